Background: an optimization exercise with open tools, aiming at small area. Do not read the settings as production practice.
At most, simulation tests tie the RTL to the original design; equivalence was not proved.
Runs are listed by start time; runs that overlapped did not see each other's results, and the first one shown may already differ from the original design.
Not every run is shown, and edits may drop behaviour that the tests do not exercise.
The RTL of run 2 was laid out without a check of its function.
No activity file was given, so power comes from the tool's default toggle rates.

File: flow/config.mk
export PLATFORM = sky130hd
export DESIGN_NAME = processor
export DESIGN_NICKNAME = processor
export VERILOG_FILES = /design/flow/design.v
export SDC_FILE = /design/flow/constraint.sdc
export NUM_CORES = 4
export LEC_CHECK = 0
export ABC_AREA = 1
export CAP_MARGIN = 20
export CORE_MARGIN = 2
export CORE_UTILIZATION = 40
export SLEW_MARGIN = 20
File: flow/constraint.sdc
create_clock -name core_clock -period 7.0 [get_ports {clock_i}]
set_input_delay 1.4000 -clock core_clock [delete_from_list [all_inputs] [get_ports {clock_i}]]
set_output_delay 1.4000 -clock core_clock [all_outputs]
set_load 0.01 [all_outputs]
File: flow/design.v
`default_nettype none
package pipe_pkg;
    localparam int XLEN  = 32;   
    localparam int REG_W = 5;    
endpackage
`default_nettype wire
`timescale 1ns/1ns
`default_nettype none
module alu #(
    parameter int K = 4
) (
    input  wire logic [31:0] a_i,
    input  wire logic [31:0] b_i,
    input  wire logic        cin_i,
    output logic [31:0]      sum_o,
    output logic [31:0]      g_o,
    output logic [31:0]      p_o
);
    localparam int NB = 32 / K;
    logic [31:0]   g, p;
    logic [NB-1:0] bg, bp, cg, cp;
    logic [32:0]   c;
    always_comb begin
        g = a_i & b_i;
        p = a_i ^ b_i;
        for (int j = 0; j < NB; j++) begin
            bg[j] = g[j*K];
            bp[j] = p[j*K];
            for (int k = 1; k < K; k++) begin
                bg[j] = g[j*K+k] | (p[j*K+k] & bg[j]);
                bp[j] = bp[j] & p[j*K+k];
            end
        end
        cg = bg;
        cp = bp;
        cg[0] = bg[0] | (bp[0] & cin_i);
        for (int d = 1; d < NB; d = d * 2) begin
            for (int i = 2*d-1; i < NB; i = i + 2*d) begin
                cg[i] = cg[i] | (cp[i] & cg[i-d]);
                cp[i] = cp[i] & cp[i-d];
            end
        end
        for (int d = NB / 4; d >= 1; d = d / 2) begin
            for (int i = 3*d-1; i < NB; i = i + 2*d) begin
                cg[i] = cg[i] | (cp[i] & cg[i-d]);
                cp[i] = cp[i] & cp[i-d];
            end
        end
        c[0] = cin_i;
        for (int j = 0; j < NB; j++) begin
            for (int k = 0; k < K; k++) begin
                if (k == K-1) c[j*K+k+1] = cg[j];
                else          c[j*K+k+1] = g[j*K+k] | (p[j*K+k] & c[j*K+k]);
            end
        end
    end
    assign sum_o = p ^ c[31:0];
    assign g_o   = g;
    assign p_o   = p;
endmodule
`default_nettype wire
`timescale 1ns/1ns
`default_nettype none
import pipe_pkg::*;
module processor (
    input  wire logic             clock_i,
    input  wire logic             reset_i,
    output logic [XLEN-1:0]       imem_addr_o,
    input  wire logic [XLEN-1:0]  imem_data_i,
    output logic [XLEN-1:0]       dmem_addr_o,
    output logic [XLEN-1:0]       dmem_wdata_o,
    output logic                  dmem_wren_o,
    input  wire logic [XLEN-1:0]  dmem_rdata_i,
    output logic                  rf_write_en_o,
    output logic [REG_W-1:0]      rf_write_reg_o,
    output logic [XLEN-1:0]       rf_write_data_o,
    output logic [REG_W-1:0]      rf_read_reg_a_o,
    output logic [REG_W-1:0]      rf_read_reg_b_o,
    input  wire logic [XLEN-1:0]  rf_read_data_a_i,
    input  wire logic [XLEN-1:0]  rf_read_data_b_i
);
    logic [XLEN-1:0] pc_q;
    logic [XLEN-1:0] res_q;   
    logic            ph_q;    
    logic            tk_q;    
    logic [4:0]  opc, fn, shamt, rd, rs, rt;
    logic [31:0] imm, tgt;
    logic        is_rtype, is_j, is_bne, is_blt, is_addi, is_sw, is_lw;
    assign opc   = imem_data_i[31:27];
    assign rd    = imem_data_i[26:22];
    assign rs    = imem_data_i[21:17];
    assign rt    = imem_data_i[16:12];
    assign shamt = imem_data_i[11:7];
    assign fn    = imem_data_i[6:2];
    assign imm   = {{15{imem_data_i[16]}}, imem_data_i[16:0]};
    assign tgt   = {5'd0, imem_data_i[26:0]};
    assign is_rtype = (opc == 5'd0);
    assign is_j     = (opc == 5'd1);
    assign is_bne   = (opc == 5'd2);
    assign is_addi  = (opc == 5'd5);
    assign is_blt   = (opc == 5'd6);
    assign is_sw    = (opc == 5'd7);
    assign is_lw    = (opc == 5'd8);
    assign imem_addr_o     = pc_q;
    assign rf_read_reg_a_o = rs;
    assign rf_read_reg_b_o = is_rtype ? rt : rd;   
    logic        jmp, sub;
    logic [31:0] add_a, add_b, sum;
    assign jmp   = tk_q && is_j;
    assign sub   = !ph_q && ((is_rtype && fn == 5'd1) || is_bne || is_blt);
    always_comb begin
        if (ph_q) begin
            add_a = jmp ? 32'd0 : pc_q;
            add_b = !tk_q ? 32'd0 : (is_j ? tgt : imm);
        end else begin
            add_a = rf_read_data_a_i;
            add_b = (is_addi || is_sw || is_lw) ? imm : rf_read_data_b_i;
        end
    end
    logic [31:0] g, p;
    alu u_add (
        .a_i   (add_a),
        .b_i   (add_b ^ {32{sub}}),
        .cin_i (sub | (ph_q & !jmp)),
        .sum_o (sum),
        .g_o   (g),
        .p_o   (p)
    );
    logic ne, lt_ab, lt;
    assign ne    = !(&p);   
    assign lt_ab = (rf_read_data_a_i[31] ^ rf_read_data_b_i[31]) ? rf_read_data_a_i[31] : sum[31];
    assign lt    = ne && !lt_ab;   
    logic [31:0] shl, sra;
    assign shl = rf_read_data_a_i << shamt;
    assign sra = $signed(rf_read_data_a_i) >>> shamt;
    logic [31:0] rres;
    always_comb begin
        case (fn)
            5'd0, 5'd1: rres = sum;
            5'd2:       rres = g;   
            5'd3:       rres = g | p;
            5'd4:       rres = shl;
            5'd5:       rres = sra;
            default:    rres = '0;
        endcase
    end
    assign rf_write_reg_o  = rd;
    assign rf_write_data_o = is_lw ? dmem_rdata_i : res_q;
    assign rf_write_en_o   = ph_q && rd != 5'd0 && (is_rtype || is_addi || is_lw);
    assign dmem_addr_o     = res_q;
    assign dmem_wdata_o    = rf_read_data_b_i;
    assign dmem_wren_o     = ph_q && is_sw;
    always_ff @(posedge clock_i) begin
        res_q <= (is_rtype ? rres : sum);
        tk_q  <= is_j || (is_bne && ne) || (is_blt && lt);
        if (reset_i) begin
            pc_q <= '0;
            ph_q <= 1'b0;
        end else begin
            ph_q <= !ph_q;
            if (ph_q) pc_q <= sum;
        end
    end
endmodule
`default_nettype wire
File: flow/run.sh
#!/bin/bash
# synth_recipe.tcl (not shown) runs the flow's synth.tcl, then flattens the netlist and writes it again
# the make line also repeats each setting of config.mk as NAME=value (left out here)
make -C /OpenROAD-flow-scripts/flow DESIGN_CONFIG=/design/flow/config.mk WORK_HOME=/design/flow/orfs CLKGATE_MAP_FILE= SYNTH_SCRIPT=/design/flow/synth_recipe.tcl finish
==> impl_results.md, run 1 <==
- Outcome: complete, no violations
- Clock Power Share: 18.3%
- Final instance area: 13300 sq um
- Sw power: 1.15 mW
- Post-route ant nets: 0
- Starting Density: 40.9%
- Setup TNS: 0 ns
- Largest cells by area after synthesis: nand2_1 20%, dfxtp_1 13%, ha_1 7.7%, inv_1 7.3%, o21ai_1 5.8%
- Period utilization: 94.7%
- Logic gate share of total power: 60.5%
- Global route overflow: 0
- Post-synthesis register bit count: 66
- Dpl cells: 2234
- Maximum vdd drop: 0.000154 V
- Slew headroom: 37.7%
- Setup ws final: 0.374 ns
- Area of the multi-input gates: 7260 sq um
- Core ar.: 25300 sq um
- Clock latency (worst-skew pair): 0.35 ns
- Vias per cell: 5.49
- Synth async-reset ratio: 0%
- Post-synthesis cell count: 1734
- Die width: 165 um
- Placed Instance Area: 13000 sq um
- Leak: 6.36 nW
- Crit start category: input port
- Fin cells: 2250
- Via count: 12400
- MaxCap Viol Count: 0
- Power Internal: 1.49 mW
- Destination of the critical timing path: res_q[27]$_DFF_P_
- Crit path max fanout: 7
- CTS tree: built
- Share of layout cells above drive strength 1: 7.55%
- Bufs on Longest Clock Path: 2
- Net Sw Frac: 43.6%
- RePlAce Congestion: 0.959
- Met2 wire len: 20400 um
- Synth cell count leaders: 544 x nand2_1, 200 x inv_1, 119 x o21ai_1, 97 x nand3_1, 84 x o22ai_1
- Clk Tree Root Cell: clkbuf_16
- Area leader, netlist: nand2_1
- RR Startpoint: ph_q$_SDFF_PP0_
- Met3 wire length: 4180 um
- Worst path arrival time: 6.87 ns
- Largest net degree at the start of global routing: 81
- GRT Util Overall: 34.1%
- Syn_nets: 1952
- Uppermost layer routed: met4
- Num ports: 275
- Clk pin slew, worst setup/hold paths: 0.06 ns
- Primary FF master, synth: dfxtp_1
- Hold_buf cts: 0
- Worst path max stage delay: 0.55 ns
- Reg2reg end: res_q[27]$_DFF_P_
- Initial antenna violation count: 0
- WL final: 46900 um
- CP max stage cell: clkdlybuf4s50_1
- CP Data Required Time: 7.24 ns
- Ant diodes: 0
- Port Buf Inserts: 274
- Synth top area share: 19.7%
- Total iterations of the first detailed-routing run: 6
- Reg power frac: 21.3%
- Post-synthesis sequential area ratio: 12.8%
- Maximum clock frequency: 151 MHz
- Wl on met1: 20000 um
- Die height: 165 um
- Std cell rows: 58
- Cell mode on critical path: nand2_1
- PostCTS Resize Cnt: 0
- Post-synth cell types: 57
- Setup bufs post-CTS: 0
- Clock sink count: 66
- Final hold vios: 0
- Syn_area_per_cell: 5.97 sq um
- Global-route wire length before repair: 68400 um
- Min-delay worst type: register to register
- Setup CP Type: input port to register
- Final Setup Violations: 0
- CP startpoint: imem_data_i[27]
- CTS HTree Levels: 3
- Fillers: 2724
- Crit path time final: 6.63 ns
- WL per Instance: 20.8 um
- Reg area: 1320 sq um
- Critical path capture point type: register
- Layout net count: 2133
- FF-to-FF setup slack: 1.41 ns
- TritonCTS buffer count: 9
- RSZ-0062 raised after global routing: false
- Pins Over Slew Limit: 0
- Dpl ws: 0.0910 ns
- Initial DRC count: 1227
- Die Area: 27200 sq um
- Worst r2r path cells: 24
- Power Dens Cells: 199 nW/um^2
- DRC Markers: 0
- Clock Skew: 0.0108 ns
- Most common cell in the netlist: nand2_1
- Number of global-route vias before repair: 11700
- Post-synthesis instance area: 10300 sq um
- Area growth from synthesis to layout: 28.5%
- Tightest Pin Transition: 0.933 ns
- Hpwl dp: 38100 um
- Synth Warn #: 2
- Post-synth EDFFs: 0
sequential cells by signal, indices dropped and copies added, names as in the netlist:
| register | count |
|---|---|
| res_q | 32 |
| pc_q | 32 |
| tk_q | 1 |
| ph_q | 1 |
metrics by stage:
step	power [mW]	hold slack, ns	utilization, %
5_1_grt	2.81	0.516	52.5
3_5_place_dp	2.14	0.488	51.3
6_report	2.64	0.502	52.5
4_1_cts	2.63	0.504	52.5
3_3_place_gp	2.14	0.486	51.3
2_1_floorplan	1.36	0.514	-
worst min-delay path by stage:
stage / cells after the start / from / to
floorplan: 2 / pc_q[15]$_SDFFE_PP0P_ / pc_q[15]$_SDFFE_PP0P_
global placement: 2 / pc_q[31]$_SDFFE_PP0P_ / pc_q[31]$_SDFFE_PP0P_
detailed placement: 2 / pc_q[31]$_SDFFE_PP0P_ / pc_q[31]$_SDFFE_PP0P_
CTS: 2 / pc_q[31]$_SDFFE_PP0P_ / pc_q[31]$_SDFFE_PP0P_
global route: 2 / pc_q[31]$_SDFFE_PP0P_ / pc_q[31]$_SDFFE_PP0P_
finish: 2 / pc_q[29]$_SDFFE_PP0P_ / pc_q[29]$_SDFFE_PP0P_
layer usage:
layer	global-route usage, %	vias up
li1	-	5972
met1	44.9	5657
met2	53.7	643
met3	6.18	81
met4	16.4	0
met5	0	-
area by class of cell:
class	instances	share of cell area, %
clock buffer	9	1.69
clock inverter	7	0.574
inverter	242	6.92
multi-input combinational	1279	54.6
sequential	66	9.94
tap	330	3.10
timing repair buffer	317	23.2
cells in the final DEF (no fill, tap or decap), types with 10 or more instances in the layout:
cell and n:
nand3_1 97, o21a_1 13, o21ai_1 119, dfxtp_1 65, fa_1 24, a21oi_1 54, xor2_1 24, xor2_2 10
ha_1 64, o21ai_0 45, o211ai_1 39, or2_1 11, nor2_1 63, inv_1 200, clkdlybuf4s50_1 272, inv_2 38
o22ai_1 84, nand2_1 544, buf_4 41
power groups by stage:
stage                     combinational (mW)  sequential (mW)  clock (mW)
after floorplan                        0.771            0.591           0
after global placement                  1.57            0.565           0
after detailed placement                1.58            0.567           0
after CTS                               1.58            0.560       0.489
after global routing                    1.74            0.574       0.502
final                                   1.60            0.562       0.482
cells by family after synthesis:
logic type / after synthesis / synth area share (%)
AND/OR/NAND/NOR: 751 / 30.1
AO/OA/AOI/OAI: 395 / 23.1
buffers and inverters: 389 / 17.0
adder cells (fa/ha/maj): 88 / 12.4
flip-flops: 66 / 12.8
XOR/XNOR: 36 / 3.77
multiplexers: 9 / 0.870
worst max-delay path: cells and delay by family:
| kind | cells | cell delay (ns) |
|---|---|---|
| simple gates | 13 | 1.28 |
| compound gates | 4 | 0.67 |
| xor+xnor | 2 | 0.53 |
| fa+ha+maj | 4 | 1.68 |
| buf+inv | 6 | 1.31 |
==> inputs of run 2 (changes only) <==
--- a/flow/design.v
+++ b/flow/design.v
@@ -130,17 +130,27 @@
     assign ne    = !(&p);   
     assign lt_ab = (rf_read_data_a_i[31] ^ rf_read_data_b_i[31]) ? rf_read_data_a_i[31] : sum[31];
     assign lt    = ne && !lt_ab;   
-    logic [31:0] shl, sra;
-    assign shl = rf_read_data_a_i << shamt;
-    assign sra = $signed(rf_read_data_a_i) >>> shamt;
+    logic        left, fill;
+    logic [31:0] sh_in, sh_out;
+    assign left  = (fn == 5'd4);
+    assign fill  = !left && rf_read_data_a_i[31];
+    always_comb begin
+        for (int i = 0; i < 32; i++) sh_in[i] = left ? rf_read_data_a_i[31-i] : rf_read_data_a_i[i];
+        sh_out = sh_in;
+        if (shamt[0]) sh_out = {{1{fill}},  sh_out[31:1]};
+        if (shamt[1]) sh_out = {{2{fill}},  sh_out[31:2]};
+        if (shamt[2]) sh_out = {{4{fill}},  sh_out[31:4]};
+        if (shamt[3]) sh_out = {{8{fill}},  sh_out[31:8]};
+        if (shamt[4]) sh_out = {{16{fill}}, sh_out[31:16]};
+    end
     logic [31:0] rres;
     always_comb begin
         case (fn)
             5'd0, 5'd1: rres = sum;
             5'd2:       rres = g;   
             5'd3:       rres = g | p;
-            5'd4:       rres = shl;
-            5'd5:       rres = sra;
+            5'd4:       for (int i = 0; i < 32; i++) rres[i] = sh_out[31-i];
+            5'd5:       rres = sh_out;
             default:    rres = '0;
         endcase
     end
==> flow/flow/run.sh (new file) <==
#!/bin/bash
# Own layout flow: the standard flow (standard.sh), with two changes to
# how the layout is made:
#  - ABC maps the logic for area alone (abc_area.script beside this file),
#    leaving timing to OpenROAD's repair after placement;
#  - the port buffers placed on every input and output are buf_1 cells.
# Every tool's output goes to the log files ORFS writes under orfs/logs, and
# standard.sh's own output to standard.log in the work folder.
set -euo pipefail
W=$(pwd)
rm -rf "$W/scripts"
cp -r "$FLOW_HOME/scripts" "$W/scripts"
cp "$W/flow/abc_area.script" "$W/scripts/abc_area.script"
export SCRIPTS_DIR="$W/scripts"
export BUFFER_PORTS_ARGS="-buffer_cell sky130_fd_sc_hd__buf_1"
bash standard.sh > "$W/standard.log" 2>&1
==> flow/flow/abc_area.script (new file) <==
strash
dch
amap
topo
stime -c
==> flow/standard.sh (new file) <==
#!/bin/bash
# synth_recipe.tcl (not shown) runs the flow's synth.tcl, then flattens the netlist and writes it again
# the make line also repeats each setting of config.mk as NAME=value (left out here)
make -C /OpenROAD-flow-scripts/flow DESIGN_CONFIG=/design/flow/config.mk WORK_HOME=/design/flow/orfs CLKGATE_MAP_FILE= SYNTH_SCRIPT=/design/flow/synth_recipe.tcl "${@:-finish}"
removed: flow/run.sh
==> run 2 against run 1 <==
Effect of this change: critical path depth down 1; clock power down 12%; synthesized cell count down 40%; global-route usage down 2.4 points; clock skew down 0.0044 ns; power down 24%; die area down 23%; combinational power down 34%; critical path type unchanged; largest cell class unchanged.
==> impl_results.md, run 2 <==
- Clock latency (worst-skew pair): 0.35 ns (about the same)
- Critical path capture point type: register
- Num ports: 275 (unchanged)
- Worst path arrival time: 6.71 ns (-0.16 ns)
- Fillers: 2001 (-27%)
- Synth async-reset ratio: 0% (unchanged)
- MaxCap Viol Count: 0 (unchanged)
- Synth cell count leaders: 131 x clkinv_1, 110 x o21ai_0, 101 x o22a_1, 85 x o22ai_1, 76 x nand2_1
- Synth top area share: 16.7% (-3.0 points)
- Post-route ant nets: 0 (unchanged)
- Via count: 9729 (-21%)
- Core ar.: 19400 sq um (-23%)
- RSZ-0062 raised after global routing: false
- Initial antenna violation count: 0 (unchanged)
- Share of layout cells above drive strength 1: 8.28% (+0.73 points)
- Setup ws final: 0.489 ns (+0.116 ns)
- Die Area: 20900 sq um (-23%)
- PostCTS Resize Cnt: 0 (unchanged)
- Period utilization: 93.0% (-1.7 points)
- Highest-count cells in the layout ignoring fill and taps: 274 x buf_1, 126 x clkinv_1, 101 x o21ai_0, 101 x o22a_1, 85 x o22ai_1
- WL per Instance: 21.0 um (+0.96%)
- Post-synth EDFFs: 0 (unchanged)
- Crit path time final: 6.51 ns (-0.116 ns)
- Clk pin slew, worst setup/hold paths: 0.06 ns (about the same)
- Post-synthesis sequential area ratio: 16.7% (+4.0 points)
- Largest family of logic cells by synthesized area: compound AO/OA/AOI/OAI gates
- Worst hold margin: 0.480 ns (-0.0220 ns)
- Placed Instance Area: 9580 sq um (-26%)
- Top Registers: pc_q (32), res_q (32)
- Post-synthesis mux area share: 0% (-0.87 points)
- Post-synthesis instance area: 7900 sq um (-24%)
- Area of the multi-input gates: 5950 sq um (-18%)
- Vias per cell: 6.02 (+9.6%)
- Setup bufs post-CTS: 0 (unchanged)
- CTS tree: built
- Final hold vios: 0 (unchanged)
- Reg area: 1320 sq um (about the same)
- Min-delay worst type: register to register
- Dpl ws: 0.206 ns (+0.115 ns)
- WL final: 34000 um (-27%)
- Largest cells by area after synthesis: dfxtp_1 17%, o22a_1 11%, ha_1 10%, o21ai_0 7.0%, o22ai_1 6.7%
- Maximum clock frequency: 154 MHz (+1.8%)
- Bufs on Longest Clock Path: 2 (unchanged)
- Setup CP Type: input port to register
- Total power: 2.01 mW (-24%)
- Primary FF master, synth: dfxtp_1
- Syn_area_per_cell: 7.53 sq um (+26%)
- Leak: 3.55 nW (-44%)
- Clk Tree Root Cell: clkbuf_16
- Pins Over Slew Limit: 0 (unchanged)
- Port Buf Inserts: 274 (unchanged)
- Starting Density: 40.7% (-0.13 points)
- Area leader, netlist: dfxtp_1
- Syn_nets: 1267 (-35%)
- Post-synth cell types: 34 (-40%)
- DRC Markers: 0 (unchanged)
- CTS HTree Levels: 3 (unchanged)
- RePlAce Congestion: 0.932 (-2.8%)
- Total iterations of the first detailed-routing run: 6 (unchanged)
- Hpwl dp: 26000 um (-32%)
- Final instance area: 9840 sq um (-26%)
- Final Setup Violations: 0 (unchanged)
- Hold_buf cts: 0 (unchanged)
- Number of global-route vias before repair: 8731 (-25%)
- Global route overflow: 0 (unchanged)
- Slew headroom: 33.5% (-4.3 points)
- Post-synthesis cell count: 1049 (-40%)
- GRT Util Overall: 31.7% (-2.4 points)
- Die width: 145 um (-12%)
- Tightest Pin Transition: 0.987 ns (+0.0545 ns)
- Die height: 145 um (-12%)
- Post-synthesis compound-gate area fraction: 45.2% (+22 points)
- Area growth from synthesis to layout: 24.5%
- Crit start category: input port
- Maximum vdd drop: 0.000115 V (-26%)
- Power Dens Cells: 204 nW/um^2 (+2.7%)
- Ant diodes: 0 (unchanged)
- TritonCTS buffer count: 9 (unchanged)
- Global-route wire length before repair: 50300 um (-26%)
- Commonest non-fill, non-tap cell in the layout: buf_1
- Largest net degree at the start of global routing: 43 (-47%)
- Clock Skew: 0.00633 ns (-0.00442 ns)
- Adder-Cell Fraction of Synth Area: 16.2% (+3.8 points)
- Synth Warn #: 2 (unchanged)
- Clock sink count: 66 (unchanged)
- Layout net count: 1565 (-27%)
- Initial DRC count: 904 (-26%)
- CP Data Required Time: 7.20 ns (-0.04 ns)
- Post-synthesis register bit count: 66 (unchanged)
- Most common cell in the netlist: clkinv_1
- Simple-Gate Fraction of Synth Area: 11.6% (-18 points)
- Crit path max fanout: 10 (+3)
- Std cell rows: 51 (-12%)
- Xor and xnor area share after synthesis: 0% (-3.8 points)
- Outcome: complete, no violations
-- run 2: changes by cell type after synthesis, sizes merged, moves of 43 or more --
cell,delta
clkbuf,-43
clkinv,+128
inv,-239
o21ai,-58
buf,-62
nand3,-93
nand2,-475
o22a,+101
-- run 2: worst paths after layout --
kind,startpoint,endpoint,slack (ns),cells past startpoint
worst max register to register,ph_q$_SDFF_PP0_,res_q[31]$_DFF_P_,1.55,23
worst min register to register,pc_q[28]$_SDFFE_PP0P_,pc_q[28]$_SDFFE_PP0P_,0.48,2
worst max-delay path,imem_data_i[29],res_q[31]$_DFF_P_,0.49,28
worst min-delay path,pc_q[28]$_SDFFE_PP0P_,pc_q[28]$_SDFFE_PP0P_,0.48,2
-- run 2: final cells by class --
class | count | share of cell area (%)
Clock buffer | 11 | 2.37
Clock inverter | 5 | 0.318
Inverter | 131 | 5.14
Multi-Input combinational cell | 810 | 60.5
Sequential cell | 66 | 13.4
Tap cell | 265 | 3.37
Timing Repair Buffer | 329 | 14.9
-- run 2: kinds of logic after synthesis --
family / Yosys count
flip-flops: 66
buffers and inverters: 173
adder cells (fa/ha/maj): 88
AO/OA/AOI/OAI: 511
AND/OR/NAND/NOR: 211
-- run 2: worst max-delay path, cell delays in order --
cell and delay [ns]:
buf_1 0.09, clkinv_1 0.10, or3_1 0.37, nor2b_1 0.22, nor2_2 0.11, o21ai_2 0.26, buf_12 0.18, a32oi_1 0.08
a21oi_1 0.24, clkinv_1 0.10, ha_1 0.36, nand4_1 0.16, o221ai_2 0.27, a221oi_2 0.10, buf_4 0.17, o2111ai_2 0.22
clkinv_2 0.12, o2111ai_4 0.24, clkinv_2 0.08, o221ai_2 0.22, fa_2 0.25, fa_2 0.21, clkinv_2 0.06, fa_1 0.43
a21oi_2 0.25, o221ai_1 0.14, nor3_1 0.17, o22ai_1 0.10
-- run 2: power by group --
part	leakage [nW]	switching, mW	internal [mW]
Combinational	2.88	0.635	0.411
Sequential	0.549	0.0624	0.474
Clock	0.129	0.186	0.239
-- run 2: per-layer routing --
metal	track usage [%]	vias up	share of wire, %
met4	8.89	0	2.7
met5	0	-	0
met3	5.40	58	7.5
met1	42.2	4607	44
li1	-	4612	-
met2	52.7	452	46
-- run 2: through the flow --
step | cells | utilization [%] | TNS, ns
after global routing | 1617 | 50.7 | 0
final | 1617 | 50.7 | 0
after CTS | 1617 | 50.7 | 0
after detailed placement | 1601 | 49.4 | 0
after global placement | 1601 | 49.4 | 0
after floorplan | 1049 | - | -0.167
==> inputs of run 3 (changes only) <==
==> flow/design.v (replaced) <==
`default_nettype none
package pipe_pkg;
    localparam int XLEN  = 32;   
    localparam int REG_W = 5;    
endpackage
`default_nettype wire
`timescale 1ns/1ns
`default_nettype none
import pipe_pkg::*;
module processor (
    input  wire logic             clock_i,
    input  wire logic             reset_i,
    output logic [XLEN-1:0]       imem_addr_o,
    input  wire logic [XLEN-1:0]  imem_data_i,
    output logic [XLEN-1:0]       dmem_addr_o,
    output logic [XLEN-1:0]       dmem_wdata_o,
    output logic                  dmem_wren_o,
    input  wire logic [XLEN-1:0]  dmem_rdata_i,
    output logic                  rf_write_en_o,
    output logic [REG_W-1:0]      rf_write_reg_o,
    output logic [XLEN-1:0]       rf_write_data_o,
    output logic [REG_W-1:0]      rf_read_reg_a_o,
    output logic [REG_W-1:0]      rf_read_reg_b_o,
    input  wire logic [XLEN-1:0]  rf_read_data_a_i,
    input  wire logic [XLEN-1:0]  rf_read_data_b_i
);
    localparam logic [1:0] S_E = 2'd0;
    localparam logic [1:0] S_W = 2'd1;
    localparam logic [1:0] S_P = 2'd2;
    logic [1:0]  st_q;
    logic [31:0] pc_q;
    logic [31:0] r_q;     
    logic [1:0]  cnt_q;   
    logic        cy_q;    
    logic        ne_q;    
    logic        lt_q;    
    logic        tk_q;    
    logic        jmp_q;   
    logic [4:0] opc, fn, shamt, rd, rs, rt;
    logic       is_rtype, is_j, is_bne, is_blt, is_addi, is_sw, is_lw;
    logic       is_shift, right, use_imm, sub;
    assign opc   = imem_data_i[31:27];
    assign rd    = imem_data_i[26:22];
    assign rs    = imem_data_i[21:17];
    assign rt    = imem_data_i[16:12];
    assign shamt = imem_data_i[11:7];
    assign fn    = imem_data_i[6:2];
    assign is_rtype = (opc == 5'd0);
    assign is_j     = (opc == 5'd1);
    assign is_bne   = (opc == 5'd2);
    assign is_addi  = (opc == 5'd5);
    assign is_blt   = (opc == 5'd6);
    assign is_sw    = (opc == 5'd7);
    assign is_lw    = (opc == 5'd8);
    assign is_shift = is_rtype && (fn == 5'd4 || fn == 5'd5);
    assign right    = (fn == 5'd5);
    assign use_imm  = is_addi || is_sw || is_lw;
    assign sub      = (is_rtype && fn == 5'd1) || is_bne || is_blt;
    assign imem_addr_o     = pc_q;
    assign rf_read_reg_a_o = rs;
    assign rf_read_reg_b_o = is_shift ? rs : (is_rtype ? rt : rd);
    logic [1:0] dig;
    logic       first, fill;
    logic [3:0] hi_idx, lo_idx;
    logic [2:0] fsh;
    logic [7:0] d_hi, d_lo;
    assign dig   = ~cnt_q;   
    assign first = (cnt_q == 2'b11);
    assign fill  = is_shift && right && rf_read_data_a_i[31];
    always_comb begin
        if (!is_shift) begin
            hi_idx = {2'b00, dig};
            fsh    = 3'd0;
        end else if (right) begin
            hi_idx = {2'b00, dig} + {2'b00, shamt[4:3]} + 4'd1;
            fsh    = shamt[2:0];
        end else begin
            hi_idx = {2'b00, dig} - {2'b00, shamt[4:3]} + {3'd0, shamt[2:0] == 3'd0};
            fsh    = -shamt[2:0];
        end
        lo_idx = is_shift ? hi_idx - 4'd1 : {2'b00, dig};
    end
    always_comb begin
        if (hi_idx[3:2] != 2'b00) d_hi = {8{fill}};
        else                      d_hi = rf_read_data_a_i[{hi_idx[1:0], 3'b000} +: 8];
        if (lo_idx[3:2] != 2'b00) d_lo = {8{fill}};
        else                      d_lo = rf_read_data_b_i[{lo_idx[1:0], 3'b000} +: 8];
    end
    logic [15:0] pair;
    logic [7:0]  win;
    assign pair = {d_hi, d_lo} >> fsh;
    assign win  = pair[7:0];
    logic [7:0] b_imm, a_d, b_raw, b_d, sum_d;
    logic       cin, cout;
    always_comb begin
        case (dig)
            2'd0: b_imm = imem_data_i[7:0];
            2'd1: b_imm = imem_data_i[15:8];
            2'd2: b_imm = {{7{imem_data_i[16]}}, imem_data_i[16]};
            default: b_imm = {8{imem_data_i[16]}};
        endcase
    end
    always_comb begin
        if (st_q == S_P) begin
            a_d   = jmp_q ? 8'd0 : pc_q[7:0];
            b_raw = tk_q ? r_q[7:0] : 8'd0;
            b_d   = b_raw;
            cin   = first ? !jmp_q : cy_q;
        end else begin
            a_d   = d_hi;
            b_raw = use_imm ? b_imm : d_lo;
            b_d   = b_raw ^ {8{sub}};
            cin   = first ? sub : cy_q;
        end
    end
    assign {cout, sum_d} = {1'b0, a_d} + {1'b0, b_d} + {8'd0, cin};
    logic [7:0] alu_d;
    always_comb begin
        if (is_rtype && st_q == S_E) begin
            case (fn)
                5'd0, 5'd1: alu_d = sum_d;
                5'd2:       alu_d = a_d & b_d;
                5'd3:       alu_d = a_d | b_d;
                5'd4, 5'd5: alu_d = win;
                default:    alu_d = 8'd0;
            endcase
        end else begin
            alu_d = sum_d;
        end
    end
    logic dne, ne_all, lt_ab;
    assign dne    = (a_d != b_raw);
    assign ne_all = ne_q || dne;
    assign lt_ab  = (a_d[7] ^ b_raw[7]) ? a_d[7] : sum_d[7];   
    always_ff @(posedge clock_i) begin
        case (st_q)
            S_E: begin
                r_q   <= {alu_d, r_q[31:8]};
                cy_q  <= cout;
                ne_q  <= !first && ne_all || first && dne;
                lt_q  <= ne_all && !lt_ab;
                cnt_q <= cnt_q - 2'd1;
                if (cnt_q == 2'd0) st_q <= S_W;
            end
            S_W: begin
                r_q   <= is_j ? {5'd0, imem_data_i[26:0]} : {{15{imem_data_i[16]}}, imem_data_i[16:0]};
                tk_q  <= is_j || (is_bne && ne_q) || (is_blt && lt_q);
                jmp_q <= is_j;
                cnt_q <= 2'd3;
                st_q  <= S_P;
            end
            default: begin   
                pc_q  <= {sum_d, pc_q[31:8]};
                r_q   <= {sum_d, r_q[31:8]};
                cy_q  <= cout;
                cnt_q <= cnt_q - 2'd1;
                if (cnt_q == 2'd0) st_q <= S_E;
            end
        endcase
        if (reset_i) begin
            st_q  <= S_P;
            cnt_q <= 2'd3;
            tk_q  <= 1'b0;
            jmp_q <= 1'b1;
        end
    end
    assign rf_write_reg_o  = rd;
    assign rf_write_data_o = is_lw ? dmem_rdata_i : r_q;
    assign rf_write_en_o   = (st_q == S_W) && rd != 5'd0 && (is_rtype || is_addi || is_lw);
    assign dmem_addr_o     = r_q;
    assign dmem_wdata_o    = rf_read_data_b_i;
    assign dmem_wren_o     = (st_q == S_W) && is_sw;
endmodule
`default_nettype wire
==> flow/run.sh (new file) <==
#!/bin/bash
# synth_recipe.tcl (not shown) runs the flow's synth.tcl, then flattens the netlist and writes it again
# the make line also repeats each setting of config.mk as NAME=value (left out here)
make -C /OpenROAD-flow-scripts/flow DESIGN_CONFIG=/design/flow/config.mk WORK_HOME=/design/flow/orfs CLKGATE_MAP_FILE= SYNTH_SCRIPT=/design/flow/synth_recipe.tcl finish
removed: flow/flow/run.sh
removed: flow/flow/abc_area.script
removed: flow/standard.sh
==> run 3 against run 2 <==
Effect of this change: critical path type unchanged; still clean on timing, DRC and antenna; clock power increased by 11%; cell area decreased by 4.0%; synthesized cell count decreased by 10%; hold slack worse by 0.035 ns; global-route usage shrank 5.0 points; via count down 27%; sequential cell count rose by 7.
==> impl_results.md, run 3 <==
- Outcome: complete, no violations
- Area leader, netlist: nand2_1
- FF-to-FF setup slack: 1.67 ns (+0.12 ns)
- Total iterations of the first detailed-routing run: 5 (-1)
- RSZ-0062 raised after global routing: false
- Simple-Gate Fraction of Synth Area: 35.1% (+23 points)
- MaxCap Viol Count: 0 (unchanged)
- Final Setup Violations: 0 (unchanged)
- Clock latency (worst-skew pair): 0.34 ns (about the same)
- Clk pin slew, worst setup/hold paths: 0.06 ns (about the same)
- Crit path buffers/inverters: 4 (-4)
- Synth Warn #: 1 (-1)
- Primary FF master, synth: dfxtp_1
- Leak: 4.33 nW (+22%)
- Period utilization: 91.5% (-1.5 points)
- Largest net degree at the start of global routing: 42 (-2.3%)
- WHS Path Cells: 0 (-2)
- Port Buf Inserts: 274 (unchanged)
- Worst path max stage delay: 0.52 ns (+0.09 ns)
- Slew headroom: 38.6% (+5.1 points)
- Worst r2r path cells: 34 (+48%)
- Worst path arrival time: 6.69 ns (-0.02 ns)
- Bufs on Longest Clock Path: 2 (unchanged)
- Maximum vdd drop: 0.000125 V (+9.2%)
- Via count: 7131 (-27%)
- Tightest Pin Transition: 0.921 ns (-0.0663 ns)
- Hold_sp: pc_q[21]$_DFFE_PP_
- Post-synthesis sequential area ratio: 27.8% (+11 points)
- Share of layout cells above drive strength 1: 8.55% (+0.26 points)
- Highest-count cells in the layout ignoring fill and taps: 283 x nand2_1, 274 x clkdlybuf4s50_1, 132 x nand3_1
- Setup CP Type: input port to register
- Clock Skew: 0.00583 ns (-0.000504 ns)
- Critical path capture point type: register
- Synth top area share: 16.3% (-0.44 points)
- WL per Instance: 16.8 um (-20%)
- Crit path max fanout: 9 (-1)
- Crit path time final: 6.41 ns (-0.105 ns)
- Post-synthesis mux area share: 5.00% (+5.0 points)
- Post-synthesis register bit count: 73 (+11%)
- Maximum clock frequency: 156 MHz (+1.6%)
- Post-synth EDFFs: 35 (+35)
- Total power: 1.73 mW (-14%)
- Clk Tree Root Cell: clkbuf_16
- Largest family of logic cells by synthesized area: simple AND/OR/NAND/NOR gates
- Vias per cell: 5.15 (-14%)
- Setup TNS: 0 ns (unchanged)
- Ant diodes: 0 (unchanged)
- Hpwl dp: 19100 um (-26%)
- RR Startpoint: cnt_q[0]$_SDFF_PP1_
- Hold Path End: pc_q[13]$_DFFE_PP_
- Synth cell count leaders: 283 x nand2_1, 132 x nand3_1, 116 x inv_1, 43 x buf_4, 38 x dfxtp_1
- Syn_area_per_cell: 6.94 sq um (-7.8%)
- Layout net count: 1325 (-15%)
- RePlAce Congestion: 0.946 (+1.5%)
- CP max stage cell: clkdlybuf4s50_1
- Starting Density: 40.9% (+0.20 points)
- Power Dens Cells: 183 nW/um^2 (-10%)
- Commonest non-fill, non-tap cell in the layout: nand2_1
- Num ports: 275 (unchanged)
- PostCTS Resize Cnt: 0 (unchanged)
- Top Registers: pc_q (32), r_q (32)
- Reg2reg end: r_q[31]$_DFF_P_
- GRT Util Overall: 26.6% (-5.0 points)
- Synth async-reset ratio: 0% (unchanged)
- Initial DRC count: 589 (-35%)
- Die height: 132 um (-8.9%)
- WL final: 23300 um (-31%)
- Global route overflow: 0 (unchanged)
- Syn_nets: 1100 (-13%)
- Hold_buf cts: 0 (unchanged)
- Final hold vios: 0 (unchanged)
- CTS HTree Levels: 3 (unchanged)
- Post-synth cell types: 50 (+47%)
- CP Data Required Time: 7.28 ns (+0.08 ns)
- CTS tree: built
- Core ar.: 15900 sq um (-18%)
- Pins Over Slew Limit: 0 (unchanged)
- Min-delay worst type: register to register
- Post-synthesis compound-gate area fraction: 10.2% (-35 points)
- Top Family by Delay on Critical Path: simple AND/OR/NAND/NOR gates
- Crit start category: input port
- TritonCTS buffer count: 9 (unchanged)
- Global-route wire length before repair: 36800 um (-27%)
- Die width: 132 um (-8.9%)
- Most common cell in the netlist: nand2_1
- Setup bufs post-CTS: 0 (unchanged)
- Fillers: 1533 (-23%)
- Area growth from synthesis to layout: 44.8%
- Die Area: 17400 sq um (-17%)
- Xor and xnor area share after synthesis: 1.07% (+1.1 points)
- DRC Markers: 0 (unchanged)
- Post-synthesis cell count: 940 (-10%)
- Cell mode on critical path: nand2_1
- Clock sink count: 73 (+11%)
- Adder-Cell Fraction of Synth Area: 6.21% (-10 points)
- Post-route ant nets: 0 (unchanged)
- Post-synthesis instance area: 6530 sq um (-17%)
- Initial antenna violation count: 0 (unchanged)
- Std cell rows: 46 (-9.8%)
- Largest cells by area after synthesis: nand2_1 16%, edfxtp_1 16%, dfxtp_1 12%, nand3_1 10%, inv_1 6.7%
- Number of global-route vias before repair: 6959 (-20%)
[run 3: metal layers]
| metal | up-vias | wire length, um | GRT usage [%] |
|---|---|---|---|
| li1 | 3518 | - | - |
| met4 | 0 | 237 | 5.07 |
| met5 | - | 0 | 0 |
| met1 | 3250 | 9810 | 33.7 |
| met3 | 19 | 1940 | 6.25 |
| met2 | 344 | 11300 | 46.7 |
[run 3: worst max path at each step]
| stage | start | endpoint | slack (ns) | cells past startpoint |
|---|---|---|---|---|
| 2_1_floorplan | imem_data_i[10] | r_q[31]$_DFF_P_ | 1.11 | 35 |
| 3_3_place_gp | imem_data_i[10] | r_q[31]$_DFF_P_ | 0.41 | 35 |
| 3_5_place_dp | imem_data_i[8] | r_q[31]$_DFF_P_ | 0.30 | 36 |
| 4_1_cts | imem_data_i[8] | r_q[31]$_DFF_P_ | 0.64 | 36 |
| 5_1_grt | imem_data_i[10] | r_q[30]$_DFF_P_ | 0.10 | 37 |
| 6_report | imem_data_i[8] | r_q[31]$_DFF_P_ | 0.59 | 36 |
[run 3: logic make-up after synthesis]
group / after synthesis
simple gates: 499
mux: 29
compound gates: 104
fa+ha+maj: 30
xor+xnor: 8
buf+inv: 197
flops: 73
[run 3: cell type report]
type / instances / area [sq um] / share of cell area [%]
Clock buffer: 12 / 279 / 2.95
Clock inverter: 4 / 28.8 / 0.305
Inverter: 127 / 482 / 5.10
Multi-Input combinational cell: 670 / 3760 / 39.8
Sequential cell: 73 / 1810 / 19.2
Tap cell: 216 / 270 / 2.86
Timing Repair Buffer: 284 / 2820 / 29.8
[run 3: per-stage QoR]
step	hold WS [ns]	instance area (sq um)	utilization (%)	setup WS, ns	cells
after floorplan	0.425	6530	-	1.11	940
after global placement	0.428	9140	57.3	0.413	1370
after detailed placement	0.433	9140	57.3	0.302	1370
after CTS	0.446	9450	59.3	0.639	1386
after global routing	0.450	9450	59.3	0.101	1386
final	0.446	9450	59.3	0.595	1386
[run 3: where the power goes]
group / internal [mW] / switching (mW)
combinational: 0.353 / 0.314
sequential: 0.532 / 0.0624
clock: 0.285 / 0.185
total: 1.17 / 0.561
==> inputs of run 4 (changes only) <==
==> flow/flow/run.sh (new file) <==
#!/bin/bash
# Own layout flow: the standard flow (standard.sh), with two changes to
# how the layout is made:
#  - ABC maps the logic for area alone (abc_area.script beside this file),
#    leaving timing to OpenROAD's repair after placement;
#  - the port buffers placed on every input and output are buf_1 cells.
# Every tool's output goes to the log files ORFS writes under orfs/logs, and
# standard.sh's own output to standard.log in the work folder.
set -euo pipefail
W=$(pwd)
rm -rf "$W/scripts"
cp -r "$FLOW_HOME/scripts" "$W/scripts"
cp "$W/flow/abc_area.script" "$W/scripts/abc_area.script"
export SCRIPTS_DIR="$W/scripts"
export BUFFER_PORTS_ARGS="-buffer_cell sky130_fd_sc_hd__buf_1"
bash standard.sh > "$W/standard.log" 2>&1
==> flow/flow/abc_area.script (new file) <==
strash
dch
amap
topo
stime -c
==> flow/standard.sh (new file) <==
#!/bin/bash
# synth_recipe.tcl (not shown) runs the flow's synth.tcl, then flattens the netlist and writes it again
# the make line also repeats each setting of config.mk as NAME=value (left out here)
make -C /OpenROAD-flow-scripts/flow DESIGN_CONFIG=/design/flow/config.mk WORK_HOME=/design/flow/orfs CLKGATE_MAP_FILE= SYNTH_SCRIPT=/design/flow/synth_recipe.tcl "${@:-finish}"
removed: flow/run.sh
==> run 4 against run 3 <==
Effect of this change: synthesized cell count decreased by 25%; critical endpoint is now r_q[30]$_DFF_P_; utilization decreased by 4.5 points; first-iteration DRC count decreased by 41%; still clean; via count decreased by 8.4%; synthesized area decreased by 16%; critical path depth decreased by 4; combinational power decreased by 29%; highest routed layer unchanged.
==> impl_results.md, run 4 <==
- Outcome: complete, no violations
- Power Dens Cells: 210 nW/um^2 (+15%)
- Post-synthesis cell count: 705 (-25%)
- Syn_area_per_cell: 7.76 sq um (+12%)
- Final Setup Violations: 0 (unchanged)
- Highest-count cells in the layout ignoring fill and taps: 273 x buf_1, 104 x clkinv_1, 78 x nand2_1
- Initial DRC count: 345 (-41%)
- Clock sink count: 73 (unchanged)
- Most common cell in the netlist: clkinv_1
- Setup ws final: 0.407 ns (-0.188 ns)
- CP Data Required Time: 7.21 ns (-0.07 ns)
- Via count: 6534 (-8.4%)
- MaxCap Viol Count: 0 (unchanged)
- Top Registers: pc_q (32), r_q (32)
- WL per Instance: 17.1 um (+1.7%)
- RePlAce Congestion: 0.937 (-0.96%)
- Worst path arrival time: 6.80 ns (+0.11 ns)
- Area leader, netlist: edfxtp_1
- Largest cells by area after synthesis: edfxtp_1 19%, dfxtp_1 14%, clkinv_1 7.5%, o21ai_0 7.0%, ha_1 5.9%
- Crit start category: input port
- CP max stage cell: fa_1
- Worst path max stage delay: 0.46 ns (-0.06 ns)
- Largest net degree at the start of global routing: 64 (+52%)
- Clk pin slew, worst setup/hold paths: 0.06 ns (about the same)
- Clock latency (worst-skew pair): 0.34 ns (about the same)
- Finished Core Util: 54.7% (-4.5 points)
- Cell mode on critical path: ha_1
- Slew headroom: 43.3% (+4.7 points)
- Num ports: 275 (unchanged)
- Maximum clock frequency: 152 MHz (-2.8%)
- Worst hold margin: 0.440 ns (-0.00509 ns)
- Post-synth EDFFs: 35 (unchanged)
- Post-route ant nets: 0 (unchanged)
- Primary FF master, synth: dfxtp_1
- Min-delay worst type: register to register
- Synth Warn #: 1 (unchanged)
- Clk Tree Root Cell: clkbuf_16
- Global route overflow: 0 (unchanged)
- Synth top area share: 19.2% (+2.9 points)
- Area growth from synthesis to layout: 33.0%
- Dpl ws: -0.218 ns (-0.520 ns)
- GRT Util Overall: 27.0% (+0.33 points)
- Crit path max fanout: 5 (-4)
- Fillers: 1351 (-12%)
- WL final: 20300 um (-13%)
- Maximum vdd drop: 0.000120 V (-4.5%)
- Vias per cell: 5.51 (+7.2%)
- Core ar.: 13300 sq um (-17%)
- Leak: 2.54 nW (-41%)
- Setup CP Type: input port to register
- Pins Over Slew Limit: 0 (unchanged)
- Period utilization: 94.2% (+2.7 points)
- Number of global-route vias before repair: 5941 (-15%)
- CTS HTree Levels: 3 (unchanged)
- Layout net count: 1163 (-12%)
- Post-synth cell types: 41 (-18%)
- Die Area: 14600 sq um (-16%)
- Post-synthesis instance area: 5470 sq um (-16%)
- Total iterations of the first detailed-routing run: 6 (+1)
- Initial antenna violation count: 0 (unchanged)
- Synth cell count leaders: 110 x clkinv_1, 80 x nor2_1, 78 x nand2_1, 77 x o21ai_0, 42 x buf_4
- Commonest non-fill, non-tap cell in the layout: buf_1
- Std cell rows: 42 (-8.7%)
- Global-route wire length before repair: 30500 um (-17%)
- Critical path capture point type: register
- Post-synthesis sequential area ratio: 33.1% (+5.3 points)
- Hpwl dp: 16100 um (-16%)
- Die height: 121 um (-8.2%)
- Synth async-reset ratio: 0% (unchanged)
- Final instance area: 7280 sq um (-23%)
- Hold_buf cts: 0 (unchanged)
- Crit path time final: 6.59 ns (+0.188 ns)
- Share of layout cells above drive strength 1: 10.2% (+1.7 points)
- Clock Skew: 0.00858 ns (+0.00275 ns)
- Starting Density: 41.2% (+0.23 points)
- CTS tree: built
- Die width: 121 um (-8.2%)
- Port Buf Inserts: 274 (unchanged)
- Tightest Pin Transition: 0.845 ns (-0.0759 ns)
- Placed Instance Area: 6850 sq um (-25%)
- DRC Markers: 0 (unchanged)
- Final hold vios: 0 (unchanged)
- Post-synthesis register bit count: 73 (unchanged)
- Bufs on Longest Clock Path: 2 (unchanged)
- TritonCTS buffer count: 9 (unchanged)
- Syn_nets: 865 (-21%)
==> run 4: cells by family after synthesis <==
family	Yosys count	share of synthesized area (%)
AOI/OAI and AO/OA	265	32.5
and+or+nand+nor	183	13.4
buffers and inverters	153	13.4
DFF	73	33.1
adders and majority gates	30	7.41
xor gates and xnor gates	1	0.160
==> run 4: report_power, final <==
| part | internal, mW | total [mW] | switching [mW] |
|---|---|---|---|
| clock network | 0.294 | 0.482 | 0.189 |
| registers | 0.532 | 0.577 | 0.0448 |
| logic | 0.175 | 0.471 | 0.296 |
| total | 1.00 | 1.53 | 0.530 |
==> run 4: metrics by stage <==
stage	std cells	setup TNS (ns)	power, mW
floorplan	705	-0.0307	0.847
global placement	1166	0	1.04
detailed placement	1166	-0.528	1.04
CTS	1182	0	1.53
global route	1184	-0.0751	1.61
finish	1185	0	1.53
==> run 4: routing by layer <==
layer	vias up	GRT usage, %	wire (um)
li1	3171	-	-
met5	-	0	0
met2	322	48.0	10000
met1	3012	34.0	8410
met3	29	3.62	1530
met4	0	7.56	321
==> run 4: area by class of cell <==
| type | count | area (sq um) | area share [%] |
|---|---|---|---|
| Clock inverter | 4 | 28.8 | 0.396 |
| Tap cell | 176 | 220 | 3.03 |
| Inverter | 110 | 420 | 5.78 |
| Clock buffer | 12 | 289 | 3.97 |
| Multi-Input combinational cell | 479 | 3050 | 42.0 |
| Timing Repair Buffer | 330 | 1450 | 19.9 |
| Antenna cell | 1 | 2.50 | 0.0344 |
| Sequential cell | 73 | 1810 | 24.9 |
==> run 4: critical path: cells and delay by family <==
family	cells	cell delay [ns]
compound gates	14	2.49
fa+ha+maj	5	1.51
buf+inv	7	0.71
simple gates	6	0.67
==> run 4: worst paths after layout <==
| check | start | endpoint | slack (ns) | depth (start not counted) |
|---|---|---|---|---|
| setup / recovery | imem_data_i[10] | r_q[30]$_DFF_P_ | 0.41 | 32 |
| hold / removal | pc_q[10]$_DFFE_PP_ | pc_q[2]$_DFFE_PP_ | 0.44 | 0 |
| setup reg to reg | cnt_q[0]$_SDFF_PP1_ | r_q[30]$_DFF_P_ | 1.04 | 31 |
| hold reg to reg | pc_q[10]$_DFFE_PP_ | pc_q[2]$_DFFE_PP_ | 0.44 | 0 |
==> run 4: what timing repair did <==
item / CTS / global route
resized for setup: 0 / 31
endpoints found under the hold margin: 0 / 0
setup endpoints to repair: 0 / 9
setup buffers: 0 / 2
==> inputs of run 5 (changes only) <==
--- a/flow/design.v
+++ b/flow/design.v
@@ -27,13 +27,13 @@
     localparam logic [1:0] S_E = 2'd0;
     localparam logic [1:0] S_W = 2'd1;
     localparam logic [1:0] S_P = 2'd2;
+    localparam logic [1:0] S_M = 2'd3;
     logic [1:0]  st_q;
     logic [31:0] pc_q;
     logic [31:0] r_q;     
     logic [1:0]  cnt_q;   
     logic        cy_q;    
     logic        ne_q;    
-    logic        lt_q;    
     logic        tk_q;    
     logic        jmp_q;   
     logic [4:0] opc, fn, shamt, rd, rs, rt;
@@ -129,7 +129,7 @@
         end
     end
     logic dne, ne_all, lt_ab;
-    assign dne    = (a_d != b_raw);
+    assign dne    = |sum_d;
     assign ne_all = ne_q || dne;
     assign lt_ab  = (a_d[7] ^ b_raw[7]) ? a_d[7] : sum_d[7];   
     always_ff @(posedge clock_i) begin
@@ -138,14 +138,17 @@
                 r_q   <= {alu_d, r_q[31:8]};
                 cy_q  <= cout;
                 ne_q  <= !first && ne_all || first && dne;
-                lt_q  <= ne_all && !lt_ab;
+                tk_q  <= is_j || (is_bne && ne_all) || (is_blt && ne_all && !lt_ab);
+                jmp_q <= is_j;
                 cnt_q <= cnt_q - 2'd1;
-                if (cnt_q == 2'd0) st_q <= S_W;
+                if (cnt_q == 2'd0) st_q <= is_lw ? S_M : S_W;
+            end
+            S_M: begin
+                r_q   <= dmem_rdata_i;
+                st_q  <= S_W;
             end
             S_W: begin
                 r_q   <= is_j ? {5'd0, imem_data_i[26:0]} : {{15{imem_data_i[16]}}, imem_data_i[16:0]};
-                tk_q  <= is_j || (is_bne && ne_q) || (is_blt && lt_q);
-                jmp_q <= is_j;
                 cnt_q <= 2'd3;
                 st_q  <= S_P;
             end
@@ -165,7 +168,7 @@
         end
     end
     assign rf_write_reg_o  = rd;
-    assign rf_write_data_o = is_lw ? dmem_rdata_i : r_q;
+    assign rf_write_data_o = r_q;
     assign rf_write_en_o   = (st_q == S_W) && rd != 5'd0 && (is_rtype || is_addi || is_lw);
     assign dmem_addr_o     = r_q;
     assign dmem_wdata_o    = rf_read_data_b_i;
--- a/flow/flow/run.sh
+++ b/flow/flow/run.sh
@@ -13,4 +13,5 @@
 cp "$W/flow/abc_area.script" "$W/scripts/abc_area.script"
 export SCRIPTS_DIR="$W/scripts"
 export BUFFER_PORTS_ARGS="-buffer_cell sky130_fd_sc_hd__buf_1"
+export ADDER_MAP_FILE=
 bash standard.sh > "$W/standard.log" 2>&1
==> flow/flow/abc_area.script (replaced) <==
strash
dc2
dc2
dch -f
amap
topo
stime -c
--- a/flow/config.mk
+++ b/flow/config.mk
@@ -9,4 +9,6 @@
 export CAP_MARGIN = 20
 export CORE_MARGIN = 2
 export CORE_UTILIZATION = 40
+export CTS_BUF_LIST = sky130_fd_sc_hd__clkbuf_4 sky130_fd_sc_hd__clkbuf_8
+export GPL_TIMING_DRIVEN = 0
 export SLEW_MARGIN = 20
==> run 5 against run 4 <==
Effect of this change: sequential share of layout area increased by 0.15 points; worst setup slack got worse by 0.087 ns; power increased by 2.0%; clock skew increased by 0.0024 ns; sequential power increased by 8.0%; utilization increased by 1.9 points; sequential cell count decreased by 1; count of clock-buffer cells in the layout decreased by 1; non-clock buffer count increased by 47; cell area decreased by 2.2%; clock power decreased by 24%; critical path depth increased by 4; still clean.
==> impl_results.md, run 5 <==
- Final instance area: 7110 sq um (-2.2%)
- Clk Tree Root Cell: clkbuf_8
- CTS tree: built
- Synth top area share: 20.0% (+0.75 points)
- Worst path max stage delay: 0.40 ns (-0.06 ns)
- CP max stage cell: or3_4
- Num ports: 275 (unchanged)
- Synth cell count leaders: 108 x nor2_1, 74 x buf_4, 64 x clkinv_1, 50 x o21ai_0, 45 x o22ai_1
- Slew headroom: 18.8% (-25 points)
- DRC Markers: 0 (unchanged)
- Post-synth cell types: 40 (-2.4%)
- Post-synthesis register bit count: 72 (-1.4%)
- Via count: 6143 (-6.0%)
- Post-route ant nets: 0 (unchanged)
- WL per Instance: 17.7 um (+3.2%)
- Leak: 2.56 nW (+0.82%)
- Period utilization: 95.4% (+1.2 points)
- Crit start category: input port
- Clock latency (worst-skew pair): 0.35 ns (about the same)
- Min-delay worst type: register to register
- Largest net degree at the start of global routing: 31 (-52%)
- Total power: 1.56 mW (+2.0%)
- Highest-count cells in the layout ignoring fill and taps: 272 x buf_1, 98 x buf_4, 92 x nor2_1
- Finished Core Util: 56.6% (+1.9 points)
- Most common cell in the netlist: nor2_1
- Outcome: complete, no violations
- Post-synthesis instance area: 5110 sq um (-6.5%)
- Top Registers: pc_q (32), r_q (32)
- Port Buf Inserts: 274 (unchanged)
- WL final: 20100 um (-1.0%)
- Placed Instance Area: 6460 sq um (-5.7%)
- Post-synthesis sequential area ratio: 34.8% (+1.7 points)
- Std cell rows: 41 (-2.4%)
- Clk pin slew, worst setup/hold paths: 0.08 ns (+0.02 ns)
- TritonCTS buffer count: 9 (unchanged)
- Area leader, netlist: edfxtp_1
- Crit path time final: 6.68 ns (+0.0865 ns)
- Share of layout cells above drive strength 1: 18.3% (+8.0 points)
- Die height: 117 um (-3.2%)
- Initial antenna violation count: 0 (unchanged)
- Clock sink count: 72 (-1.4%)
- Crit path max fanout: 12 (+7)
- Hold_buf cts: 0 (unchanged)
- Largest cells by area after synthesis: edfxtp_1 20%, dfxtp_1 15%, buf_4 11%, nor2_1 7.9%, o22ai_1 5.5%
- Worst path arrival time: 6.92 ns (+0.12 ns)
- Die Area: 13700 sq um (-6.3%)
- CP startpoint: imem_data_i[29]
- Synth async-reset ratio: 0% (unchanged)
- Primary FF master, synth: dfxtp_1
- Layout net count: 1089 (-6.4%)
- Post-synth EDFFs: 34 (-2.9%)
- Starting Density: 40.7% (-0.46 points)
- Clock Skew: 0.0110 ns (+0.00244 ns)
- Hold_sp: pc_q[20]$_DFFE_PN_
- Fillers: 1250 (-7.5%)
- Dpl cells: 1093 (-6.3%)
- Syn_nets: 775 (-10%)
- Die width: 117 um (-3.2%)
- Reg area: 1780 sq um (-1.7%)
- Number of global-route vias before repair: 5483 (-7.7%)
- RePlAce Congestion: 0.904 (-3.6%)
- Ant diodes: 0 (-1)
- Total iterations of the first detailed-routing run: 5 (-1)
- Maximum vdd drop: 0.000160 V (+33%)
- Worst hold margin: 0.444 ns (+0.00363 ns)
- Tightest Pin Transition: 1.20 ns (+0.356 ns)
- Syn_area_per_cell: 7.93 sq um (+2.2%)
- Initial DRC count: 332 (-3.8%)
- MaxCap Viol Count: 0 (unchanged)
- Vias per cell: 5.41 (-1.9%)
- Commonest non-fill, non-tap cell in the layout: buf_1
- Setup CP Type: input port to register
- Global-route wire length before repair: 28700 um (-5.9%)
- CP Data Required Time: 7.24 ns (+0.03 ns)
- Area growth from synthesis to layout: 39.1%
- Synth Warn #: 1 (unchanged)
- Power Dens Cells: 219 nW/um^2 (+4.4%)
- Final Setup Violations: 0 (unchanged)
- CTS HTree Levels: 3 (unchanged)
- Maximum clock frequency: 150 MHz (-1.3%)
- Area of the multi-input gates: 2810 sq um (-7.9%)
- Pins Over Slew Limit: 0 (unchanged)
- Critical path capture point type: register
- RR Startpoint: cnt_q[1]$_SDFFE_PP1N_
- Global route overflow: 0 (unchanged)
- Final hold vios: 0 (unchanged)
- Fin cells: 1136 (-4.1%)
- Core ar.: 12600 sq um (-5.5%)
- Bufs on Longest Clock Path: 2 (unchanged)
- Post-synthesis cell count: 645 (-8.5%)
- Hpwl dp: 15500 um (-3.7%)
- GRT Util Overall: 27.6% (+0.58 points)
run 5: changes by cell type after synthesis, sizes merged, moves of 10 or more:
cell | previous run | this run
clkinv | 110 | 64
nand2 | 78 | 38
buf | 43 | 74
nor2 | 80 | 108
o221ai | 35 | 7
o21ai | 77 | 50
ha | 26 | 0
nor3 | 6 | 17
o221a | 6 | 17
a211oi | 1 | 11
a21oi | 37 | 27
run 5: where the power goes:
part / total [mW] / switching, mW / leakage [nW] / internal [mW]
logic: 0.574 / 0.329 / 1.75 / 0.245
registers: 0.623 / 0.0730 / 0.702 / 0.550
clock network: 0.365 / 0.155 / 0.114 / 0.209
total: 1.56 / 0.557 / 2.56 / 1.00
run 5: cell type report:
| type | instances | share of cell area (%) |
|---|---|---|
| multi-input combinational | 435 | 39.5 |
| sequential | 72 | 25.0 |
| timing repair buffer | 303 | 17.9 |
| buffer | 74 | 7.81 |
| inverter | 64 | 3.61 |
| tap | 172 | 3.03 |
| clock buffer | 11 | 1.95 |
| clock inverter | 5 | 1.16 |
run 5: cells by family (layout without fill, tap and decap cells):
| family | after synthesis | in the layout | synth area share, % |
|---|---|---|---|
| buf+inv | 138 | 457 | 15.6 |
| compound gates | 236 | 236 | 32.8 |
| flops | 72 | 72 | 34.8 |
| simple gates | 199 | 199 | 16.9 |
run 5: path summary, 6_finish.rpt:
kind	to	slack (ns)	cells past startpoint
setup reg to reg	tk_q$_SDFFE_PP0P_	0.82	33
setup / recovery	tk_q$_SDFFE_PP0P_	0.32	36
hold reg to reg	pc_q[12]$_DFFE_PN_	0.44	0
hold / removal	pc_q[12]$_DFFE_PN_	0.44	0
run 5: stage by stage:
| stage | setup slack (ns) | TNS [ns] |
|---|---|---|
| 2_1_floorplan | 0.0442 | 0 |
| 3_3_place_gp | -2.10 | -19.95 |
| 3_5_place_dp | -1.79 | -13.88 |
| 4_1_cts | 0.00313 | 0 |
| 5_1_grt | -0.0776 | -0.0776 |
| 6_report | 0.320 | 0 |
run 5: what timing repair did:
item                       in CTS  in global routing
hold endpoints to repair        0                  0
resized for setup              23                 43
setup buffers                   6                 20
setup endpoints to repair      14                  6
pin swaps                       6                 21
run 5: worst max-delay path, delay by kind of cell:
family | cells | cell delay, ns
AOI/OAI and AO/OA | 9 | 1.64
buffers and inverters | 10 | 1.32
and+or+nand+nor | 17 | 2.55
run 5: layer usage:
| metal | global-route usage [%] | share of wire, % | up-vias |
|---|---|---|---|
| li1 | - | - | 2984 |
| met4 | 10.3 | 2.6 | 0 |
| met5 | 0 | 0 | - |
| met2 | 49.0 | 49 | 288 |
| met1 | 34.0 | 42 | 2836 |
| met3 | 3.76 | 6.5 | 35 |
==> inputs of run 6 (changes only) <==
--- a/flow/config.mk
+++ b/flow/config.mk
@@ -9,6 +9,4 @@
 export CAP_MARGIN = 20
 export CORE_MARGIN = 2
 export CORE_UTILIZATION = 40
-export CTS_BUF_LIST = sky130_fd_sc_hd__clkbuf_4 sky130_fd_sc_hd__clkbuf_8
-export GPL_TIMING_DRIVEN = 0
 export SLEW_MARGIN = 20
==> run 6 against run 5 <==
Effect of this change: still clean on timing, DRC and antenna; synthesized cell count did not move; worst setup slack improved by 0.23 ns; combinational power down 14%; sequential cell count did not move; synthesized area is the same; fmax up 3.6%; via count down 1.7%; clock power is 16% higher; cell count is 6.0% lower; die area did not move; sequential share of layout area up 2.2 points; largest cell class unchanged; highest routed layer unchanged.
==> impl_results.md, run 6 <==
- Post-synthesis sequential area ratio: 34.8% (unchanged)
- Commonest non-fill, non-tap cell in the layout: buf_1
- Most common cell in the netlist: nor2_1
- Area growth from synthesis to layout: 27.6%
- Post-synth EDFFs: 34 (unchanged)
- Tightest Pin Transition: 1.05 ns (-0.147 ns)
- Post-synthesis cell count: 645 (unchanged)
- Period utilization: 92.1% (-3.4 points)
- CP max stage cell: or3_4
- Critical path capture point type: register
- Setup CP Type: input port to register
- Largest net degree at the start of global routing: 51 (+65%)
- Synth Warn #: 1 (unchanged)
- Core ar.: 12600 sq um (unchanged)
- Post-synthesis compound-gate area fraction: 32.8% (unchanged)
- Synth cell count leaders: 108 x nor2_1, 74 x buf_4, 64 x clkinv_1, 50 x o21ai_0, 45 x o22ai_1
- Clock sink count: 72 (unchanged)
- Crit start category: input port
- Share of layout cells above drive strength 1: 9.60% (-8.7 points)
- Layout net count: 1021 (-6.2%)
- Global route overflow: 0 (unchanged)
- Vias per cell: 5.65 (+4.5%)
- Via count: 6037 (-1.7%)
- CTS tree: built
- WL per Instance: 18.5 um (+4.7%)
- Setup TNS: 0 ns (unchanged)
- Maximum vdd drop: 0.000137 V (-14%)
- Simple-Gate Fraction of Synth Area: 16.9% (unchanged)
- Final instance area: 6530 sq um (-8.2%)
- Clk pin slew, worst setup/hold paths: 0.06 ns (-0.02 ns)
- Final hold vios: 0 (unchanged)
- RePlAce Congestion: 0.887 (-1.8%)
- MaxCap Viol Count: 0 (unchanged)
- Power Dens Cells: 236 nW/um^2 (+7.6%)
- Crit path max fanout: 12 (unchanged)
- Global-route wire length before repair: 28500 um (-0.48%)
- Hpwl dp: 15700 um (+0.83%)
- CTS HTree Levels: 3 (unchanged)
- Clock latency (worst-skew pair): 0.34 ns (about the same)
- Pins Over Slew Limit: 0 (unchanged)
- Clock Skew: 0.00881 ns (-0.00221 ns)
- Clk Tree Root Cell: clkbuf_16
- Outcome: complete, no violations
- Largest cells by area after synthesis: edfxtp_1 20%, dfxtp_1 15%, buf_4 11%, nor2_1 7.9%, o22ai_1 5.5%
- Port Buf Inserts: 274 (unchanged)
- Worst path max stage delay: 0.39 ns (about the same)
- Initial DRC count: 442 (+33%)
- Adder-Cell Fraction of Synth Area: 0% (unchanged)
- Slew headroom: 29.0% (+10 points)
- Starting Density: 40.7% (unchanged)
- Highest-count cells in the layout ignoring fill and taps: 273 x buf_1, 98 x nor2_1, 58 x clkinv_1
- Placed Instance Area: 6100 sq um (-5.6%)
- Post-route ant nets: 0 (unchanged)
- Number of global-route vias before repair: 5367 (-2.1%)
- Hold_buf cts: 0 (unchanged)
- Post-synthesis instance area: 5110 sq um (unchanged)
- Maximum clock frequency: 155 MHz (+3.6%)
- Top Registers: pc_q (32), r_q (32)
- Total iterations of the first detailed-routing run: 5 (unchanged)
- Primary FF master, synth: dfxtp_1
- GRT Util Overall: 27.8% (+0.29 points)
- Largest family of logic cells by synthesized area: compound AO/OA/AOI/OAI gates
- Min-delay worst type: register to register
- Setup ws final: 0.555 ns (+0.235 ns)
- Final Setup Violations: 0 (unchanged)
- Bufs on Longest Clock Path: 2 (unchanged)
- Dpl ws: -0.00845 ns (+1.78 ns)
- Xor and xnor area share after synthesis: 0% (unchanged)
- Ant diodes: 0 (unchanged)
- Syn_nets: 775 (unchanged)
- Die Area: 13700 sq um (unchanged)
- Crit path time final: 6.44 ns (-0.235 ns)
- TritonCTS buffer count: 9 (unchanged)
- Die height: 117 um (unchanged)
- Fin cells: 1068 (-6.0%)
- Cell mode on critical path: nand2_1
- Initial antenna violation count: 0 (unchanged)
- Synth async-reset ratio: 0% (unchanged)
- Std cell rows: 41 (unchanged)
- CP Data Required Time: 7.23 ns (about the same)
- Dpl cells: 1048 (-4.1%)
- Syn_area_per_cell: 7.93 sq um (unchanged)
- Synth top area share: 20.0% (unchanged)
- Area leader, netlist: edfxtp_1
- Num ports: 275 (unchanged)
- Die width: 117 um (unchanged)
- DRC Markers: 0 (unchanged)
- WL final: 19800 um (-1.5%)
- Post-synthesis register bit count: 72 (unchanged)
- Total power: 1.54 mW (-1.2%)
- Leak: 2.21 nW (-14%)
- Worst path arrival time: 6.67 ns (-0.25 ns)
- Post-synthesis mux area share: 0% (unchanged)
- Post-synth cell types: 40 (unchanged)
-- run 6: cell counts after synthesis --
Identical to the previous run, type by type.
-- run 6: final cells by class --
class	count	area, sq um
clock buffer	10	229
clock inverter	6	42.5
fill	1319	6040
inverter	64	249
multi-input combinational	435	2720
sequential	72	1780
tap	172	215
timing repair buffer	309	1300
-- run 6: cell families after synthesis --
kind of cell,Yosys count
and+or+nand+nor,199
DFF,72
buffers and inverters,138
AOI/OAI and AO/OA,236
-- run 6: where the power goes --
part	switching, mW	internal [mW]	total [mW]
Clock	0.184	0.241	0.425
Sequential	0.0732	0.551	0.624
Combinational	0.311	0.182	0.494
-- run 6: metal layers --
metal | vias to the layer above | GRT usage, % | part of all wire (%)
met5 | - | 0 | 0
met4 | 0 | 8.31 | 1.7
met1 | 2843 | 34.6 | 41
met3 | 27 | 3.09 | 6.6
met2 | 304 | 50.7 | 51
li1 | 2863 | - | -
-- run 6: worst paths after layout --
check             slack (ns)                  start  cells past startpoint           endpoint
setup / recovery        0.56        imem_data_i[28]                     40  tk_q$_SDFFE_PP0P_
hold reg to reg         0.45     pc_q[15]$_DFFE_PN_                      0  pc_q[7]$_DFFE_PN_
hold / removal          0.45     pc_q[15]$_DFFE_PN_                      0  pc_q[7]$_DFFE_PN_
setup reg to reg        1.03  cnt_q[1]$_SDFFE_PP1N_                     38  tk_q$_SDFFE_PP0P_
-- run 6: timing repair --
item / CTS / global route
setup endpoints to repair: 0 / 4
resized for setup: 0 / 39
setup buffers: 0 / 4
hold endpoints to repair: 0 / 0
-- run 6: critical path, delay by kind of cell --
family                 cells  cell delay (ns)
AND/OR/NAND/NOR           24             2.84
AO/OA/AOI/OAI              9             1.61
buffers and inverters      7             0.81
-- run 6: through the flow --
step,hold slack (ns),utilization (%)
CTS,0.450,50.7
floorplan,0.436,-
detailed placement,0.437,48.5
global route,0.459,51.9
finish,0.450,51.9
global placement,0.430,48.5
==> inputs of run 7 (changes only) <==
--- a/flow/config.mk
+++ b/flow/config.mk
@@ -9,4 +9,7 @@
 export CAP_MARGIN = 20
 export CORE_MARGIN = 2
 export CORE_UTILIZATION = 40
+export CTS_BUF_LIST = sky130_fd_sc_hd__clkbuf_2 sky130_fd_sc_hd__clkbuf_4 sky130_fd_sc_hd__clkbuf_8
+export CTS_CLUSTER_DIAMETER = 100
+export CTS_CLUSTER_SIZE = 40
 export SLEW_MARGIN = 20
==> run 7 against run 6 <==
Effect of this change: via count fell by 1.1%; largest cell class unchanged; count of clock-buffer cells in the layout did not move; sequential share of layout area rose by 0.40 points; power fell by 7.9%; worst setup slack got worse by 0.013 ns; synthesized cell count did not move; clock power fell by 28%; non-clock buffer count rose by 1.
==> impl_results.md, run 7 <==
- Outcome: complete, no violations
- Synth Warn #: 1 (unchanged)
- GRT Util Overall: 27.8% (about the same)
- Global-route wire length before repair: 28500 um (-0.17%)
- Dpl cells: 1048 (unchanged)
- Clock sink count: 72 (unchanged)
- Share of layout cells above drive strength 1: 9.92% (+0.32 points)
- Area leader, netlist: edfxtp_1
- Slew headroom: 27.5% (-1.5 points)
- Primary FF master, synth: dfxtp_1
- Number of global-route vias before repair: 5373 (+0.11%)
- Die height: 117 um (unchanged)
- Std cell rows: 41 (unchanged)
- Critical path capture point type: register
- Clk Tree Root Cell: clkbuf_8
- Area growth from synthesis to layout: 25.8%
- Syn_area_per_cell: 7.93 sq um (unchanged)
- CP Data Required Time: 7.26 ns (+0.03 ns)
- Via count: 5972 (-1.1%)
- Most common cell in the netlist: nor2_1
- Total iterations of the first detailed-routing run: 6 (+1)
- CTS tree: built
- CP max stage cell: or3_4
- Die Area: 13700 sq um (unchanged)
- Largest net degree at the start of global routing: 51 (unchanged)
- Crit path time final: 6.46 ns (+0.0125 ns)
- Pins Over Slew Limit: 0 (unchanged)
- MaxCap Viol Count: 0 (unchanged)
- Post-synth EDFFs: 34 (unchanged)
- Period utilization: 92.2% (+0.18 points)
- Clock latency (worst-skew pair): 0.37 ns (+0.03 ns)
- Synth cell count leaders: 108 x nor2_1, 74 x buf_4, 64 x clkinv_1, 50 x o21ai_0, 45 x o22ai_1
- WL final: 19700 um (-0.19%)
- Min-delay worst type: register to register
- Largest cells by area after synthesis: edfxtp_1 20%, dfxtp_1 15%, buf_4 11%, nor2_1 7.9%, o22ai_1 5.5%
- Worst r2r path cells: 37 (-2.6%)
- Die width: 117 um (unchanged)
- Met1 usage: 34.6% (unchanged)
- Grt met3 use: 3.19% (+0.10 points)
- Vias per cell: 5.59 (-1.2%)
- Maximum clock frequency: 155 MHz (-0.19%)
- Bufs on Longest Clock Path: 2 (unchanged)
- Crit path buffers/inverters: 7 (unchanged)
- Syn_nets: 775 (unchanged)
- Instance count on the critical path: 39 (-2.5%)
- Hpwl dp: 15700 um (unchanged)
- RR Startpoint: cnt_q[1]$_SDFFE_PP1N_
- Tightest Pin Transition: 1.08 ns (+0.0225 ns)
- Post-synthesis instance area: 5110 sq um (unchanged)
- Finished Core Util: 51.2% (-0.76 points)
- TritonCTS buffer count: 9 (unchanged)
- Leak: 2.17 nW (-1.6%)
- Fin cells: 1069 (+0.094%)
- Starting Density: 40.7% (unchanged)
- Final Setup Violations: 0 (unchanged)
- Initial DRC count: 489 (+11%)
- Busiest grt layer: met2
- Power Dens Cells: 221 nW/um^2 (-6.6%)
- Post-route ant nets: 0 (unchanged)
- Top Registers: pc_q (32), r_q (32)
- CTS HTree Levels: 3 (unchanged)
- CP startpoint: imem_data_i[28]
- Initial antenna violation count: 0 (unchanged)
- Port Buf Inserts: 274 (unchanged)
- Worst path arrival time: 6.72 ns (+0.05 ns)
- Final hold vios: 0 (unchanged)
- Highest-count cells in the layout ignoring fill and taps: 273 x buf_1, 98 x nor2_1, 58 x clkinv_1
- Core ar.: 12600 sq um (unchanged)
- Synth top area share: 20.0% (unchanged)
- Crit path max fanout: 11 (-1)
- Top Family by Delay on Critical Path: simple AND/OR/NAND/NOR gates
- Post-synth cell types: 40 (unchanged)
- Worst path max stage delay: 0.39 ns (about the same)
- WL per Instance: 18.4 um (-0.28%)
- Setup CP Type: input port to register
- Clk pin slew, worst setup/hold paths: 0.09 ns (+0.03 ns)
- Cell mode on critical path: nand2_1
- Layout net count: 1022 (+0.098%)
- Global route overflow: 0 (unchanged)
- Post-synthesis cell count: 645 (unchanged)
- FF-to-FF setup slack: 0.97 ns (-0.06 ns)
- Post-synthesis sequential area ratio: 34.8% (unchanged)
- GR Util met2: 50.4% (-0.31 points)
- Num ports: 275 (unchanged)
- Synth async-reset ratio: 0% (unchanged)
- Reg2reg end: tk_q$_SDFFE_PP0P_
- Ant diodes: 0 (unchanged)
- Hold_buf cts: 0 (unchanged)
- RePlAce Congestion: 0.887 (unchanged)
- Clock Skew: 0.0129 ns (+0.00408 ns)
- Commonest non-fill, non-tap cell in the layout: buf_1
- Maximum vdd drop: 0.000136 V (-1.1%)
- Post-synthesis register bit count: 72 (unchanged)
- Crit start category: input port
- Destination of the critical timing path: tk_q$_SDFFE_PP0P_
- DRC Markers: 0 (unchanged)
## run 7: changes by cell type in the layout (fill, tap and decap cells not counted), moves of 2 or more
cell	previous run	this run
buf_4	34	36
clkbuf_16	9	0
clkbuf_8	0	9
o21ai_1	3	1
## run 7: kinds of logic after synthesis
logic type             after synthesis  synth area share, %
AND/OR/NAND/NOR                    199                 16.9
flip-flops                          72                 34.8
buffers and inverters              138                 15.6
AO/OA/AOI/OAI                      236                 32.8
## run 7: worst register-to-register path, delay by kind of cell (launching register included)
kind / cells / cell delay (ns)
compound gates: 13 / 2.14
buf+inv: 4 / 0.84
flops: 1 / 0.59
simple gates: 20 / 2.36
## run 7: final cells by class
type	instances	area (sq um)
Fill cell	1333	6130
Clock buffer	10	131
Clock inverter	6	42.5
Inverter	64	248
Timing Repair Buffer	310	1300
Tap cell	172	215
Multi-Input combinational cell	435	2720
Sequential cell	72	1780
## run 7: worst min-delay path by stage
| stage | startpoint | slack, ns | to | depth (start not counted) |
|---|---|---|---|---|
| after floorplan | jmp_q$_SDFFE_PP1P_ | 0.44 | jmp_q$_SDFFE_PP1P_ | 1 |
| after global placement | pc_q[22]$_DFFE_PN_ | 0.43 | pc_q[14]$_DFFE_PN_ | 0 |
| after detailed placement | pc_q[21]$_DFFE_PN_ | 0.44 | pc_q[13]$_DFFE_PN_ | 0 |
| after CTS | pc_q[21]$_DFFE_PN_ | 0.45 | pc_q[13]$_DFFE_PN_ | 0 |
| after global routing | pc_q[21]$_DFFE_PN_ | 0.46 | pc_q[13]$_DFFE_PN_ | 0 |
| final | pc_q[21]$_DFFE_PN_ | 0.45 | pc_q[13]$_DFFE_PN_ | 0 |
## run 7: layer usage
| metal | share of wire, % | wire length [um] |
|---|---|---|
| met3 | 6.5 | 1290 |
| met2 | 51 | 9970 |
| met4 | 1.7 | 342 |
| met1 | 41 | 8120 |
| met5 | 0 | 0 |
## run 7: what timing repair did
action	4_1_cts	5_1_grt
setup endpoints to repair	0	3
setup buffers	0	5
resized for setup	0	37
## run 7: power by group
group          switching (mW)  internal (mW)  total, mW
logic                   0.310          0.183      0.493
clock network           0.170          0.134      0.304
registers              0.0738          0.550      0.623
## run 7: stage by stage
stage               hold WS (ns)  power, mW  setup slack (ns)  cell area (sq um)  setup TNS (ns)
finish                     0.452       1.42             0.543               6430               0
global route               0.465       1.50           -0.0467               6430         -0.0467
CTS                        0.453       1.41             0.340               6270               0
detailed placement         0.437       1.11          -0.00845               6100        -0.00845
global placement           0.430       1.11             0.143               6100               0
floorplan                  0.436      0.949            0.0442               5170               0
==> inputs of run 8 (changes only) <==
--- a/flow/config.mk
+++ b/flow/config.mk
@@ -9,7 +9,7 @@
 export CAP_MARGIN = 20
 export CORE_MARGIN = 2
 export CORE_UTILIZATION = 40
-export CTS_BUF_LIST = sky130_fd_sc_hd__clkbuf_2 sky130_fd_sc_hd__clkbuf_4 sky130_fd_sc_hd__clkbuf_8
-export CTS_CLUSTER_DIAMETER = 100
-export CTS_CLUSTER_SIZE = 40
+export CTS_BUF_LIST = sky130_fd_sc_hd__clkbuf_4 sky130_fd_sc_hd__clkbuf_8
+export CTS_CLUSTER_DIAMETER = 60
+export CTS_CLUSTER_SIZE = 25
 export SLEW_MARGIN = 20
==> run 8 against run 7 <==
Effect of this change: still clean on timing, DRC and antenna; clock skew unchanged; die area unchanged; sequential share of layout area unchanged; synthesized area unchanged; cell area unchanged; via count unchanged; sequential power about the same; cell count unchanged; hold slack unchanged; sequential cell count unchanged; register-to-register slack about the same; combinational power about the same.
==> impl_results.md, run 8 <==
- Initial antenna violation count: 0 (unchanged)
- Bufs on Longest Clock Path: 2 (unchanged)
- Period utilization: 92.2% (unchanged)
- Post-route ant nets: 0 (unchanged)
- RePlAce Congestion: 0.887 (unchanged)
- Post-synthesis instance area: 5110 sq um (unchanged)
- Power Dens Cells: 221 nW/um^2 (unchanged)
- Clock sink count: 72 (unchanged)
- DRC Markers: 0 (unchanged)
- Crit path buffers/inverters: 7 (unchanged)
- Synth top area share: 20.0% (unchanged)
- Synth Warn #: 1 (unchanged)
- Pins Over Slew Limit: 0 (unchanged)
- Port Buf Inserts: 274 (unchanged)
- FF-to-FF setup slack: 0.97 ns (about the same)
- Crit path time final: 6.46 ns (unchanged)
- Final instance area: 6430 sq um (unchanged)
- Cell mode on critical path: nand2_1
- Clock latency (worst-skew pair): 0.37 ns (about the same)
- Reg area: 1780 sq um (unchanged)
- Via count: 5972 (unchanged)
- Commonest non-fill, non-tap cell in the layout: buf_1
- Hold_buf cts: 0 (unchanged)
- Hold_sp: pc_q[21]$_DFFE_PN_
- Area growth from synthesis to layout: 25.8% (unchanged)
- Maximum vdd drop: 0.000136 V (unchanged)
- Reg2reg end: tk_q$_SDFFE_PP0P_
- Min-delay worst type: register to register
- Setup TNS: 0 ns (unchanged)
- Clk pin slew, worst setup/hold paths: 0.09 ns (about the same)
- Largest cells by area after synthesis: edfxtp_1 20%, dfxtp_1 15%, buf_4 11%, nor2_1 7.9%, o22ai_1 5.5%
- Crit start category: input port
- Maximum clock frequency: 155 MHz (unchanged)
- Share of layout cells above drive strength 1: 9.92% (unchanged)
- Outcome: complete, no violations
- Syn_nets: 775 (unchanged)
- Highest-count cells in the layout ignoring fill and taps: 273 x buf_1, 98 x nor2_1, 58 x clkinv_1
- CP Data Required Time: 7.26 ns (about the same)
- Final hold vios: 0 (unchanged)
- Hpwl dp: 15700 um (unchanged)
- CP max stage cell: or3_4
- Syn_area_per_cell: 7.93 sq um (unchanged)
- Num ports: 275 (unchanged)
- Worst r2r path cells: 37 (unchanged)
- Synth cell count leaders: 108 x nor2_1, 74 x buf_4, 64 x clkinv_1, 50 x o21ai_0, 45 x o22ai_1
- Die height: 117 um (unchanged)
- Total iterations of the first detailed-routing run: 6 (unchanged)
- CTS tree: built
- GRT Util Overall: 27.8% (unchanged)
- Global route overflow: 0 (unchanged)
- Crit path max fanout: 11 (unchanged)
- Clock Skew: 0.0129 ns (unchanged)
- Post-synthesis sequential area ratio: 34.8% (unchanged)
- Most common cell in the netlist: nor2_1
- Area leader, netlist: edfxtp_1
- Leak: 2.17 nW (unchanged)
- Primary FF master, synth: dfxtp_1
- Placed Instance Area: 6100 sq um (unchanged)
- Critical path capture point type: register
- Worst path arrival time: 6.72 ns (about the same)
- Hold Path End: pc_q[13]$_DFFE_PN_
- Ant diodes: 0 (unchanged)
- WHS Path Cells: 0 (unchanged)
- Tightest Pin Transition: 1.08 ns (unchanged)
- Final Setup Violations: 0 (unchanged)
- WL per Instance: 18.4 um (unchanged)
- Std cell rows: 41 (unchanged)
- Layout net count: 1022 (unchanged)
- Post-synthesis cell count: 645 (unchanged)
- Top Family by Delay on Critical Path: simple AND/OR/NAND/NOR gates
- Slew headroom: 27.5% (unchanged)
- Number of global-route vias before repair: 5373 (unchanged)
- Post-synth EDFFs: 34 (unchanged)
- Core ar.: 12600 sq um (unchanged)
- WL final: 19700 um (unchanged)
- Initial DRC count: 489 (unchanged)
- Fillers: 1333 (unchanged)
- Top Registers: pc_q (32), r_q (32)
- Global-route wire length before repair: 28500 um (unchanged)
- CTS HTree Levels: 3 (unchanged)
- Post-synthesis register bit count: 72 (unchanged)
- Post-synth cell types: 40 (unchanged)
- Die Area: 13700 sq um (unchanged)
- MaxCap Viol Count: 0 (unchanged)
- Setup CP Type: input port to register
- Largest net degree at the start of global routing: 51 (unchanged)
- TritonCTS buffer count: 9 (unchanged)
- Area of the multi-input gates: 2720 sq um (unchanged)
- Die width: 117 um (unchanged)
- RR Startpoint: cnt_q[1]$_SDFFE_PP1N_
- Worst path max stage delay: 0.39 ns (about the same)
- Vias per cell: 5.59 (unchanged)
- Starting Density: 40.7% (unchanged)
- Synth async-reset ratio: 0% (unchanged)
- Clk Tree Root Cell: clkbuf_8
==> run 8: per-stage QoR <==
stage / power, mW / hold WS (ns) / cells / utilization, % / setup WS, ns
2_1_floorplan: 0.949 / 0.436 / 645 / - / 0.0442
3_3_place_gp: 1.11 / 0.430 / 1048 / 48.5 / 0.143
3_5_place_dp: 1.11 / 0.437 / 1048 / 48.5 / -0.00845
4_1_cts: 1.41 / 0.453 / 1064 / 49.9 / 0.340
5_1_grt: 1.50 / 0.465 / 1069 / 51.2 / -0.0467
6_report: 1.42 / 0.452 / 1069 / 51.2 / 0.543
==> run 8: cell type report <==
class | count | area share [%]
Inverter | 64 | 3.85
Sequential cell | 72 | 27.7
Timing Repair Buffer | 310 | 20.2
Multi-Input combinational cell | 435 | 42.2
Clock inverter | 6 | 0.661
Tap cell | 172 | 3.34
Clock buffer | 10 | 2.04
==> run 8: repair_timing <==
item / in CTS / in global routing
hold endpoints to repair: 0 / 0
gates resized for setup: 0 / 37
setup buffers: 0 / 5
endpoints found under the setup margin: 0 / 3
==> run 8: worst max-delay path by stage <==
stage	cells past startpoint	endpoint	slack, ns	start
after floorplan	40	tk_q$_SDFFE_PP0P_	0.04	imem_data_i[29]
after global placement	41	tk_q$_SDFFE_PP0P_	0.14	imem_data_i[28]
after detailed placement	41	tk_q$_SDFFE_PP0P_	-0.008	imem_data_i[28]
after CTS	41	tk_q$_SDFFE_PP0P_	0.34	imem_data_i[28]
after global routing	42	tk_q$_SDFFE_PP0P_	-0.05	imem_data_i[6]
final	39	tk_q$_SDFFE_PP0P_	0.54	imem_data_i[28]
==> run 8: cell families after synthesis <==
kind of cell,share of synthesized area [%]
flops,34.8
compound gates,32.8
buf+inv,15.6
simple gates,16.9
==> run 8: layer usage <==
layer  part of all wire (%)  track usage [%]  up-vias
met1                     41             34.6     2792
met2                     51             50.4      292
met3                    6.5             3.19       27
met5                      0                0        -
met4                    1.7             8.71        0
li1                       -                -     2861
==> run 8: report_power, final <==
part	internal [mW]	switching (mW)	total (mW)
sequential	0.550	0.0738	0.623
clock	0.134	0.170	0.304
combinational	0.183	0.310	0.493
==> inputs of run 9 (changes only) <==
==> flow/config.mk (replaced) <==
export PLATFORM = sky130hd
export DESIGN_NAME = processor
export DESIGN_NICKNAME = processor
export VERILOG_FILES = /design/flow/design.v
export SDC_FILE = /design/flow/constraint.sdc
export NUM_CORES = 4
export LEC_CHECK = 0
export ABC_AREA = 1
export CAP_MARGIN = 20
export CORE_MARGIN = 2
export CORE_UTILIZATION = 65
export CTS_BUF_LIST = sky130_fd_sc_hd__clkbuf_8
export SLEW_MARGIN = 20
==> run 9 against run 8 <==
Effect of this change: still clean on timing, DRC and antenna; clock power grew 8.2%; cell area shrank 2.0%; power grew 2.3%; count of clock-buffer cells in the layout shrank 1; critical endpoint unchanged.
==> impl_results.md, run 9 <==
- Initial DRC count: 743 (+52%)
- Die Area: 8590 sq um (-37%)
- GRT Util Overall: 40.3% (+12 points)
- Primary FF master, synth: dfxtp_1
- Instance count on the critical path: 42 (+7.7%)
- Final hold vios: 0 (unchanged)
- Hold_buf cts: 0 (unchanged)
- Std cell rows: 32 (-22%)
- Post-synth cell types: 40 (unchanged)
- Highest-count cells in the layout ignoring fill and taps: 274 x buf_1, 99 x nor2_1, 61 x clkinv_1
- Post-synthesis sequential area ratio: 34.8% (unchanged)
- Worst path arrival time: 6.98 ns (+0.26 ns)
- Post-synthesis cell count: 645 (unchanged)
- Min-delay worst type: register to register
- Setup TNS: 0 ns (unchanged)
- WL per Instance: 18.6 um (+0.75%)
- Final Setup Violations: 0 (unchanged)
- Worst r2r path cells: 39 (+5.4%)
- Synth cell count leaders: 108 x nor2_1, 74 x buf_4, 64 x clkinv_1, 50 x o21ai_0, 45 x o22ai_1
- Die width: 92.7 um (-21%)
- Clk Tree Root Cell: clkbuf_8
- Worst path max stage delay: 0.40 ns (about the same)
- Crit start category: input port
- Largest net degree at the start of global routing: 51 (unchanged)
- Share of layout cells above drive strength 1: 8.44% (-1.5 points)
- Most common cell in the netlist: nor2_1
- Global-route wire length before repair: 27300 um (-4.2%)
- Area growth from synthesis to layout: 23.2%
- Starting Density: 66.5% (+26 points)
- Syn_area_per_cell: 7.93 sq um (unchanged)
- Syn_nets: 775 (unchanged)
- Die height: 92.7 um (-21%)
- Top Registers: pc_q (32), r_q (32)
- Leak: 2.12 nW (-2.4%)
- Clock sink count: 72 (unchanged)
- TritonCTS buffer count: 9 (unchanged)
- Slew headroom: 29.6% (+2.1 points)
- Synth async-reset ratio: 0% (unchanged)
- Top Family by Delay on Critical Path: simple AND/OR/NAND/NOR gates
- Maximum vdd drop: 0.000200 V (+47%)
- MaxCap Viol Count: 0 (unchanged)
- Clock latency (worst-skew pair): 0.37 ns (about the same)
- Crit path max fanout: 8 (-3)
- RePlAce Congestion: 1.04 (+17%)
- Total iterations of the first detailed-routing run: 7 (+1)
- Critical path capture point type: register
- Initial antenna violation count: 0 (unchanged)
- Post-synthesis instance area: 5110 sq um (unchanged)
- Number of global-route vias before repair: 5588 (+4.0%)
- Layout net count: 1014 (-0.78%)
- Post-synthesis register bit count: 72 (unchanged)
- Post-route ant nets: 0 (unchanged)
- CTS tree: built
- Commonest non-fill, non-tap cell in the layout: buf_1
- Tightest Pin Transition: 1.04 ns (-0.0313 ns)
- Power Dens Cells: 231 nW/um^2 (+4.4%)
- Area leader, netlist: edfxtp_1
- Via count: 6366 (+6.6%)
- Setup CP Type: input port to register
- DRC Markers: 0 (unchanged)
- Largest cells by area after synthesis: edfxtp_1 20%, dfxtp_1 15%, buf_4 11%, nor2_1 7.9%, o22ai_1 5.5%
- Pins Over Slew Limit: 0 (unchanged)
- WHS Path Cells: 0 (unchanged)
- CP max stage cell: or3_4
- CTS HTree Levels: 3 (unchanged)
- Maximum clock frequency: 149 MHz (-3.9%)
- Hpwl dp: 13900 um (-11%)
- Bufs on Longest Clock Path: 2 (unchanged)
- Num ports: 275 (unchanged)
- Port Buf Inserts: 274 (unchanged)
- Synth Warn #: 1 (unchanged)
- Synth top area share: 20.0% (unchanged)
- Crit path buffers/inverters: 6 (-1)
- WL final: 18400 um (-6.6%)
- Clk pin slew, worst setup/hold paths: 0.09 ns (about the same)
- Ant diodes: 0 (unchanged)
- Cell mode on critical path: nand2_1
- Global route overflow: 0 (unchanged)
- Clock Skew: 0.0124 ns (-0.000525 ns)
- CP Data Required Time: 7.26 ns (about the same)
- Outcome: complete, no violations
- Vias per cell: 6.42 (+15%)
- Fillers: 522 (-61%)
- Period utilization: 96.0% (+3.8 points)
- Core ar.: 7690 sq um (-39%)
- Crit path time final: 6.72 ns (+0.263 ns)
- Total power: 1.45 mW (+2.3%)
- Post-synth EDFFs: 34 (unchanged)
run 9: final timing paths:
check | from | endpoint | slack [ns]
max | imem_data_i[29] | tk_q$_SDFFE_PP0P_ | 0.28
min | pc_q[12]$_DFFE_PN_ | pc_q[4]$_DFFE_PN_ | 0.45
max reg2reg | cnt_q[1]$_SDFFE_PP1N_ | tk_q$_SDFFE_PP0P_ | 0.71
min reg2reg | pc_q[12]$_DFFE_PN_ | pc_q[4]$_DFFE_PN_ | 0.45
run 9: area by class of cell:
class / instances / area, sq um / share of cell area [%]
clock buffer: 9 / 124 / 1.97
tap: 102 / 128 / 2.02
clock inverter: 7 / 62.6 / 0.992
multi-input combinational: 435 / 2720 / 43.2
sequential: 72 / 1780 / 28.3
timing repair buffer: 302 / 1240 / 19.7
inverter: 64 / 246 / 3.91
run 9: cell families (layout without fill, tap and decap cells):
kind of cell           count (synthesis)  in the layout  synth area share [%]
buffers and inverters                138            382                  15.6
DFF                                   72             72                  34.8
AOI/OAI and AO/OA                    236            236                  32.8
and+or+nand+nor                      199            199                  16.9
run 9: metrics by stage:
stage               instance area, sq um  hold WS (ns)  worst slack [ns]  std cells  util, %
floorplan                           5170         0.436            0.0442        645        -
global placement                    5970         0.427             0.113        973     77.7
detailed placement                  5970         0.431            -0.229        973     77.7
CTS                                 6160         0.449             0.107        989     80.1
global route                        6300         0.459            -0.112        991     82.0
finish                              6300         0.448             0.279        991     82.0
run 9: what timing repair did:
item	in CTS	in global routing
setup buffers	0	2
endpoints found under the setup margin	0	5
gates resized for setup	0	33
run 9: per-layer routing:
metal / track usage, % / vias up / wire (um)
li1: - / 2828 / -
met3: 8.30 / 94 / 2170
met2: 68.2 / 526 / 8870
met4: 20.8 / 0 / 885
met5: 0 / - / 0
met1: 48.6 / 2918 / 6490
run 9: worst reg2reg max path: cells and delay by family (launching register included):
| kind | cells | cell delay [ns] |
|---|---|---|
| AOI/OAI and AO/OA | 14 | 2.37 |
| DFF | 1 | 0.57 |
| and+or+nand+nor | 22 | 2.53 |
| buffers and inverters | 3 | 0.68 |
run 9: report_power, final:
part / switching (mW) / total, mW / internal (mW)
Combinational: 0.318 / 0.497 / 0.179
Clock: 0.193 / 0.329 / 0.136
Sequential: 0.0778 / 0.627 / 0.550
Total: 0.589 / 1.45 / 0.864
==> inputs of run 10 (changes only) <==
--- a/flow/config.mk
+++ b/flow/config.mk
@@ -6,8 +6,8 @@
 export NUM_CORES = 4
 export LEC_CHECK = 0
 export ABC_AREA = 1
-export CAP_MARGIN = 20
+export CAP_MARGIN = 0
 export CORE_MARGIN = 2
-export CORE_UTILIZATION = 65
+export CORE_UTILIZATION = 40
 export CTS_BUF_LIST = sky130_fd_sc_hd__clkbuf_8
-export SLEW_MARGIN = 20
+export SLEW_MARGIN = 0
==> run 10 against run 9 <==
Effect of this change: largest power group unchanged; clock skew about the same; synthesized area unchanged; critical path depth decreased by 3; hold slack improved by 0.0035 ns; highest routed layer unchanged; routed wire length increased by 7.1%; fmax increased by 4.1%; clock power decreased by 9.1%; utilization decreased by 31 points; still clean on timing, DRC and antenna.
==> impl_results.md, run 10 <==
- Leak: 2.17 nW (+2.5%)
- CP startpoint: imem_data_i[28]
- Critical path capture point type: register
- Via count: 5977 (-6.1%)
- Worst path max stage delay: 0.39 ns (about the same)
- Synth Warn #: 1 (unchanged)
- GRT Util Overall: 27.8% (-12 points)
- Highest-count cells in the layout ignoring fill and taps: 273 x buf_1, 98 x nor2_1, 58 x clkinv_1
- MaxCap Viol Count: 0 (unchanged)
- Clock latency (worst-skew pair): 0.37 ns (about the same)
- Post-synthesis sequential area ratio: 34.8% (unchanged)
- Vias per cell: 5.59 (-13%)
- RePlAce Congestion: 0.887 (-15%)
- Post-synth EDFFs: 34 (unchanged)
- Hpwl dp: 15700 um (+12%)
- Clock Skew: 0.0128 ns (+0.000457 ns)
- Logic gate share of total power: 34.8% (+0.6 points)
- Final hold vios: 0 (unchanged)
- Power Dens Cells: 220 nW/um^2 (-4.5%)
- Synth cell count leaders: 108 x nor2_1, 74 x buf_4, 64 x clkinv_1, 50 x o21ai_0, 45 x o22ai_1
- Std cell rows: 41 (+28%)
- Area leader, netlist: edfxtp_1
- Die height: 117 um (+26%)
- Post-route ant nets: 0 (unchanged)
- Setup CP Type: input port to register
- CTS HTree Levels: 3 (unchanged)
- Clk pin slew, worst setup/hold paths: 0.09 ns (about the same)
- Largest cells by area after synthesis: edfxtp_1 20%, dfxtp_1 15%, buf_4 11%, nor2_1 7.9%, o22ai_1 5.5%
- Post-synth cell types: 40 (unchanged)
- Placed Instance Area: 6100 sq um (+2.1%)
- Initial antenna violation count: 0 (unchanged)
- Period utilization: 92.2% (-3.8 points)
- CP Data Required Time: 7.26 ns (about the same)
- Maximum clock frequency: 155 MHz (+4.1%)
- DRC Markers: 0 (unchanged)
- Commonest non-fill, non-tap cell in the layout: buf_1
- Num ports: 275 (unchanged)
- Post-synthesis cell count: 645 (unchanged)
- Post-synthesis register bit count: 72 (unchanged)
- Ant diodes: 0 (unchanged)
- Syn_nets: 775 (unchanged)
- Tightest Pin Transition: 1.08 ns (+0.0313 ns)
- Bufs on Longest Clock Path: 2 (unchanged)
- Area growth from synthesis to layout: 25.7%
- Largest net degree at the start of global routing: 51 (unchanged)
- Maximum vdd drop: 0.000136 V (-32%)
- RR Startpoint: cnt_q[1]$_SDFFE_PP1N_
- Crit start category: input port
- Initial DRC count: 489 (-34%)
- Hold_sp: pc_q[21]$_DFFE_PN_
- Primary FF master, synth: dfxtp_1
- Fin cells: 1069 (+7.9%)
- Global route overflow: 0 (unchanged)
- Most common cell in the netlist: nor2_1
- Net Sw Frac: 39.2% (-1.4 points)
- Port Buf Inserts: 274 (unchanged)
- Global-route wire length before repair: 28500 um (+4.4%)
- Hold_buf cts: 0 (unchanged)
- Final instance area: 6430 sq um (+2.0%)
- Total iterations of the first detailed-routing run: 6 (-1)
- Dpl cells: 1048 (+7.7%)
- Top Family by Delay on Critical Path: simple AND/OR/NAND/NOR gates
- Post-synthesis instance area: 5110 sq um (unchanged)
- CP max stage cell: or3_4
- Share of layout cells above drive strength 1: 9.81% (+1.4 points)
- WL per Instance: 18.4 um (-0.75%)
- Layout net count: 1022 (+0.79%)
- Die width: 117 um (+26%)
- Crit path time final: 6.46 ns (-0.266 ns)
- Top Registers: pc_q (32), r_q (32)
- Clock Power Share: 21.1% (-1.5 points)
- Sw power: 554 uW (-5.9%)
- Clk Tree Root Cell: clkbuf_8
- Core ar.: 12600 sq um (+63%)
- WL final: 19700 um (+7.1%)
- Cell mode on critical path: nand2_1
- Crit path buffers/inverters: 7 (+1)
- TritonCTS buffer count: 9 (unchanged)
- Clock sink count: 72 (unchanged)
- Pins Over Slew Limit: 0 (unchanged)
- Crit path max fanout: 11 (+3)
- Power Internal: 861 uW (-0.39%)
- Min-delay worst type: register to register
- Reg power frac: 44.1% (+0.9 points)
- Final Setup Violations: 0 (unchanged)
- Worst path arrival time: 6.72 ns (-0.26 ns)
- Syn_area_per_cell: 7.93 sq um (unchanged)
- Outcome: complete, no violations
- CTS tree: built
- Synth top area share: 20.0% (unchanged)
- Starting Density: 40.7% (-26 points)
- Synth async-reset ratio: 0% (unchanged)
- Slew headroom: 27.5% (-2.1 points)
- Die Area: 13700 sq um (+59%)
- Number of global-route vias before repair: 5373 (-3.8%)
## run 10: cell counts after synthesis
Identical to the previous run, type by type.
## run 10: stage by stage
stage	power, mW	setup WS, ns	hold slack, ns	utilization, %	TNS (ns)
3_5_place_dp	1.11	-0.00845	0.437	48.5	-0.00845
5_1_grt	1.49	-0.0467	0.464	51.2	-0.0467
2_1_floorplan	0.949	0.0442	0.436	-	0
6_report	1.41	0.545	0.452	51.2	0
3_3_place_gp	1.11	0.143	0.430	48.5	0
4_1_cts	1.41	0.340	0.453	49.9	0
## run 10: power groups by stage
stage / clock [mW] / combinational [mW] / sequential (mW)
after floorplan: 0 / 0.291 / 0.658
after global placement: 0 / 0.480 / 0.628
after detailed placement: 0 / 0.476 / 0.633
after CTS: 0.304 / 0.479 / 0.624
after global routing: 0.316 / 0.543 / 0.635
final: 0.299 / 0.493 / 0.623
## run 10: cells by family after synthesis
| logic type | share of synthesized area [%] |
|---|---|
| buffers and inverters | 15.6 |
| AOI/OAI and AO/OA | 32.8 |
| and+or+nand+nor | 16.9 |
| DFF | 34.8 |
## run 10: timing repair
action                                  4_1_cts  5_1_grt
gates resized for setup                       0       37
endpoints found under the setup margin        0        3
setup buffers                                 0        5
## run 10: per-layer routing
layer | wire length [um] | global-route usage [%] | part of all wire, %
met1 | 8100 | 34.6 | 41
met2 | 9980 | 50.4 | 51
met3 | 1300 | 3.19 | 6.6
met4 | 342 | 8.71 | 1.7
met5 | 0 | 0 | 0
## run 10: final timing paths
check | endpoint | slack (ns) | depth (start not counted)
setup / recovery | tk_q$_SDFFE_PP0P_ | 0.54 | 39
hold / removal | pc_q[13]$_DFFE_PN_ | 0.45 | 0
hold reg to reg | pc_q[13]$_DFFE_PN_ | 0.45 | 0
setup reg to reg | tk_q$_SDFFE_PP0P_ | 0.97 | 37
## run 10: layout make-up
class | count | area [sq um]
fill | 1333 | 6140
sequential | 72 | 1780
clock buffer | 9 | 124
inverter | 64 | 248
tap | 172 | 215
clock inverter | 7 | 46.3
multi-input combinational | 435 | 2720
timing repair buffer | 310 | 1300
==> inputs of run 11 (changes only) <==
--- a/flow/flow/run.sh
+++ b/flow/flow/run.sh
@@ -14,4 +14,5 @@
 export SCRIPTS_DIR="$W/scripts"
 export BUFFER_PORTS_ARGS="-buffer_cell sky130_fd_sc_hd__buf_1"
 export ADDER_MAP_FILE=
+export CTS_ARGS="-sink_clustering_enable -repair_clock_nets -buf_list sky130_fd_sc_hd__clkbuf_4 -root_buf sky130_fd_sc_hd__clkbuf_16"
 bash standard.sh > "$W/standard.log" 2>&1
--- a/flow/config.mk
+++ b/flow/config.mk
@@ -6,8 +6,7 @@
 export NUM_CORES = 4
 export LEC_CHECK = 0
 export ABC_AREA = 1
-export CAP_MARGIN = 0
+export CAP_MARGIN = 20
 export CORE_MARGIN = 2
 export CORE_UTILIZATION = 40
-export CTS_BUF_LIST = sky130_fd_sc_hd__clkbuf_8
-export SLEW_MARGIN = 0
+export SLEW_MARGIN = 20
==> run 11 against run 10 <==
Effect of this change: clock power increased by 44%; critical path depth increased by 1; non-clock buffer count decreased by 1; fmax increased by 0.32%; combinational power about the same; hold slack got worse by 0.0019 ns; worst setup slack improved by 0.021 ns; synthesized area unchanged; highest routed layer unchanged.
==> impl_results.md, run 11 <==
- Outcome: complete, no violations
- Area growth from synthesis to layout: 27.7%
- Die Area: 13700 sq um (unchanged)
- Syn_nets: 775 (unchanged)
- Ant diodes: 0 (unchanged)
- Global-route wire length before repair: 28500 um (+0.17%)
- Die width: 117 um (unchanged)
- Setup CP Type: input port to register
- Critical path capture point type: register
- CTS HTree Levels: 3 (unchanged)
- Power Dens Cells: 237 nW/um^2 (+7.6%)
- Hpwl dp: 15700 um (unchanged)
- Post-synthesis cell count: 645 (unchanged)
- Area leader, netlist: edfxtp_1
- Primary FF master, synth: dfxtp_1
- Maximum vdd drop: 0.000138 V (+1.4%)
- Num ports: 275 (unchanged)
- Post-synthesis register bit count: 72 (unchanged)
- Final Setup Violations: 0 (unchanged)
- Via count: 5997 (+0.33%)
- Highest-count cells in the layout ignoring fill and taps: 273 x buf_1, 98 x nor2_1, 58 x clkinv_1
- Maximum clock frequency: 155 MHz (+0.32%)
- Dpl cells: 1048 (unchanged)
- Synth Warn #: 1 (unchanged)
- Setup ws final: 0.566 ns (+0.0209 ns)
- Worst path arrival time: 6.66 ns (-0.06 ns)
- Crit path time final: 6.43 ns (-0.0209 ns)
- RePlAce Congestion: 0.887 (unchanged)
- Total iterations of the first detailed-routing run: 5 (-1)
- Synth async-reset ratio: 0% (unchanged)
- Vias per cell: 5.62 (+0.43%)
- Share of layout cells above drive strength 1: 9.71% (-0.10 points)
- Synth cell count leaders: 108 x nor2_1, 74 x buf_4, 64 x clkinv_1, 50 x o21ai_0, 45 x o22ai_1
- Port Buf Inserts: 274 (unchanged)
- Largest cells by area after synthesis: edfxtp_1 20%, dfxtp_1 15%, buf_4 11%, nor2_1 7.9%, o22ai_1 5.5%
- Core ar.: 12600 sq um (unchanged)
- CP max stage cell: or3_4
- WL per Instance: 18.5 um (+0.35%)
- Synth top area share: 20.0% (unchanged)
- Crit start category: input port
- Pins Over Slew Limit: 0 (unchanged)
- Leak: 2.21 nW (+1.7%)
- Slew headroom: 29.1% (+1.6 points)
- Commonest non-fill, non-tap cell in the layout: buf_1
- Post-synth cell types: 40 (unchanged)
- Die height: 117 um (unchanged)
- Post-route ant nets: 0 (unchanged)
- Post-synth EDFFs: 34 (unchanged)
- Initial DRC count: 493 (+0.82%)
- TritonCTS buffer count: 9 (unchanged)
- Clk pin slew, worst setup/hold paths: 0.06 ns (-0.03 ns)
- Finished Core Util: 52.0% (+0.82 points)
- Cell mode on critical path: nand2_1
- Global route overflow: 0 (unchanged)
- Post-synthesis instance area: 5110 sq um (unchanged)
- GRT Util Overall: 27.8% (about the same)
- Largest net degree at the start of global routing: 51 (unchanged)
- Top Registers: pc_q (32), r_q (32)
- Dpl ws: -0.00845 ns (unchanged)
- Setup TNS: 0 ns (unchanged)
- Starting Density: 40.7% (unchanged)
- Period utilization: 91.9% (-0.30 points)
- Layout net count: 1021 (-0.098%)
- Final instance area: 6530 sq um (+1.6%)
- Clk Tree Root Cell: clkbuf_16
- Number of global-route vias before repair: 5370 (-0.056%)
- Initial antenna violation count: 0 (unchanged)
- WL final: 19800 um (+0.25%)
- Worst hold margin: 0.450 ns (-0.00193 ns)
- Std cell rows: 41 (unchanged)
- Syn_area_per_cell: 7.93 sq um (unchanged)
- Final hold vios: 0 (unchanged)
- Clock Skew: 0.00796 ns (-0.00486 ns)
- Tightest Pin Transition: 1.05 ns (-0.0239 ns)
- CP Data Required Time: 7.23 ns (-0.03 ns)
- Clock sink count: 72 (unchanged)
- Post-synthesis sequential area ratio: 34.8% (unchanged)
- Fin cells: 1068 (-0.094%)
- DRC Markers: 0 (unchanged)
- Bufs on Longest Clock Path: 2 (unchanged)
- Placed Instance Area: 6100 sq um (unchanged)
- Worst path max stage delay: 0.38 ns (about the same)
- Clock latency (worst-skew pair): 0.34 ns (-0.03 ns)
- MaxCap Viol Count: 0 (unchanged)
- Total power: 1.55 mW (+9.3%)
- Most common cell in the netlist: nor2_1
- CTS tree: built
- Crit path max fanout: 12 (+1)
- Min-delay worst type: register to register
[run 11: cell types whose count changed in the layout (fill, tap and decap cells not counted), moves of 2 or more]
cell | previous run | this run
clkbuf_8 | 9 | 0
buf_4 | 36 | 34
o21ai_1 | 1 | 3
clkbuf_16 | 0 | 9
[run 11: path summary, 6_finish.rpt]
| kind | slack (ns) | cells past startpoint | to | start |
|---|---|---|---|---|
| worst min-delay path | 0.45 | 0 | pc_q[7]$_DFFE_PN_ | pc_q[15]$_DFFE_PN_ |
| worst max register to register | 1.06 | 35 | tk_q$_SDFFE_PP0P_ | cnt_q[1]$_SDFFE_PP1N_ |
| worst min register to register | 0.45 | 0 | pc_q[7]$_DFFE_PN_ | pc_q[15]$_DFFE_PN_ |
| worst max-delay path | 0.57 | 40 | tk_q$_SDFFE_PP0P_ | imem_data_i[28] |
[run 11: metal layers]
layer / wire length (um) / track usage [%] / vias to the layer above
met4: 348 / 8.31 / 0
met2: 9950 / 50.7 / 314
met1: 8040 / 34.6 / 2793
met3: 1430 / 3.09 / 27
met5: 0 / 0 / -
li1: - / - / 2863
[run 11: power by group]
part           switching [mW]  internal, mW
combinational           0.310         0.182
sequential             0.0736         0.551
clock                   0.185         0.245
[run 11: cells by family after synthesis]
group | synth area share, %
buf+inv | 15.6
simple gates | 16.9
flops | 34.8
compound gates | 32.8
[run 11: timing repair]
| item | in CTS | in global routing |
|---|---|---|
| setup buffers | 0 | 4 |
| hold buffers | 0 | 0 |
| resized for setup | 0 | 39 |
| endpoints found under the setup margin | 0 | 4 |
[run 11: worst max-delay path, delay by kind of cell]
kind,cells,cell delay (ns)
AND/OR/NAND/NOR,24,2.82
buffers and inverters,7,0.81
AO/OA/AOI/OAI,9,1.61
[run 11: layout make-up]
cell class	instances	area (sq um)
clock inverters	6	42.5
fillers	1319	6040
flip-flops and latches	72	1780
multi-input cells	435	2720
inverters	64	249
clock buffers	10	233
repair buffers	309	1300
well taps	172	215
==> inputs of run 12 (changes only) <==
--- a/flow/flow/run.sh
+++ b/flow/flow/run.sh
@@ -14,5 +14,4 @@
 export SCRIPTS_DIR="$W/scripts"
 export BUFFER_PORTS_ARGS="-buffer_cell sky130_fd_sc_hd__buf_1"
 export ADDER_MAP_FILE=
-export CTS_ARGS="-sink_clustering_enable -repair_clock_nets -buf_list sky130_fd_sc_hd__clkbuf_4 -root_buf sky130_fd_sc_hd__clkbuf_16"
 bash standard.sh > "$W/standard.log" 2>&1
--- a/flow/config.mk
+++ b/flow/config.mk
@@ -9,4 +9,5 @@
 export CAP_MARGIN = 20
 export CORE_MARGIN = 2
 export CORE_UTILIZATION = 40
+export CTS_BUF_LIST = sky130_fd_sc_hd__clkbuf_8
 export SLEW_MARGIN = 20
==> run 12 against run 11 <==
Effect of this change: cell area down 1.6%; power down 8.5%; hold slack better by 0.0019 ns; clock skew up 0.0049 ns; count of clock-buffer cells in the layout down 1; first-iteration DRC count down 0.81%; critical endpoint unchanged; critical path type unchanged; synthesized cell count unchanged; combinational power about the same.
==> impl_results.md, run 12 <==
- Highest-count cells in the layout ignoring fill and taps: 273 x buf_1, 98 x nor2_1, 58 x clkinv_1
- Synth cell count leaders: 108 x nor2_1, 74 x buf_4, 64 x clkinv_1, 50 x o21ai_0, 45 x o22ai_1
- Post-synthesis cell count: 645 (unchanged)
- Core ar.: 12600 sq um (unchanged)
- Setup CP Type: input port to register
- CP Data Required Time: 7.26 ns (+0.03 ns)
- Largest family of logic cells by synthesized area: compound AO/OA/AOI/OAI gates
- Post-synth EDFFs: 34 (unchanged)
- Via count: 5977 (-0.33%)
- Syn_area_per_cell: 7.93 sq um (unchanged)
- Post-synthesis mux area share: 0% (unchanged)
- Largest cells by area after synthesis: edfxtp_1 20%, dfxtp_1 15%, buf_4 11%, nor2_1 7.9%, o22ai_1 5.5%
- Top Registers: pc_q (32), r_q (32)
- WL per Instance: 18.4 um (-0.35%)
- RePlAce Congestion: 0.887 (unchanged)
- Die height: 117 um (unchanged)
- Setup ws final: 0.545 ns (-0.0209 ns)
- Min-delay worst type: register to register
- Post-synthesis compound-gate area fraction: 32.8% (unchanged)
- Critical path capture point type: register
- Maximum vdd drop: 0.000136 V (-1.4%)
- Initial antenna violation count: 0 (unchanged)
- Cell mode on critical path: nand2_1
- Crit path time final: 6.46 ns (+0.0209 ns)
- Crit path max fanout: 11 (-1)
- WL final: 19700 um (-0.25%)
- Crit start category: input port
- Layout net count: 1022 (+0.098%)
- Outcome: complete, no violations
- Bufs on Longest Clock Path: 2 (unchanged)
- Final Setup Violations: 0 (unchanged)
- Placed Instance Area: 6100 sq um (unchanged)
- Std cell rows: 41 (unchanged)
- Worst hold margin: 0.452 ns (+0.00193 ns)
- Area leader, netlist: edfxtp_1
- Slew headroom: 27.5% (-1.6 points)
- Vias per cell: 5.59 (-0.43%)
- Final instance area: 6430 sq um (-1.6%)
- Dpl cells: 1048 (unchanged)
- Period utilization: 92.2% (+0.30 points)
- Finished Core Util: 51.2% (-0.82 points)
- Synth Warn #: 1 (unchanged)
- Clk pin slew, worst setup/hold paths: 0.09 ns (+0.03 ns)
- CTS HTree Levels: 3 (unchanged)
- Maximum clock frequency: 155 MHz (-0.32%)
- Starting Density: 40.7% (unchanged)
- Post-synthesis register bit count: 72 (unchanged)
- Xor and xnor area share after synthesis: 0% (unchanged)
- Power Dens Cells: 220 nW/um^2 (-7.0%)
- Simple-Gate Fraction of Synth Area: 16.9% (unchanged)
- Tightest Pin Transition: 1.08 ns (+0.0239 ns)
- Adder-Cell Fraction of Synth Area: 0% (unchanged)
- Clock sink count: 72 (unchanged)
- DRC Markers: 0 (unchanged)
- CP max stage cell: or3_4
- Clock Skew: 0.0128 ns (+0.00486 ns)
- MaxCap Viol Count: 0 (unchanged)
- Post-synthesis sequential area ratio: 34.8% (unchanged)
- Primary FF master, synth: dfxtp_1
- Dpl ws: -0.00845 ns (unchanged)
- Syn_nets: 775 (unchanged)
- Post-synth cell types: 40 (unchanged)
- Die width: 117 um (unchanged)
- Hpwl dp: 15700 um (unchanged)
- Die Area: 13700 sq um (unchanged)
- Setup TNS: 0 ns (unchanged)
- Total power: 1.41 mW (-8.5%)
- Area growth from synthesis to layout: 25.7%
- Final hold vios: 0 (unchanged)
- TritonCTS buffer count: 9 (unchanged)
- Port Buf Inserts: 274 (unchanged)
- Post-synthesis instance area: 5110 sq um (unchanged)
- Clk Tree Root Cell: clkbuf_8
- Commonest non-fill, non-tap cell in the layout: buf_1
- Synth top area share: 20.0% (unchanged)
- Global-route wire length before repair: 28500 um (-0.17%)
- CTS tree: built
- Largest net degree at the start of global routing: 51 (unchanged)
- Total iterations of the first detailed-routing run: 6 (+1)
- Global route overflow: 0 (unchanged)
- Num ports: 275 (unchanged)
- Initial DRC count: 489 (-0.81%)
- Fin cells: 1069 (+0.094%)
- Pins Over Slew Limit: 0 (unchanged)
- Share of layout cells above drive strength 1: 9.81% (+0.10 points)
- Ant diodes: 0 (unchanged)
- Hold_buf cts: 0 (unchanged)
- FF-to-FF setup slack: 0.97 ns (-0.09 ns)
- Post-route ant nets: 0 (unchanged)
- Worst path max stage delay: 0.39 ns (about the same)
- GRT Util Overall: 27.8% (about the same)
- Leak: 2.17 nW (-1.7%)
- Number of global-route vias before repair: 5373 (+0.056%)
- Synth async-reset ratio: 0% (unchanged)
- Clock latency (worst-skew pair): 0.37 ns (+0.03 ns)
- Most common cell in the netlist: nor2_1
- Worst path arrival time: 6.72 ns (+0.06 ns)
[run 12: cell counts after synthesis]
No cell type changed its count.
[run 12: layer usage]
metal	share of wire, %	up-vias	global-route usage [%]
li1	-	2860	-
met1	41	2794	34.6
met2	51	296	50.4
met3	6.6	27	3.19
met4	1.7	0	8.71
met5	0	-	0
[run 12: final cells by class]
| type | instances | area (sq um) |
|---|---|---|
| timing repair buffer | 310 | 1300 |
| sequential | 72 | 1780 |
| clock inverter | 7 | 46.3 |
| inverter | 64 | 248 |
| fill | 1333 | 6140 |
| tap | 172 | 215 |
| multi-input combinational | 435 | 2720 |
| clock buffer | 9 | 124 |
[run 12: power breakdown]
group	internal [mW]	switching (mW)
Clock	0.128	0.170
Sequential	0.550	0.0738
Combinational	0.183	0.310
Total	0.861	0.554
[run 12: logic make-up after synthesis]
family,count (synthesis)
DFF,72
and+or+nand+nor,199
AOI/OAI and AO/OA,236
buffers and inverters,138
[run 12: what timing repair did]
action	CTS	global route
hold endpoints to repair	0	0
gates resized for setup	0	37
endpoints found under the setup margin	0	3
setup buffers	0	5
[run 12: worst paths after layout]
| path | startpoint | endpoint | cells past startpoint |
|---|---|---|---|
| worst max-delay path | imem_data_i[28] | tk_q$_SDFFE_PP0P_ | 39 |
| worst min-delay path | pc_q[21]$_DFFE_PN_ | pc_q[13]$_DFFE_PN_ | 0 |
| worst max register to register | cnt_q[1]$_SDFFE_PP1N_ | tk_q$_SDFFE_PP0P_ | 37 |
| worst min register to register | pc_q[21]$_DFFE_PN_ | pc_q[13]$_DFFE_PN_ | 0 |
[run 12: critical path: cells and delay by family]
kind | cells | cell delay [ns]
simple gates | 23 | 2.82
compound gates | 9 | 1.49
buf+inv | 7 | 0.97
==> inputs of run 13 (changes only) <==
==> flow/flow/abc_area.script (replaced) <==
strash
&get -n
&deepsyn -T 20
&put
dch -f
amap
topo
stime -c
==> run 13 against run 12 <==
Effect of this change: power grew 14%; synthesized area shrank 2.8%; worst setup slack lost 0.11 ns; critical path depth grew 1; hold slack lost 0.0035 ns; register-to-register slack gained 0.15 ns; routed wire length grew 0.52%; non-clock buffer count grew 29.
==> impl_results.md, run 13 <==
- Outcome: complete, no violations
- Top Registers: pc_q (32), r_q (32)
- Worst path arrival time: 6.81 ns (+0.09 ns)
- CTS tree: built
- Total power: 1.61 mW (+14%)
- Synth Warn #: 1 (unchanged)
- Crit path max fanout: 6 (-5)
- Critical path capture point type: register
- Post-synthesis cell count: 619 (-4.0%)
- Global route overflow: 0 (unchanged)
- Hold_buf cts: 0 (unchanged)
- Post-synth cell types: 40 (unchanged)
- Ant diodes: 0 (unchanged)
- Leak: 2.32 nW (+6.6%)
- Post-synthesis instance area: 4970 sq um (-2.8%)
- Maximum vdd drop: 0.000209 V (+54%)
- Global-route wire length before repair: 29100 um (+2.2%)
- Met3 wire length: 1370 um (+5.1%)
- Synth top area share: 20.5% (+0.57 points)
- GRT Util Overall: 28.9% (+1.1 points)
- Primary FF master, synth: dfxtp_1
- DRC Markers: 0 (unchanged)
- Post-route ant nets: 0 (unchanged)
- Number of global-route vias before repair: 5420 (+0.87%)
- Cell mode on critical path: nor2_2
- Slew headroom: 46.2% (+19 points)
- Min-delay worst type: register to register
- Reg area: 1780 sq um (unchanged)
- Std cell rows: 40 (-2.4%)
- Num ports: 275 (unchanged)
- Clk Tree Root Cell: clkbuf_8
- Commonest non-fill, non-tap cell in the layout: buf_1
- Setup CP Type: input port to register
- Crit path time final: 6.57 ns (+0.114 ns)
- Synth cell count leaders: 98 x nor2_1, 77 x clkinv_1, 74 x buf_4, 38 x dfxtp_1, 37 x o21ai_0
- CTS HTree Levels: 3 (unchanged)
- Post-synthesis sequential area ratio: 35.8% (+1.0 points)
- Setup ws final: 0.431 ns (-0.114 ns)
- Pins Over Slew Limit: 0 (unchanged)
- RePlAce Congestion: 0.903 (+1.8%)
- Worst hold margin: 0.448 ns (-0.00347 ns)
- Port Buf Inserts: 274 (unchanged)
- Die height: 115 um (-1.4%)
- Tightest Pin Transition: 0.802 ns (-0.274 ns)
- WL per Instance: 18.6 um (+0.62%)
- Total iterations of the first detailed-routing run: 8 (+2)
- Dpl ws: -0.158 ns (-0.150 ns)
- Wl on met1: 8340 um (+2.9%)
- Placed Instance Area: 6310 sq um (+3.4%)
- Crit start category: input port
- Clk pin slew, worst setup/hold paths: 0.08 ns (about the same)
- Power Dens Cells: 245 nW/um^2 (+11%)
- Uppermost layer routed: met4
- Via count: 5901 (-1.3%)
- Largest cells by area after synthesis: edfxtp_1 21%, dfxtp_1 15%, buf_4 11%, nor2_1 7.4%, clkinv_1 5.8%
- Area growth from synthesis to layout: 32.0%
- Hpwl dp: 16500 um (+5.1%)
- Final instance area: 6570 sq um (+2.1%)
- MaxCap Viol Count: 0 (unchanged)
- Post-synth EDFFs: 34 (unchanged)
- TritonCTS buffer count: 9 (unchanged)
- Post-synthesis register bit count: 72 (unchanged)
- CP max stage cell: or3_4
- Clock latency (worst-skew pair): 0.36 ns (about the same)
- Share of layout cells above drive strength 1: 13.9% (+4.1 points)
- Worst path max stage delay: 0.39 ns (about the same)
- Maximum clock frequency: 152 MHz (-1.7%)
- Starting Density: 41.2% (+0.53 points)
- Dpl cells: 1048 (unchanged)
- Clock sink count: 72 (unchanged)
- Period utilization: 93.8% (+1.6 points)
- Highest-count cells in the layout ignoring fill and taps: 274 x buf_1, 87 x nor2_1, 69 x clkinv_1
- Synth async-reset ratio: 0% (unchanged)
- CP Data Required Time: 7.24 ns (-0.02 ns)
- Bufs on Longest Clock Path: 2 (unchanged)
- Syn_area_per_cell: 8.03 sq um (+1.3%)
- Final Setup Violations: 0 (unchanged)
- Largest net degree at the start of global routing: 35 (-31%)
- Initial antenna violation count: 0 (unchanged)
- Die width: 115 um (-1.4%)
- Most common cell in the netlist: nor2_1
- Fin cells: 1068 (-0.094%)
- Core ar.: 12100 sq um (-4.0%)
- Final hold vios: 0 (unchanged)
- Layout net count: 1025 (+0.29%)
- WL final: 19800 um (+0.52%)
- Initial DRC count: 441 (-9.8%)
- Clock Skew: 0.0121 ns (-0.000679 ns)
- Area of the multi-input gates: 2570 sq um (-5.3%)
- Vias per cell: 5.53 (-1.2%)
- Fillers: 1194 (-10%)
- Area leader, netlist: edfxtp_1
- Die Area: 13300 sq um (-2.7%)
- Met2 wire len: 9570 um (-4.1%)
- Syn_nets: 749 (-3.4%)
[run 13: cell types whose count changed after synthesis, sizes merged, moves of 10 or more]
cell / before / now
a221oi: 4 / 18
a22oi: 12 / 1
clkinv: 64 / 77
o21ai: 50 / 37
o22ai: 45 / 22
nor2: 108 / 98
o221a: 17 / 0
[run 13: layout make-up]
cell class / count / share of cell area, %
clock buffers: 9 / 1.89
clock inverters: 7 / 0.724
inverters: 77 / 4.76
multi-input cells: 396 / 39.2
flip-flops and latches: 72 / 27.1
well taps: 168 / 3.20
repair buffers: 339 / 23.1
[run 13: per-stage QoR]
| step | util (%) | TNS, ns |
|---|---|---|
| finish | 54.4 | 0 |
| floorplan | - | -0.0339 |
| detailed placement | 52.3 | -0.259 |
| CTS | 53.7 | 0 |
| global route | 54.4 | -0.0169 |
| global placement | 52.3 | 0 |
[run 13: logic make-up after synthesis]
group	after synthesis	synth area share, %
buffers and inverters	151	17.0
DFF	72	35.8
and+or+nand+nor	188	16.7
AOI/OAI and AO/OA	208	30.4
[run 13: per-layer routing]
layer,track usage (%),up-vias
li1,-,2812
met1,37.3,2734
met2,50.1,318
met3,3.77,37
met4,9.80,0
met5,0,-
[run 13: repair_timing]
item / 4_1_cts / 5_1_grt
setup buffers: 0 / 4
gates resized for setup: 0 / 21
setup endpoints to repair: 0 / 5
[run 13: final timing paths]
kind                                             from           endpoint  slack [ns]  cells after the start
worst max register to register  cnt_q[0]$_SDFFE_PP1N_  tk_q$_SDFFE_PP0P_        1.12                     37
worst min-delay path               pc_q[12]$_DFFE_PN_  pc_q[4]$_DFFE_PN_        0.45                      0
worst min register to register     pc_q[12]$_DFFE_PN_  pc_q[4]$_DFFE_PN_        0.45                      0
worst max-delay path                  imem_data_i[29]  tk_q$_SDFFE_PP0P_        0.43                     40
[run 13: critical path: cells and delay by family]
family / cells / cell delay [ns]
buffers and inverters: 8 / 0.90
and+or+nand+nor: 17 / 2.22
AOI/OAI and AO/OA: 15 / 2.26
[run 13: report_power, final]
part           internal [mW]  leakage, nW  switching, mW
clock network          0.128       0.0908          0.163
logic                  0.250         1.52          0.396
registers              0.581        0.700         0.0897
==> inputs of run 14 (changes only) <==
==> flow/flow/abc_area.script (replaced) <==
strash
dc2
dc2
dch -f
amap
topo
stime -c
buffer -c
upsize -c
dnsize -c
stime -c
--- a/flow/config.mk
+++ b/flow/config.mk
@@ -6,6 +6,7 @@
 export NUM_CORES = 4
 export LEC_CHECK = 0
 export ABC_AREA = 1
+export ABC_CLOCK_PERIOD_IN_PS = 5000
 export CAP_MARGIN = 20
 export CORE_MARGIN = 2
 export CORE_UTILIZATION = 40
==> run 14 against run 13 <==
Effect of this change: sequential power shrank 6.9%; critical path depth grew 2; routed wire length shrank 6.6%; register-to-register slack gained 0.47 ns; via count shrank 2.2%; cell count shrank 1.1%; sequential cell count is the same; utilization shrank 6.2 points; die area grew 8.9%; highest routed layer unchanged; critical endpoint unchanged; global-route usage shrank 4.5 points; critical path type unchanged; fmax grew 5.3%; largest power group unchanged.
==> impl_results.md, run 14 <==
- Synth async-reset ratio: 0% (unchanged)
- Post-synthesis instance area: 5430 sq um (+9.3%)
- Layout net count: 1006 (-1.9%)
- Highest-count cells in the layout ignoring fill and taps: 274 x buf_1, 99 x nor2_1, 55 x inv_1
- Sw power: 541 uW (-16%)
- Total power: 1.47 mW (-8.8%)
- Period utilization: 89.1% (-4.7 points)
- FF-to-FF setup slack: 1.59 ns (+0.47 ns)
- Placed Instance Area: 6170 sq um (-2.1%)
- RSZ-0062 raised after global routing: false
- Initial DRC count: 474 (+7.5%)
- Die height: 121 um (+4.4%)
- Post-synth EDFFs: 34 (unchanged)
- Final instance area: 6380 sq um (-2.8%)
- Post-synthesis register bit count: 72 (unchanged)
- Crit path buffers/inverters: 6 (-2)
- Clk pin slew, worst setup/hold paths: 0.08 ns (about the same)
- CP max stage cell: or3_4
- Power Dens Cells: 230 nW/um^2 (-6.2%)
- Reg power frac: 42.6% (+0.9 points)
- Dpl ws: 0.428 ns (+0.586 ns)
- Syn_area_per_cell: 8.08 sq um (+0.64%)
- PostCTS Resize Cnt: 0 (unchanged)
- Hpwl dp: 14600 um (-11%)
- Final hold vios: 0 (unchanged)
- Post-synth cell types: 68 (+70%)
- Clock latency (worst-skew pair): 0.36 ns (about the same)
- Top Registers: pc_q (32), r_q (32)
- Largest net degree at the start of global routing: 51 (+46%)
- Maximum vdd drop: 0.000135 V (-36%)
- Initial antenna violation count: 0 (unchanged)
- Clk Tree Root Cell: clkbuf_8
- Ant diodes: 0 (unchanged)
- Total iterations of the first detailed-routing run: 7 (-1)
- Leak: 2.41 nW (+4.0%)
- Bufs on Longest Clock Path: 2 (unchanged)
- Primary FF master, synth: dfxtp_1
- Top Family by Delay on Critical Path: simple AND/OR/NAND/NOR gates
- CTS HTree Levels: 3 (unchanged)
- Setup bufs post-CTS: 0 (unchanged)
- Maximum clock frequency: 160 MHz (+5.3%)
- Final Setup Violations: 0 (unchanged)
- Core ar.: 13200 sq um (+9.8%)
- Most common cell in the netlist: nor2_1
- Setup CP Type: input port to register
- Crit start category: input port
- Number of global-route vias before repair: 5208 (-3.9%)
- Via count: 5769 (-2.2%)
- WL final: 18500 um (-6.6%)
- Area leader, netlist: edfxtp_1
- Critical path capture point type: register
- Commonest non-fill, non-tap cell in the layout: buf_1
- Slew headroom: 35.9% (-10 points)
- Pins Over Slew Limit: 0 (unchanged)
- MaxCap Viol Count: 0 (unchanged)
- Post-route ant nets: 0 (unchanged)
- CP Data Required Time: 7.25 ns (about the same)
- Hold_buf cts: 0 (unchanged)
- Share of layout cells above drive strength 1: 11.0% (-2.9 points)
- Tightest Pin Transition: 0.960 ns (+0.159 ns)
- Std cell rows: 42 (+5.0%)
- Post-synthesis cell count: 672 (+8.6%)
- Worst r2r path cells: 39 (+5.4%)
- WHS Path Cells: 0 (unchanged)
- Synth Warn #: 1 (unchanged)
- Synth top area share: 18.8% (-1.7 points)
- Outcome: complete, no violations
- Post-synthesis sequential area ratio: 32.8% (-3.0 points)
- Die width: 121 um (+4.4%)
- Die Area: 14500 sq um (+8.9%)
- Vias per cell: 5.46 (-1.1%)
- Synth cell count leaders: 101 x nor2_1, 76 x buf_4, 54 x inv_1, 43 x o22ai_1, 41 x o21ai_0
- Net Sw Frac: 36.9% (-3.4 points)
- Clock sink count: 72 (unchanged)
- RePlAce Congestion: 0.890 (-1.4%)
- Port Buf Inserts: 274 (unchanged)
- Cell mode on critical path: nand2_1
- Global route overflow: 0 (unchanged)
- Num ports: 275 (unchanged)
- Global-route wire length before repair: 27600 um (-5.0%)
- Clock Skew: 0.00983 ns (-0.00231 ns)
- Logic gate share of total power: 32.6% (-7.6 points)
- Area growth from synthesis to layout: 17.5%
- DRC Markers: 0 (unchanged)
- Min-delay worst type: register to register
- Largest cells by area after synthesis: edfxtp_1 19%, dfxtp_1 14%, buf_4 11%, nor2_1 7.0%, o22ai_1 5.0%
- Crit path time final: 6.24 ns (-0.331 ns)
- Setup ws final: 0.763 ns (+0.331 ns)
- GRT Util Overall: 24.5% (-4.5 points)
- WL per Instance: 17.5 um (-5.6%)
- Starting Density: 41.0% (-0.20 points)
- Syn_nets: 802 (+7.1%)
- Instance count on the critical path: 42 (+5.0%)
- Worst path arrival time: 6.49 ns (-0.32 ns)
- CTS tree: built
- Clock Power Share: 24.8% (+6.7 points)
- Worst path max stage delay: 0.41 ns (+0.02 ns)
- Power Internal: 925 uW (-3.6%)
- TritonCTS buffer count: 9 (unchanged)
- Crit path max fanout: 15 (+9)
- Setup TNS: 0 ns (unchanged)
[run 14: layout make-up]
class | instances | area [sq um]
Clock buffer | 9 | 124
Clock inverter | 6 | 85.1
Fill cell | 1403 | 6860
Inverter | 64 | 246
Multi-Input combinational cell | 435 | 2750
Sequential cell | 72 | 1780
Tap cell | 176 | 220
Timing Repair Buffer | 294 | 1180
[run 14: power by group through the flow]
stage,sequential (mW),combinational [mW],clock [mW]
6_report,0.625,0.478,0.363
5_1_grt,0.637,0.523,0.380
4_1_cts,0.628,0.479,0.369
3_5_place_dp,0.637,0.476,0
3_3_place_gp,0.636,0.478,0
2_1_floorplan,0.655,0.307,0
[run 14: worst paths after layout]
check	startpoint	endpoint
max	imem_data_i[28]	tk_q$_SDFFE_PP0P_
min	pc_q[21]$_DFFE_PN_	pc_q[13]$_DFFE_PN_
max reg2reg	cnt_q[1]$_SDFFE_PP1N_	tk_q$_SDFFE_PP0P_
min reg2reg	pc_q[21]$_DFFE_PN_	pc_q[13]$_DFFE_PN_
[run 14: layer usage]
metal,vias up,share of wire (%),track usage [%]
met1,2663,43,32.0
met5,-,0,0
met4,0,1.1,5.89
met2,274,49,42.8
met3,15,7.2,3.16
li1,2817,-,-
[run 14: kinds of logic after synthesis]
kind of cell / synth area share, %
buffers and inverters: 16.8
flip-flops: 32.8
AO/OA/AOI/OAI: 32.8
AND/OR/NAND/NOR: 17.6
[run 14: worst register-to-register path, delay by kind of cell (launching register included)]
| kind | cells | cell delay (ns) |
|---|---|---|
| AND/OR/NAND/NOR | 22 | 2.30 |
| flip-flops | 1 | 0.55 |
| AO/OA/AOI/OAI | 14 | 2.03 |
| buffers and inverters | 3 | 0.42 |
[run 14: through the flow]
step / util (%) / hold slack (ns) / cells
CTS: 48.2 / 0.449 / 1056
global route: 48.2 / 0.457 / 1056
finish: 48.2 / 0.447 / 1056
global placement: 46.6 / 0.428 / 1041
floorplan: - / 0.436 / 672
detailed placement: 46.6 / 0.429 / 1041
==> inputs of run 15 (changes only) <==
==> flow/flow/abc_area.script (replaced) <==
strash
dc2
dc2
dch -f
amap
topo
stime -c
--- a/flow/config.mk
+++ b/flow/config.mk
@@ -6,9 +6,9 @@
 export NUM_CORES = 4
 export LEC_CHECK = 0
 export ABC_AREA = 1
-export ABC_CLOCK_PERIOD_IN_PS = 5000
 export CAP_MARGIN = 20
 export CORE_MARGIN = 2
 export CORE_UTILIZATION = 40
 export CTS_BUF_LIST = sky130_fd_sc_hd__clkbuf_8
+export PLACE_DENSITY = 0.75
 export SLEW_MARGIN = 20
==> run 15 against run 14 <==
Effect of this change: sequential cell count is the same; first-iteration DRC count grew 15%; register-to-register slack lost 0.71 ns; routed wire length grew 3.8%; count of clock-buffer cells in the layout is the same; hold slack gained 0.0042 ns; sequential power is essentially flat; non-clock buffer count grew 12; worst setup slack lost 0.28 ns; via count grew 2.6%; power grew 4.3%; die area shrank 5.7%; highest routed layer unchanged.
==> impl_results.md, run 15 <==
- RR Startpoint: cnt_q[1]$_SDFFE_PP1N_
- Worst path max stage delay: 0.42 ns (about the same)
- Power Dens Cells: 237 nW/um^2 (+3.3%)
- Number of global-route vias before repair: 5276 (+1.3%)
- Via count: 5919 (+2.6%)
- Hpwl dp: 15300 um (+4.6%)
- Bufs on Longest Clock Path: 2 (unchanged)
- Hold_sp: pc_q[15]$_DFFE_PN_
- Die width: 117 um (-2.9%)
- Global-route wire length before repair: 28000 um (+1.2%)
- Core ar.: 12600 sq um (-5.1%)
- Tightest Pin Transition: 0.984 ns (+0.0239 ns)
- Die height: 117 um (-2.9%)
- Net Sw Frac: 36.5% (-0.37 points)
- Num ports: 275 (unchanged)
- Reg2reg end: tk_q$_SDFFE_PP0P_
- Cell mode on critical path: nand2_1
- Clk Tree Root Cell: clkbuf_8
- Crit start category: input port
- Commonest non-fill, non-tap cell in the layout: buf_1
- Post-synthesis sequential area ratio: 34.8% (+2.0 points)
- RePlAce Congestion: 0.946 (+6.2%)
- Starting Density: 40.7% (-0.33 points)
- Primary FF master, synth: dfxtp_1
- Crit path max fanout: 14 (-1)
- Setup ws final: 0.483 ns (-0.279 ns)
- Std cell rows: 41 (-2.4%)
- Pins Over Slew Limit: 0 (unchanged)
- Crit path buffers/inverters: 7 (+1)
- Port Buf Inserts: 274 (unchanged)
- Clock sink count: 72 (unchanged)
- Post-synth cell types: 40 (-41%)
- CTS tree: built
- Synth Warn #: 1 (unchanged)
- CP max stage cell: or3_1
- Post-synthesis register bit count: 72 (unchanged)
- Syn_nets: 775 (-3.4%)
- Post-synth EDFFs: 34 (unchanged)
- Clock latency (worst-skew pair): 0.36 ns (about the same)
- Min-delay worst type: register to register
- Reg power frac: 41.0% (-1.6 points)
- Logic gate share of total power: 31.7% (-0.9 points)
- Initial DRC count: 546 (+15%)
- Clk pin slew, worst setup/hold paths: 0.09 ns (about the same)
- Sw power: 559 uW (+3.2%)
- Area leader, netlist: edfxtp_1
- Synth top area share: 20.0% (+1.2 points)
- FF-to-FF setup slack: 0.88 ns (-0.71 ns)
- DRC Markers: 0 (unchanged)
- WHS Path Cells: 0 (unchanged)
- Power Internal: 971 uW (+4.9%)
- Synth async-reset ratio: 0% (unchanged)
- Dpl ws: -0.0966 ns (-0.524 ns)
- Critical path capture point type: register
- Worst path arrival time: 6.77 ns (+0.28 ns)
- MaxCap Viol Count: 0 (unchanged)
- Slew headroom: 33.7% (-2.2 points)
- Syn_area_per_cell: 7.93 sq um (-1.9%)
- Most common cell in the netlist: nor2_1
- Worst r2r path cells: 38 (-2.6%)
- Outcome: complete, no violations
- Total iterations of the first detailed-routing run: 5 (-2)
- Leak: 2.18 nW (-9.7%)
- Highest-count cells in the layout ignoring fill and taps: 274 x buf_1, 100 x nor2_1, 60 x clkinv_1
- Period utilization: 93.1% (+4.0 points)
- Hold Path End: pc_q[7]$_DFFE_PN_
- Final hold vios: 0 (unchanged)
- Global route overflow: 0 (unchanged)
- Largest cells by area after synthesis: edfxtp_1 20%, dfxtp_1 15%, buf_4 11%, nor2_1 7.9%, o22ai_1 5.5%
- Initial antenna violation count: 0 (unchanged)
- Post-synthesis cell count: 645 (-4.0%)
- Area growth from synthesis to layout: 26.0%
- Post-route ant nets: 0 (unchanged)
- Die Area: 13700 sq um (-5.7%)
- Top Family by Delay on Critical Path: simple AND/OR/NAND/NOR gates
- Clock Power Share: 27.3% (+2.5 points)
- CP Data Required Time: 7.25 ns (about the same)
- Post-synthesis instance area: 5110 sq um (-5.8%)
- Top Registers: pc_q (32), r_q (32)
- Vias per cell: 5.55 (+1.6%)
- Clock Skew: 0.0110 ns (+0.00114 ns)
- Setup CP Type: input port to register
- TritonCTS buffer count: 9 (unchanged)
- Share of layout cells above drive strength 1: 8.06% (-3.0 points)
- Maximum clock frequency: 153 MHz (-4.3%)
- CTS HTree Levels: 3 (unchanged)
- Instance count on the critical path: 42 (unchanged)
- Layout net count: 1018 (+1.2%)
- WL final: 19200 um (+3.8%)
- Largest net degree at the start of global routing: 51 (unchanged)
- Setup TNS: 0 ns (unchanged)
- Maximum vdd drop: 0.000158 V (+17%)
- Final Setup Violations: 0 (unchanged)
- WL per Instance: 18.0 um (+2.8%)
- Crit path time final: 6.52 ns (+0.279 ns)
- Synth cell count leaders: 108 x nor2_1, 74 x buf_4, 64 x clkinv_1, 50 x o21ai_0, 45 x o22ai_1
- GRT Util Overall: 27.0% (+2.5 points)
-- run 15: logic make-up after synthesis --
family          count (synthesis)  share of synthesized area (%)
compound gates                236                           32.8
flops                          72                           34.8
simple gates                  199                           16.9
buf+inv                       138                           15.6
-- run 15: per-stage QoR --
step                      utilization (%)  std cells  cell area (sq um)  total power [mW]  hold WS [ns]
after floorplan                         -        645               5170             0.949         0.436
after global placement               48.5       1048               6100              1.10         0.426
after detailed placement             48.5       1048               6100              1.11         0.432
after CTS                            50.5       1064               6350              1.52         0.451
after global routing                 51.3       1065               6440              1.61         0.462
final                                51.3       1066               6440              1.53         0.451
-- run 15: area by class of cell --
type	instances	area (sq um)
flip-flops and latches	72	1780
multi-input cells	435	2670
clock buffers	9	124
diodes	1	2.50
fillers	1275	6120
clock inverters	7	128
repair buffers	306	1280
inverters	64	249
well taps	172	215
-- run 15: what timing repair did --
item | 4_1_cts | 5_1_grt
resized for setup | 0 | 23
hold buffers | 0 | 0
endpoints found under the setup margin | 0 | 3
setup buffers | 0 | 1
-- run 15: worst reg2reg max path, delay by kind of cell (launching register included) --
kind / cells / cell delay [ns]
simple gates: 24 / 2.92
compound gates: 12 / 1.98
flops: 1 / 0.58
buf+inv: 2 / 0.55
-- run 15: how the worst max path moves through the flow --
stage,endpoint,startpoint
after floorplan,tk_q$_SDFFE_PP0P_,imem_data_i[29]
after global placement,tk_q$_SDFFE_PP0P_,imem_data_i[29]
after detailed placement,tk_q$_SDFFE_PP0P_,imem_data_i[28]
after CTS,tk_q$_SDFFE_PP0P_,imem_data_i[29]
after global routing,tk_q$_SDFFE_PP0P_,imem_data_i[29]
final,tk_q$_SDFFE_PP0P_,imem_data_i[28]
-- run 15: metal layers --
metal | vias up | wire length [um] | track usage, %
met3 | 20 | 1570 | 4.12
met2 | 338 | 9550 | 48.3
met4 | 0 | 288 | 7.92
li1 | 2829 | - | -
met5 | - | 0 | 0
met1 | 2732 | 7800 | 33.6
-- run 15: power groups by stage --
stage / Combinational (mW) / Clock, mW / Sequential (mW)
after floorplan: 0.291 / 0 / 0.658
after global placement: 0.469 / 0 / 0.633
after detailed placement: 0.471 / 0 / 0.637
after CTS: 0.474 / 0.419 / 0.628
after global routing: 0.531 / 0.439 / 0.639
final: 0.484 / 0.418 / 0.627
==> inputs of run 16 (changes only) <==
==> flow/flow/abc_area.script (replaced) <==
strash
dc2
dc2
dch -f
amap
topo
stime -c
buffer -c
upsize -c
dnsize -c
stime -c
--- a/flow/config.mk
+++ b/flow/config.mk
@@ -6,9 +6,9 @@
 export NUM_CORES = 4
 export LEC_CHECK = 0
 export ABC_AREA = 1
+export ABC_CLOCK_PERIOD_IN_PS = 6000
 export CAP_MARGIN = 20
 export CORE_MARGIN = 2
 export CORE_UTILIZATION = 40
 export CTS_BUF_LIST = sky130_fd_sc_hd__clkbuf_8
-export PLACE_DENSITY = 0.75
 export SLEW_MARGIN = 20
==> run 16 against run 15 <==
Effect of this change: worst setup slack gained 0.28 ns; hold slack got worse by 0.0042 ns; die area grew 6.0%; count of clock-buffer cells in the layout unchanged; non-clock buffer count decreased by 12; clock skew shrank 0.0011 ns; fmax up 4.5%; power shrank 4.1%; first-iteration DRC count fell by 13%; synthesized area grew 6.2%; global-route usage shrank 2.5 points; clock power decreased by 13%.
==> impl_results.md, run 16 <==
- Synth async-reset ratio: 0% (unchanged)
- Hold_buf cts: 0 (unchanged)
- Leak: 2.41 nW (+11%)
- Area leader, netlist: edfxtp_1
- Finished Core Util: 48.2% (-3.1 points)
- Total iterations of the first detailed-routing run: 7 (+2)
- Primary FF master, synth: dfxtp_1
- Highest-count cells in the layout ignoring fill and taps: 274 x buf_1, 99 x nor2_1, 55 x inv_1
- Syn_nets: 802 (+3.5%)
- Largest net degree at the start of global routing: 51 (unchanged)
- PostCTS Resize Cnt: 0 (unchanged)
- Initial antenna violation count: 0 (unchanged)
- WL per Instance: 17.5 um (-2.7%)
- Most common cell in the netlist: nor2_1
- Via count: 5769 (-2.5%)
- Port Buf Inserts: 274 (unchanged)
- Top Family by Delay on Critical Path: simple AND/OR/NAND/NOR gates
- Worst path arrival time: 6.49 ns (-0.28 ns)
- Hpwl dp: 14600 um (-4.4%)
- FF-to-FF setup slack: 1.59 ns (+0.71 ns)
- Initial DRC count: 474 (-13%)
- CP Data Required Time: 7.25 ns (about the same)
- Vias per cell: 5.46 (-1.6%)
- Total power: 1.47 mW (-4.1%)
- GRT Util Overall: 24.5% (-2.5 points)
- Post-synthesis cell count: 672 (+4.2%)
- Maximum clock frequency: 160 MHz (+4.5%)
- DRC Markers: 0 (unchanged)
- Final hold vios: 0 (unchanged)
- Clk Tree Root Cell: clkbuf_8
- Maximum vdd drop: 0.000135 V (-15%)
- Crit path time final: 6.24 ns (-0.279 ns)
- WL final: 18500 um (-3.6%)
- Number of global-route vias before repair: 5208 (-1.3%)
- Die height: 121 um (+3.0%)
- Std cell rows: 42 (+2.4%)
- Period utilization: 89.1% (-4.0 points)
- Synth Warn #: 1 (unchanged)
- Power Dens Cells: 230 nW/um^2 (-3.2%)
- Slew headroom: 35.9% (+2.2 points)
- Critical path capture point type: register
- Core ar.: 13200 sq um (+5.4%)
- Cell mode on critical path: nand2_1
- WHS Path Cells: 0 (unchanged)
- Final Setup Violations: 0 (unchanged)
- Num ports: 275 (unchanged)
- Post-route ant nets: 0 (unchanged)
- RePlAce Congestion: 0.890 (-5.9%)
- Setup CP Type: input port to register
- Setup bufs post-CTS: 0 (unchanged)
- Post-synthesis sequential area ratio: 32.8% (-2.0 points)
- Area growth from synthesis to layout: 17.5%
- Global route overflow: 0 (unchanged)
- Min-delay worst type: register to register
- Synth cell count leaders: 101 x nor2_1, 76 x buf_4, 54 x inv_1, 43 x o22ai_1, 41 x o21ai_0
- Tightest Pin Transition: 0.960 ns (-0.0239 ns)
- Top Registers: pc_q (32), r_q (32)
- Setup TNS: 0 ns (unchanged)
- Bufs on Longest Clock Path: 2 (unchanged)
- Commonest non-fill, non-tap cell in the layout: buf_1
- Pins Over Slew Limit: 0 (unchanged)
- CTS tree: built
- Syn_area_per_cell: 8.08 sq um (+1.9%)
- Clock Skew: 0.00983 ns (-0.00114 ns)
- Crit start category: input port
- Worst path max stage delay: 0.41 ns (about the same)
- TritonCTS buffer count: 9 (unchanged)
- Post-synth EDFFs: 34 (unchanged)
- RSZ-0062 raised after global routing: false
- Crit path max fanout: 15 (+1)
- Clock latency (worst-skew pair): 0.36 ns (about the same)
- Final instance area: 6380 sq um (-0.95%)
- Global-route wire length before repair: 27600 um (-1.2%)
- Layout net count: 1006 (-1.2%)
- Worst r2r path cells: 39 (+2.6%)
- Placed Instance Area: 6170 sq um (+1.2%)
- Worst hold margin: 0.447 ns (-0.00423 ns)
- Starting Density: 41.0% (+0.33 points)
- Share of layout cells above drive strength 1: 11.0% (+3.0 points)
- CTS HTree Levels: 3 (unchanged)
- Instance count on the critical path: 42 (unchanged)
- Post-synthesis instance area: 5430 sq um (+6.2%)
- Outcome: complete, no violations
- Crit path buffers/inverters: 6 (-1)
- Largest cells by area after synthesis: edfxtp_1 19%, dfxtp_1 14%, buf_4 11%, nor2_1 7.0%, o22ai_1 5.0%
- Post-synth cell types: 68 (+70%)
- Post-synthesis register bit count: 72 (unchanged)
- Fillers: 1403 (+10%)
- Ant diodes: 0 (-1)
- Clock sink count: 72 (unchanged)
- Die width: 121 um (+3.0%)
- Die Area: 14500 sq um (+6.0%)
- Synth top area share: 18.8% (-1.2 points)
- Clk pin slew, worst setup/hold paths: 0.08 ns (about the same)
- MaxCap Viol Count: 0 (unchanged)
- CP max stage cell: or3_4
[run 16: stage by stage]
step	cells	worst slack [ns]
floorplan	672	1.16
global placement	1041	0.526
detailed placement	1041	0.428
CTS	1056	0.807
global route	1056	0.157
finish	1056	0.763
[run 16: path summary, 6_finish.rpt]
kind,startpoint,endpoint
worst max-delay path,imem_data_i[28],tk_q$_SDFFE_PP0P_
worst min-delay path,pc_q[21]$_DFFE_PN_,pc_q[13]$_DFFE_PN_
worst max register to register,cnt_q[1]$_SDFFE_PP1N_,tk_q$_SDFFE_PP0P_
worst min register to register,pc_q[21]$_DFFE_PN_,pc_q[13]$_DFFE_PN_
[run 16: where the power goes]
part | internal, mW | leakage (nW) | switching [mW]
clock network | 0.198 | 0.107 | 0.165
logic | 0.178 | 1.60 | 0.300
registers | 0.550 | 0.702 | 0.0754
total | 0.925 | 2.41 | 0.541
[run 16: cells by family after synthesis]
| group | synth area share (%) |
|---|---|
| AO/OA/AOI/OAI | 32.8 |
| buffers and inverters | 16.8 |
| flip-flops | 32.8 |
| AND/OR/NAND/NOR | 17.6 |
[run 16: area by class of cell]
class	instances	area, sq um	area share, %
Clock buffer	9	124	1.94
Tap cell	176	220	3.45
Inverter	64	246	3.86
Clock inverter	6	85.1	1.33
Sequential cell	72	1780	27.9
Timing Repair Buffer	294	1180	18.5
Multi-Input combinational cell	435	2750	43.0
[run 16: worst reg2reg max path, delay by kind of cell (launching register included)]
kind / cells / cell delay [ns]
and+or+nand+nor: 22 / 2.30
AOI/OAI and AO/OA: 14 / 2.03
DFF: 1 / 0.55
buffers and inverters: 3 / 0.42
[run 16: layer usage]
metal,GRT usage (%),share of wire [%],up-vias
li1,-,-,2817
met1,32.0,43,2663
met2,42.8,49,274
met3,3.16,7.2,15
met4,5.89,1.1,0
met5,0,0,-
==> inputs of run 17 (changes only) <==
==> flow/flow/abc_area.script (replaced) <==
strash
dc2
dc2
dch -f
amap
topo
stime -c
upsize -c
dnsize -c
stime -c
--- a/flow/config.mk
+++ b/flow/config.mk
@@ -6,7 +6,7 @@
 export NUM_CORES = 4
 export LEC_CHECK = 0
 export ABC_AREA = 1
-export ABC_CLOCK_PERIOD_IN_PS = 6000
+export ABC_CLOCK_PERIOD_IN_PS = 5000
 export CAP_MARGIN = 20
 export CORE_MARGIN = 2
 export CORE_UTILIZATION = 40
==> run 17 against run 16 <==
Effect of this change: non-clock buffer count fell by 1; largest cell class unchanged; still clean on timing, DRC and antenna; synthesized area shrank 2.0%; power increased by 0.68%; critical path depth is 3 lower; global-route usage is 1.3 points higher; first-iteration DRC count is 15% lower; highest routed layer unchanged.
==> impl_results.md, run 17 <==
- Maximum vdd drop: 0.000149 V (+11%)
- Pins Over Slew Limit: 0 (unchanged)
- Total iterations of the first detailed-routing run: 5 (-2)
- Setup TNS: 0 ns (unchanged)
- Initial DRC count: 405 (-15%)
- Bufs on Longest Clock Path: 2 (unchanged)
- Slew headroom: 42.4% (+6.5 points)
- Hpwl dp: 15100 um (+3.6%)
- Commonest non-fill, non-tap cell in the layout: buf_1
- Worst r2r path cells: 36 (-7.7%)
- Critical path capture point type: register
- Crit start category: input port
- Die Area: 14200 sq um (-1.9%)
- Post-synthesis cell count: 645 (-4.0%)
- Post-synthesis register bit count: 72 (unchanged)
- CTS HTree Levels: 3 (unchanged)
- WL final: 19000 um (+2.4%)
- Crit path max fanout: 12 (-3)
- Number of global-route vias before repair: 5175 (-0.63%)
- Ant diodes: 0 (unchanged)
- Setup CP Type: input port to register
- WL per Instance: 17.9 um (+2.4%)
- Global route overflow: 0 (unchanged)
- Synth Warn #: 1 (unchanged)
- Post-synth cell types: 64 (-5.9%)
- Setup bufs post-CTS: 0 (unchanged)
- Synth top area share: 19.2% (+0.38 points)
- Post-synthesis instance area: 5320 sq um (-2.0%)
- Core ar.: 13100 sq um (-0.79%)
- CTS tree: built
- Syn_area_per_cell: 8.25 sq um (+2.1%)
- FF-to-FF setup slack: 1.46 ns (-0.13 ns)
- Clk pin slew, worst setup/hold paths: 0.08 ns (about the same)
- CP max stage cell: or3_4
- Worst hold margin: 0.444 ns (-0.00207 ns)
- Port Buf Inserts: 274 (unchanged)
- Final Setup Violations: 0 (unchanged)
- Std cell rows: 42 (unchanged)
- Largest net degree at the start of global routing: 51 (unchanged)
- Fillers: 1392 (-0.78%)
- Final instance area: 6390 sq um (about the same)
- Largest cells by area after synthesis: edfxtp_1 19%, dfxtp_1 14%, buf_4 10%, nor2_1 7.1%, o22ai_1 5.2%
- Post-route ant nets: 0 (unchanged)
- Highest-count cells in the layout ignoring fill and taps: 274 x buf_1, 98 x nor2_1, 52 x clkinv_1
- Outcome: complete, no violations
- RSZ-0062 raised after global routing: false
- Via count: 5747 (-0.38%)
- RePlAce Congestion: 0.875 (-1.7%)
- Die height: 119 um (-0.97%)
- RR Startpoint: cnt_q[1]$_SDFFE_PP1N_
- Power Dens Cells: 231 nW/um^2 (+0.62%)
- TritonCTS buffer count: 9 (unchanged)
- CP Data Required Time: 7.24 ns (about the same)
- Period utilization: 90.4% (+1.3 points)
- Placed Instance Area: 6170 sq um (about the same)
- Global-route wire length before repair: 28400 um (+2.9%)
- Primary FF master, synth: dfxtp_1
- Destination of the critical timing path: tk_q$_SDFFE_PP0P_
- DRC Markers: 0 (unchanged)
- Initial antenna violation count: 0 (unchanged)
- Area leader, netlist: edfxtp_1
- Clock Skew: 0.0139 ns (+0.00407 ns)
- Area growth from synthesis to layout: 20.0%
- Tightest Pin Transition: 0.854 ns (-0.106 ns)
- Share of layout cells above drive strength 1: 9.89% (-1.1 points)
- Starting Density: 40.5% (-0.50 points)
- Crit path time final: 6.33 ns (+0.0919 ns)
- Final hold vios: 0 (unchanged)
- Num ports: 275 (unchanged)
- Min-delay worst type: register to register
- Syn_nets: 775 (-3.4%)
- Clk Tree Root Cell: clkbuf_8
- Maximum clock frequency: 158 MHz (-1.5%)
- Leak: 2.18 nW (-9.6%)
- Worst path max stage delay: 0.41 ns (about the same)
- Layout net count: 1005 (-0.099%)
- Hold_buf cts: 0 (unchanged)
- Synth async-reset ratio: 0% (unchanged)
- MaxCap Viol Count: 0 (unchanged)
- PostCTS Resize Cnt: 0 (unchanged)
- Worst path arrival time: 6.57 ns (+0.08 ns)
- Clock latency (worst-skew pair): 0.37 ns (about the same)
- Most common cell in the netlist: nor2_1
- GRT Util Overall: 25.8% (+1.3 points)
- Die width: 119 um (-0.97%)
- Clock sink count: 72 (unchanged)
- Reg2reg end: tk_q$_SDFFE_PP0P_
- Top Registers: pc_q (32), r_q (32)
- Synth cell count leaders: 100 x nor2_1, 74 x buf_4, 52 x clkinv_1, 46 x o21ai_0, 44 x o22ai_1
- Cell mode on critical path: nand2_2
- Post-synth EDFFs: 34 (unchanged)
- CP startpoint: imem_data_i[29]
- Post-synthesis sequential area ratio: 33.5% (+0.67 points)
- Vias per cell: 5.44 (-0.38%)
run 17: cell types whose count changed after synthesis, sizes merged:
cell,change
buf,-5
clkbuf,-22
clkinv,+48
inv,-48
run 17: how the worst min path moves through the flow:
stage	slack, ns	depth (start not counted)	start	to
floorplan	0.44	1	jmp_q$_SDFFE_PP1P_	jmp_q$_SDFFE_PP1P_
global placement	0.43	0	pc_q[15]$_DFFE_PN_	pc_q[7]$_DFFE_PN_
detailed placement	0.43	0	pc_q[20]$_DFFE_PN_	pc_q[12]$_DFFE_PN_
CTS	0.45	0	pc_q[14]$_DFFE_PN_	pc_q[6]$_DFFE_PN_
global route	0.46	0	pc_q[14]$_DFFE_PN_	pc_q[6]$_DFFE_PN_
finish	0.44	0	pc_q[14]$_DFFE_PN_	pc_q[6]$_DFFE_PN_
run 17: power by group:
| part | switching (mW) | internal, mW |
|---|---|---|
| sequential | 0.0745 | 0.550 |
| combinational | 0.308 | 0.175 |
| clock | 0.170 | 0.200 |
run 17: area by class of cell:
cell class                 instances  area, sq um  area share, %
multi-input combinational        435         2750           43.0
sequential                        72         1780           27.9
timing repair buffer             293         1170           18.3
inverter                          64          248           3.88
tap                              176          220           3.45
clock buffer                       9          124           1.94
clock inverter                     7         93.8           1.47
run 17: cells by family (layout without fill, tap and decap cells):
| logic type | count (synthesis) | in the layout | share of synthesized area [%] |
|---|---|---|---|
| AO/OA/AOI/OAI | 236 | 236 | 33.3 |
| buffers and inverters | 138 | 373 | 15.1 |
| flip-flops | 72 | 72 | 33.5 |
| AND/OR/NAND/NOR | 199 | 199 | 18.2 |
run 17: per-layer routing:
metal,up-vias,wire length [um],track usage [%]
li1,2816,-,-
met1,2620,7980,33.6
met2,295,9210,44.5
met3,16,1470,4.02
met4,0,284,6.54
met5,-,0,0
run 17: critical path: cells and delay by family:
kind,cells,cell delay (ns)
compound gates,10,1.58
simple gates,24,3.16
buf+inv,5,0.44
run 17: per-stage QoR:
| step | setup WS (ns) | util (%) | instances | total power [mW] |
|---|---|---|---|---|
| after floorplan | 0.705 | - | 645 | 0.960 |
| after global placement | 0.439 | 47.0 | 1040 | 1.12 |
| after detailed placement | 0.304 | 47.0 | 1040 | 1.12 |
| after CTS | 0.695 | 48.6 | 1056 | 1.49 |
| after global routing | 0.0620 | 48.6 | 1056 | 1.56 |
| final | 0.671 | 48.6 | 1056 | 1.48 |
==> inputs of run 18 (changes only) <==
--- a/flow/flow/run.sh
+++ b/flow/flow/run.sh
@@ -14,4 +14,5 @@
 export SCRIPTS_DIR="$W/scripts"
 export BUFFER_PORTS_ARGS="-buffer_cell sky130_fd_sc_hd__buf_1"
 export ADDER_MAP_FILE=
+export CTS_ARGS="-sink_clustering_enable -repair_clock_nets -buf_list sky130_fd_sc_hd__clkbuf_16 -sink_clustering_size 80 -sink_clustering_max_diameter 500 -sink_clustering_levels 1"
 bash standard.sh > "$W/standard.log" 2>&1
==> run 18 against run 17 <==
Effect of this change: sequential share of layout area is 0.44 points lower; cell count stayed put; utilization is 0.77 points higher.
==> impl_results.md, run 18 <==
- Clock latency (worst-skew pair): 0.34 ns (-0.03 ns)
- Leak: 2.22 nW (+2.1%)
- Clock Skew: 0.00905 ns (-0.00484 ns)
- Area leader, netlist: edfxtp_1
- Uppermost layer routed: met4
- Core ar.: 13100 sq um (unchanged)
- Bufs on Longest Clock Path: 2 (unchanged)
- Num ports: 275 (unchanged)
- Area of the multi-input gates: 2750 sq um (unchanged)
- Finished Core Util: 49.4% (+0.77 points)
- Post-route ant nets: 0 (unchanged)
- Hold_buf cts: 0 (unchanged)
- RR Startpoint: cnt_q[1]$_SDFFE_PP1N_
- PostCTS Resize Cnt: 0 (unchanged)
- Worst path max stage delay: 0.41 ns (about the same)
- Maximum vdd drop: 0.000140 V (-6.2%)
- Share of layout cells above drive strength 1: 9.89% (unchanged)
- Post-synthesis sequential area ratio: 33.5% (unchanged)
- Total iterations of the first detailed-routing run: 6 (+1)
- Met3 wire length: 1490 um (+1.0%)
- Slew headroom: 41.6% (-0.81 points)
- Largest net degree at the start of global routing: 51 (unchanged)
- Power Dens Cells: 247 nW/um^2 (+6.9%)
- Final hold vios: 0 (unchanged)
- Layout net count: 1005 (unchanged)
- Top Family by Delay on Critical Path: simple AND/OR/NAND/NOR gates
- Final Setup Violations: 0 (unchanged)
- TritonCTS buffer count: 9 (unchanged)
- Std cell rows: 42 (unchanged)
- Post-synthesis register bit count: 72 (unchanged)
- Crit path time final: 6.37 ns (+0.0453 ns)
- Largest cells by area after synthesis: edfxtp_1 19%, dfxtp_1 14%, buf_4 10%, nor2_1 7.1%, o22ai_1 5.2%
- Initial DRC count: 410 (+1.2%)
- Post-synth cell types: 64 (unchanged)
- Total power: 1.60 mW (+8.6%)
- CP startpoint: imem_data_i[29]
- Syn_area_per_cell: 8.25 sq um (unchanged)
- Global route overflow: 0 (unchanged)
- Synth async-reset ratio: 0% (unchanged)
- Maximum clock frequency: 157 MHz (-0.71%)
- Initial antenna violation count: 0 (unchanged)
- Highest-count cells in the layout ignoring fill and taps: 274 x buf_1, 98 x nor2_1, 52 x clkinv_1
- Tightest Pin Transition: 0.870 ns (+0.0158 ns)
- Post-synth EDFFs: 34 (unchanged)
- RePlAce Congestion: 0.875 (unchanged)
- Hpwl dp: 15100 um (unchanged)
- Port Buf Inserts: 274 (unchanged)
- Hold Path End: pc_q[12]$_DFFE_PN_
- Met2 wire len: 9170 um (-0.47%)
- Crit start category: input port
- WHS Path Cells: 0 (unchanged)
- Commonest non-fill, non-tap cell in the layout: buf_1
- Reg2reg end: tk_q$_SDFFE_PP0P_
- Clk pin slew, worst setup/hold paths: 0.06 ns (-0.02 ns)
- Primary FF master, synth: dfxtp_1
- Setup TNS: 0 ns (unchanged)
- Crit path buffers/inverters: 5 (unchanged)
- Setup CP Type: input port to register
- WL per Instance: 17.9 um (-0.13%)
- MaxCap Viol Count: 0 (unchanged)
- DRC Markers: 0 (unchanged)
- Crit path max fanout: 12 (unchanged)
- CTS tree: built
- Critical path capture point type: register
- CTS HTree Levels: 3 (unchanged)
- Post-synthesis instance area: 5320 sq um (unchanged)
- Setup bufs post-CTS: 0 (unchanged)
- Most common cell in the netlist: nor2_1
- Number of global-route vias before repair: 5178 (+0.058%)
- Synth Warn #: 1 (unchanged)
- Ant diodes: 0 (unchanged)
- Area growth from synthesis to layout: 21.9%
- Via count: 5737 (-0.17%)
- Syn_nets: 775 (unchanged)
- Post-synthesis cell count: 645 (unchanged)
- Worst r2r path cells: 35 (-2.8%)
- RSZ-0062 raised after global routing: false
- Die width: 119 um (unchanged)
- FF-to-FF setup slack: 1.43 ns (-0.03 ns)
- WL final: 18900 um (-0.13%)
- Hold_sp: pc_q[20]$_DFFE_PN_
- Wl on met1: 7970 um (-0.16%)
- Die height: 119 um (unchanged)
- CP max stage cell: or3_4
- Min-delay worst type: register to register
- Pins Over Slew Limit: 0 (unchanged)
- Synth top area share: 19.2% (unchanged)
- Outcome: complete, no violations
- Starting Density: 40.5% (unchanged)
- Synth cell count leaders: 100 x nor2_1, 74 x buf_4, 52 x clkinv_1, 46 x o21ai_0, 44 x o22ai_1
- Global-route wire length before repair: 28500 um (+0.37%)
- Period utilization: 91.1% (+0.65 points)
- Dpl ws: 0.304 ns (unchanged)
- Top Registers: pc_q (32), r_q (32)
- GRT Util Overall: 25.8% (+0.041 points)
- Cell mode on critical path: nand2_2
- CP Data Required Time: 7.22 ns (-0.02 ns)
- Fillers: 1386 (-0.43%)
- Worst path arrival time: 6.59 ns (+0.02 ns)
- Clk Tree Root Cell: clkbuf_16
- Vias per cell: 5.43 (-0.17%)
- Setup ws final: 0.625 ns (-0.0453 ns)
- Reg area: 1780 sq um (unchanged)
- Die Area: 14200 sq um (unchanged)
- Clock sink count: 72 (unchanged)
-- run 18: cell count changes in the layout (fill, tap and decap cells not counted) --
cell / previous run / this run
clkbuf_16: 0 / 9
clkbuf_8: 9 / 0
-- run 18: logic make-up (layout without fill, tap and decap cells) --
| group | Yosys count | after routing | synth area share, % |
|---|---|---|---|
| flops | 72 | 72 | 33.5 |
| compound gates | 236 | 236 | 33.3 |
| buf+inv | 138 | 373 | 15.1 |
| simple gates | 199 | 199 | 18.2 |
-- run 18: layout make-up --
class	instances	area share, %
clock buffers	9	3.47
clock inverters	7	1.45
inverters	64	3.82
multi-input cells	435	42.4
flip-flops and latches	72	27.5
well taps	176	3.39
repair buffers	293	18.0
-- run 18: worst register-to-register path: cells and delay by family, from the launching register on --
kind                   cells  cell delay, ns
AO/OA/AOI/OAI             12            1.85
flip-flops                 1            0.57
buffers and inverters      2            0.28
AND/OR/NAND/NOR           21            2.76
-- run 18: how the worst max path moves through the flow --
stage / end / cells past startpoint
finish: tk_q$_SDFFE_PP0P_ / 38
global route: tk_q$_SDFFE_PP0P_ / 39
CTS: tk_q$_SDFFE_PP0P_ / 39
detailed placement: tk_q$_SDFFE_PP0P_ / 39
global placement: tk_q$_SDFFE_PP0P_ / 41
floorplan: tk_q$_SDFFE_PP0P_ / 28
-- run 18: through the flow --
step | hold WS (ns) | std cells | cell area, sq um
after floorplan | 0.436 | 645 | 5320
after global placement | 0.426 | 1040 | 6170
after detailed placement | 0.430 | 1040 | 6170
after CTS | 0.446 | 1056 | 6490
after global routing | 0.459 | 1056 | 6490
final | 0.443 | 1056 | 6490
-- run 18: report_power, final --
group          internal [mW]  total (mW)  switching, mW
combinational          0.175       0.482          0.307
sequential             0.550       0.625         0.0747
clock                  0.312       0.496          0.185
total                   1.04        1.60          0.566
-- run 18: metal layers --
layer  global-route usage (%)  vias up
met5                        0        -
met4                     6.62        0
met3                     3.50       18
met2                     44.7      294
met1                     33.8     2611
li1                         -     2814
==> inputs of run 19 (changes only) <==
--- a/flow/flow/run.sh
+++ b/flow/flow/run.sh
@@ -14,5 +14,5 @@
 export SCRIPTS_DIR="$W/scripts"
 export BUFFER_PORTS_ARGS="-buffer_cell sky130_fd_sc_hd__buf_1"
 export ADDER_MAP_FILE=
-export CTS_ARGS="-sink_clustering_enable -repair_clock_nets -buf_list sky130_fd_sc_hd__clkbuf_16 -sink_clustering_size 80 -sink_clustering_max_diameter 500 -sink_clustering_levels 1"
+export CTS_ARGS="-sink_clustering_enable -repair_clock_nets -buf_list sky130_fd_sc_hd__clkbuf_8 -sink_clustering_size 80 -sink_clustering_max_diameter 500"
 bash standard.sh > "$W/standard.log" 2>&1
==> run 19 against run 18 <==
Effect of this change: sequential share of layout area rose by 0.44 points; count of clock-buffer cells in the layout did not move; routed wire length rose by 0.13%; utilization fell by 0.77 points; first-iteration DRC count fell by 1.2%; critical path type unchanged.
==> impl_results.md, run 19 <==
- Area growth from synthesis to layout: 20.0%
- Clk pin slew, worst setup/hold paths: 0.08 ns (+0.02 ns)
- Final hold vios: 0 (unchanged)
- Hold_sp: pc_q[14]$_DFFE_PN_
- Synth async-reset ratio: 0% (unchanged)
- Worst path max stage delay: 0.41 ns (about the same)
- Synth top area share: 19.2% (unchanged)
- Worst path arrival time: 6.57 ns (-0.02 ns)
- Clock Skew: 0.0139 ns (+0.00484 ns)
- Placed Instance Area: 6170 sq um (unchanged)
- Number of global-route vias before repair: 5175 (-0.058%)
- Clock sink count: 72 (unchanged)
- PostCTS Resize Cnt: 0 (unchanged)
- Crit path max fanout: 12 (unchanged)
- Clk Tree Root Cell: clkbuf_8
- Synth cell count leaders: 100 x nor2_1, 74 x buf_4, 52 x clkinv_1, 46 x o21ai_0, 44 x o22ai_1
- CP max stage cell: or3_4
- Min-delay worst type: register to register
- WHS Path Cells: 0 (unchanged)
- Crit path time final: 6.33 ns (-0.0453 ns)
- Worst r2r path cells: 36 (+2.9%)
- Global route overflow: 0 (unchanged)
- Setup bufs post-CTS: 0 (unchanged)
- Layout net count: 1005 (unchanged)
- Tightest Pin Transition: 0.854 ns (-0.0158 ns)
- Outcome: complete, no violations
- Vias per cell: 5.44 (+0.17%)
- Post-route ant nets: 0 (unchanged)
- Ant diodes: 0 (unchanged)
- Reg2reg end: tk_q$_SDFFE_PP0P_
- Synth Warn #: 1 (unchanged)
- Cell mode on critical path: nand2_2
- Die height: 119 um (unchanged)
- Die Area: 14200 sq um (unchanged)
- Area leader, netlist: edfxtp_1
- Final instance area: 6390 sq um (-1.6%)
- Hpwl dp: 15100 um (unchanged)
- Period utilization: 90.4% (-0.65 points)
- Num ports: 275 (unchanged)
- Syn_nets: 775 (unchanged)
- Pins Over Slew Limit: 0 (unchanged)
- Syn_area_per_cell: 8.25 sq um (unchanged)
- Post-synth cell types: 64 (unchanged)
- Global-route wire length before repair: 28400 um (-0.36%)
- Die width: 119 um (unchanged)
- WL final: 19000 um (+0.13%)
- Share of layout cells above drive strength 1: 9.89% (unchanged)
- Power Dens Cells: 231 nW/um^2 (-6.4%)
- Commonest non-fill, non-tap cell in the layout: buf_1
- Starting Density: 40.5% (unchanged)
- Maximum vdd drop: 0.000149 V (+6.6%)
- Post-synth EDFFs: 34 (unchanged)
- Post-synthesis register bit count: 72 (unchanged)
- GRT Util Overall: 25.8% (-0.041 points)
- CP startpoint: imem_data_i[29]
- Setup TNS: 0 ns (unchanged)
- Top Registers: pc_q (32), r_q (32)
- WL per Instance: 17.9 um (+0.13%)
- Via count: 5747 (+0.17%)
- Post-synthesis instance area: 5320 sq um (unchanged)
- Slew headroom: 42.4% (+0.81 points)
- Top Family by Delay on Critical Path: simple AND/OR/NAND/NOR gates
- Primary FF master, synth: dfxtp_1
- RePlAce Congestion: 0.875 (unchanged)
- DRC Markers: 0 (unchanged)
- Leak: 2.18 nW (-2.1%)
- Initial antenna violation count: 0 (unchanged)
- Crit start category: input port
- CTS tree: built
- Hold_buf cts: 0 (unchanged)
- TritonCTS buffer count: 9 (unchanged)
- Clock latency (worst-skew pair): 0.37 ns (+0.03 ns)
- Final Setup Violations: 0 (unchanged)
- Hold Path End: pc_q[6]$_DFFE_PN_
- Maximum clock frequency: 158 MHz (+0.72%)
- CTS HTree Levels: 3 (unchanged)
- Post-synthesis sequential area ratio: 33.5% (unchanged)
- Core ar.: 13100 sq um (unchanged)
- Setup CP Type: input port to register
- Largest cells by area after synthesis: edfxtp_1 19%, dfxtp_1 14%, buf_4 10%, nor2_1 7.1%, o22ai_1 5.2%
- Initial DRC count: 405 (-1.2%)
- Total iterations of the first detailed-routing run: 5 (-1)
- Crit path buffers/inverters: 5 (unchanged)
- MaxCap Viol Count: 0 (unchanged)
- Highest-count cells in the layout ignoring fill and taps: 274 x buf_1, 98 x nor2_1, 52 x clkinv_1
- CP Data Required Time: 7.24 ns (+0.02 ns)
- Critical path capture point type: register
- Std cell rows: 42 (unchanged)
- Post-synthesis cell count: 645 (unchanged)
- FF-to-FF setup slack: 1.46 ns (+0.03 ns)
- Largest net degree at the start of global routing: 51 (unchanged)
- Most common cell in the netlist: nor2_1
- RSZ-0062 raised after global routing: false
- Port Buf Inserts: 274 (unchanged)
- Bufs on Longest Clock Path: 2 (unchanged)
- RR Startpoint: cnt_q[1]$_SDFFE_PP1N_
-- run 19: cell families (layout without fill, tap and decap cells) --
| logic type | count (synthesis) | after routing | synth area share (%) |
|---|---|---|---|
| AO/OA/AOI/OAI | 236 | 236 | 33.3 |
| AND/OR/NAND/NOR | 199 | 199 | 18.2 |
| buffers and inverters | 138 | 373 | 15.1 |
| flip-flops | 72 | 72 | 33.5 |
-- run 19: worst max path at each step --
stage          cells after the start                end  slack [ns]
2_1_floorplan                     28  tk_q$_SDFFE_PP0P_        0.71
3_3_place_gp                      41  tk_q$_SDFFE_PP0P_        0.44
3_5_place_dp                      39  tk_q$_SDFFE_PP0P_        0.30
4_1_cts                           39  tk_q$_SDFFE_PP0P_        0.70
5_1_grt                           39  tk_q$_SDFFE_PP0P_        0.06
6_report                          39  tk_q$_SDFFE_PP0P_        0.67
-- run 19: area by class of cell --
class	instances	area, sq um
flip-flops and latches	72	1780
well taps	176	220
clock inverters	7	93.8
multi-input cells	435	2750
clock buffers	9	124
inverters	64	248
repair buffers	293	1170
fillers	1392	6750
-- run 19: worst register-to-register path, delay by kind of cell (launching register included) --
kind | cells | cell delay [ns]
buffers and inverters | 2 | 0.25
and+or+nand+nor | 21 | 2.54
AOI/OAI and AO/OA | 13 | 2.09
DFF | 1 | 0.57
-- run 19: report_power, final --
| part | internal, mW | total, mW | switching (mW) |
|---|---|---|---|
| combinational | 0.175 | 0.482 | 0.308 |
| sequential | 0.550 | 0.624 | 0.0745 |
| clock | 0.200 | 0.370 | 0.170 |
-- run 19: through the flow --
stage,power (mW),setup slack (ns),instances,hold WS (ns),util [%]
after global routing,1.56,0.0620,1056,0.460,48.6
after detailed placement,1.12,0.304,1040,0.430,47.0
after global placement,1.12,0.439,1040,0.426,47.0
final,1.48,0.671,1056,0.444,48.6
after CTS,1.49,0.695,1056,0.450,48.6
after floorplan,0.960,0.705,645,0.436,-
-- run 19: routing by layer --
layer	vias to the layer above	GRT usage, %	part of all wire, %
met5	-	0	0
met4	0	6.54	1.5
met3	16	4.02	7.8
met2	295	44.5	49
met1	2620	33.6	42
li1	2816	-	-
==> inputs of run 20 (changes only) <==
--- a/flow/flow/run.sh
+++ b/flow/flow/run.sh
@@ -14,5 +14,5 @@
 export SCRIPTS_DIR="$W/scripts"
 export BUFFER_PORTS_ARGS="-buffer_cell sky130_fd_sc_hd__buf_1"
 export ADDER_MAP_FILE=
-export CTS_ARGS="-sink_clustering_enable -repair_clock_nets -buf_list sky130_fd_sc_hd__clkbuf_8 -sink_clustering_size 80 -sink_clustering_max_diameter 500"
+export CTS_ARGS="-sink_clustering_enable -repair_clock_nets -buf_list sky130_fd_sc_hd__clkbuf_4 -root_buf sky130_fd_sc_hd__clkbuf_8 -tree_buf sky130_fd_sc_hd__clkbuf_4"
 bash standard.sh > "$W/standard.log" 2>&1
==> run 20 against run 19 <==
Effect of this change: global-route usage is the same; hold slack is the same; cell area is the same; clock skew is the same; non-clock buffer count is the same; critical path depth is the same; die area is the same.
==> impl_results.md, run 20 <==
- Hold_buf cts: 0 (unchanged)
- Starting Density: 40.5% (unchanged)
- Commonest non-fill, non-tap cell in the layout: buf_1
- Worst hold margin: 0.444 ns (unchanged)
- Global route overflow: 0 (unchanged)
- Die height: 119 um (unchanged)
- CTS tree: built
- RR Startpoint: cnt_q[1]$_SDFFE_PP1N_
- Area leader, netlist: edfxtp_1
- Post-synthesis cell count: 645 (unchanged)
- RePlAce Congestion: 0.875 (unchanged)
- CP max stage cell: or3_4
- Busiest grt layer: met2
- Outcome: complete, no violations
- Number of global-route vias before repair: 5175 (unchanged)
- Area growth from synthesis to layout: 20.0% (unchanged)
- Clock sink count: 72 (unchanged)
- Maximum clock frequency: 158 MHz (unchanged)
- Die Area: 14200 sq um (unchanged)
- Crit path time final: 6.33 ns (unchanged)
- Hpwl dp: 15100 um (unchanged)
- Post-synthesis instance area: 5320 sq um (unchanged)
- Fin cells: 1056 (unchanged)
- Setup TNS: 0 ns (unchanged)
- RSZ-0062 raised after global routing: false
- Setup CP Type: input port to register
- Port Buf Inserts: 274 (unchanged)
- Layout net count: 1005 (unchanged)
- Initial DRC count: 405 (unchanged)
- Most common cell in the netlist: nor2_1
- WL per Instance: 17.9 um (unchanged)
- Initial antenna violation count: 0 (unchanged)
- Power Dens Cells: 231 nW/um^2 (unchanged)
- Setup bufs post-CTS: 0 (unchanged)
- DRC Markers: 0 (unchanged)
- CP startpoint: imem_data_i[29]
- Destination of the critical timing path: tk_q$_SDFFE_PP0P_
- Crit path max fanout: 12 (unchanged)
- Final Setup Violations: 0 (unchanged)
- Cell mode on critical path: nand2_2
- Highest-count cells in the layout ignoring fill and taps: 274 x buf_1, 98 x nor2_1, 52 x clkinv_1
- Syn_area_per_cell: 8.25 sq um (unchanged)
- Total iterations of the first detailed-routing run: 5 (unchanged)
- Worst path arrival time: 6.57 ns (about the same)
- Largest net degree at the start of global routing: 51 (unchanged)
- GRT Util Overall: 25.8% (unchanged)
- Share of layout cells above drive strength 1: 9.89% (unchanged)
- GR Util met2: 44.5% (unchanged)
- Vias per cell: 5.44 (unchanged)
- Clock latency (worst-skew pair): 0.37 ns (about the same)
- Primary FF master, synth: dfxtp_1
- Crit start category: input port
- Synth cell count leaders: 100 x nor2_1, 74 x buf_4, 52 x clkinv_1, 46 x o21ai_0, 44 x o22ai_1
- Post-synth EDFFs: 34 (unchanged)
- Period utilization: 90.4% (unchanged)
- Post-route ant nets: 0 (unchanged)
- Post-synthesis register bit count: 72 (unchanged)
- Std cell rows: 42 (unchanged)
- Dpl cells: 1040 (unchanged)
- CTS HTree Levels: 3 (unchanged)
- CP Data Required Time: 7.24 ns (about the same)
- Top Registers: pc_q (32), r_q (32)
- Maximum vdd drop: 0.000149 V (unchanged)
- Synth Warn #: 1 (unchanged)
- Slew headroom: 42.4% (unchanged)
- FF-to-FF setup slack: 1.46 ns (about the same)
- Clock Skew: 0.0139 ns (unchanged)
- Largest cells by area after synthesis: edfxtp_1 19%, dfxtp_1 14%, buf_4 10%, nor2_1 7.1%, o22ai_1 5.2%
- Synth async-reset ratio: 0% (unchanged)
- Grt met3 use: 4.02% (unchanged)
- Setup ws final: 0.671 ns (unchanged)
- PostCTS Resize Cnt: 0 (unchanged)
- Synth top area share: 19.2% (unchanged)
- Syn_nets: 775 (unchanged)
- Critical path capture point type: register
- Global-route wire length before repair: 28400 um (unchanged)
- Via count: 5747 (unchanged)
- Die width: 119 um (unchanged)
- Num ports: 275 (unchanged)
- Pins Over Slew Limit: 0 (unchanged)
- Post-synthesis sequential area ratio: 33.5% (unchanged)
- Tightest Pin Transition: 0.854 ns (unchanged)
- Bufs on Longest Clock Path: 2 (unchanged)
- MaxCap Viol Count: 0 (unchanged)
- Clk pin slew, worst setup/hold paths: 0.08 ns (about the same)
- TritonCTS buffer count: 9 (unchanged)
- WHS Path Cells: 0 (unchanged)
- Ant diodes: 0 (unchanged)
- Worst r2r path cells: 36 (unchanged)
- Reg2reg end: tk_q$_SDFFE_PP0P_
- Worst path max stage delay: 0.41 ns (about the same)
- Min-delay worst type: register to register
- Clk Tree Root Cell: clkbuf_8
- Met1 usage: 33.6% (unchanged)
- WL final: 19000 um (unchanged)
- Leak: 2.18 nW (unchanged)
- Final hold vios: 0 (unchanged)
- Core ar.: 13100 sq um (unchanged)
- Post-synth cell types: 64 (unchanged)
- Dpl ws: 0.304 ns (unchanged)
run 20: cell counts after synthesis:
Identical to the previous run, type by type.
run 20: cell type report:
| cell class | count | area (sq um) |
|---|---|---|
| fillers | 1392 | 6750 |
| clock buffers | 9 | 124 |
| clock inverters | 7 | 93.8 |
| flip-flops and latches | 72 | 1780 |
| multi-input cells | 435 | 2750 |
| inverters | 64 | 248 |
| repair buffers | 293 | 1170 |
| well taps | 176 | 220 |
run 20: layer usage:
metal / wire length, um / share of wire (%) / vias up
li1: - / - / 2816
met4: 284 / 1.5 / 0
met3: 1470 / 7.8 / 16
met1: 7980 / 42 / 2620
met2: 9210 / 49 / 295
met5: 0 / 0 / -
run 20: worst min-delay path by stage:
stage / startpoint / end / slack [ns]
detailed placement: pc_q[20]$_DFFE_PN_ / pc_q[12]$_DFFE_PN_ / 0.43
global route: pc_q[14]$_DFFE_PN_ / pc_q[6]$_DFFE_PN_ / 0.46
CTS: pc_q[14]$_DFFE_PN_ / pc_q[6]$_DFFE_PN_ / 0.45
finish: pc_q[14]$_DFFE_PN_ / pc_q[6]$_DFFE_PN_ / 0.44
floorplan: jmp_q$_SDFFE_PP1P_ / jmp_q$_SDFFE_PP1P_ / 0.44
global placement: pc_q[15]$_DFFE_PN_ / pc_q[7]$_DFFE_PN_ / 0.43
run 20: power breakdown:
group	internal [mW]	switching, mW	leakage, nW
combinational	0.175	0.308	1.37
clock	0.200	0.170	0.102
sequential	0.550	0.0745	0.702
run 20: worst max-delay path: cells and delay by family:
kind / cells / cell delay, ns
buffers and inverters: 5 / 0.44
and+or+nand+nor: 24 / 3.16
AOI/OAI and AO/OA: 10 / 1.58
run 20: cell families (layout without fill, tap and decap cells):
| kind of cell | Yosys count | after routing | share of synthesized area [%] |
|---|---|---|---|
| flip-flops | 72 | 72 | 33.5 |
| AND/OR/NAND/NOR | 199 | 199 | 18.2 |
| AO/OA/AOI/OAI | 236 | 236 | 33.3 |
| buffers and inverters | 138 | 373 | 15.1 |
run 20: stage by stage:
step / instance area (sq um) / power (mW) / util (%)
4_1_cts: 6390 / 1.49 / 48.6
3_3_place_gp: 6170 / 1.12 / 47.0
6_report: 6390 / 1.48 / 48.6
5_1_grt: 6390 / 1.56 / 48.6
3_5_place_dp: 6170 / 1.12 / 47.0
2_1_floorplan: 5320 / 0.960 / -
==> inputs of run 21 (changes only) <==
--- a/flow/flow/run.sh
+++ b/flow/flow/run.sh
@@ -14,5 +14,4 @@
 export SCRIPTS_DIR="$W/scripts"
 export BUFFER_PORTS_ARGS="-buffer_cell sky130_fd_sc_hd__buf_1"
 export ADDER_MAP_FILE=
-export CTS_ARGS="-sink_clustering_enable -repair_clock_nets -buf_list sky130_fd_sc_hd__clkbuf_4 -root_buf sky130_fd_sc_hd__clkbuf_8 -tree_buf sky130_fd_sc_hd__clkbuf_4"
 bash standard.sh > "$W/standard.log" 2>&1
==> flow/flow/abc_area.script (replaced) <==
strash
dc2
dc2
dch -f
amap
strash
dc2
dch -f
amap
topo
stime -c
upsize -c
dnsize -c
stime -c
==> run 21 against run 20 <==
Effect of this change: largest cell class unchanged; cell area down 1.1%; still clean on timing, DRC and antenna; first-iteration DRC count up 0.74%; global-route usage up 0.94 points; cell count up 0.95%; routed wire length up 2.8%; sequential power down 0.6%; hold slack better by 0.0035 ns; clock power about the same; count of clock-buffer cells in the layout unchanged; worst setup slack worse by 0.025 ns.
==> impl_results.md, run 21 <==
- Outcome: complete, no violations
- Dpl cells: 1047 (+0.67%)
- RePlAce Congestion: 0.921 (+5.2%)
- Finished Core Util: 49.4% (+0.82 points)
- Post-synthesis cell count: 663 (+2.8%)
- Most common cell in the netlist: nor2_1
- Vias per cell: 5.58 (+2.5%)
- Area growth from synthesis to layout: 19.5%
- Clock latency (worst-skew pair): 0.36 ns (about the same)
- CP Data Required Time: 7.23 ns (about the same)
- Hpwl dp: 15800 um (+4.1%)
- Via count: 5947 (+3.5%)
- Worst path max stage delay: 0.41 ns (about the same)
- DRC Markers: 0 (unchanged)
- Num ports: 275 (unchanged)
- Clock sink count: 72 (unchanged)
- Final Setup Violations: 0 (unchanged)
- Clk pin slew, worst setup/hold paths: 0.08 ns (about the same)
- Synth top area share: 19.3% (+0.15 points)
- Tightest Pin Transition: 0.931 ns (+0.0767 ns)
- Synth Warn #: 1 (unchanged)
- Post-synthesis sequential area ratio: 33.7% (+0.25 points)
- Hold_buf cts: 0 (unchanged)
- Largest net degree at the start of global routing: 53 (+3.9%)
- Synth async-reset ratio: 0% (unchanged)
- Synth cell count leaders: 91 x nor2_1, 74 x buf_4, 55 x o21ai_0, 53 x nand2_1, 51 x clkinv_1
- Min-delay worst type: register to register
- Maximum vdd drop: 0.000120 V (-20%)
- Die width: 119 um (-0.36%)
- Crit path max fanout: 17 (+5)
- Clock Skew: 0.0116 ns (-0.00225 ns)
- Post-route ant nets: 0 (unchanged)
- Initial antenna violation count: 0 (unchanged)
- Fin cells: 1066 (+0.95%)
- Maximum clock frequency: 157 MHz (-0.39%)
- Clk Tree Root Cell: clkbuf_8
- Cell mode on critical path: nor2_1
- CTS tree: built
- Port Buf Inserts: 274 (unchanged)
- Critical path capture point type: register
- Worst path arrival time: 6.59 ns (+0.02 ns)
- Share of layout cells above drive strength 1: 8.61% (-1.3 points)
- MaxCap Viol Count: 0 (unchanged)
- Number of global-route vias before repair: 5560 (+7.4%)
- Worst hold margin: 0.448 ns (+0.00350 ns)
- Initial DRC count: 408 (+0.74%)
- RSZ-0062 raised after global routing: false
- Die Area: 14100 sq um (-0.73%)
- Placed Instance Area: 6070 sq um (-1.6%)
- Global-route wire length before repair: 29500 um (+3.7%)
- GRT Util Overall: 26.7% (+0.94 points)
- Slew headroom: 37.7% (-4.7 points)
- Post-synth EDFFs: 34 (unchanged)
- WL final: 19500 um (+2.8%)
- CP max stage cell: or3_4
- WL per Instance: 18.3 um (+1.8%)
- Setup ws final: 0.646 ns (-0.0248 ns)
- Core ar.: 12800 sq um (-2.8%)
- Power Dens Cells: 233 nW/um^2 (+0.68%)
- Post-synthesis register bit count: 72 (unchanged)
- Total power: 1.47 mW (-0.46%)
- Setup TNS: 0 ns (unchanged)
- Global route overflow: 0 (unchanged)
- Starting Density: 41.4% (+0.84 points)
- Post-synth cell types: 59 (-7.8%)
- Area leader, netlist: edfxtp_1
- Primary FF master, synth: dfxtp_1
- Highest-count cells in the layout ignoring fill and taps: 274 x buf_1, 88 x nor2_1, 54 x o21ai_0
- TritonCTS buffer count: 9 (unchanged)
- Final hold vios: 0 (unchanged)
- Std cell rows: 41 (-2.4%)
- Crit path time final: 6.35 ns (+0.0248 ns)
- Setup CP Type: input port to register
- Die height: 119 um (-0.36%)
- Largest cells by area after synthesis: edfxtp_1 19%, dfxtp_1 14%, buf_4 11%, nor2_1 6.5%, o21ai_0 5.2%
- Syn_area_per_cell: 7.97 sq um (-3.4%)
- Top Registers: pc_q (32), r_q (32)
- Commonest non-fill, non-tap cell in the layout: buf_1
- Layout net count: 1019 (+1.4%)
- Final instance area: 6310 sq um (-1.1%)
- Post-synthesis instance area: 5280 sq um (-0.75%)
- Bufs on Longest Clock Path: 2 (unchanged)
- Syn_nets: 793 (+2.3%)
- Dpl ws: 0.265 ns (-0.0393 ns)
- CTS HTree Levels: 3 (unchanged)
- Leak: 2.20 nW (+0.80%)
- Pins Over Slew Limit: 0 (unchanged)
- Total iterations of the first detailed-routing run: 7 (+2)
- Ant diodes: 0 (unchanged)
- Crit start category: input port
- Period utilization: 90.8% (+0.35 points)
run 21: cell types whose count changed after synthesis, sizes merged, moves of 12 or more:
| cell | delta |
|---|---|
| nand2 | +22 |
| o221a | -17 |
| o21ai | +20 |
| nor2 | -12 |
| a221oi | +12 |
run 21: critical path, delay by kind of cell:
family                 cells  cell delay, ns
and+or+nand+nor           19            2.62
AOI/OAI and AO/OA         10            1.70
buffers and inverters      8            0.84
run 21: path summary, 6_finish.rpt:
check	to	cells after the start	from	slack (ns)
max	tk_q$_SDFFE_PP0P_	37	imem_data_i[28]	0.65
max reg2reg	tk_q$_SDFFE_PP0P_	37	cnt_q[1]$_SDFFE_PP1N_	1.36
min reg2reg	pc_q[4]$_DFFE_PN_	0	pc_q[12]$_DFFE_PN_	0.45
min	pc_q[4]$_DFFE_PN_	0	pc_q[12]$_DFFE_PN_	0.45
run 21: final cells by class:
class | instances | area (sq um)
Fill cell | 1346 | 6460
Multi-Input combinational cell | 450 | 2690
Sequential cell | 72 | 1780
Timing Repair Buffer | 289 | 1140
Inverter | 67 | 269
Tap cell | 172 | 215
Clock buffer | 9 | 124
Clock inverter | 7 | 93.8
run 21: cell families (layout without fill, tap and decap cells):
kind of cell	Yosys count	after routing	share of synthesized area [%]
and+or+nand+nor	203	203	17.9
DFF	72	72	33.7
buffers and inverters	141	372	15.6
AOI/OAI and AO/OA	247	247	32.7
run 21: where the power goes:
group | switching (mW) | leakage [nW] | internal, mW
sequential | 0.0726 | 0.702 | 0.547
clock | 0.169 | 0.111 | 0.201
combinational | 0.310 | 1.38 | 0.170
run 21: repair_timing:
item,CTS,global route
setup buffers,0,3
gates resized for setup,0,1
setup endpoints to repair,0,2
run 21: per-layer routing:
metal	vias up	wire (um)	global-route usage, %
met2	349	9430	46.8
met1	2722	7820	32.4
met4	0	599	10.0
li1	2843	-	-
met5	-	0	0
met3	33	1630	4.93
==> inputs of run 22 (changes only) <==
==> flow/flow/abc_area.script (replaced) <==
strash
dc2
dc2
dch -f
amap
strash
dc2
dch -f
amap
strash
dch -f
amap
topo
stime -c
upsize -c
dnsize -c
stime -c
==> run 22 against run 21 <==
Effect of this change: utilization is 1.0 points lower; count of clock-buffer cells in the layout unchanged; clock power hardly changed; sequential cell count did not move; non-clock buffer count stayed put; critical endpoint unchanged; largest cell class unchanged.
==> impl_results.md, run 22 <==
- Outcome: complete, no violations
- WL final: 19300 um (-0.84%)
- Num ports: 275 (unchanged)
- Synth async-reset ratio: 0% (unchanged)
- Post-synthesis cell count: 645 (-2.7%)
- Clock sink count: 72 (unchanged)
- Maximum vdd drop: 0.000136 V (+14%)
- Port Buf Inserts: 274 (unchanged)
- Clock latency (worst-skew pair): 0.36 ns (about the same)
- Reg area: 1780 sq um (unchanged)
- Layout net count: 1001 (-1.8%)
- Pins Over Slew Limit: 0 (unchanged)
- Ant diodes: 0 (unchanged)
- Primary FF master, synth: dfxtp_1
- Setup ws final: 0.542 ns (-0.104 ns)
- Post-synthesis sequential area ratio: 33.6% (-0.096 points)
- Area leader, netlist: edfxtp_1
- Bufs on Longest Clock Path: 2 (unchanged)
- Die height: 119 um (+0.14%)
- Synth top area share: 19.3% (-0.055 points)
- Clk pin slew, worst setup/hold paths: 0.08 ns (about the same)
- CP max stage cell: or4b_1
- Core ar.: 13100 sq um (+2.4%)
- Std cell rows: 42 (+2.4%)
- Syn_nets: 775 (-2.3%)
- Hold_buf cts: 0 (unchanged)
- Global route overflow: 0 (unchanged)
- Dpl ws: 0.178 ns (-0.0869 ns)
- Crit path max fanout: 17 (unchanged)
- Initial antenna violation count: 0 (unchanged)
- MaxCap Viol Count: 0 (unchanged)
- PostCTS Resize Cnt: 0 (unchanged)
- Busiest grt layer: met2
- Most common cell in the netlist: buf_4
- Vias per cell: 5.56 (-0.36%)
- Post-synthesis instance area: 5300 sq um (+0.28%)
- Share of layout cells above drive strength 1: 9.47% (+0.86 points)
- Synth Warn #: 1 (unchanged)
- Commonest non-fill, non-tap cell in the layout: buf_1
- GRT Util Overall: 26.3% (-0.39 points)
- Post-route ant nets: 0 (unchanged)
- Die Area: 14200 sq um (+0.28%)
- Power Dens Cells: 231 nW/um^2 (-0.64%)
- TritonCTS buffer count: 9 (unchanged)
- Fillers: 1397 (+3.8%)
- Largest net degree at the start of global routing: 51 (-3.8%)
- Starting Density: 40.5% (-0.87 points)
- RSZ-0062 raised after global routing: false
- Leak: 2.22 nW (+1.1%)
- Highest-count cells in the layout ignoring fill and taps: 274 x buf_1, 68 x nor2_1, 55 x o21ai_0
- Largest cells by area after synthesis: edfxtp_1 19%, dfxtp_1 14%, buf_4 10%, o21ai_0 5.2%, nor2_1 5.0%
- Number of global-route vias before repair: 5471 (-1.6%)
- Die width: 119 um (+0.14%)
- Hpwl dp: 15500 um (-2.0%)
- Final Setup Violations: 0 (unchanged)
- Worst path arrival time: 6.75 ns (+0.16 ns)
- Slew headroom: 38.5% (+0.79 points)
- Worst path max stage delay: 0.50 ns (+0.09 ns)
- DRC Markers: 0 (unchanged)
- CTS HTree Levels: 3 (unchanged)
- Global-route wire length before repair: 28900 um (-1.8%)
- Final hold vios: 0 (unchanged)
- Min-delay worst type: register to register
- Post-synth cell types: 59 (unchanged)
- Hold_sp: pc_q[21]$_DFFE_PN_
- CP Data Required Time: 7.30 ns (+0.07 ns)
- Clock Skew: 0.0125 ns (+0.000828 ns)
- CTS tree: built
- Synth cell count leaders: 74 x buf_4, 70 x nor2_1, 55 x o21ai_0, 53 x clkinv_1, 41 x a21oi_1
- Post-synth EDFFs: 34 (unchanged)
- Crit start category: input port
- WL per Instance: 18.4 um (+0.48%)
- Maximum clock frequency: 155 MHz (-1.6%)
- Grt met3 use: 4.41% (-0.53 points)
- Initial DRC count: 357 (-13%)
- Syn_area_per_cell: 8.22 sq um (+3.1%)
- Area of the multi-input gates: 2710 sq um (+0.60%)
- Setup TNS: 0 ns (unchanged)
- Clk Tree Root Cell: clkbuf_8
- Setup CP Type: input port to register
- Via count: 5848 (-1.7%)
- Setup bufs post-CTS: 0 (unchanged)
- Met1 usage: 32.0% (-0.40 points)
- Area growth from synthesis to layout: 19.5% (about the same)
- Crit path time final: 6.46 ns (+0.104 ns)
- GR Util met2: 46.7% (-0.072 points)
- Cell mode on critical path: nand2_2
- RePlAce Congestion: 0.923 (+0.20%)
- Top Registers: pc_q (32), r_q (32)
- Post-synthesis register bit count: 72 (unchanged)
- Worst hold margin: 0.446 ns (-0.00166 ns)
- CP startpoint: imem_data_i[6]
- Critical path capture point type: register
- RR Startpoint: cnt_q[0]$_SDFFE_PP1N_
- Tightest Pin Transition: 0.913 ns (-0.0181 ns)
- Total iterations of the first detailed-routing run: 7 (unchanged)
- Period utilization: 92.3% (+1.5 points)
[run 22: changes by cell type after synthesis, moves of 6 or more]
cell	change
a221oi_1	-11
nand2_1	-14
a21oi_1	+13
a31oi_1	-8
a22o_1	+21
nor2_1	-21
a22oi_1	+6
[run 22: per-stage QoR]
stage	cells	power, mW	instance area, sq um	util, %
after global placement	1036	1.10	6110	46.7
after floorplan	645	0.948	5300	-
after detailed placement	1036	1.10	6110	46.7
after global routing	1052	1.54	6330	48.4
after CTS	1052	1.47	6330	48.4
final	1052	1.46	6330	48.4
[run 22: layer usage]
| metal | vias up | part of all wire, % |
|---|---|---|
| li1 | 2801 | - |
| met1 | 2731 | 41 |
| met2 | 291 | 50 |
| met3 | 25 | 7.8 |
| met4 | 0 | 2.1 |
| met5 | - | 0 |
[run 22: critical path, delay by kind of cell]
family,cells,cell delay (ns)
and+or+nand+nor,22,2.83
AOI/OAI and AO/OA,14,1.93
buffers and inverters,5,0.58
[run 22: power by group]
part	leakage, nW	internal (mW)	switching (mW)
clock	0.102	0.200	0.168
combinational	1.42	0.175	0.305
sequential	0.701	0.546	0.0704
[run 22: kinds of logic after synthesis]
kind of cell | Yosys count | share of synthesized area, %
buf+inv | 140 | 15.5
compound gates | 260 | 34.5
flops | 72 | 33.6
simple gates | 173 | 16.4
[run 22: final cells by class]
class,instances,area share (%)
multi-input combinational,433,42.7
sequential,72,28.1
timing repair buffer,289,18.0
inverter,66,4.19
tap,176,3.48
clock buffer,9,1.96
clock inverter,7,1.48
[run 22: worst paths after layout]
kind	depth (start not counted)	end	slack, ns
worst min register to register	0	pc_q[13]$_DFFE_PN_	0.45
worst max-delay path	41	tk_q$_SDFFE_PP0P_	0.54
worst min-delay path	0	pc_q[13]$_DFFE_PN_	0.45
worst max register to register	37	tk_q$_SDFFE_PP0P_	1.33
==> inputs of run 23 (changes only) <==
==> flow/flow/abc_area.script (replaced) <==
strash
dc2
dc2
dch -f
amap
strash
dc2
dch -f
amap
topo
stime -c
upsize -c
dnsize -c
stime -c
--- a/flow/config.mk
+++ b/flow/config.mk
@@ -9,6 +9,6 @@
 export ABC_CLOCK_PERIOD_IN_PS = 5000
 export CAP_MARGIN = 20
 export CORE_MARGIN = 2
-export CORE_UTILIZATION = 40
+export CORE_UTILIZATION = 50
 export CTS_BUF_LIST = sky130_fd_sc_hd__clkbuf_8
 export SLEW_MARGIN = 20
==> run 23 against run 22 <==
Effect of this change: cell count down 2.7%; clock power down 8.4%; sequential share of layout area up 0.54 points.
==> impl_results.md, run 23 <==
- Maximum clock frequency: 152 MHz (-1.8%)
- Period utilization: 93.9% (+1.7 points)
- Instance count on the critical path: 43 (+4.9%)
- Num ports: 275 (unchanged)
- Primary FF master, synth: dfxtp_1
- TritonCTS buffer count: 9 (unchanged)
- Initial antenna violation count: 0 (unchanged)
- Fillers: 1027 (-26%)
- Clk pin slew, worst setup/hold paths: 0.08 ns (about the same)
- Reg area: 1780 sq um (unchanged)
- Destination of the critical timing path: tk_q$_SDFFE_PP0P_
- Total iterations of the first detailed-routing run: 6 (-1)
- Setup TNS: 0 ns (unchanged)
- Layout net count: 1013 (+1.2%)
- Clock sink count: 72 (unchanged)
- Syn_area_per_cell: 7.97 sq um (-3.0%)
- Clock latency (worst-skew pair): 0.36 ns (about the same)
- Outcome: complete, no violations
- RePlAce Congestion: 0.958 (+3.8%)
- CP max stage cell: or3_4
- Post-route ant nets: 0 (unchanged)
- Global route overflow: 0 (unchanged)
- Post-synth cell types: 59 (unchanged)
- WL final: 18200 um (-6.0%)
- FF-to-FF setup slack: 1.22 ns (-0.11 ns)
- Worst hold margin: 0.448 ns (+0.00189 ns)
- Crit path buffers/inverters: 9 (+4)
- Final Setup Violations: 0 (unchanged)
- Bufs on Longest Clock Path: 2 (unchanged)
- Port Buf Inserts: 274 (unchanged)
- Reg2reg end: tk_q$_SDFFE_PP0P_
- Commonest non-fill, non-tap cell in the layout: buf_1
- Clock Skew: 0.0132 ns (+0.000684 ns)
- Clk Tree Root Cell: clkbuf_8
- CTS tree: built
- Via count: 5917 (+1.2%)
- RSZ-0062 raised after global routing: false
- Worst r2r path cells: 38 (+2.7%)
- RR Startpoint: cnt_q[1]$_SDFFE_PP1N_
- Slew headroom: 28.4% (-10 points)
- Std cell rows: 37 (-12%)
- Top Registers: pc_q (32), r_q (32)
- GRT Util Overall: 30.4% (+4.1 points)
- CP startpoint: imem_data_i[28]
- Setup CP Type: input port to register
- Vias per cell: 5.78 (+3.9%)
- Hpwl dp: 14500 um (-6.3%)
- Syn_nets: 793 (+2.3%)
- Die height: 107 um (-10%)
- Min-delay worst type: register to register
- Pins Over Slew Limit: 0 (unchanged)
- Area of the multi-input gates: 2690 sq um (-0.69%)
- Maximum vdd drop: 0.000181 V (+33%)
- MaxCap Viol Count: 0 (unchanged)
- CP Data Required Time: 7.23 ns (-0.07 ns)
- Synth Warn #: 1 (unchanged)
- WL per Instance: 17.7 um (-3.4%)
- Initial DRC count: 558 (+56%)
- Ant diodes: 0 (unchanged)
- Post-synthesis register bit count: 72 (unchanged)
- Cell mode on critical path: nand2_2
- Worst path arrival time: 6.81 ns (+0.06 ns)
- Crit path time final: 6.58 ns (+0.118 ns)
- Share of layout cells above drive strength 1: 7.77% (-1.7 points)
- Tightest Pin Transition: 1.06 ns (+0.150 ns)
- Most common cell in the netlist: nor2_1
- Synth cell count leaders: 91 x nor2_1, 74 x buf_4, 55 x o21ai_0, 53 x nand2_1, 51 x clkinv_1
- Largest cells by area after synthesis: edfxtp_1 19%, dfxtp_1 14%, buf_4 11%, nor2_1 6.5%, o21ai_0 5.2%
- Die width: 107 um (-10%)
- Die Area: 11400 sq um (-20%)
- Post-synthesis cell count: 663 (+2.8%)
- Power Dens Cells: 230 nW/um^2 (-0.46%)
- Crit start category: input port
- Post-synthesis sequential area ratio: 33.7% (+0.096 points)
- Global-route wire length before repair: 26800 um (-7.5%)
- Final hold vios: 0 (unchanged)
- DRC Markers: 0 (unchanged)
- CTS HTree Levels: 3 (unchanged)
- Critical path capture point type: register
- Post-synthesis instance area: 5280 sq um (-0.28%)
- Area growth from synthesis to layout: 17.6%
- Synth top area share: 19.3% (+0.055 points)
- Number of global-route vias before repair: 5327 (-2.6%)
- Post-synth EDFFs: 34 (unchanged)
- Highest-count cells in the layout ignoring fill and taps: 274 x buf_1, 89 x nor2_1, 54 x o21ai_0
- Largest net degree at the start of global routing: 53 (+3.9%)
- Area leader, netlist: edfxtp_1
- Worst path max stage delay: 0.41 ns (-0.09 ns)
- Top Family by Delay on Critical Path: simple AND/OR/NAND/NOR gates
- Core ar.: 10300 sq um (-21%)
- Leak: 2.16 nW (-2.5%)
- Synth async-reset ratio: 0% (unchanged)
- Crit path max fanout: 17 (unchanged)
- Starting Density: 51.4% (+11 points)
[run 23: changes by cell type in the layout (fill, tap and decap cells not counted), sizes merged, moves of 5 or more]
cell    before  now
a21oi       44   30
a221oi       3   16
a22o        21    0
a22oi       20   15
a31oi        5   13
buf        289  283
nand2       50   60
nor2        79   96
o21ai       65   70
[run 23: worst min path at each step]
stage	start	to	slack, ns	depth (start not counted)
2_1_floorplan	jmp_q$_SDFFE_PP1P_	jmp_q$_SDFFE_PP1P_	0.44	1
3_3_place_gp	pc_q[13]$_DFFE_PN_	pc_q[5]$_DFFE_PN_	0.43	0
3_5_place_dp	pc_q[14]$_DFFE_PN_	pc_q[6]$_DFFE_PN_	0.43	0
4_1_cts	pc_q[21]$_DFFE_PN_	pc_q[13]$_DFFE_PN_	0.45	0
5_1_grt	pc_q[23]$_DFFE_PN_	pc_q[15]$_DFFE_PN_	0.45	0
6_report	pc_q[14]$_DFFE_PN_	pc_q[6]$_DFFE_PN_	0.45	0
[run 23: layout make-up]
type,instances,area share (%)
repair buffers,283,17.8
flip-flops and latches,72,28.7
well taps,136,2.74
multi-input cells,450,43.3
clock buffers,10,2.22
inverters,67,4.33
clock inverters,6,0.946
[run 23: per-layer routing]
layer,GRT usage (%),up-vias,share of wire [%]
met5,0,-,0
met4,9.46,0,2.1
met3,4.86,28,7.0
met2,53.7,303,49
met1,38.0,2759,42
li1,-,2827,-
[run 23: report_power, final]
group / switching [mW] / internal (mW) / leakage, nW / total, mW
sequential: 0.0702 / 0.547 / 0.702 / 0.617
clock: 0.165 / 0.173 / 0.102 / 0.337
combinational: 0.308 / 0.168 / 1.36 / 0.476
[run 23: metrics by stage]
stage / cell area (sq um) / instances / setup slack (ns) / power [mW] / util, %
after floorplan: 5280 / 663 / 0.673 / 0.949 / -
after global placement: 6000 / 1007 / 0.305 / 1.09 / 58.4
after detailed placement: 6000 / 1007 / 0.0157 / 1.10 / 58.4
after CTS: 6190 / 1023 / 0.361 / 1.43 / 60.3
after global routing: 6210 / 1024 / 0.00623 / 1.50 / 60.5
final: 6210 / 1024 / 0.425 / 1.43 / 60.5
[run 23: logic make-up (layout without fill, tap and decap cells)]
group / Yosys count / in the layout / synth area share [%]
simple gates: 203 / 203 / 17.9
compound gates: 247 / 247 / 32.7
flops: 72 / 72 / 33.7
buf+inv: 141 / 366 / 15.6
[run 23: timing repair]
action                     in CTS  in global routing
setup endpoints to repair       0                  2
hold buffers                    0                  0
setup buffers                   0                  1
resized for setup               0                  1
==> inputs of run 24 (changes only) <==
--- a/flow/config.mk
+++ b/flow/config.mk
@@ -9,6 +9,6 @@
 export ABC_CLOCK_PERIOD_IN_PS = 5000
 export CAP_MARGIN = 20
 export CORE_MARGIN = 2
-export CORE_UTILIZATION = 50
+export CORE_UTILIZATION = 58
 export CTS_BUF_LIST = sky130_fd_sc_hd__clkbuf_8
 export SLEW_MARGIN = 20
==> run 24 against run 23 <==
Effect of this change: still clean on timing, DRC and antenna; synthesized area is the same; fmax is 2.1% higher; die area down 13%; power is 1.1% higher; largest power group unchanged; highest routed layer unchanged.
==> impl_results.md, run 24 <==
- Slew headroom: 36.5% (+8.1 points)
- Starting Density: 60.3% (+8.9 points)
- GR Util met2: 61.8% (+8.1 points)
- Xor and xnor area share after synthesis: 0% (unchanged)
- Post-synthesis cell count: 663 (unchanged)
- Placed Instance Area: 5970 sq um (-0.40%)
- Initial DRC count: 517 (-7.3%)
- Final instance area: 6280 sq um (+1.1%)
- Syn_nets: 793 (unchanged)
- CP Data Required Time: 7.23 ns (about the same)
- Logic gate share of total power: 33.8% (+0.5 points)
- Final Setup Violations: 0 (unchanged)
- Reg power frac: 42.6% (-0.5 points)
- Worst hold margin: 0.450 ns (+0.00166 ns)
- Clock Skew: 0.0123 ns (-0.000842 ns)
- Tightest Pin Transition: 0.943 ns (-0.120 ns)
- Worst path arrival time: 6.67 ns (-0.14 ns)
- Post-route ant nets: 0 (unchanged)
- Synth async-reset ratio: 0% (unchanged)
- Net Sw Frac: 38.1% (+0.16 points)
- Die height: 99.4 um (-6.9%)
- Crit start category: input port
- Synth Warn #: 1 (unchanged)
- Post-synth EDFFs: 34 (unchanged)
- Post-synthesis sequential area ratio: 33.7% (unchanged)
- Area growth from synthesis to layout: 18.8%
- Layout net count: 1024 (+1.1%)
- RSZ-0062 raised after global routing: false
- CTS HTree Levels: 3 (unchanged)
- Synth cell count leaders: 91 x nor2_1, 74 x buf_4, 55 x o21ai_0, 53 x nand2_1, 51 x clkinv_1
- Post-synthesis compound-gate area fraction: 32.7% (unchanged)
- Hold_buf cts: 0 (unchanged)
- Total power: 1.45 mW (+1.1%)
- Synth top area share: 19.3% (unchanged)
- Bufs on Longest Clock Path: 2 (unchanged)
- Largest family of logic cells by synthesized area: compound AO/OA/AOI/OAI gates
- Busiest grt layer: met2
- Highest-count cells in the layout ignoring fill and taps: 274 x buf_1, 88 x nor2_1, 55 x o21ai_0
- Worst path max stage delay: 0.41 ns (about the same)
- Grt met3 use: 5.20% (+0.34 points)
- Min-delay worst type: register to register
- Commonest non-fill, non-tap cell in the layout: buf_1
- Global route overflow: 0 (unchanged)
- Num ports: 275 (unchanged)
- MaxCap Viol Count: 0 (unchanged)
- Crit path max fanout: 17 (unchanged)
- Adder-Cell Fraction of Synth Area: 0% (unchanged)
- Crit path time final: 6.44 ns (-0.137 ns)
- Total iterations of the first detailed-routing run: 6 (unchanged)
- Maximum vdd drop: 0.000180 V (-0.86%)
- Critical path capture point type: register
- Largest net degree at the start of global routing: 53 (unchanged)
- Global-route wire length before repair: 27000 um (+0.96%)
- Largest cells by area after synthesis: edfxtp_1 19%, dfxtp_1 14%, buf_4 11%, nor2_1 6.5%, o21ai_0 5.2%
- Crit path buffers/inverters: 7 (-2)
- Post-synth cell types: 59 (unchanged)
- Clk pin slew, worst setup/hold paths: 0.08 ns (about the same)
- Period utilization: 92.0% (-2.0 points)
- Syn_area_per_cell: 7.97 sq um (unchanged)
- Core ar.: 8760 sq um (-15%)
- Clk Tree Root Cell: clkbuf_8
- Port Buf Inserts: 274 (unchanged)
- WL final: 18200 um (about the same)
- Number of global-route vias before repair: 5550 (+4.2%)
- Pins Over Slew Limit: 0 (unchanged)
- Top Registers: pc_q (32), r_q (32)
- Met1 usage: 41.7% (+3.7 points)
- Die Area: 9890 sq um (-13%)
- Post-synthesis mux area share: 0% (unchanged)
- TritonCTS buffer count: 9 (unchanged)
- RePlAce Congestion: 0.974 (+1.6%)
- Initial antenna violation count: 0 (unchanged)
- Std cell rows: 34 (-8.1%)
- Power Dens Cells: 230 nW/um^2 (about the same)
- Sw power: 551 uW (+1.5%)
- Primary FF master, synth: dfxtp_1
- Ant diodes: 0 (unchanged)
- Clock Power Share: 23.6% (about the same)
- Clock sink count: 72 (unchanged)
- Final hold vios: 0 (unchanged)
- Post-synthesis instance area: 5280 sq um (unchanged)
- Leak: 2.20 nW (+1.8%)
- CP max stage cell: or3_4
- Power Internal: 895 uW (+0.83%)
- Share of layout cells above drive strength 1: 9.57% (+1.8 points)
- Setup CP Type: input port to register
- Post-synthesis register bit count: 72 (unchanged)
- WL per Instance: 18.0 um (+1.7%)
- Finished Core Util: 71.7% (+11 points)
- GRT Util Overall: 34.7% (+4.3 points)
- Clock latency (worst-skew pair): 0.35 ns (about the same)
- Hpwl dp: 14300 um (-0.96%)
- Outcome: complete, no violations
- CTS tree: built
- Simple-Gate Fraction of Synth Area: 17.9% (unchanged)
- DRC Markers: 0 (unchanged)
- Area leader, netlist: edfxtp_1
- Via count: 6058 (+2.4%)
- Vias per cell: 6.02 (+4.1%)
- Most common cell in the netlist: nor2_1
- Maximum clock frequency: 155 MHz (+2.1%)
- Top Family by Delay on Critical Path: simple AND/OR/NAND/NOR gates
- Setup TNS: 0 ns (unchanged)
- Die width: 99.4 um (-6.9%)
==> run 24: cell counts after synthesis <==
No cell type changed its count.
==> run 24: area by class of cell <==
| type | count | area [sq um] |
|---|---|---|
| Multi-Input combinational cell | 451 | 2720 |
| Fill cell | 768 | 2480 |
| Sequential cell | 72 | 1780 |
| Timing Repair Buffer | 293 | 1170 |
| Inverter | 67 | 269 |
| Clock buffer | 10 | 138 |
| Tap cell | 108 | 135 |
| Clock inverter | 6 | 66.3 |
==> run 24: per-layer routing <==
metal  vias to the layer above  wire [um]
li1                       2855          -
met1                      2769       6910
met2                       381       9070
met3                        53       1600
met4                         0        580
met5                         -          0
==> run 24: worst register-to-register path: cells and delay by family, from the launching register on <==
kind	cells	cell delay, ns
buffers and inverters	3	0.46
AND/OR/NAND/NOR	15	1.62
AO/OA/AOI/OAI	14	3.05
flip-flops	1	0.60
==> run 24: worst paths after layout <==
| kind | start | to | slack, ns | cells after the start |
|---|---|---|---|---|
| max reg2reg | cnt_q[1]$_SDFFE_PP1N_ | tk_q$_SDFFE_PP0P_ | 1.17 | 32 |
| max | imem_data_i[28] | tk_q$_SDFFE_PP0P_ | 0.56 | 36 |
| min reg2reg | pc_q[11]$_DFFE_PN_ | pc_q[3]$_DFFE_PN_ | 0.45 | 0 |
| min | pc_q[11]$_DFFE_PN_ | pc_q[3]$_DFFE_PN_ | 0.45 | 0 |
==> run 24: logic make-up (layout without fill, tap and decap cells) <==
kind of cell    Yosys count  in the layout
simple gates            203            203
flops                    72             72
buf+inv                 141            376
compound gates          247            248
==> run 24: power groups by stage <==
stage | Combinational (mW) | Sequential (mW) | Clock (mW)
3_5_place_dp | 0.472 | 0.624 | 0
5_1_grt | 0.526 | 0.625 | 0.361
2_1_floorplan | 0.297 | 0.652 | 0
6_report | 0.488 | 0.617 | 0.341
4_1_cts | 0.475 | 0.615 | 0.347
3_3_place_gp | 0.466 | 0.619 | 0
==> run 24: repair_timing <==
item                       in CTS  in global routing
setup endpoints to repair       0                  2
resized for setup               0                  4
hold endpoints to repair        0                  0
setup buffers                   0                 10
==> run 24: through the flow <==
| stage | setup WS, ns | std cells |
|---|---|---|
| 2_1_floorplan | 0.673 | 663 |
| 3_3_place_gp | 0.350 | 979 |
| 3_5_place_dp | 0.129 | 980 |
| 4_1_cts | 0.483 | 996 |
| 5_1_grt | 0.111 | 1007 |
| 6_report | 0.562 | 1007 |
==> inputs of run 25 (changes only) <==
==> flow/flow/run.sh (replaced) <==
#!/bin/bash
# Own layout flow: the standard flow (standard.sh) on the same design,
# clock, constraints and registers, with these changes to how the layout is
# made:
#  - ABC maps the logic for area (abc_area.script beside this file: two
#    rounds of restructuring and area mapping, then ABC's own gate sizing),
#    instead of ORFS's delay-oriented script; OpenROAD's repair then fixes
#    timing after placement as usual;
#  - no adder cells are extracted before ABC (ADDER_MAP_FILE empty), so the
#    adder logic is mapped with the rest;
#  - the buffer placed on every input and output port is a buf_1 cell.
# Synthesis is otherwise ORFS's own (synth_recipe.tcl through standard.sh),
# so the registers keep the standard synthesis's names and cell types.
# Every tool's output goes to the log files ORFS writes under orfs/logs, and
# standard.sh's own output to standard.log in the work folder.
set -euo pipefail
W=$(pwd)
rm -rf "$W/scripts"
cp -r "$FLOW_HOME/scripts" "$W/scripts"
cp "$W/flow/abc_area.script" "$W/scripts/abc_area.script"
export SCRIPTS_DIR="$W/scripts"
export BUFFER_PORTS_ARGS="-buffer_cell sky130_fd_sc_hd__buf_1"
export ADDER_MAP_FILE=
bash standard.sh > "$W/standard.log" 2>&1
--- a/flow/config.mk
+++ b/flow/config.mk
@@ -9,6 +9,6 @@
 export ABC_CLOCK_PERIOD_IN_PS = 5000
 export CAP_MARGIN = 20
 export CORE_MARGIN = 2
-export CORE_UTILIZATION = 58
+export CORE_UTILIZATION = 50
 export CTS_BUF_LIST = sky130_fd_sc_hd__clkbuf_8
 export SLEW_MARGIN = 20
==> run 25 against run 24 <==
Effect of this change: still clean on timing, DRC and antenna; sequential power barely moved; non-clock buffer count shrank 10; register-to-register slack improved by 0.05 ns; routed wire length about the same; clock power decreased by 1%; fmax down 2.1%; critical endpoint unchanged; largest cell class unchanged.
==> impl_results.md, run 25 <==
- WL final: 18200 um (about the same)
- Highest-count cells in the layout ignoring fill and taps: 274 x buf_1, 89 x nor2_1, 54 x o21ai_0
- Commonest non-fill, non-tap cell in the layout: buf_1
- Largest net degree at the start of global routing: 53 (unchanged)
- Share of layout cells above drive strength 1: 7.77% (-1.8 points)
- Die Area: 11400 sq um (+15%)
- Post-route ant nets: 0 (unchanged)
- Syn_area_per_cell: 7.97 sq um (unchanged)
- Final hold vios: 0 (unchanged)
- CP max stage cell: or3_4
- Largest cells by area after synthesis: edfxtp_1 19%, dfxtp_1 14%, buf_4 11%, nor2_1 6.5%, o21ai_0 5.2%
- DRC Markers: 0 (unchanged)
- RR Startpoint: cnt_q[1]$_SDFFE_PP1N_
- Area leader, netlist: edfxtp_1
- Total power: 1.43 mW (-1.1%)
- Total iterations of the first detailed-routing run: 6 (unchanged)
- Setup CP Type: input port to register
- Clock Skew: 0.0132 ns (+0.000842 ns)
- Clk Tree Root Cell: clkbuf_8
- CTS HTree Levels: 3 (unchanged)
- Top Registers: pc_q (32), r_q (32)
- Finished Core Util: 60.5% (-11 points)
- Worst r2r path cells: 38 (+19%)
- Outcome: complete, no violations
- Layout net count: 1013 (-1.1%)
- MaxCap Viol Count: 0 (unchanged)
- Power Dens Cells: 230 nW/um^2 (about the same)
- Initial antenna violation count: 0 (unchanged)
- Num ports: 275 (unchanged)
- Post-synthesis instance area: 5280 sq um (unchanged)
- Initial DRC count: 558 (+7.9%)
- CTS tree: built
- Core ar.: 10300 sq um (+17%)
- Pins Over Slew Limit: 0 (unchanged)
- Cell mode on critical path: nand2_2
- Crit start category: input port
- Crit path time final: 6.58 ns (+0.137 ns)
- Final Setup Violations: 0 (unchanged)
- Via count: 5917 (-2.3%)
- RSZ-0062 raised after global routing: false
- Worst path arrival time: 6.81 ns (+0.14 ns)
- Worst hold margin: 0.448 ns (-0.00166 ns)
- Ant diodes: 0 (unchanged)
- Critical path capture point type: register
- Crit path buffers/inverters: 9 (+2)
- FF-to-FF setup slack: 1.22 ns (+0.05 ns)
- Maximum clock frequency: 152 MHz (-2.1%)
- WL per Instance: 17.7 um (-1.7%)
- Die width: 107 um (+7.4%)
- Std cell rows: 37 (+8.8%)
- Die height: 107 um (+7.4%)
- Dpl ws: 0.0157 ns (-0.113 ns)
- Clock latency (worst-skew pair): 0.36 ns (about the same)
- Tightest Pin Transition: 1.06 ns (+0.120 ns)
- Post-synthesis cell count: 663 (unchanged)
- Syn_nets: 793 (unchanged)
- Hold_sp: pc_q[14]$_DFFE_PN_
- Synth cell count leaders: 91 x nor2_1, 74 x buf_4, 55 x o21ai_0, 53 x nand2_1, 51 x clkinv_1
- Hpwl dp: 14500 um (+0.97%)
- Synth top area share: 19.3% (unchanged)
- Period utilization: 93.9% (+2.0 points)
- Post-synth EDFFs: 34 (unchanged)
- Global-route wire length before repair: 26800 um (-0.95%)
- Synth async-reset ratio: 0% (unchanged)
- Reg2reg end: tk_q$_SDFFE_PP0P_
- Clk pin slew, worst setup/hold paths: 0.08 ns (about the same)
- Synth Warn #: 1 (unchanged)
- Slew headroom: 28.4% (-8.1 points)
- Min-delay worst type: register to register
- Worst path max stage delay: 0.41 ns (about the same)
- WHS Path Cells: 0 (unchanged)
- Clock sink count: 72 (unchanged)
- Global route overflow: 0 (unchanged)
- CP Data Required Time: 7.23 ns (about the same)
- Fillers: 1027 (+34%)
- Setup TNS: 0 ns (unchanged)
- Crit path max fanout: 17 (unchanged)
- Top Family by Delay on Critical Path: simple AND/OR/NAND/NOR gates
- Area growth from synthesis to layout: 17.6%
- Hold Path End: pc_q[6]$_DFFE_PN_
- Post-synth cell types: 59 (unchanged)
- Port Buf Inserts: 274 (unchanged)
- Starting Density: 51.4% (-8.9 points)
- Maximum vdd drop: 0.000181 V (+0.87%)
- Primary FF master, synth: dfxtp_1
- Most common cell in the netlist: nor2_1
- GRT Util Overall: 30.4% (-4.3 points)
- Post-synthesis sequential area ratio: 33.7% (unchanged)
- TritonCTS buffer count: 9 (unchanged)
- RePlAce Congestion: 0.958 (-1.6%)
- Post-synthesis register bit count: 72 (unchanged)
- Setup ws final: 0.425 ns (-0.137 ns)
- Leak: 2.16 nW (-1.7%)
- Vias per cell: 5.78 (-3.9%)
- Bufs on Longest Clock Path: 2 (unchanged)
- Number of global-route vias before repair: 5327 (-4.0%)
[run 25: cell counts after synthesis]
Identical to the previous run, type by type.
[run 25: report_power, final]
group	internal [mW]	switching [mW]
logic	0.168	0.308
registers	0.547	0.0702
clock network	0.173	0.165
[run 25: worst register-to-register path, delay by kind of cell (launching register included)]
kind / cells / cell delay, ns
AO/OA/AOI/OAI: 16 / 2.74
AND/OR/NAND/NOR: 18 / 1.83
flip-flops: 1 / 0.59
buffers and inverters: 4 / 0.51
[run 25: per-layer routing]
| layer | vias to the layer above | wire length (um) | track usage (%) | part of all wire [%] |
|---|---|---|---|---|
| met5 | - | 0 | 0 | 0 |
| met4 | 0 | 388 | 9.46 | 2.1 |
| met3 | 28 | 1280 | 4.86 | 7.0 |
| met2 | 303 | 8880 | 53.7 | 49 |
| met1 | 2759 | 7610 | 38.0 | 42 |
| li1 | 2827 | - | - | - |
[run 25: worst max-delay path by stage]
stage	depth (start not counted)	start	endpoint	slack, ns
after floorplan	30	st_q[1]$_SDFFE_PP1P_	tk_q$_SDFFE_PP0P_	0.67
after global placement	38	imem_data_i[6]	tk_q$_SDFFE_PP0P_	0.30
after detailed placement	38	imem_data_i[6]	tk_q$_SDFFE_PP0P_	0.02
after CTS	38	imem_data_i[6]	tk_q$_SDFFE_PP0P_	0.36
after global routing	34	imem_data_i[28]	tk_q$_SDFFE_PP0P_	0.006
final	43	imem_data_i[28]	tk_q$_SDFFE_PP0P_	0.42
[run 25: area by class of cell]
| class | instances | area [sq um] | area share, % |
|---|---|---|---|
| multi-input cells | 450 | 2690 | 43.3 |
| flip-flops and latches | 72 | 1780 | 28.7 |
| repair buffers | 283 | 1110 | 17.8 |
| inverters | 67 | 269 | 4.33 |
| well taps | 136 | 170 | 2.74 |
| clock buffers | 10 | 138 | 2.22 |
| clock inverters | 6 | 58.8 | 0.946 |
[run 25: stage by stage]
step,area [sq um],cells
after floorplan,5280,663
after global placement,6000,1007
after detailed placement,6000,1007
after CTS,6190,1023
after global routing,6210,1024
final,6210,1024
[run 25: logic make-up (layout without fill, tap and decap cells)]
kind of cell	Yosys count	in the layout	synth area share, %
compound gates	247	247	32.7
buf+inv	141	366	15.6
simple gates	203	203	17.9
flops	72	72	33.7
[run 25: what timing repair did]
action / in CTS / in global routing
gates resized for setup: 0 / 1
hold buffers: 0 / 0
setup buffers: 0 / 1
endpoints found under the setup margin: 0 / 2
==> inputs of run 26 (changes only) <==
--- a/flow/config.mk
+++ b/flow/config.mk
@@ -6,7 +6,7 @@
 export NUM_CORES = 4
 export LEC_CHECK = 0
 export ABC_AREA = 1
-export ABC_CLOCK_PERIOD_IN_PS = 5000
+export ABC_CLOCK_PERIOD_IN_PS = 4500
 export CAP_MARGIN = 20
 export CORE_MARGIN = 2
 export CORE_UTILIZATION = 50
==> run 26 against run 25 <==
Effect of this change: register-to-register slack is essentially flat; clock power is essentially flat; count of clock-buffer cells in the layout is the same; critical path type unchanged; critical endpoint unchanged; largest power group unchanged.
==> impl_results.md, run 26 <==
- Clk Tree Root Cell: clkbuf_8
- Final hold vios: 0 (unchanged)
- WL per Instance: 17.7 um (unchanged)
- Synth cell count leaders: 91 x nor2_1, 74 x buf_4, 55 x o21ai_0, 53 x nand2_1, 51 x clkinv_1
- Synth async-reset ratio: 0% (unchanged)
- Synth top area share: 19.3% (unchanged)
- Most common cell in the netlist: nor2_1
- Via count: 5917 (unchanged)
- Power Dens Cells: 230 nW/um^2 (unchanged)
- Setup TNS: 0 ns (unchanged)
- Maximum vdd drop: 0.000181 V (unchanged)
- Total power: 1.43 mW (unchanged)
- Bufs on Longest Clock Path: 2 (unchanged)
- Critical path capture point type: register
- Layout net count: 1013 (unchanged)
- Crit start category: input port
- Top Registers: pc_q (32), r_q (32)
- Dpl ws: 0.0157 ns (unchanged)
- Post-synthesis sequential area ratio: 33.7% (unchanged)
- Die width: 107 um (unchanged)
- Clock Skew: 0.0132 ns (unchanged)
- GRT Util Overall: 30.4% (unchanged)
- Maximum clock frequency: 152 MHz (unchanged)
- Syn_area_per_cell: 7.97 sq um (unchanged)
- Std cell rows: 37 (unchanged)
- Syn_nets: 793 (unchanged)
- Post-synth cell types: 59 (unchanged)
- Num ports: 275 (unchanged)
- CP Data Required Time: 7.23 ns (about the same)
- Largest cells by area after synthesis: edfxtp_1 19%, dfxtp_1 14%, buf_4 11%, nor2_1 6.5%, o21ai_0 5.2%
- Initial DRC count: 558 (unchanged)
- RSZ-0062 raised after global routing: false
- Pins Over Slew Limit: 0 (unchanged)
- Total iterations of the first detailed-routing run: 6 (unchanged)
- CP max stage cell: or3_4
- Post-route ant nets: 0 (unchanged)
- Die Area: 11400 sq um (unchanged)
- Post-synthesis register bit count: 72 (unchanged)
- CTS HTree Levels: 3 (unchanged)
- Tightest Pin Transition: 1.06 ns (unchanged)
- CTS tree: built
- Area growth from synthesis to layout: 17.6% (unchanged)
- Worst r2r path cells: 38 (unchanged)
- Post-synth EDFFs: 34 (unchanged)
- Highest-count cells in the layout ignoring fill and taps: 274 x buf_1, 89 x nor2_1, 54 x o21ai_0
- Share of layout cells above drive strength 1: 7.77% (unchanged)
- MaxCap Viol Count: 0 (unchanged)
- Hpwl dp: 14500 um (unchanged)
- Worst hold margin: 0.448 ns (unchanged)
- Initial antenna violation count: 0 (unchanged)
- Core ar.: 10300 sq um (unchanged)
- Ant diodes: 0 (unchanged)
- Final Setup Violations: 0 (unchanged)
- Largest net degree at the start of global routing: 53 (unchanged)
- Clk pin slew, worst setup/hold paths: 0.08 ns (about the same)
- Final instance area: 6210 sq um (unchanged)
- Leak: 2.16 nW (unchanged)
- RePlAce Congestion: 0.958 (unchanged)
- DRC Markers: 0 (unchanged)
- Primary FF master, synth: dfxtp_1
- Die height: 107 um (unchanged)
- Post-synthesis instance area: 5280 sq um (unchanged)
- WL final: 18200 um (unchanged)
- Setup CP Type: input port to register
- Starting Density: 51.4% (unchanged)
- Setup ws final: 0.425 ns (unchanged)
- Slew headroom: 28.4% (unchanged)
- Period utilization: 93.9% (unchanged)
- Area leader, netlist: edfxtp_1
- Crit path max fanout: 17 (unchanged)
- Commonest non-fill, non-tap cell in the layout: buf_1
- Port Buf Inserts: 274 (unchanged)
- Hold_buf cts: 0 (unchanged)
- Worst path arrival time: 6.81 ns (about the same)
- Post-synthesis cell count: 663 (unchanged)
- Outcome: complete, no violations
- TritonCTS buffer count: 9 (unchanged)
- WHS Path Cells: 0 (unchanged)
- Worst path max stage delay: 0.41 ns (about the same)
- Clock sink count: 72 (unchanged)
- Global-route wire length before repair: 26800 um (unchanged)
- Min-delay worst type: register to register
- Number of global-route vias before repair: 5327 (unchanged)
- Cell mode on critical path: nand2_2
- Vias per cell: 5.78 (unchanged)
- Clock latency (worst-skew pair): 0.36 ns (about the same)
- Synth Warn #: 1 (unchanged)
- Global route overflow: 0 (unchanged)
- Crit path time final: 6.58 ns (unchanged)
- Placed Instance Area: 6000 sq um (unchanged)
-- run 26: cell counts in the layout (fill, tap and decap cells not counted) --
Identical to the previous run, type by type.
-- run 26: worst paths after layout --
kind	end	start	slack, ns
worst max-delay path	tk_q$_SDFFE_PP0P_	imem_data_i[28]	0.42
worst min-delay path	pc_q[6]$_DFFE_PN_	pc_q[14]$_DFFE_PN_	0.45
worst max register to register	tk_q$_SDFFE_PP0P_	cnt_q[1]$_SDFFE_PP1N_	1.22
worst min register to register	pc_q[6]$_DFFE_PN_	pc_q[14]$_DFFE_PN_	0.45
-- run 26: final cells by class --
type / instances / area [sq um]
repair buffers: 283 / 1110
flip-flops and latches: 72 / 1780
fillers: 1027 / 4060
clock inverters: 6 / 58.8
multi-input cells: 450 / 2690
inverters: 67 / 269
well taps: 136 / 170
clock buffers: 10 / 138
-- run 26: kinds of logic after synthesis --
logic type	Yosys count	synth area share [%]
and+or+nand+nor	203	17.9
buffers and inverters	141	15.6
DFF	72	33.7
AOI/OAI and AO/OA	247	32.7
-- run 26: metal layers --
layer	vias up	global-route usage, %	part of all wire (%)
met1	2759	38.0	42
met3	28	4.86	7.0
met4	0	9.46	2.1
li1	2827	-	-
met5	-	0	0
met2	303	53.7	49
-- run 26: worst max-delay path: cells and delay by family --
| family | cells | cell delay [ns] |
|---|---|---|
| AOI/OAI and AO/OA | 14 | 1.94 |
| buffers and inverters | 9 | 0.94 |
| and+or+nand+nor | 20 | 2.52 |
-- run 26: metrics by stage --
stage,instances,utilization [%]
6_report,1024,60.5
4_1_cts,1023,60.3
2_1_floorplan,663,-
3_5_place_dp,1007,58.4
3_3_place_gp,1007,58.4
5_1_grt,1024,60.5
-- run 26: power breakdown --
group	switching [mW]	total, mW	internal (mW)
Clock	0.165	0.337	0.173
Combinational	0.308	0.476	0.168
Sequential	0.0702	0.617	0.547
-- run 26: what timing repair did --
item | CTS | global route
gates resized for setup | 0 | 1
setup endpoints to repair | 0 | 2
setup buffers | 0 | 1
==> inputs of run 27 (changes only) <==
--- a/flow/config.mk
+++ b/flow/config.mk
@@ -6,9 +6,9 @@
 export NUM_CORES = 4
 export LEC_CHECK = 0
 export ABC_AREA = 1
-export ABC_CLOCK_PERIOD_IN_PS = 4500
+export ABC_CLOCK_PERIOD_IN_PS = 5000
 export CAP_MARGIN = 20
 export CORE_MARGIN = 2
-export CORE_UTILIZATION = 50
+export CORE_UTILIZATION = 45
 export CTS_BUF_LIST = sky130_fd_sc_hd__clkbuf_8
 export SLEW_MARGIN = 20
==> run 27 against run 26 <==
Effect of this change: worst setup slack better by 0.073 ns; power increased by 4.0%; global-route usage is 1.2 points lower; still clean on timing, DRC and antenna; highest routed layer unchanged; sequential power is essentially flat; synthesized area is the same; critical path depth fell by 7.
==> impl_results.md, run 27 <==
- Post-route ant nets: 0 (unchanged)
- Starting Density: 46.3% (-5.1 points)
- CP max stage cell: o21ai_0
- Outcome: complete, no violations
- Die Area: 12600 sq um (+11%)
- Total iterations of the first detailed-routing run: 5 (-1)
- Post-synth EDFFs: 34 (unchanged)
- Synth cell count leaders: 91 x nor2_1, 74 x buf_4, 55 x o21ai_0, 53 x nand2_1, 51 x clkinv_1
- Final Setup Violations: 0 (unchanged)
- Initial DRC count: 417 (-25%)
- WL final: 19300 um (+6.3%)
- RSZ-0062 raised after global routing: false
- TritonCTS buffer count: 9 (unchanged)
- Post-synth cell types: 59 (unchanged)
- Ant diodes: 0 (unchanged)
- Maximum clock frequency: 154 MHz (+1.1%)
- Commonest non-fill, non-tap cell in the layout: buf_1
- Pins Over Slew Limit: 0 (unchanged)
- Die height: 112 um (+5.2%)
- Highest-count cells in the layout ignoring fill and taps: 274 x buf_1, 88 x nor2_1, 55 x o21ai_0
- Most common cell in the netlist: nor2_1
- Clock latency (worst-skew pair): 0.36 ns (about the same)
- Tightest Pin Transition: 1.01 ns (-0.0526 ns)
- Port Buf Inserts: 274 (unchanged)
- Clock sink count: 72 (unchanged)
- Core ar.: 11400 sq um (+11%)
- Post-synthesis register bit count: 72 (unchanged)
- Area of the multi-input gates: 2690 sq um (about the same)
- MaxCap Viol Count: 0 (unchanged)
- Global route overflow: 0 (unchanged)
- Worst path max stage delay: 0.47 ns (+0.06 ns)
- Initial antenna violation count: 0 (unchanged)
- CTS tree: built
- Clk pin slew, worst setup/hold paths: 0.09 ns (about the same)
- Worst hold margin: 0.448 ns (-0.000217 ns)
- Number of global-route vias before repair: 5410 (+1.6%)
- Period utilization: 92.9% (-1.0 points)
- Synth async-reset ratio: 0% (unchanged)
- Reg area: 1780 sq um (unchanged)
- Min-delay worst type: register to register
- Via count: 5865 (-0.88%)
- Area growth from synthesis to layout: 19.1%
- GRT Util Overall: 29.2% (-1.2 points)
- Clk Tree Root Cell: clkbuf_8
- Post-synthesis instance area: 5280 sq um (unchanged)
- Crit path time final: 6.50 ns (-0.0727 ns)
- Syn_area_per_cell: 7.97 sq um (unchanged)
- Maximum vdd drop: 0.000182 V (+0.42%)
- Critical path capture point type: register
- Setup TNS: 0 ns (unchanged)
- Largest cells by area after synthesis: edfxtp_1 19%, dfxtp_1 14%, buf_4 11%, nor2_1 6.5%, o21ai_0 5.2%
- CTS HTree Levels: 3 (unchanged)
- Post-synthesis cell count: 663 (unchanged)
- DRC Markers: 0 (unchanged)
- Leak: 2.20 nW (+1.8%)
- Bufs on Longest Clock Path: 2 (unchanged)
- Clock Skew: 0.0117 ns (-0.00142 ns)
- Worst path arrival time: 6.74 ns (-0.07 ns)
- Hpwl dp: 15400 um (+6.1%)
- Top Registers: pc_q (32), r_q (32)
- Crit path max fanout: 17 (unchanged)
- Share of layout cells above drive strength 1: 8.83% (+1.1 points)
- Vias per cell: 5.65 (-2.2%)
- Setup CP Type: input port to register
- Layout net count: 1020 (+0.69%)
- Crit start category: input port
- Slew headroom: 31.9% (+3.5 points)
- Synth Warn #: 1 (unchanged)
- Std cell rows: 39 (+5.4%)
- Die width: 112 um (+5.2%)
- Fillers: 1158 (+13%)
- Syn_nets: 793 (unchanged)
- Post-synthesis sequential area ratio: 33.7% (unchanged)
- Area leader, netlist: edfxtp_1
- Power Dens Cells: 236 nW/um^2 (+2.6%)
- Num ports: 275 (unchanged)
- RePlAce Congestion: 0.912 (-4.7%)
- Synth top area share: 19.3% (unchanged)
- WL per Instance: 18.6 um (+4.9%)
- Global-route wire length before repair: 28900 um (+7.9%)
- Total power: 1.49 mW (+4.0%)
- Largest net degree at the start of global routing: 53 (unchanged)
- CP Data Required Time: 7.24 ns (about the same)
- Primary FF master, synth: dfxtp_1
- Final hold vios: 0 (unchanged)
## run 27: where the power goes
part | switching, mW | internal (mW) | total [mW]
logic | 0.311 | 0.171 | 0.482
clock network | 0.182 | 0.205 | 0.387
registers | 0.0712 | 0.547 | 0.618
## run 27: stage by stage
stage | area [sq um] | worst slack (ns) | cells | util, %
6_report | 6290 | 0.497 | 1038 | 55.1
5_1_grt | 6290 | 0.0638 | 1038 | 55.1
4_1_cts | 6250 | 0.495 | 1032 | 54.7
3_5_place_dp | 6020 | 0.142 | 1016 | 52.7
3_3_place_gp | 6020 | 0.348 | 1016 | 52.7
2_1_floorplan | 5280 | 0.673 | 663 | -
## run 27: per-layer routing
layer	part of all wire [%]	track usage [%]	wire length, um	vias up
met5	0	0	0	-
met2	49	51.7	9380	300
met1	41	36.6	8000	2688
met3	7.3	4.37	1400	31
li1	-	-	-	2846
met4	2.6	9.43	509	0
## run 27: cells by family after synthesis
kind of cell,count (synthesis),synth area share (%)
DFF,72,33.7
AOI/OAI and AO/OA,247,32.7
and+or+nand+nor,203,17.9
buffers and inverters,141,15.6
## run 27: area by class of cell
class	instances	area share [%]
Clock buffer	9	1.97
Clock inverter	7	1.63
Inverter	67	4.27
Multi-Input combinational cell	450	42.7
Sequential cell	72	28.3
Tap cell	143	2.84
Timing Repair Buffer	290	18.2
## run 27: critical path, delay by kind of cell
kind | cells | cell delay [ns]
buffers and inverters | 8 | 0.79
and+or+nand+nor | 15 | 1.91
AOI/OAI and AO/OA | 13 | 2.57
## run 27: worst paths after layout
check | from | cells after the start | end | slack (ns)
setup / recovery | imem_data_i[29] | 36 | tk_q$_SDFFE_PP0P_ | 0.50
hold / removal | pc_q[22]$_DFFE_PN_ | 0 | pc_q[14]$_DFFE_PN_ | 0.45
setup reg to reg | cnt_q[1]$_SDFFE_PP1N_ | 31 | tk_q$_SDFFE_PP0P_ | 1.17
hold reg to reg | pc_q[22]$_DFFE_PN_ | 0 | pc_q[14]$_DFFE_PN_ | 0.45
## run 27: repair_timing
action,CTS,global route
resized for setup,0,1
endpoints found under the setup margin,0,2
setup buffers,0,6
hold buffers,0,0

static timing again, ports no longer ideal:
No port has a modelled driver above. Below, the same layouts with a new extraction and two added sets of constraints.
Step 1 sets driving cells, clkbuf_16 on the clock port and buf_2 on the other inputs (assumed; they add their load-dependent delay and slew).
Step 2 also shifts input and output timing later by t, the mid clock arrival at the registers, as if the neighbouring blocks saw the same clock.
Three values: no drivers, after step 1, after step 2; two values: the first two.
| run | t (ns) | slack for setup (ns) | slew at the worst register clock pin (ns) | worst data-port slew with drivers (ns) |
|---|---|---|---|---|
| run 1 | 0.403 | 0.374 / 0.397 / -0.006 | 0.07 / 0.07 | 0.06 |
| run 2 | 0.393 | 0.489 / 0.507 / 0.114 | 0.06 / 0.06 | 0.06 |
| run 3 | 0.374 | 0.595 / 0.610 / 0.236 | 0.06 / 0.06 | 0.06 |
| run 4 | 0.372 | 0.407 / 0.414 / 0.041 | 0.06 / 0.06 | 0.07 |
| run 5 | 0.379 | 0.320 / 0.323 / -0.056 | 0.08 / 0.08 | 0.07 |
| run 6 | 0.379 | 0.555 / 0.572 / 0.194 | 0.06 / 0.06 | 0.06 |
| run 7 | 0.400 | 0.543 / 0.555 / 0.154 | 0.09 / 0.09 | 0.06 |
| run 8 | 0.400 | 0.543 / 0.555 / 0.154 | 0.09 / 0.09 | 0.06 |
| run 9 | 0.395 | 0.279 / 0.292 / -0.103 | 0.10 / 0.10 | 0.06 |
| run 10 | 0.400 | 0.545 / 0.557 / 0.156 | 0.09 / 0.09 | 0.06 |
| run 11 | 0.380 | 0.566 / 0.582 / 0.203 | 0.06 / 0.06 | 0.06 |
| run 12 | 0.400 | 0.545 / 0.557 / 0.156 | 0.09 / 0.09 | 0.06 |
| run 13 | 0.388 | 0.431 / 0.447 / 0.060 | 0.08 / 0.08 | 0.04 |
| run 14 | 0.387 | 0.763 / 0.756 / 0.369 | 0.08 / 0.08 | 0.04 |
| run 15 | 0.387 | 0.483 / 0.495 / 0.109 | 0.09 / 0.09 | 0.08 |
| run 16 | 0.387 | 0.763 / 0.756 / 0.369 | 0.08 / 0.08 | 0.04 |
| run 17 | 0.391 | 0.671 / 0.683 / 0.292 | 0.09 / 0.09 | 0.06 |
| run 18 | 0.374 | 0.625 / 0.646 / 0.272 | 0.06 / 0.06 | 0.06 |
| run 19 | 0.391 | 0.671 / 0.683 / 0.292 | 0.09 / 0.09 | 0.06 |
| run 20 | 0.391 | 0.671 / 0.683 / 0.292 | 0.09 / 0.09 | 0.06 |
| run 21 | 0.384 | 0.646 / 0.632 / 0.248 | 0.08 / 0.08 | 0.06 |
| run 22 | 0.391 | 0.542 / 0.552 / 0.161 | 0.09 / 0.09 | 0.07 |
| run 23 | 0.387 | 0.425 / 0.438 / 0.051 | 0.09 / 0.09 | 0.06 |
| run 24 | 0.378 | 0.562 / 0.574 / 0.196 | 0.08 / 0.08 | 0.06 |
| run 25 | 0.387 | 0.425 / 0.438 / 0.051 | 0.09 / 0.09 | 0.06 |
| run 26 | 0.387 | 0.425 / 0.438 / 0.051 | 0.09 / 0.09 | 0.06 |
| run 27 | 0.391 | 0.497 / 0.508 / 0.117 | 0.09 / 0.09 | 0.05 |
With both steps, setup timing fails in run 1, run 5 and run 9, where it was met with ideal ports. The setup slack of run 21, which loses most, moves by -0.014 ns with the drivers and by -0.398 ns with both steps.
